Source: an optimization exercise on an open RTL-to-GDS flow (aim: small area, a short achievable clock period and few clock cycles per item). Production flows keep margins and buffers that such runs may drop. RTL that was checked went through simulation tests only; none was proved equivalent to the original. Runs are listed by start time; runs that overlapped did not see each other's results, and the first one shown may already differ from the original design. Some runs may be left out. An edit can pass the tests and still lose a function that they never use. Function not checked in runs 2 to 6: the RTL went through the layout flow alone.

===== flow/config.mk =====
export PLATFORM = sky130hd
export DESIGN_NAME = circular_queue_with_dump
export DESIGN_NICKNAME = circular_queue_with_dump
export VERILOG_FILES = /design/flow/design.v
export SDC_FILE = /design/flow/constraint.sdc
export NUM_CORES = 4
export LEC_CHECK = 0
export CAP_MARGIN = 20
export CORE_MARGIN = 2
export CORE_UTILIZATION = 40
export SLEW_MARGIN = 20

===== flow/constraint.sdc =====
create_clock -name core_clock -period 6.0 [get_ports {clk}]
set_input_delay 1.2000 -clock core_clock [delete_from_list [all_inputs] [get_ports {clk}]]
set_output_delay 1.2000 -clock core_clock [all_outputs]
set_load 0.01 [all_outputs]

===== flow/design.v =====
`timescale 1ns / 1ps
package cq_pkg;
  localparam int DEPTH  = 64;
  localparam int IDX_W  = $clog2(DEPTH);
  localparam int CAP_W  = 7;
  localparam int DATA_W = 32;
  localparam logic [CAP_W-1:0] CAP_RESET = 7'd64;
  localparam int OP_W   = 2 + DATA_W;
  localparam int RES_W  = 3 + DATA_W;
  typedef enum logic [1:0] {
    CMD_ENQ  = 2'd0,
    CMD_DEQ  = 2'd1,
    CMD_DISP = 2'd2,
    CMD_NONE = 2'd3
  } cmd_t;
  typedef enum logic [1:0] {
    OP_ENQ,
    OP_DEQ,
    OP_DISP
  } op_kind_t;
  typedef enum logic [1:0] {
    ST_OK        = 2'd0,
    ST_OVERFLOW  = 2'd1,
    ST_UNDERFLOW = 2'd2,
    ST_EMPTY     = 2'd3
  } status_t;
  typedef struct packed {
    op_kind_t                  kind;
    logic signed [DATA_W-1:0]  value;
  } op_t;
  typedef struct packed {
    status_t                   status;
    logic signed [DATA_W-1:0]  data;
    logic                      last;
  } res_t;
endpackage
`timescale 1ns / 1ps
module cq_front (
  input  logic                     clk,
  input  logic                     rst_n,
  input  logic                     in_push,
  output logic                     in_full,
  input  logic [1:0]               in_command,
  input  logic signed [cq_pkg::DATA_W-1:0] in_value,
  output logic                     op_valid,
  output cq_pkg::op_t                      op,
  input  logic                     op_take
);
  logic [cq_pkg::OP_W-1:0] q_r [2];
  logic       wp_r, wp_nxt;
  logic       rp_r, rp_nxt;
  logic [1:0] cnt_r, cnt_nxt;
  logic       accept, store, take;
  cq_pkg::op_t        new_op;
  assign in_full  = (cnt_r == 2'd2);
  assign op_valid = (cnt_r != 2'd0);
  assign op       = q_r[rp_r];
  assign accept = in_push && !in_full;
  assign store  = accept && (in_command != cq_pkg::CMD_NONE);
  assign take   = op_take && op_valid;
  always_comb begin
    new_op.value = in_value;
    case (in_command)
      cq_pkg::CMD_ENQ: new_op.kind = cq_pkg::OP_ENQ;
      cq_pkg::CMD_DEQ: new_op.kind = cq_pkg::OP_DEQ;
      default: new_op.kind = cq_pkg::OP_DISP;
    endcase
  end
  always_comb begin
    wp_nxt  = store ? ~wp_r : wp_r;
    rp_nxt  = take ? ~rp_r : rp_r;
    cnt_nxt = cnt_r + 2'(store) - 2'(take);
  end
  always_ff @(posedge clk) begin
    if (!rst_n) begin
      wp_r  <= 1'b0;
      rp_r  <= 1'b0;
      cnt_r <= 2'd0;
    end else begin
      wp_r  <= wp_nxt;
      rp_r  <= rp_nxt;
      cnt_r <= cnt_nxt;
    end
  end
  always_ff @(posedge clk) begin
    if (store) begin
      q_r[wp_r] <= new_op;
    end
  end
endmodule
`timescale 1ns / 1ps
module cq_back (
  input  logic             clk,
  input  logic             rst_n,
  input  logic             cfg_we,
  input  logic [cq_pkg::CAP_W-1:0] cfg_data,
  input  logic             op_valid,
  input  cq_pkg::op_t              op,
  output logic             op_take,
  input  logic             res_full,
  output logic             res_push,
  output cq_pkg::res_t             res
);
  typedef enum logic [1:0] {
    S_IDLE,
    S_DEQ,
    S_DISP
  } state_t;
  state_t             state_r, state_nxt;
  logic [cq_pkg::CAP_W-1:0]   cap_r;
  logic [cq_pkg::CAP_W-1:0]   eff_cap;
  logic [cq_pkg::IDX_W-1:0]   head_r, head_nxt;
  logic [cq_pkg::IDX_W-1:0]   tail_r, tail_nxt;
  logic               empty_r, empty_nxt;
  logic [cq_pkg::IDX_W-1:0]   ptr_r, ptr_nxt;
  logic [cq_pkg::IDX_W-1:0]   cnt_r, cnt_nxt;
  logic [cq_pkg::IDX_W-1:0]   succ_head, succ_tail, succ_ptr;
  logic               done;
  logic [cq_pkg::DATA_W-1:0]  mem [cq_pkg::DEPTH];
  logic [cq_pkg::DATA_W-1:0]  rd_data_r;
  logic               rd_en, wr_en;
  logic [cq_pkg::IDX_W-1:0]   rd_addr, wr_addr;
  function automatic logic [cq_pkg::IDX_W-1:0] succ(input logic [cq_pkg::IDX_W-1:0] i,
                                            input logic [cq_pkg::CAP_W-1:0] cap);
    logic [cq_pkg::CAP_W-1:0] n;
    n = cq_pkg::CAP_W'(i) + cq_pkg::CAP_W'(1);
    succ = (n >= cap) ? '0 : n[cq_pkg::IDX_W-1:0];
  endfunction
  always_comb begin
    if (cap_r == '0) begin
      eff_cap = cq_pkg::CAP_W'(1);
    end else if (cap_r > cq_pkg::CAP_W'(cq_pkg::DEPTH)) begin
      eff_cap = cq_pkg::CAP_W'(cq_pkg::DEPTH);
    end else begin
      eff_cap = cap_r;
    end
  end
  assign succ_head = succ(head_r, eff_cap);
  assign succ_tail = succ(tail_r, eff_cap);
  assign succ_ptr  = succ(ptr_r, eff_cap);
  assign done      = (ptr_r == tail_r) || (cnt_r == cq_pkg::IDX_W'(cq_pkg::DEPTH - 1));
  always_comb begin
    state_nxt  = state_r;
    head_nxt   = head_r;
    tail_nxt   = tail_r;
    empty_nxt  = empty_r;
    ptr_nxt    = ptr_r;
    cnt_nxt    = cnt_r;
    op_take    = 1'b0;
    res_push   = 1'b0;
    res.status = cq_pkg::ST_OK;
    res.data   = '0;
    res.last   = 1'b1;
    rd_en      = 1'b0;
    rd_addr    = head_r;
    wr_en      = 1'b0;
    wr_addr    = succ_tail;
    case (state_r)
      S_IDLE: begin
        if (op_valid && !res_full) begin
          op_take = 1'b1;
          case (op.kind)
            cq_pkg::OP_ENQ: begin
              res_push = 1'b1;
              if (empty_r) begin
                wr_en     = 1'b1;
                wr_addr   = '0;
                head_nxt  = '0;
                tail_nxt  = '0;
                empty_nxt = 1'b0;
              end else if (succ_tail == head_r) begin
                res.status = cq_pkg::ST_OVERFLOW;
              end else begin
                wr_en    = 1'b1;
                tail_nxt = succ_tail;
              end
            end
            cq_pkg::OP_DEQ: begin
              if (empty_r) begin
                res_push   = 1'b1;
                res.status = cq_pkg::ST_UNDERFLOW;
              end else begin
                rd_en     = 1'b1;
                state_nxt = S_DEQ;
                if (head_r == tail_r) begin
                  head_nxt  = '0;
                  tail_nxt  = '0;
                  empty_nxt = 1'b1;
                end else begin
                  head_nxt = succ_head;
                end
              end
            end
            cq_pkg::OP_DISP: begin
              if (empty_r) begin
                res_push   = 1'b1;
                res.status = cq_pkg::ST_EMPTY;
              end else begin
                rd_en     = 1'b1;
                ptr_nxt   = head_r;
                cnt_nxt   = '0;
                state_nxt = S_DISP;
              end
            end
            default: ;
          endcase
        end
      end
      S_DEQ: begin
        res.data = rd_data_r;
        if (!res_full) begin
          res_push  = 1'b1;
          state_nxt = S_IDLE;
        end
      end
      S_DISP: begin
        res.data = rd_data_r;
        res.last = done;
        if (!res_full) begin
          res_push = 1'b1;
          if (done) begin
            state_nxt = S_IDLE;
          end else begin
            ptr_nxt = succ_ptr;
            cnt_nxt = cnt_r + cq_pkg::IDX_W'(1);
            rd_en   = 1'b1;
            rd_addr = succ_ptr;
          end
        end
      end
      default: state_nxt = S_IDLE;
    endcase
  end
  always_ff @(posedge clk) begin
    if (!rst_n) begin
      state_r <= S_IDLE;
      cap_r   <= cq_pkg::CAP_RESET;
      head_r  <= '0;
      tail_r  <= '0;
      empty_r <= 1'b1;
      ptr_r   <= '0;
      cnt_r   <= '0;
    end else begin
      state_r <= state_nxt;
      if (cfg_we) begin
        cap_r <= cfg_data;
      end
      head_r  <= head_nxt;
      tail_r  <= tail_nxt;
      empty_r <= empty_nxt;
      ptr_r   <= ptr_nxt;
      cnt_r   <= cnt_nxt;
    end
  end
  always_ff @(posedge clk) begin
    if (wr_en) begin
      mem[wr_addr] <= op.value;
    end
    if (rd_en) begin
      rd_data_r <= mem[rd_addr];
    end
  end
endmodule
`timescale 1ns / 1ps
module cq_resq (
  input  logic                     clk,
  input  logic                     rst_n,
  input  logic                     res_push,
  input  cq_pkg::res_t                     res,
  output logic                     res_full,
  output logic                     out_empty,
  input  logic                     out_pop,
  output logic [1:0]               out_status,
  output logic signed [cq_pkg::DATA_W-1:0] out_data,
  output logic                     out_last
);
  logic [cq_pkg::RES_W-1:0] q_r [2];
  logic       wp_r, wp_nxt;
  logic       rp_r, rp_nxt;
  logic [1:0] cnt_r, cnt_nxt;
  logic       wr, rd;
  cq_pkg::res_t       head;
  assign res_full  = (cnt_r == 2'd2);
  assign out_empty = (cnt_r == 2'd0);
  assign head      = q_r[rp_r];
  assign out_status = head.status;
  assign out_data   = head.data;
  assign out_last   = head.last;
  assign wr = res_push && !res_full;
  assign rd = out_pop && !out_empty;
  always_comb begin
    wp_nxt  = wr ? ~wp_r : wp_r;
    rp_nxt  = rd ? ~rp_r : rp_r;
    cnt_nxt = cnt_r + 2'(wr) - 2'(rd);
  end
  always_ff @(posedge clk) begin
    if (!rst_n) begin
      wp_r  <= 1'b0;
      rp_r  <= 1'b0;
      cnt_r <= 2'd0;
    end else begin
      wp_r  <= wp_nxt;
      rp_r  <= rp_nxt;
      cnt_r <= cnt_nxt;
    end
  end
  always_ff @(posedge clk) begin
    if (wr) begin
      q_r[wp_r] <= res;
    end
  end
endmodule
`timescale 1ns / 1ps
module circular_queue_with_dump (
  input  logic                     clk,
  input  logic                     rst_n,
  input  logic                     cfg_we,
  input  logic [cq_pkg::CAP_W-1:0]         cfg_data,
  input  logic                     in_push,
  output logic                     in_full,
  input  logic [1:0]               in_command,
  input  logic signed [cq_pkg::DATA_W-1:0] in_value,
  output logic                     out_empty,
  input  logic                     out_pop,
  output logic [1:0]               out_status,
  output logic signed [cq_pkg::DATA_W-1:0] out_data,
  output logic                     out_last
);
  logic op_valid;
  cq_pkg::op_t  op;
  logic op_take;
  logic res_full;
  logic res_push;
  cq_pkg::res_t res;
  cq_front u_front (
    .clk        (clk),
    .rst_n      (rst_n),
    .in_push    (in_push),
    .in_full    (in_full),
    .in_command (in_command),
    .in_value   (in_value),
    .op_valid   (op_valid),
    .op         (op),
    .op_take    (op_take)
  );
  cq_back u_back (
    .clk      (clk),
    .rst_n    (rst_n),
    .cfg_we   (cfg_we),
    .cfg_data (cfg_data),
    .op_valid (op_valid),
    .op       (op),
    .op_take  (op_take),
    .res_full (res_full),
    .res_push (res_push),
    .res      (res)
  );
  cq_resq u_resq (
    .clk        (clk),
    .rst_n      (rst_n),
    .res_push   (res_push),
    .res        (res),
    .res_full   (res_full),
    .out_empty  (out_empty),
    .out_pop    (out_pop),
    .out_status (out_status),
    .out_data   (out_data),
    .out_last   (out_last)
  );
endmodule

===== flow/run.sh =====
#!/bin/bash
# synth_recipe.tcl (not shown) runs the flow's synth.tcl, then flattens the netlist and writes it again
# the make line also repeats each setting of config.mk as NAME=value (left out here)
make -C /OpenROAD-flow-scripts/flow DESIGN_CONFIG=/design/flow/config.mk WORK_HOME=/design/flow/orfs CLKGATE_MAP_FILE= SYNTH_SCRIPT=/design/flow/synth_recipe.tcl finish

==> key figures, run 1 <==
Status
  – Status: no timing/DRC/antenna violations

STA
  – Relative slew slack: 0.278
  – Tmin final: roughly 5.6 ns
  – Part of the cycle the worst path needs: 0.939
  – Setup violators final: 0
  – RSZ-0062 raised after global routing: no
  – Endpoints failing hold: 0
  – Final Max Tran Viols: 0
  – Worst slew pin tran: about 1.1 ns
  – Clock skew: approximately 0.052 ns
  – Fmax: 0.177 GHz

Floorplanning
  – Top Ports: between 80 and 90
  – Die area: roughly 230000 sq um
  – Die height: around 480 microns
  – Starting Density: 0.401
  – Cell Rows: around 170
  – Core Box Area: around 220000 sq um
  – Die width: approximately 480 microns

Synthesis
  – Post-Syn Nets: 6711
  – Number of synthesized flops with an enable pin: roughly 2200
  – Post-synthesis sequential area ratio: 0.759
  – Mapped cell area: ~89000 sq um
  – Synth Register Bits: between 2000 and 2500
  – Mapped Avg Cell Area: around 13 sq um
  – Post-synth top area cell: edfxtp_1
  – Yosys cell types: 67
  – Cells after Synth: 6628
  – Synth Warn #: 3
  – Most used DFF post-synth: edfxtp_1
  – Area share of the leading cell type in the synthesized netlist: 0.749
  – Synth area leaders: edfxtp_1, nand2_1, nand3_1
  – Asr flop ratio synth: 0

Clock network
  – TritonCTS clock tree: built
  – Root buffer cell: clkbuf_16
  – Post-CTS Hold Buffers: 0
  – Clock-pin slew on the worst setup and hold paths: 0.06 ns
  – Post-CTS sizing: 0
  – Clk sinks: about 2300
  – Clock tree buffer depth: 3
  – Setup bufs post-CTS: 0
  – CTS Buf Count: 225
  – H-tree Lvls: 4
  – Clock latency (worst-skew pair): 0.88 ns

Global routing
  – Largest net degree at the start of global routing: 110
  – GR Util met3: 0.0365
  – Total grt overflow: 0
  – First-pass GRT wire length: around 370000 microns
  – Global routing usage on met2: 0.351
  – Total track usage: 0.222
  – Most Crowded Layer GR: met2
  – Vias in the first global route: roughly 52000
  – GRT met1 Usage: 0.319
  – Initial antenna violation count: 16

Routing
  – Total vias in the final route: 55600
  – DRC viols: 0
  – Initial drt markers: ~7600
  – Drt total wl: around 250000 microns
  – Mean routed wirelength per cell: ~26 microns
  – Initial DRT Pass Iterations: 7
  – Final ANT Viol Nets: 0
  – DR vias/cell: between 5 and 6

Setup path
  – Worst Path Max Fanout: 43
  – Crit Path Class: reg2reg
  – WP data required: approximately 6.6 ns
  – CP Launch Type: flop
  – Worst Setup End Kind: flop
  – Critical Path AT: between 6 and 7 ns

Cells and area
  – Final core utilization: 0.456
  – Share of layout cells above drive strength 1: 0.0962
  – Post-layout nets: 6832
  – Layout Area Growth over Synthesis: 13.6%

Min path
  – Hold crit path type: reg2reg

Placement
  – Routability cong.: 0.883
  – I/O Buffers: between 80 and 90
  – Detailed Place HPWL: around 140000 microns

Job
  – Max cap viols: 0
-- layer usage --
| metal | up-vias | routed length, microns | part of all wire |
|---|---|---|---|
| met5 | - | 66 | 0.00026 |
| met4 | 12 | 5360 | 0.021 |
| met3 | 373 | 22700 | 0.089 |
| met2 | 2596 | 119000 | 0.47 |
| met1 | 28000 | 108000 | 0.42 |
| li1 | 24600 | - | - |
-- sequential cells by signal, summed over array words and instances (netlist names), named ones only --
signal,count
u_back.mem,2048
u_resq.q_r,70
u_front.q_r,68
u_back.rd_data_r,32
u_back.cap_r,7
u_back.cnt_r,6
u_back.head_r,6
u_back.ptr_r,6
u_back.tail_r,6
u_back.state_r,2
u_front.cnt_r,2
u_resq.cnt_r,2
u_back.empty_r,1
u_front.rp_r,1
u_front.wp_r,1
u_resq.rp_r,1
u_resq.wp_r,1
-- worst max-delay path, cell delays in order (launching register included) --
cell,delay (ns)
dfxtp_1,0.55
nand2_1,0.11
nor2_1,0.13
xor2_1,0.55
ha_1,0.36
and3_1,0.21
a221oi_2,0.36
o21a_2,0.42
nand2_1,0.15
o31ai_4,0.64
buf_4,0.33
buf_12,0.28
a32oi_1,0.16
and3_1,0.35
a31oi_1,0.43
nand4_1,0.27
-- path summary, 6_finish.rpt --
| check | startpoint | to | slack (ns) | cells after the start |
|---|---|---|---|---|
| worst max-delay path | u_back.ptr_r[0]$_SDFFE_PN0P_ | u_back.rd_data_r[13]$_DFFE_PP_ | 0.36 | 15 |
| worst min-delay path | u_back.cnt_r[5]$_SDFFE_PN0P_ | u_back.cnt_r[5]$_SDFFE_PN0P_ | 0.50 | 2 |
| worst max register to register | u_back.ptr_r[0]$_SDFFE_PN0P_ | u_back.rd_data_r[13]$_DFFE_PP_ | 0.36 | 15 |
| worst min register to register | u_back.cnt_r[5]$_SDFFE_PN0P_ | u_back.cnt_r[5]$_SDFFE_PN0P_ | 0.50 | 2 |
-- cell usage in the layout, fill, tap and decap left out, types with 7 or more instances in the layout --
cell             Yosys  final
a21o_1              11     11
a21oi_1             24     23
a31oi_1            275    275
a32oi_1             34     34
and2_1              39     37
and3_1              23     22
and4_1              18     18
buf_12               0     44
buf_4               28    173
clkbuf_1           129     67
clkbuf_16            0    225
clkdlybuf4s50_1      0     82
clkinv_1             2     57
clkinv_2             0     31
dfxtp_1             44     42
edfxtp_1          2218   2218
ha_1                37     36
inv_1               23     23
mux2_2              68     59
mux2_4               0      9
mux2i_1             45     45
nand2_1           2084   2084
nand2b_1            12     12
nand3_1            731    731
nand4_1            249    249
nor2_1              68     61
nor2_4               0      7
nor3_1              53      9
nor3_2               0     44
nor4_2               0     12
o211ai_1             8      8
o21ai_0             23     22
or4_1               20     20
xnor2_1             15     15
xor2_1              19     19
-- cells in the mapped netlist, drive strengths merged (2+ instances only) --
library cell	instances
mux2	68
edfxtp	2218
clkinv	2
nand2	2084
or4	20
nor2	68
o21a	4
mux2i	45
a32o	3
nand3	731
o31ai	3
nor4b	2
nor3b	3
a22oi	3
and2	39
nor2b	7
a32oi	34
buf	277
xor2	19
and4	18
inv	24
o211ai	8
a31oi	275
nor3	53
nand4	249
or2	5
a211oi	3
o21ai	29
nand2b	12
dfxtp	44
a21oi	25
a221oi	2
or3	6
and3	23
nor4	17
ha	37
a21o	11
clkbuf	129
xnor2	15
-- per-stage QoR --
stage,setup TNS [ns],hold WS (ns),worst slack [ns],instance area (sq um),std cells
CTS,0,0.504,0.523,101000,9900
global placement,0,0.475,0.495,94200,9496
floorplan,-246.42,0.458,-0.690,88900,6628
finish,0,0.502,0.363,101000,9904
detailed placement,0,0.493,0.556,94200,9496
global route,0,0.534,0.0950,101000,9902
-- area by class of cell --
cell class / instances / area, sq um
Fill cell: 19500 / 121000
Sequential cell: 2262 / 67500
Multi-Input combinational cell: 3934 / 19900
Clock buffer: 293 / 5900
Tap cell: 2975 / 3720
Timing Repair Buffer: 300 / 3030
Clock inverter: 111 / 848
Inverter: 26 / 97.6
Antenna cell: 3 / 7.51
-- cell families after synthesis --
family | after synthesis | share of synthesized area
and+or+nand+nor | 3341 | 0.165
DFF | 2262 | 0.759
buffers and inverters | 432 | 0.0231
AOI/OAI and AO/OA | 409 | 0.0307
muxes | 113 | 0.0137
adders and majority gates | 37 | 0.00521
xor gates and xnor gates | 34 | 0.00335
Testbench counts, summed over its fixed seeds: cycles 20,511, items 12,000.
Power of run 1 is not shown: the default activity estimate is doubtful for this run.
==> run 2, diff against run 1 <==
==> flow/design.v (replaced) <==
`timescale 1ns / 1ps
package cq_pkg;
  localparam int DEPTH  = 64;
  localparam int IDX_W  = $clog2(DEPTH);
  localparam int CAP_W  = 7;
  localparam int DATA_W = 32;
  localparam logic [CAP_W-1:0] CAP_RESET = 7'd64;
  localparam logic [1:0] CMD_ENQ  = 2'd0;
  localparam logic [1:0] CMD_DEQ  = 2'd1;
  localparam logic [1:0] CMD_DISP = 2'd2;
  localparam logic [1:0] CMD_NONE = 2'd3;
  localparam logic [1:0] ST_OK        = 2'd0;
  localparam logic [1:0] ST_OVERFLOW  = 2'd1;
  localparam logic [1:0] ST_UNDERFLOW = 2'd2;
  localparam logic [1:0] ST_EMPTY     = 2'd3;
endpackage
`timescale 1ns / 1ps
module cq_front (
  input  logic                      clk,
  input  logic                      rst_n,
  input  logic                      in_push,
  output logic                      in_full,
  input  logic [1:0]                in_command,
  input  logic [cq_pkg::DATA_W-1:0] in_value,
  output logic                      op_valid,
  output logic [1:0]                op_cmd,
  output logic [cq_pkg::DATA_W-1:0] op_value,
  input  logic                      op_take
);
  logic                      v0_r, v1_r;
  logic [1:0]                cmd0_r, cmd1_r;
  logic [cq_pkg::DATA_W-1:0] val0_r, val1_r;
  logic                      store, ld0;
  assign in_full  = v1_r;
  assign op_valid = v0_r;
  assign op_cmd   = cmd0_r;
  assign op_value = val0_r;
  assign store = in_push && !v1_r && (in_command != cq_pkg::CMD_NONE);
  assign ld0   = !v0_r || op_take;
  always_ff @(posedge clk) begin
    if (!rst_n) begin
      v0_r <= 1'b0;
      v1_r <= 1'b0;
    end else begin
      v0_r <= v1_r || store || (v0_r && !op_take);
      v1_r <= v0_r && !op_take && (v1_r || store);
    end
  end
  always_ff @(posedge clk) begin
    if (ld0) begin
      cmd0_r <= v1_r ? cmd1_r : in_command;
      val0_r <= v1_r ? val1_r : in_value;
    end
    if (!v1_r) begin
      cmd1_r <= in_command;
      val1_r <= in_value;
    end
  end
endmodule
`timescale 1ns / 1ps
module cq_back (
  input  logic                      clk,
  input  logic                      rst_n,
  input  logic                      cfg_we,
  input  logic [cq_pkg::CAP_W-1:0]  cfg_data,
  input  logic                      op_valid,
  input  logic [1:0]                op_cmd,
  input  logic [cq_pkg::DATA_W-1:0] op_value,
  output logic                      op_take,
  input  logic                      res_full,
  output logic                      res_push,
  output logic [1:0]                res_status,
  output logic [cq_pkg::DATA_W-1:0] res_data,
  output logic                      res_last
);
  localparam int D  = cq_pkg::DEPTH;
  localparam int IW = cq_pkg::IDX_W;
  localparam int CW = cq_pkg::CAP_W;
  localparam int DW = cq_pkg::DATA_W;
  logic [DW-1:0] mem [D];
  logic [CW-1:0] cap_r, eff_cap;
  logic [CW-1:0] cnt_r, cnt_nxt;
  logic [IW-1:0] ridx_r;
  logic          empty_r, full_r;
  logic          dump_r;
  logic          is_enq, is_deq, is_disp;
  logic          go, enq_fire, deq_fire, disp_start, rd_en, idx0;
  logic [D-1:0]  sel;
  logic [DW-1:0] rd_data;
  always_comb begin
    if (cap_r == '0) begin
      eff_cap = CW'(1);
    end else if (cap_r > CW'(D)) begin
      eff_cap = CW'(D);
    end else begin
      eff_cap = cap_r;
    end
  end
  assign is_enq  = (op_cmd == cq_pkg::CMD_ENQ);
  assign is_deq  = (op_cmd == cq_pkg::CMD_DEQ);
  assign is_disp = (op_cmd == cq_pkg::CMD_DISP);
  assign go         = op_valid && !dump_r && !res_full;
  assign op_take    = go;
  assign enq_fire   = go && is_enq && !full_r;
  assign deq_fire   = go && is_deq && !empty_r;
  assign disp_start = go && is_disp && !empty_r;
  assign idx0       = (ridx_r == '0);
  assign rd_en      = dump_r || ((is_deq || is_disp) && !empty_r);
  assign res_push = go || (dump_r && !res_full);
  always_comb begin
    res_status = cq_pkg::ST_OK;
    if (!dump_r) begin
      if (is_enq && full_r)       res_status = cq_pkg::ST_OVERFLOW;
      else if (is_deq && empty_r) res_status = cq_pkg::ST_UNDERFLOW;
      else if (is_disp && empty_r) res_status = cq_pkg::ST_EMPTY;
    end
  end
  assign res_last = !(dump_r || (is_disp && !empty_r)) || idx0;
  always_comb begin
    for (int i = 0; i < D; i++) begin
      sel[i] = rd_en && (ridx_r == IW'(i));
    end
  end
  always_comb begin
    rd_data = '0;
    for (int i = 0; i < D; i++) begin
      rd_data = rd_data | ({DW{sel[i]}} & mem[i]);
    end
  end
  assign res_data = rd_data;
  always_comb begin
    cnt_nxt = cnt_r;
    if (enq_fire) cnt_nxt = cnt_r + CW'(1);
    else if (deq_fire) cnt_nxt = cnt_r - CW'(1);
  end
  always_ff @(posedge clk) begin
    if (!rst_n) begin
      cap_r   <= cq_pkg::CAP_RESET;
      cnt_r   <= '0;
      ridx_r  <= '1;
      empty_r <= 1'b1;
      full_r  <= 1'b0;
      dump_r  <= 1'b0;
    end else begin
      if (cfg_we) begin
        cap_r <= cfg_data;
      end
      cnt_r   <= cnt_nxt;
      empty_r <= (cnt_nxt == '0);
      full_r  <= (cnt_nxt >= eff_cap);
      if (enq_fire) begin
        ridx_r <= ridx_r + IW'(1);
      end else if (deq_fire) begin
        ridx_r <= ridx_r - IW'(1);
      end else if (disp_start || (dump_r && !res_full)) begin
        if (idx0) begin
          dump_r <= 1'b0;
          ridx_r <= cnt_r[IW-1:0] - IW'(1);
        end else begin
          dump_r <= 1'b1;
          ridx_r <= ridx_r - IW'(1);
        end
      end
    end
  end
  always_ff @(posedge clk) begin
    if (enq_fire) begin
      mem[0] <= op_value;
      for (int i = 1; i < D; i++) begin
        mem[i] <= mem[i-1];
      end
    end
  end
endmodule
`timescale 1ns / 1ps
module cq_resq (
  input  logic                      clk,
  input  logic                      rst_n,
  input  logic                      res_push,
  input  logic [1:0]                res_status,
  input  logic [cq_pkg::DATA_W-1:0] res_data,
  input  logic                      res_last,
  output logic                      res_full,
  output logic                      out_empty,
  input  logic                      out_pop,
  output logic [1:0]                out_status,
  output logic [cq_pkg::DATA_W-1:0] out_data,
  output logic                      out_last
);
  logic                      e0_r, v1_r;
  logic [1:0]                st0_r, st1_r;
  logic [cq_pkg::DATA_W-1:0] d0_r, d1_r;
  logic                      l0_r, l1_r;
  logic                      ld0;
  assign res_full   = v1_r;
  assign out_empty  = e0_r;
  assign out_status = st0_r;
  assign out_data   = d0_r;
  assign out_last   = l0_r;
  assign ld0 = e0_r || out_pop;
  always_ff @(posedge clk) begin
    if (!rst_n) begin
      e0_r <= 1'b1;
      v1_r <= 1'b0;
    end else begin
      e0_r <= !(v1_r || res_push || (!e0_r && !out_pop));
      v1_r <= !e0_r && !out_pop && (v1_r || res_push);
    end
  end
  always_ff @(posedge clk) begin
    if (ld0) begin
      st0_r <= v1_r ? st1_r : res_status;
      d0_r  <= v1_r ? d1_r  : res_data;
      l0_r  <= v1_r ? l1_r  : res_last;
    end
    if (!v1_r) begin
      st1_r <= res_status;
      d1_r  <= res_data;
      l1_r  <= res_last;
    end
  end
endmodule
`timescale 1ns / 1ps
module circular_queue_with_dump (
  input  logic                            clk,
  input  logic                            rst_n,
  input  logic                            cfg_we,
  input  logic [cq_pkg::CAP_W-1:0]        cfg_data,
  input  logic                            in_push,
  output logic                            in_full,
  input  logic [1:0]                      in_command,
  input  logic signed [cq_pkg::DATA_W-1:0] in_value,
  output logic                            out_empty,
  input  logic                            out_pop,
  output logic [1:0]                      out_status,
  output logic signed [cq_pkg::DATA_W-1:0] out_data,
  output logic                            out_last
);
  logic                      op_valid, op_take;
  logic [1:0]                op_cmd;
  logic [cq_pkg::DATA_W-1:0] op_value;
  logic                      res_full, res_push, res_last;
  logic [1:0]                res_status;
  logic [cq_pkg::DATA_W-1:0] res_data;
  cq_front u_front (
    .clk        (clk),
    .rst_n      (rst_n),
    .in_push    (in_push),
    .in_full    (in_full),
    .in_command (in_command),
    .in_value   (in_value),
    .op_valid   (op_valid),
    .op_cmd     (op_cmd),
    .op_value   (op_value),
    .op_take    (op_take)
  );
  cq_back u_back (
    .clk        (clk),
    .rst_n      (rst_n),
    .cfg_we     (cfg_we),
    .cfg_data   (cfg_data),
    .op_valid   (op_valid),
    .op_cmd     (op_cmd),
    .op_value   (op_value),
    .op_take    (op_take),
    .res_full   (res_full),
    .res_push   (res_push),
    .res_status (res_status),
    .res_data   (res_data),
    .res_last   (res_last)
  );
  cq_resq u_resq (
    .clk        (clk),
    .rst_n      (rst_n),
    .res_push   (res_push),
    .res_status (res_status),
    .res_data   (res_data),
    .res_last   (res_last),
    .res_full   (res_full),
    .out_empty  (out_empty),
    .out_pop    (out_pop),
    .out_status (out_status),
    .out_data   (out_data),
    .out_last   (out_last)
  );
endmodule
==> key figures, run 2 <==
Status
  – Status: no timing/DRC/antenna violations

Clock network
  – H-tree Lvls: 4 (unchanged)
  – Clk sinks: 2213 (-2.2%)
  – Setup bufs post-CTS: 0 (unchanged)
  – Clock latency (worst-skew pair): 0.91 ns (+0.03 ns)
  – Root buffer cell: clkbuf_16
  – Clock tree buffer depth: 3 (unchanged)
  – CTS Buf Count: 210 (-6.7%)
  – Post-CTS sizing: 0 (unchanged)
  – Clock-pin slew on the worst setup and hold paths: 0.06 ns (about the same)
  – TritonCTS clock tree: built
  – Post-CTS Hold Buffers: 0 (unchanged)

Setup path
  – Worst Setup End Kind: flop
  – Sum of buffers and inverters on the critical path: 3 (+1)
  – Critical path's most frequent cell: buf_4
  – CP Launch Type: flop
  – Crit path max-delay cell type: a21o_4
  – Critical Path AT: 5.40 ns (-0.79 ns)
  – Crit-path cells: inv_1, ha_2, nand2b_2, buf_4, a21o_4, nor2_2, buf_4, a22o_1, a221oi_1, nand4_1, o32a_1
  – Crit Path Class: reg2reg
  – Worst Path Max Fanout: 39 (-9.3%)
  – CP max stage delay: 0.78 ns (+0.14 ns)
  – CP top delay family: compound AO/OA/AOI/OAI gates
  – WP data required: 6.62 ns (+0.06 ns)

Cells and area
  – Share of layout cells above drive strength 1: 0.136 (+0.0402)
  – Fill count: 16800 (-14%)
  – Final Cell Area: 92400 sq um (-8.5%)
  – Post-layout nets: 4662 (-32%)
  – Register area: 65500 sq um (-2.9%)
  – Max FFs per register: 2048 (unchanged)
  – Footprint of the multi-input gates: 14000 sq um (-30%)
  – Commonest cells after routing, fill and taps aside: edfxtp_1, a22oi_1, clkbuf_16
  – Final core utilization: 0.463 (+0.00709)
  – Commonest non-fill, non-tap cell in the layout: edfxtp_1
  – Top reg by flops: u_back.mem
  – Layout Area Growth over Synthesis: 15.1%

Routing
  – Top sig layer: met5
  – Initial DRT Pass Iterations: 8 (+1)
  – Total vias in the final route: 49700 (-11%)
  – Metal-1 WL: 104000 microns (-4.1%)
  – DRC viols: 0 (unchanged)
  – Initial drt markers: 9993 (+32%)
  – Mean routed wirelength per cell: 37.8 microns (+47%)
  – Drt total wl: 281000 microns (+10%)
  – Final ANT Viol Nets: 0 (unchanged)
  – DR WL met2: 121000 microns (+2.1%)
  – Routed met3 length: 39800 microns (+76%)
  – DR vias/cell: 6.67 (+19%)

Global routing
  – First-pass GRT wire length: 379000 microns (+3.2%)
  – Vias in the first global route: 46300 (-12%)
  – Total grt overflow: 0 (unchanged)
  – Total track usage: 0.267 (+0.0456)
  – Initial antenna violation count: 7 (-9)
  – Largest net degree at the start of global routing: 191 (+74%)

Synthesis
  – Cells after Synth: 4368 (-34%)
  – Post-Syn Nets: 4431 (-34%)
  – Mapped Avg Cell Area: 18.4 sq um (+37%)
  – Number of synthesized flops with an enable pin: 2117 (-4.6%)
  – Asr flop ratio synth: 0 (unchanged)
  – Commonest cells in the synthesized netlist: edfxtp_1, a22oi_1, a22o_1, nand2_1, a221oi_1
  – Most used DFF post-synth: edfxtp_1
  – Post-synthesis sequential area ratio: 0.816 (+0.0570)
  – Area share of the leading cell type in the synthesized netlist: 0.792 (+0.0429)
  – Synth area leaders: edfxtp_1, a22oi_1, dfxtp_1
  – Synth Register Bits: 2213 (-2.2%)
  – Synth Warn #: 4 (+1)
  – Post-synth top area cell: edfxtp_1
  – Most common cell in the netlist: edfxtp_1
  – Mapped cell area: 80200 sq um (-9.7%)
  – Yosys cell types: 74 (+10%)

Min path
  – Hold crit path type: reg2reg

STA
  – Final Max Tran Viols: 0 (unchanged)
  – Setup violators final: 0 (unchanged)
  – Setup TNS: 0 ns (unchanged)
  – Clock skew: 0.0670 ns (+0.0147 ns)
  – Relative slew slack: 0.0979 (-0.180)
  – RSZ-0062 raised after global routing: no
  – Part of the cycle the worst path needs: 0.797 (-0.142)
  – Fmax: 0.209 GHz (+18%)
  – Worst slew pin tran: 1.35 ns (+0.268 ns)
  – Tmin final: 4.78 ns (-0.852 ns)
  – WHS: 0.414 ns (-0.0875 ns)
  – Endpoints failing hold: 0 (unchanged)

Floorplanning
  – Die area: 204000 sq um (-9.6%)
  – Die width: 452 microns (-4.9%)
  – Starting Density: 0.402 (+0.000889)
  – Core Box Area: 200000 sq um (-9.9%)
  – Cell Rows: 164 (-5.2%)
  – Die height: 452 microns (-4.9%)
  – Top Ports: 83 (unchanged)

Placement
  – Routability cong.: 0.925 (+4.8%)
  – Post-place instance area: 85500 sq um (-9.2%)
  – I/O Buffers: 82 (unchanged)
  – Detailed Place HPWL: 172000 microns (+25%)

Job
  – Max cap viols: 0 (unchanged)
==> run 2: cell count changes after synthesis, sizes merged, moves of 117 or more <==
cell / delta
nand2: -1950
nand3: -693
a22oi: +551
a31oi: -216
nand4: -177
a22o: +150
a221oi: +125
buf: -117
==> run 2: per-layer routing <==
| layer | vias to the layer above | GRT usage |
|---|---|---|
| met3 | 816 | 0.0767 |
| met4 | 9 | 0.138 |
| li1 | 18900 | - |
| met1 | 25500 | 0.367 |
| met5 | - | 0 |
| met2 | 4482 | 0.388 |
==> run 2: worst register-to-register path: stages, from the launching register on <==
cell	delay, ns
edfxtp_1	0.40
inv_1	0.11
ha_2	0.28
nand2b_2	0.61
buf_4	0.51
a21o_4	0.78
nor2_2	0.45
buf_4	0.34
a22o_1	0.25
a221oi_1	0.27
nand4_1	0.19
o32a_1	0.38
==> run 2: layout make-up <==
type,count,area share
tap,2656,0.0360
multi-input combinational,1874,0.151
inverter,23,0.000975
clock buffer,277,0.0615
timing repair buffer,277,0.0283
antenna,4,0.000108
sequential,2213,0.709
clock inverter,119,0.0129
==> run 2: path summary, 6_finish.rpt <==
check / to / slack, ns / start / cells past startpoint
setup / recovery: u_resq.d0_r[26]$_DFFE_PP_ / 1.22 / u_front.cmd0_r[1]$_DFFE_PN_ / 11
hold / removal: u_back.mem[5][25]$_DFFE_PP_ / 0.41 / u_back.mem[4][25]$_DFFE_PP_ / 0
setup reg to reg: u_resq.d0_r[26]$_DFFE_PP_ / 1.22 / u_front.cmd0_r[1]$_DFFE_PN_ / 11
hold reg to reg: u_back.mem[5][25]$_DFFE_PP_ / 0.41 / u_back.mem[4][25]$_DFFE_PP_ / 0
==> run 2: cell families (layout without fill, tap and decap cells) <==
logic type,Yosys count,after routing,synth area share
other cells,0,4,0
fa+ha+maj,17,17,0.00265
flops,2213,2213,0.816
xor+xnor,12,12,0.00131
mux,56,56,0.00762
compound gates,1302,1302,0.125
simple gates,487,487,0.0309
buf+inv,281,696,0.0166
==> run 2: through the flow <==
stage / std cells / setup slack, ns
finish: 7443 / 1.22
global route: 7440 / 1.13
CTS: 7438 / 1.30
detailed placement: 7042 / 1.28
global placement: 7042 / 1.43
floorplan: 4368 / -26.04
Power of run 2 is not shown: the default activity estimate is doubtful for this run.
==> run 3, diff against run 2 <==
--- a/flow/design.v
+++ b/flow/design.v
@@ -25,3 +25,5 @@
   output logic                      op_valid,
-  output logic [1:0]                op_cmd,
+  output logic                      op_enq,
+  output logic                      op_deq,
+  output logic                      op_disp,
   output logic [cq_pkg::DATA_W-1:0] op_value,
@@ -30,11 +32,25 @@
   logic                      v0_r, v1_r;
-  logic [1:0]                cmd0_r, cmd1_r;
+  logic [2:0]                k0_r, k1_r;    
   logic [cq_pkg::DATA_W-1:0] val0_r, val1_r;
-  logic                      store, ld0;
+  logic [2:0]                k_in;
+  logic                      acc, ld0;
   assign in_full  = v1_r;
   assign op_valid = v0_r;
-  assign op_cmd   = cmd0_r;
+  assign op_enq   = k0_r[0];
+  assign op_deq   = k0_r[1];
+  assign op_disp  = k0_r[2];
   assign op_value = val0_r;
-  assign store = in_push && !v1_r && (in_command != cq_pkg::CMD_NONE);
-  assign ld0   = !v0_r || op_take;
+  assign acc = in_push && !v1_r;
+  always_comb begin
+    k_in = 3'b000;
+    if (acc) begin
+      case (in_command)
+        cq_pkg::CMD_ENQ:  k_in = 3'b001;
+        cq_pkg::CMD_DEQ:  k_in = 3'b010;
+        cq_pkg::CMD_DISP: k_in = 3'b100;
+        default:          k_in = 3'b000;
+      endcase
+    end
+  end
+  assign ld0 = !v0_r || op_take;
   always_ff @(posedge clk) begin
@@ -43,5 +59,13 @@
       v1_r <= 1'b0;
+      k0_r <= 3'b000;
+      k1_r <= 3'b000;
     end else begin
-      v0_r <= v1_r || store || (v0_r && !op_take);
-      v1_r <= v0_r && !op_take && (v1_r || store);
+      if (ld0) begin
+        v0_r <= v1_r || (k_in != 3'b000);
+        k0_r <= v1_r ? k1_r : k_in;
+        v1_r <= 1'b0;
+      end else if (!v1_r) begin
+        v1_r <= (k_in != 3'b000);
+        k1_r <= k_in;
+      end
     end
@@ -50,3 +74,2 @@
     if (ld0) begin
-      cmd0_r <= v1_r ? cmd1_r : in_command;
       val0_r <= v1_r ? val1_r : in_value;
@@ -54,3 +77,2 @@
     if (!v1_r) begin
-      cmd1_r <= in_command;
       val1_r <= in_value;
@@ -66,3 +88,5 @@
   input  logic                      op_valid,
-  input  logic [1:0]                op_cmd,
+  input  logic                      op_enq,
+  input  logic                      op_deq,
+  input  logic                      op_disp,
   input  logic [cq_pkg::DATA_W-1:0] op_value,
@@ -98,5 +122,5 @@
   end
-  assign is_enq  = (op_cmd == cq_pkg::CMD_ENQ);
-  assign is_deq  = (op_cmd == cq_pkg::CMD_DEQ);
-  assign is_disp = (op_cmd == cq_pkg::CMD_DISP);
+  assign is_enq  = op_enq;
+  assign is_deq  = op_deq;
+  assign is_disp = op_disp;
   assign go         = op_valid && !dump_r && !res_full;
@@ -189,8 +213,7 @@
 );
-  logic                      e0_r, v1_r;
-  logic [1:0]                st0_r, st1_r;
-  logic [cq_pkg::DATA_W-1:0] d0_r, d1_r;
-  logic                      l0_r, l1_r;
+  logic                      e0_r;
+  logic [1:0]                st0_r;
+  logic [cq_pkg::DATA_W-1:0] d0_r;
+  logic                      l0_r;
   logic                      ld0;
-  assign res_full   = v1_r;
   assign out_empty  = e0_r;
@@ -199,3 +222,4 @@
   assign out_last   = l0_r;
-  assign ld0 = e0_r || out_pop;
+  assign ld0      = e0_r || out_pop;
+  assign res_full = !ld0;
   always_ff @(posedge clk) begin
@@ -203,6 +227,4 @@
       e0_r <= 1'b1;
-      v1_r <= 1'b0;
-    end else begin
-      e0_r <= !(v1_r || res_push || (!e0_r && !out_pop));
-      v1_r <= !e0_r && !out_pop && (v1_r || res_push);
+    end else if (ld0) begin
+      e0_r <= !res_push;
     end
@@ -211,10 +233,5 @@
     if (ld0) begin
-      st0_r <= v1_r ? st1_r : res_status;
-      d0_r  <= v1_r ? d1_r  : res_data;
-      l0_r  <= v1_r ? l1_r  : res_last;
-    end
-    if (!v1_r) begin
-      st1_r <= res_status;
-      d1_r  <= res_data;
-      l1_r  <= res_last;
+      st0_r <= res_status;
+      d0_r  <= res_data;
+      l0_r  <= res_last;
     end
@@ -239,3 +256,3 @@
   logic                      op_valid, op_take;
-  logic [1:0]                op_cmd;
+  logic                      op_enq, op_deq, op_disp;
   logic [cq_pkg::DATA_W-1:0] op_value;
@@ -252,3 +269,5 @@
     .op_valid   (op_valid),
-    .op_cmd     (op_cmd),
+    .op_enq     (op_enq),
+    .op_deq     (op_deq),
+    .op_disp    (op_disp),
     .op_value   (op_value),
@@ -262,3 +281,5 @@
     .op_valid   (op_valid),
-    .op_cmd     (op_cmd),
+    .op_enq     (op_enq),
+    .op_deq     (op_deq),
+    .op_disp    (op_disp),
     .op_value   (op_value),
--- a/flow/config.mk
+++ b/flow/config.mk
@@ -10,2 +10,3 @@
 export CORE_UTILIZATION = 40
+export SETUP_SLACK_MARGIN = 3.0
 export SLEW_MARGIN = 20
==> key figures, run 3 <==
Status
  – Status: no timing/DRC/antenna violations

Cells and area
  – Commonest non-fill, non-tap cell in the layout: edfxtp_1
  – Max FFs per register: 2048 (unchanged)
  – Fin cells: 7558 (+1.5%)
  – Share of layout cells above drive strength 1: 0.171 (+0.0352)
  – Final core utilization: 0.477 (+0.0142)
  – Fill count: 16300 (-3.1%)
  – Post-layout nets: 4783 (+2.6%)
  – Commonest cells after routing, fill and taps aside: edfxtp_1, a22oi_1, clkbuf_16
  – Top reg by flops: u_back.mem
  – Layout Area Growth over Synthesis: 18.7%

Synthesis
  – Synth area leaders: edfxtp_1, a22oi_1, dfxtp_1
  – Cells after Synth: 4368 (unchanged)
  – Area share of the leading cell type in the synthesized netlist: 0.793 (+0.00118)
  – Synth Warn #: 4 (unchanged)
  – Commonest cells in the synthesized netlist: edfxtp_1, a22oi_1, nand2_1, clkbuf_1, a22o_1
  – Mapped Avg Cell Area: 18.3 sq um (-0.24%)
  – Yosys cell types: 77 (+4.1%)
  – Post-Syn Nets: 4428 (-0.068%)
  – Most used DFF post-synth: edfxtp_1
  – Most common cell in the netlist: edfxtp_1
  – Post-synthesis sequential area ratio: 0.809 (-0.00676)
  – Post-synth top area cell: edfxtp_1
  – Synth Register Bits: 2179 (-1.5%)
  – Number of synthesized flops with an enable pin: 2115 (-0.094%)
  – Mapped cell area: 80000 sq um (-0.24%)
  – Asr flop ratio synth: 0 (unchanged)

Floorplanning
  – Core Box Area: 199000 sq um (-0.21%)
  – Die width: 451 microns (-0.12%)
  – Die height: 451 microns (-0.12%)
  – Die area: 204000 sq um (-0.24%)
  – Cell Rows: 164 (unchanged)
  – Top Ports: 83 (unchanged)
  – Starting Density: 0.402 (about the same)

Placement
  – I/O Buffers: 82 (unchanged)
  – Detailed Place HPWL: 163000 microns (-5.6%)
  – Post-Place Cells: 7006 (-0.51%)
  – Routability cong.: 0.917 (-0.82%)

Routing
  – Drt total wl: 287000 microns (+2.0%)
  – Mean routed wirelength per cell: 37.9 microns (+0.43%)
  – DRC viols: 0 (unchanged)
  – Total vias in the final route: 50900 (+2.5%)
  – DR vias/cell: 6.74 (+0.94%)
  – Final ANT Viol Nets: 0 (unchanged)
  – Initial drt markers: 10400 (+4.4%)
  – Initial DRT Pass Iterations: 6 (-2)

STA
  – Part of the cycle the worst path needs: 0.518 (-0.280)
  – Tmin final: 3.11 ns (-1.68 ns)
  – Relative slew slack: 0.247 (+0.149)
  – Endpoints failing hold: 0 (unchanged)
  – Worst slew pin tran: 1.13 ns (-0.222 ns)
  – Clock skew: 0.0443 ns (-0.0227 ns)
  – Final Max Tran Viols: 0 (unchanged)
  – Setup violators final: 0 (unchanged)
  – Fmax: 0.322 GHz (+54%)
  – RSZ-0062 raised after global routing: yes
  – Setup TNS: 0 ns (unchanged)

Global routing
  – Vias in the first global route: 47300 (+2.1%)
  – Largest net degree at the start of global routing: 195 (+2.1%)
  – Initial antenna violation count: 19 (+12)
  – Total track usage: 0.270 (+0.00217)
  – Total grt overflow: 0 (unchanged)
  – First-pass GRT wire length: 381000 microns (+0.65%)

Clock network
  – H-tree Lvls: 4 (unchanged)
  – Clock-pin slew on the worst setup and hold paths: 0.07 ns (about the same)
  – CTS Buf Count: 209 (-0.48%)
  – Clock tree buffer depth: 3 (unchanged)
  – TritonCTS clock tree: built
  – Clk sinks: 2179 (-1.5%)
  – Post-CTS Hold Buffers: 0 (unchanged)
  – Clock latency (worst-skew pair): 0.87 ns (-0.04 ns)
  – Root buffer cell: clkbuf_16

Min path
  – Hold crit path type: reg2reg

Job
  – Max cap viols: 0 (unchanged)

Setup path
  – CP Launch Type: flop
  – Crit Path Class: reg2reg
  – R2R depth: 8 (-3)
  – Reg2reg start: u_back.ridx_r[5]$_SDFFE_PN1P_
  – Worst Path Max Fanout: 13 (-67%)
  – Critical R2R Capture: u_resq.d0_r[30]$_DFFE_PN_
  – Flop2flop setup slack: 2.89 ns (+1.68 ns)
  – Worst Setup End Kind: flop
  – CP Launch Point: u_back.ridx_r[5]$_SDFFE_PN1P_
  – WP data required: 6.70 ns (+0.08 ns)
  – Worst Setup EP: u_resq.d0_r[30]$_DFFE_PN_
  – Critical Path AT: 3.81 ns (-1.59 ns)
run 3: changes by cell type after synthesis, sizes merged, moves of 39 or more:
cell    before  now
nor2       108   44
clkbuf      98  153
a21oi      126   73
a221oi     127   74
a22oi      554  600
a31oi       59   20
run 3: timing repair:
item	4_1_cts	5_1_grt
gates cloned	13	5
endpoints found under the setup margin	446	365
resized for setup	200	82
pin swaps	31	10
setup buffers	99	45
run 3: worst max-delay path, stage by stage, from the launching register on:
cell and delay [ns]:
dfxtp_4 0.52, buf_4 0.21, nand4_1 0.36, a211oi_4 0.99, buf_6 0.39, a22oi_1 0.15, nand2_1 0.11, nor4_1 0.06
nand4_1 0.12
run 3: area by class of cell:
class | count | area, sq um | share of cell area
flip-flops and latches | 2179 | 64800 | 0.682
diodes | 9 | 22.5 | 0.000237
repair buffers | 413 | 4700 | 0.0494
repair inverters | 4 | 40.0 | 0.000421
clock buffers | 249 | 5450 | 0.0574
inverters | 24 | 150 | 0.00158
clock inverters | 132 | 1390 | 0.0146
well taps | 2656 | 3320 | 0.0350
multi-input cells | 1892 | 15100 | 0.159
run 3: worst min path at each step:
stage                                  end  slack (ns)  cells after the start                    startpoint
2_1_floorplan   u_back.mem[0][0]$_DFFE_PP_        0.40                      0   u_front.val0_r[0]$_DFFE_PP_
3_3_place_gp    u_back.mem[0][7]$_DFFE_PP_        0.41                      0   u_front.val0_r[7]$_DFFE_PP_
3_5_place_dp   u_back.mem[0][16]$_DFFE_PP_        0.40                      0  u_front.val0_r[16]$_DFFE_PP_
4_1_cts         u_back.mem[0][4]$_DFFE_PP_        0.40                      0   u_front.val0_r[4]$_DFFE_PP_
5_1_grt        u_back.mem[0][12]$_DFFE_PP_        0.42                      0  u_front.val0_r[12]$_DFFE_PP_
6_report        u_back.mem[0][4]$_DFFE_PP_        0.39                      0   u_front.val0_r[4]$_DFFE_PP_
run 3: logic make-up after synthesis:
kind of cell / Yosys count / synth area share
adder cells (fa/ha/maj): 14 / 0.00219
AND/OR/NAND/NOR: 502 / 0.0350
AO/OA/AOI/OAI: 1287 / 0.126
multiplexers: 74 / 0.0100
buffers and inverters: 300 / 0.0158
flip-flops: 2179 / 0.809
XOR/XNOR: 12 / 0.00131
run 3: layer usage:
layer  GRT usage  up-vias  part of all wire
met1       0.373    25900              0.36
met4       0.125        6             0.055
met5           0        -           0.00014
li1            -    19200                 -
met3      0.0848      853              0.15
met2       0.388     4903              0.43
run 3: stage by stage:
stage | hold WS (ns) | worst slack, ns | instance area, sq um
floorplan | 0.400 | -1.09 | 80100
global placement | 0.405 | 1.92 | 85400
detailed placement | 0.405 | 1.88 | 85400
CTS | 0.396 | 2.81 | 94100
global route | 0.422 | 2.89 | 95000
finish | 0.394 | 2.89 | 95000
Power of run 3 is not shown: the default activity estimate is doubtful for this run.
==> run 4, diff against run 3 <==
--- a/flow/config.mk
+++ b/flow/config.mk
@@ -7,2 +7,3 @@
 export LEC_CHECK = 0
+export ABC_CLOCK_PERIOD_IN_PS = 2500
 export CAP_MARGIN = 20
@@ -10,3 +11,3 @@
 export CORE_UTILIZATION = 40
-export SETUP_SLACK_MARGIN = 3.0
+export SETUP_SLACK_MARGIN = 3.4
 export SLEW_MARGIN = 20
==> key figures, run 4 <==
Global routing
  – Largest net degree at the start of global routing: 195 (unchanged)
  – First-pass GRT wire length: 403000 microns (+5.6%)
  – Vias in the first global route: 49100 (+3.9%)
  – Initial antenna violation count: 17 (-2)
  – Total grt overflow: 0 (unchanged)
  – Total track usage: 0.286 (+0.0169)

Synthesis
  – Most used DFF post-synth: edfxtp_1
  – Commonest cells in the synthesized netlist: edfxtp_1, a22oi_1, nand2_1, clkbuf_1, a22o_1
  – Number of synthesized flops with an enable pin: 2115 (unchanged)
  – Area share of the leading cell type in the synthesized netlist: 0.793 (unchanged)
  – Post-synth top area cell: edfxtp_1
  – Mapped cell area: 80000 sq um (unchanged)
  – Synth Warn #: 4 (unchanged)
  – Compound-gate portion of the synthesized area: 0.126 (unchanged)
  – Adder-cell share of the synthesized area: 0.00219 (unchanged)
  – Yosys cell types: 77 (unchanged)
  – Synth area leaders: edfxtp_1, a22oi_1, dfxtp_1
  – Largest family of logic cells by synthesized area: compound AO/OA/AOI/OAI gates
  – Post-Syn Nets: 4428 (unchanged)
  – Asr flop ratio synth: 0 (unchanged)
  – Cells after Synth: 4368 (unchanged)
  – Post-synthesis xor/xnor area fraction: 0.00131 (unchanged)
  – Most common cell in the netlist: edfxtp_1
  – Post-synthesis sequential area ratio: 0.809 (unchanged)
  – Synth Register Bits: 2179 (unchanged)
  – Simple-gate share of the synthesized area: 0.0350 (unchanged)
  – Mapped Avg Cell Area: 18.3 sq um (unchanged)
  – Post-synthesis mux area share: 0.0100 (unchanged)

Setup path
  – Worst Setup End Kind: flop
  – Critical Path AT: 3.61 ns (-0.20 ns)
  – CP Launch Type: flop
  – Crit Path Class: reg2reg
  – Worst Path Max Fanout: 5 (-8)
  – WP data required: 6.58 ns (-0.12 ns)

Routing
  – DR vias/cell: 6.81 (+1.1%)
  – Initial DRT Pass Iterations: 10 (+4)
  – Final ANT Viol Nets: 0 (unchanged)
  – Drt total wl: 305000 microns (+6.2%)
  – DRC viols: 0 (unchanged)
  – Mean routed wirelength per cell: 39.1 microns (+3.2%)
  – Initial drt markers: 11000 (+5.6%)
  – Total vias in the final route: 53000 (+4.1%)

Cells and area
  – Share of layout cells above drive strength 1: 0.234 (+0.0623)
  – Fin cells: 7782 (+3.0%)
  – Layout Area Growth over Synthesis: 23.4%
  – Commonest non-fill, non-tap cell in the layout: edfxtp_1
  – Final Cell Area: 98800 sq um (+4.0%)
  – Top reg by flops: u_back.mem
  – Max FFs per register: 2048 (unchanged)
  – Post-layout nets: 4993 (+4.4%)
  – Commonest cells after routing, fill and taps aside: edfxtp_1, a22oi_1, buf_4

STA
  – Relative slew slack: 0.142 (-0.105)
  – WHS: 0.395 ns (+0.000303 ns)
  – Fmax: 0.331 GHz (+2.8%)
  – RSZ-0062 raised after global routing: yes
  – Part of the cycle the worst path needs: 0.504 (-0.0141)
  – Clock skew: 0.0620 ns (+0.0177 ns)
  – Endpoints failing hold: 0 (unchanged)
  – Worst slew pin tran: 1.29 ns (+0.157 ns)
  – Setup violators final: 0 (unchanged)
  – Final setup margin: 2.98 ns (+0.0848 ns)
  – Tmin final: 3.02 ns (-0.0848 ns)
  – Final Max Tran Viols: 0 (unchanged)

Placement
  – Detailed Place HPWL: 163000 microns (unchanged)
  – Post-place instance area: 85400 sq um (unchanged)
  – Routability cong.: 0.917 (unchanged)
  – Post-Place Cells: 7006 (unchanged)
  – I/O Buffers: 82 (unchanged)
  – Pre-CTS setup slack: 1.88 ns (unchanged)

Floorplanning
  – Cell Rows: 164 (unchanged)
  – Die height: 451 microns (unchanged)
  – Top Ports: 83 (unchanged)
  – Starting Density: 0.402 (unchanged)
  – Core Box Area: 199000 sq um (unchanged)
  – Die width: 451 microns (unchanged)
  – Die area: 204000 sq um (unchanged)

Clock network
  – Post-CTS Hold Buffers: 0 (unchanged)
  – H-tree Lvls: 4 (unchanged)
  – Clock tree buffer depth: 3 (unchanged)
  – Clk sinks: 2179 (unchanged)
  – CTS Buf Count: 209 (unchanged)
  – Clock-pin slew on the worst setup and hold paths: 0.06 ns (about the same)
  – Root buffer cell: clkbuf_16
  – TritonCTS clock tree: built
  – Clock latency (worst-skew pair): 0.89 ns (+0.02 ns)

Min path
  – Hold crit path type: reg2reg

Job
  – Max cap viols: 0 (unchanged)

Status
  – Status: no timing/DRC/antenna violations
run 4: cells by family after synthesis:
group           after synthesis
xor+xnor                     12
buf+inv                     300
flops                      2179
compound gates             1287
mux                          74
simple gates                502
fa+ha+maj                    14
run 4: worst paths after layout:
path                            startpoint                    endpoint  slack (ns)  cells past startpoint
max          u_back.ridx_r[1]$_SDFFE_PN1P_    u_resq.d0_r[4]$_DFFE_PN_        2.98                     12
min reg2reg    u_front.val0_r[4]$_DFFE_PP_  u_back.mem[0][4]$_DFFE_PP_        0.39                      0
max reg2reg  u_back.ridx_r[1]$_SDFFE_PN1P_    u_resq.d0_r[4]$_DFFE_PN_        2.98                     12
min            u_front.val0_r[4]$_DFFE_PP_  u_back.mem[0][4]$_DFFE_PP_        0.39                      0
run 4: critical path: stages, from the launching register on:
cell and delay [ns]:
dfxtp_4 0.38, inv_6 0.05, ha_4 0.16, buf_12 0.13, clkinvlp_4 0.15, buf_12 0.13, buf_16 0.12, a211oi_4 0.06
buf_6 0.16, a222oi_1 0.32, nand2_1 0.09, or4_4 0.54, or4_4 0.42
run 4: cell type report:
| type | instances | area (sq um) |
|---|---|---|
| diodes | 23 | 57.6 |
| clock buffers | 249 | 5450 |
| clock inverters | 132 | 1390 |
| fillers | 15800 | 100000 |
| inverters | 24 | 160 |
| multi-input cells | 1894 | 15900 |
| flip-flops and latches | 2179 | 64800 |
| well taps | 2656 | 3320 |
| repair buffers | 621 | 7660 |
| repair inverters | 4 | 37.5 |
run 4: per-layer routing:
metal  GRT usage  vias up  share of wire
met5           0        -        0.00037
met1       0.382    26700           0.35
met2       0.405     5524           0.42
met4       0.155       10          0.065
met3       0.107     1082           0.16
li1            -    19700              -
run 4: repair_timing:
| item | in CTS | in global routing |
|---|---|---|
| gates cloned | 37 | 5 |
| resized for setup | 612 | 108 |
| setup endpoints to repair | 2003 | 1079 |
| pin swaps | 87 | 60 |
| setup buffers | 276 | 54 |
run 4: per-stage QoR:
step	setup TNS, ns	utilization
floorplan	-2078.72	-
global placement	0	0.429
detailed placement	0	0.429
CTS	0	0.490
global route	0	0.496
finish	0	0.496
Power of run 4 is not shown: the default activity estimate is doubtful for this run.
==> run 5, diff against run 4 <==
--- a/flow/design.v
+++ b/flow/design.v
@@ -106,8 +106,7 @@
   logic [CW-1:0] cnt_r, cnt_nxt;
-  logic [IW-1:0] ridx_r;
+  logic [D-1:0]  sel_r;           
+  logic [D-1:0]  top;             
   logic          empty_r, full_r;
   logic          dump_r;
-  logic          is_enq, is_deq, is_disp;
-  logic          go, enq_fire, deq_fire, disp_start, rd_en, idx0;
-  logic [D-1:0]  sel;
+  logic          go, enq_fire, deq_fire, dump_step, rd_en, idx0;
   logic [DW-1:0] rd_data;
@@ -122,12 +121,9 @@
   end
-  assign is_enq  = op_enq;
-  assign is_deq  = op_deq;
-  assign is_disp = op_disp;
-  assign go         = op_valid && !dump_r && !res_full;
-  assign op_take    = go;
-  assign enq_fire   = go && is_enq && !full_r;
-  assign deq_fire   = go && is_deq && !empty_r;
-  assign disp_start = go && is_disp && !empty_r;
-  assign idx0       = (ridx_r == '0);
-  assign rd_en      = dump_r || ((is_deq || is_disp) && !empty_r);
+  assign go        = op_valid && !dump_r && !res_full;
+  assign op_take   = go;
+  assign enq_fire  = go && op_enq && !full_r;
+  assign deq_fire  = go && op_deq && !empty_r;
+  assign dump_step = (go && op_disp && !empty_r) || (dump_r && !res_full);
+  assign idx0      = sel_r[0];
+  assign rd_en     = dump_r || ((op_deq || op_disp) && !empty_r);
   assign res_push = go || (dump_r && !res_full);
@@ -136,20 +132,20 @@
     if (!dump_r) begin
-      if (is_enq && full_r)       res_status = cq_pkg::ST_OVERFLOW;
-      else if (is_deq && empty_r) res_status = cq_pkg::ST_UNDERFLOW;
-      else if (is_disp && empty_r) res_status = cq_pkg::ST_EMPTY;
+      if (op_enq && full_r)       res_status = cq_pkg::ST_OVERFLOW;
+      else if (op_deq && empty_r) res_status = cq_pkg::ST_UNDERFLOW;
+      else if (op_disp && empty_r) res_status = cq_pkg::ST_EMPTY;
     end
   end
-  assign res_last = !(dump_r || (is_disp && !empty_r)) || idx0;
+  assign res_last = !(dump_r || (op_disp && !empty_r)) || idx0;
   always_comb begin
+    rd_data = '0;
     for (int i = 0; i < D; i++) begin
-      sel[i] = rd_en && (ridx_r == IW'(i));
+      rd_data = rd_data | ({DW{sel_r[i]}} & mem[i]);
     end
   end
+  assign res_data = rd_en ? rd_data : '0;
   always_comb begin
-    rd_data = '0;
     for (int i = 0; i < D; i++) begin
-      rd_data = rd_data | ({DW{sel[i]}} & mem[i]);
+      top[i] = (cnt_r == CW'(i + 1));
     end
   end
-  assign res_data = rd_data;
   always_comb begin
@@ -163,3 +159,3 @@
       cnt_r   <= '0;
-      ridx_r  <= '1;
+      sel_r   <= '0;
       empty_r <= 1'b1;
@@ -175,12 +171,12 @@
       if (enq_fire) begin
-        ridx_r <= ridx_r + IW'(1);
+        sel_r <= {sel_r[D-2:0], empty_r};
       end else if (deq_fire) begin
-        ridx_r <= ridx_r - IW'(1);
-      end else if (disp_start || (dump_r && !res_full)) begin
+        sel_r <= sel_r >> 1;
+      end else if (dump_step) begin
         if (idx0) begin
           dump_r <= 1'b0;
-          ridx_r <= cnt_r[IW-1:0] - IW'(1);
+          sel_r  <= top;
         end else begin
           dump_r <= 1'b1;
-          ridx_r <= ridx_r - IW'(1);
+          sel_r  <= sel_r >> 1;
         end
--- a/flow/config.mk
+++ b/flow/config.mk
@@ -7,3 +7,2 @@
 export LEC_CHECK = 0
-export ABC_CLOCK_PERIOD_IN_PS = 2500
 export CAP_MARGIN = 20
@@ -11,3 +10,3 @@
 export CORE_UTILIZATION = 40
-export SETUP_SLACK_MARGIN = 3.4
+export SETUP_SLACK_MARGIN = 3.3
 export SLEW_MARGIN = 20
==> key figures, run 5 <==
Status
  – Status: no timing/DRC/antenna violations

Global routing
  – Total grt overflow: 0 (unchanged)
  – First-pass GRT wire length: 374000 microns (-7.2%)
  – Initial antenna violation count: 9 (-8)
  – Total track usage: 0.262 (-0.0241)
  – Largest net degree at the start of global routing: 164 (-16%)
  – Vias in the first global route: 46200 (-5.9%)

Synthesis
  – Synth Warn #: 4 (unchanged)
  – Post-Syn Nets: 4445 (+0.38%)
  – Yosys cell types: 57 (-26%)
  – Commonest cells in the synthesized netlist: edfxtp_1, a22oi_1, a221oi_1, a22o_1, clkbuf_1
  – Cells after Synth: 4388 (+0.46%)
  – Most common cell in the netlist: edfxtp_1
  – Most used DFF post-synth: edfxtp_1
  – Area share of the leading cell type in the synthesized netlist: 0.787 (-0.00668)
  – Mapped Avg Cell Area: 18.4 sq um (+0.39%)
  – Post-synth top area cell: edfxtp_1
  – Post-synthesis sequential area ratio: 0.817 (+0.00757)
  – Mapped cell area: 80700 sq um (+0.85%)
  – Number of synthesized flops with an enable pin: 2115 (unchanged)
  – Synth Register Bits: 2237 (+2.7%)
  – Synth area leaders: edfxtp_1, a22oi_1, a221oi_1
  – Asr flop ratio synth: 0 (unchanged)

Placement
  – Routability cong.: 0.853 (-7.0%)
  – I/O Buffers: 82 (unchanged)
  – Detailed Place HPWL: 146000 microns (-10%)

Routing
  – Total vias in the final route: 49700 (-6.1%)
  – Mean routed wirelength per cell: 38.1 microns (-2.6%)
  – Initial DRT Pass Iterations: 6 (-4)
  – Drt total wl: 279000 microns (-8.4%)
  – DR vias/cell: 6.80 (-0.16%)
  – Initial drt markers: 9309 (-16%)
  – DRC viols: 0 (unchanged)
  – Final ANT Viol Nets: 0 (unchanged)

STA
  – Worst slew pin tran: 1.27 ns (-0.0127 ns)
  – Tmin final: 2.79 ns (-0.234 ns)
  – RSZ-0062 raised after global routing: yes
  – Endpoints failing hold: 0 (unchanged)
  – Final Max Tran Viols: 0 (unchanged)
  – Part of the cycle the worst path needs: 0.465 (-0.0389)
  – Fmax: 0.359 GHz (+8.4%)
  – Clock skew: 0.0340 ns (-0.0280 ns)
  – Relative slew slack: 0.151 (+0.00845)
  – Setup violators final: 0 (unchanged)
  – Setup TNS: 0 ns (unchanged)

Setup path
  – Flop2flop setup slack: 3.21 ns (+0.23 ns)
  – CP Launch Type: flop
  – WP data required: 6.57 ns (about the same)
  – Reg2reg start: u_back.sel_r[34]$_SDFFE_PN0P_
  – Worst Path Max Fanout: 21 (+16)
  – CP max stage delay: 0.76 ns (+0.22 ns)
  – Crit Path Class: reg2reg
  – Worst Setup End Kind: flop
  – Critical Path AT: 3.36 ns (-0.25 ns)
  – Crit path max-delay cell type: dfxtp_4
  – CP Launch Point: u_back.sel_r[34]$_SDFFE_PN0P_
  – Crit-path cells: buf_4, a22o_1, a221oi_1, nand4_1, nor3_1, a21oi_1

Clock network
  – Clock-pin slew on the worst setup and hold paths: 0.06 ns (about the same)
  – Clock tree buffer depth: 3 (unchanged)
  – Clock latency (worst-skew pair): 0.86 ns (-0.03 ns)
  – Clk sinks: 2237 (+2.7%)
  – Root buffer cell: clkbuf_16
  – TritonCTS clock tree: built
  – H-tree Lvls: 4 (unchanged)
  – CTS Buf Count: 212 (+1.4%)

Cells and area
  – Footprint of the multi-input gates: 13600 sq um (-14%)
  – Largest regs: u_back.mem x2048, u_back.sel_r x64
  – Share of layout cells above drive strength 1: 0.123 (-0.110)
  – Register area: 66200 sq um (+2.1%)
  – Layout Area Growth over Synthesis: 13.9%
  – Fill count: 16800 (+5.9%)
  – Commonest cells after routing, fill and taps aside: edfxtp_1, a22oi_1, a22o_1, a221oi_1, clkbuf_16
  – Commonest non-fill, non-tap cell in the layout: edfxtp_1
  – Top reg by flops: u_back.mem
  – Max FFs per register: 2048 (unchanged)
  – Post-layout nets: 4543 (-9.0%)

Floorplanning
  – Top Ports: 83 (unchanged)
  – Die area: 205000 sq um (+0.84%)
  – Starting Density: 0.403 (+0.00175)
  – Die height: 453 microns (+0.42%)
  – Die width: 453 microns (+0.42%)
  – Core Box Area: 200000 sq um (+0.41%)
  – Cell Rows: 164 (unchanged)

Job
  – Max cap viols: 0 (unchanged)

Min path
  – Hold crit path type: reg2reg
  – Hold path start: u_front.val0_r[29]$_DFFE_PP_
## run 5: cell types whose count changed in the layout (fill, tap and decap cells not counted), moves of 80 or more
cell / change
a22oi_1: -106
buf_6: -80
a221oi_1: +233
buf_4: -181
buf_12: -109
nand4_1: +87
a22o_1: +141
## run 5: routing by layer
layer | track usage | up-vias | wire (microns)
li1 | - | 18800 | -
met1 | 0.370 | 25700 | 104000
met2 | 0.386 | 4450 | 121000
met3 | 0.0662 | 810 | 40000
met4 | 0.113 | 2 | 14000
met5 | 0 | - | 13
## run 5: repair_timing
action                                  4_1_cts  5_1_grt
setup buffers                                10       13
gates cloned                                 10        5
hold buffers                                  0        0
gates resized for setup                     159       12
hold endpoints to repair                      0        0
pin swaps                                     4        7
endpoints found under the setup margin     2158      821
## run 5: critical path: cells and delay by family (launching register included)
| family | cells | cell delay (ns) |
|---|---|---|
| flops | 1 | 0.76 |
| buf+inv | 1 | 0.67 |
| simple gates | 2 | 0.25 |
| compound gates | 3 | 0.81 |
## run 5: path summary, 6_finish.rpt
check / to / cells after the start
worst max register to register: u_resq.d0_r[0]$_SDFFCE_PN0N_ / 6
worst min register to register: u_back.mem[0][29]$_DFFE_PP_ / 0
worst max-delay path: u_resq.d0_r[0]$_SDFFCE_PN0N_ / 6
worst min-delay path: u_back.mem[0][29]$_DFFE_PP_ / 0
## run 5: kinds of logic (layout without fill, tap and decap cells)
| kind of cell | Yosys count | in the layout | synth area share |
|---|---|---|---|
| AO/OA/AOI/OAI | 1281 | 1281 | 0.128 |
| XOR/XNOR | 6 | 6 | 0.000651 |
| adder cells (fa/ha/maj) | 11 | 11 | 0.00170 |
| buffers and inverters | 333 | 598 | 0.0160 |
| flip-flops | 2237 | 2237 | 0.817 |
| multiplexers | 41 | 41 | 0.00560 |
| other | 0 | 3 | 0 |
| AND/OR/NAND/NOR | 479 | 483 | 0.0312 |
## run 5: layout make-up
class,count,area share
Sequential cell,2237,0.720
Multi-Input combinational cell,1822,0.148
Clock buffer,282,0.0629
Tap cell,2656,0.0361
Timing Repair Buffer,204,0.0227
Clock inverter,103,0.00955
Timing Repair inverter,4,0.000544
Inverter,5,0.000503
Antenna cell,3,0.0000816
## run 5: per-stage QoR
stage	worst slack, ns	instances	cell area [sq um]	util	hold slack (ns)
global placement	1.19	6889	84700	0.423	0.404
detailed placement	1.27	6890	84700	0.424	0.405
finish	3.21	7316	91900	0.460	0.418
CTS	3.12	7295	91700	0.459	0.419
floorplan	-1.24	4388	80700	-	0.400
global route	3.23	7313	91900	0.460	0.427
Power of run 5 is not shown: the default activity estimate is doubtful for this run.
==> run 6, diff against run 5 <==
==> flow/design.v (replaced) <==
`timescale 1ns / 1ps
package cq_pkg;
  localparam int DEPTH  = 64;
  localparam int IDX_W  = $clog2(DEPTH);
  localparam int CAP_W  = 7;
  localparam int DATA_W = 32;
  localparam logic [CAP_W-1:0] CAP_RESET = 7'd64;
  localparam logic [1:0] CMD_ENQ  = 2'd0;
  localparam logic [1:0] CMD_DEQ  = 2'd1;
  localparam logic [1:0] CMD_DISP = 2'd2;
  localparam logic [1:0] CMD_NONE = 2'd3;
  localparam logic [1:0] ST_OK        = 2'd0;
  localparam logic [1:0] ST_OVERFLOW  = 2'd1;
  localparam logic [1:0] ST_UNDERFLOW = 2'd2;
  localparam logic [1:0] ST_EMPTY     = 2'd3;
endpackage
`timescale 1ns / 1ps
module cq_front (
  input  logic       in_push,
  input  logic       in_full,
  input  logic [1:0] in_command,
  output logic       op_enq,
  output logic       op_deq,
  output logic       op_disp
);
  logic acc;
  assign acc     = in_push && !in_full;
  assign op_enq  = acc && (in_command == cq_pkg::CMD_ENQ);
  assign op_deq  = acc && (in_command == cq_pkg::CMD_DEQ);
  assign op_disp = acc && (in_command == cq_pkg::CMD_DISP);
endmodule
`timescale 1ns / 1ps
module cq_back (
  input  logic                      clk,
  input  logic                      rst_n,
  input  logic                      cfg_we,
  input  logic [cq_pkg::CAP_W-1:0]  cfg_data,
  output logic                      in_full,
  input  logic                      op_enq,
  input  logic                      op_deq,
  input  logic                      op_disp,
  input  logic [cq_pkg::DATA_W-1:0] op_value,
  input  logic                      res_full,
  input  logic                      res_full_nxt,
  output logic                      res_push,
  output logic [1:0]                res_status,
  output logic [cq_pkg::DATA_W-1:0] res_data,
  output logic                      res_last
);
  localparam int D  = cq_pkg::DEPTH;
  localparam int CW = cq_pkg::CAP_W;
  localparam int DW = cq_pkg::DATA_W;
  logic [DW-1:0] mem [D];
  logic [CW-1:0] cap_r, eff_cap;
  logic [CW-1:0] cnt_r, cnt_nxt;
  logic [D-1:0]  sel_r;           
  logic [D-1:0]  top;             
  logic          empty_r, full_r;
  logic          dump_r, dump_nxt;
  logic          full_in_r;
  logic          enq_fire, deq_fire, dump_step, rd_en, idx0;
  logic [DW-1:0] rd_data;
  always_comb begin
    if (cap_r == '0) begin
      eff_cap = CW'(1);
    end else if (cap_r > CW'(D)) begin
      eff_cap = CW'(D);
    end else begin
      eff_cap = cap_r;
    end
  end
  assign in_full   = full_in_r;
  assign enq_fire  = op_enq && !full_r;
  assign deq_fire  = op_deq && !empty_r;
  assign dump_step = (op_disp && !empty_r) || (dump_r && !res_full);
  assign idx0      = sel_r[0];
  assign rd_en     = dump_r || ((op_deq || op_disp) && !empty_r);
  assign res_push = op_enq || op_deq || op_disp || (dump_r && !res_full);
  always_comb begin
    res_status = cq_pkg::ST_OK;
    if (op_enq && full_r)        res_status = cq_pkg::ST_OVERFLOW;
    else if (op_deq && empty_r)  res_status = cq_pkg::ST_UNDERFLOW;
    else if (op_disp && empty_r) res_status = cq_pkg::ST_EMPTY;
  end
  assign res_last = !(dump_r || (op_disp && !empty_r)) || idx0;
  always_comb begin
    rd_data = '0;
    for (int i = 0; i < D; i++) begin
      rd_data = rd_data | ({DW{sel_r[i]}} & mem[i]);
    end
  end
  assign res_data = rd_en ? rd_data : '0;
  always_comb begin
    for (int i = 0; i < D; i++) begin
      top[i] = (cnt_r == CW'(i + 1));
    end
  end
  always_comb begin
    cnt_nxt = cnt_r;
    if (enq_fire) cnt_nxt = cnt_r + CW'(1);
    else if (deq_fire) cnt_nxt = cnt_r - CW'(1);
  end
  assign dump_nxt = dump_step ? !idx0 : dump_r;
  always_ff @(posedge clk) begin
    if (!rst_n) begin
      cap_r     <= cq_pkg::CAP_RESET;
      cnt_r     <= '0;
      sel_r     <= '0;
      empty_r   <= 1'b1;
      full_r    <= 1'b0;
      dump_r    <= 1'b0;
      full_in_r <= 1'b0;
    end else begin
      if (cfg_we) begin
        cap_r <= cfg_data;
      end
      cnt_r     <= cnt_nxt;
      empty_r   <= (cnt_nxt == '0);
      full_r    <= (cnt_nxt >= eff_cap);
      dump_r    <= dump_nxt;
      full_in_r <= dump_nxt || res_full_nxt;
      if (enq_fire) begin
        sel_r <= {sel_r[D-2:0], empty_r};
      end else if (deq_fire) begin
        sel_r <= sel_r >> 1;
      end else if (dump_step) begin
        sel_r <= idx0 ? top : (sel_r >> 1);
      end
    end
  end
  always_ff @(posedge clk) begin
    if (enq_fire) begin
      mem[0] <= op_value;
      for (int i = 1; i < D; i++) begin
        mem[i] <= mem[i-1];
      end
    end
  end
endmodule
`timescale 1ns / 1ps
module cq_resq (
  input  logic                      clk,
  input  logic                      rst_n,
  input  logic                      res_push,
  input  logic [1:0]                res_status,
  input  logic [cq_pkg::DATA_W-1:0] res_data,
  input  logic                      res_last,
  output logic                      res_full,
  output logic                      res_full_nxt,
  output logic                      out_empty,
  input  logic                      out_pop,
  output logic [1:0]                out_status,
  output logic [cq_pkg::DATA_W-1:0] out_data,
  output logic                      out_last
);
  logic                      e0_r, v1_r;
  logic [1:0]                st0_r, st1_r;
  logic [cq_pkg::DATA_W-1:0] d0_r, d1_r;
  logic                      l0_r, l1_r;
  logic                      ld0;
  assign res_full   = v1_r;
  assign out_empty  = e0_r;
  assign out_status = st0_r;
  assign out_data   = d0_r;
  assign out_last   = l0_r;
  assign ld0          = e0_r || out_pop;
  assign res_full_nxt = !e0_r && !out_pop && (v1_r || res_push);
  always_ff @(posedge clk) begin
    if (!rst_n) begin
      e0_r <= 1'b1;
      v1_r <= 1'b0;
    end else begin
      e0_r <= !(v1_r || res_push || (!e0_r && !out_pop));
      v1_r <= res_full_nxt;
    end
  end
  always_ff @(posedge clk) begin
    if (ld0) begin
      st0_r <= v1_r ? st1_r : res_status;
      d0_r  <= v1_r ? d1_r  : res_data;
      l0_r  <= v1_r ? l1_r  : res_last;
    end
    if (!v1_r) begin
      st1_r <= res_status;
      d1_r  <= res_data;
      l1_r  <= res_last;
    end
  end
endmodule
`timescale 1ns / 1ps
module circular_queue_with_dump (
  input  logic                            clk,
  input  logic                            rst_n,
  input  logic                            cfg_we,
  input  logic [cq_pkg::CAP_W-1:0]        cfg_data,
  input  logic                            in_push,
  output logic                            in_full,
  input  logic [1:0]                      in_command,
  input  logic signed [cq_pkg::DATA_W-1:0] in_value,
  output logic                            out_empty,
  input  logic                            out_pop,
  output logic [1:0]                      out_status,
  output logic signed [cq_pkg::DATA_W-1:0] out_data,
  output logic                            out_last
);
  logic                      op_enq, op_deq, op_disp;
  logic                      res_full, res_full_nxt, res_push, res_last;
  logic [1:0]                res_status;
  logic [cq_pkg::DATA_W-1:0] res_data;
  cq_front u_front (
    .in_push    (in_push),
    .in_full    (in_full),
    .in_command (in_command),
    .op_enq     (op_enq),
    .op_deq     (op_deq),
    .op_disp    (op_disp)
  );
  cq_back u_back (
    .clk          (clk),
    .rst_n        (rst_n),
    .cfg_we       (cfg_we),
    .cfg_data     (cfg_data),
    .in_full      (in_full),
    .op_enq       (op_enq),
    .op_deq       (op_deq),
    .op_disp      (op_disp),
    .op_value     (in_value),
    .res_full     (res_full),
    .res_full_nxt (res_full_nxt),
    .res_push     (res_push),
    .res_status   (res_status),
    .res_data     (res_data),
    .res_last     (res_last)
  );
  cq_resq u_resq (
    .clk          (clk),
    .rst_n        (rst_n),
    .res_push     (res_push),
    .res_status   (res_status),
    .res_data     (res_data),
    .res_last     (res_last),
    .res_full     (res_full),
    .res_full_nxt (res_full_nxt),
    .out_empty    (out_empty),
    .out_pop      (out_pop),
    .out_status   (out_status),
    .out_data     (out_data),
    .out_last     (out_last)
  );
endmodule
==> key figures, run 6 <==
Placement
  – Post-place instance area: 83400 sq um (-1.6%)
  – Routability cong.: 0.843 (-1.3%)
  – Post-Place Cells: 6680 (-3.0%)
  – I/O Buffers: 82 (unchanged)
  – Detailed Place HPWL: 140000 microns (-4.0%)

Min path
  – Hold crit path type: reg2reg

Routing
  – Mean routed wirelength per cell: 38.7 microns (+1.5%)
  – Initial DRT Pass Iterations: 6 (unchanged)
  – DRC viols: 0 (unchanged)
  – Drt total wl: 276000 microns (-0.95%)
  – Initial drt markers: 8872 (-4.7%)
  – Final ANT Viol Nets: 0 (unchanged)
  – DR vias/cell: 6.80 (about the same)
  – Total vias in the final route: 48500 (-2.4%)

Synthesis
  – Synth Register Bits: 2202 (-1.6%)
  – Commonest cells in the synthesized netlist: edfxtp_1, a22o_1, a221oi_1, clkbuf_1, nand2_1
  – Most used DFF post-synth: edfxtp_1
  – Post-synthesis sequential area ratio: 0.818 (+0.00102)
  – Synth Warn #: 3 (-1)
  – Post-Syn Nets: 4258 (-4.2%)
  – Most common cell in the netlist: edfxtp_1
  – Area share of the leading cell type in the synthesized netlist: 0.788 (+0.00126)
  – Yosys cell types: 49 (-14%)
  – Number of synthesized flops with an enable pin: 2083 (-1.5%)
  – Mapped cell area: 79400 sq um (-1.7%)
  – Synth area leaders: edfxtp_1, a22o_1, a221oi_1
  – Mapped Avg Cell Area: 18.9 sq um (+2.7%)
  – Cells after Synth: 4201 (-4.3%)
  – Asr flop ratio synth: 0 (unchanged)
  – Post-synth top area cell: edfxtp_1

STA
  – Endpoints failing hold: 0 (unchanged)
  – Setup violators final: 0 (unchanged)
  – Fmax: 0.359 GHz (about the same)
  – Part of the cycle the worst path needs: 0.464 (about the same)
  – Tmin final: 2.79 ns (-0.00181 ns)
  – Final Max Tran Viols: 0 (unchanged)
  – Clock skew: 0.0361 ns (+0.00208 ns)
  – Relative slew slack: 0.142 (-0.00832)
  – WHS: 0.434 ns (+0.0162 ns)
  – Worst slew pin tran: 1.29 ns (+0.0125 ns)
  – RSZ-0062 raised after global routing: yes
  – Setup TNS: 0 ns (unchanged)

Floorplanning
  – Cell Rows: 163 (-0.61%)
  – Die area: 202000 sq um (-1.7%)
  – Die width: 449 microns (-0.83%)
  – Core Box Area: 197000 sq um (-1.4%)
  – Top Ports: 83 (unchanged)
  – Die height: 449 microns (-0.83%)
  – Starting Density: 0.402 (-0.00101)

Setup path
  – Worst Setup End Kind: primary output
  – Critical Path AT: 1.59 ns (-1.77 ns)
  – Sum of buffers and inverters on the critical path: 1 (unchanged)
  – Crit-path cells: buf_2
  – Crit path max-delay cell type: edfxtp_1
  – CP Launch Type: flop
  – WP data required: 4.80 ns (-1.77 ns)
  – Crit Path Class: reg2out
  – CP top delay family: flip-flops
  – CP max stage delay: 0.53 ns (-0.23 ns)
  – Worst Path Max Fanout: 1 (-95%)

Clock network
  – TritonCTS clock tree: built
  – CTS Buf Count: 216 (+1.9%)
  – H-tree Lvls: 4 (unchanged)
  – Clock latency (worst-skew pair): 0.86 ns (about the same)
  – Clock tree buffer depth: 3 (unchanged)
  – Clock-pin slew on the worst setup and hold paths: 0.06 ns (about the same)
  – Root buffer cell: clkbuf_16
  – Clk sinks: 2202 (-1.6%)

Cells and area
  – Fin cells: 7138 (-2.4%)
  – Max FFs per register: 2048 (unchanged)
  – Commonest non-fill, non-tap cell in the layout: edfxtp_1
  – Footprint of the multi-input gates: 13400 sq um (-1.6%)
  – Share of layout cells above drive strength 1: 0.131 (+0.00721)
  – Final Cell Area: 91800 sq um (-0.12%)
  – Largest regs: u_back.mem x2048, u_back.sel_r x64
  – Commonest cells after routing, fill and taps aside: edfxtp_1, a22o_1, a221oi_1
  – Fill count: 16400 (-2.5%)
  – Top reg by flops: u_back.mem
  – Post-layout nets: 4363 (-4.0%)
  – Layout Area Growth over Synthesis: 15.7%
  – Register area: 65200 sq um (-1.5%)

Global routing
  – Initial antenna violation count: 14 (+5)
  – Total track usage: 0.264 (+0.00124)
  – Vias in the first global route: 45200 (-2.2%)
  – First-pass GRT wire length: 372000 microns (-0.56%)
  – Total grt overflow: 0 (unchanged)
  – Largest net degree at the start of global routing: 177 (+7.9%)

Job
  – Max cap viols: 0 (unchanged)

Status
  – Status: no timing/DRC/antenna violations
## run 6: cell count changes after synthesis, moves of 13 or more
cell and change:
nand4_1 -31, clkbuf_1 +19, a221oi_1 +227, buf_1 -13, or4_1 +33, o311ai_0 +42, a22o_1 +259, nand3_1 -35
a22oi_1 -453, mux2_2 -33, a21oi_1 -33, nor3_1 -63, o311ai_1 -42, edfxtp_1 -32
## run 6: final cells by class
type,count,area share
antenna,6,0.000163
clock buffer,263,0.0615
clock inverter,141,0.0165
inverter,8,0.000627
multi-input combinational,1667,0.146
sequential,2202,0.710
tap,2640,0.0360
timing repair buffer,207,0.0294
timing repair inverter,4,0.000708
## run 6: kinds of logic after synthesis
family	count (synthesis)	share of synthesized area
buffers and inverters	334	0.0161
and+or+nand+nor	366	0.0247
muxes	7	0.000883
AOI/OAI and AO/OA	1275	0.138
DFF	2202	0.818
adders and majority gates	11	0.00173
xor gates and xnor gates	6	0.000662
## run 6: metrics by stage
stage | utilization | setup slack [ns]
after floorplan | - | -1.93
after global placement | 0.423 | 1.47
after detailed placement | 0.423 | 1.46
after CTS | 0.463 | 3.15
after global routing | 0.466 | 3.20
final | 0.466 | 3.21
## run 6: repair_timing
item / 4_1_cts / 5_1_grt
gates resized for setup: 240 / 76
pin swaps: 5 / 4
endpoints found under the setup margin: 2052 / 725
gates cloned: 13 / 3
hold buffers: 0 / 0
setup buffers: 22 / 10
## run 6: path summary, 6_finish.rpt
check                          startpoint                     endpoint  slack, ns  cells past startpoint
max reg2reg  u_back.sel_r[5]$_SDFFE_PN0P_     u_resq.d0_r[7]$_DFFE_PP_       3.28                      6
min           u_back.mem[7][23]$_DFFE_PP_  u_back.mem[8][23]$_DFFE_PP_       0.43                      0
min reg2reg   u_back.mem[7][23]$_DFFE_PP_  u_back.mem[8][23]$_DFFE_PP_       0.43                      0
max             u_resq.d0_r[31]$_DFFE_PP_                 out_data[31]       3.21                      1
## run 6: layer usage
metal	track usage	routed length (microns)
met1	0.354	99400
met2	0.402	123000
met3	0.0673	38200
met4	0.124	15300
met5	0.00118	139
Power of run 6 is not shown: the default activity estimate is doubtful for this run.
==> run 7, diff against run 6 <==
--- a/flow/design.v
+++ b/flow/design.v
@@ -61,2 +61,3 @@
   logic          enq_fire, deq_fire, dump_step, rd_en, idx0;
+  logic          full_up, full_dn, empty_dn;
   logic [DW-1:0] rd_data;
@@ -102,2 +103,5 @@
   end
+  assign full_up  = ({1'b0, cnt_r} + 8'd1 >= {1'b0, eff_cap});
+  assign full_dn  = ({1'b0, cnt_r} >= {1'b0, eff_cap} + 8'd1);
+  assign empty_dn = (cnt_r == CW'(1));
   assign dump_nxt = dump_step ? !idx0 : dump_r;
@@ -117,4 +121,9 @@
       cnt_r     <= cnt_nxt;
-      empty_r   <= (cnt_nxt == '0);
-      full_r    <= (cnt_nxt >= eff_cap);
+      if (enq_fire) begin
+        empty_r <= 1'b0;
+        full_r  <= full_up;
+      end else if (deq_fire) begin
+        empty_r <= empty_dn;
+        full_r  <= full_dn;
+      end
       dump_r    <= dump_nxt;
==> key figures, run 7 <==
Status
  – Status: no timing/DRC/antenna violations

Clock network
  – H-tree Lvls: 4 (unchanged)
  – Clock tree buffer depth: 3 (unchanged)
  – Clk sinks: 2202 (unchanged)
  – Clock latency (worst-skew pair): 0.85 ns (about the same)
  – TritonCTS clock tree: built
  – Clock-pin slew on the worst setup and hold paths: 0.06 ns (about the same)
  – Post-CTS Hold Buffers: 0 (unchanged)
  – CTS Buf Count: 213 (-1.4%)
  – Root buffer cell: clkbuf_16

Routing
  – Final ANT Viol Nets: 0 (unchanged)
  – Mean routed wirelength per cell: 38.2 microns (-1.2%)
  – Drt total wl: 273000 microns (-1.1%)
  – Metal-1 WL: 101000 microns (+1.2%)
  – Routed met3 length: 39300 microns (+2.9%)
  – Initial drt markers: 9308 (+4.9%)
  – DRC viols: 0 (unchanged)
  – DR WL met2: 120000 microns (-2.8%)
  – Total vias in the final route: 48500 (-0.10%)
  – DR vias/cell: 6.79 (-0.18%)
  – Top sig layer: met4
  – Initial DRT Pass Iterations: 8 (+2)

STA
  – Setup violators final: 0 (unchanged)
  – Final setup margin: 3.26 ns (+0.0465 ns)
  – Fmax: 0.365 GHz (+1.7%)
  – Part of the cycle the worst path needs: 0.457 (-0.00775)
  – Tmin final: 2.74 ns (-0.0465 ns)
  – Worst slew pin tran: 1.30 ns (+0.0171 ns)
  – RSZ-0062 raised after global routing: yes
  – Final Max Tran Viols: 0 (unchanged)
  – Clock skew: 0.0466 ns (+0.0104 ns)
  – Endpoints failing hold: 0 (unchanged)
  – Relative slew slack: 0.131 (-0.0114)

Synthesis
  – Post-synthesis xor/xnor area fraction: 0.00131 (+0.000645)
  – Mapped Avg Cell Area: 19.2 sq um (+1.5%)
  – Yosys cell types: 53 (+8.2%)
  – Area share of the leading cell type in the synthesized netlist: 0.778 (-0.0100)
  – Post-synthesis sequential area ratio: 0.808 (-0.0104)
  – Mapped cell area: 80400 sq um (+1.3%)
  – Adder-cell share of the synthesized area: 0.00311 (+0.00138)
  – Post-synth top area cell: edfxtp_1
  – Compound-gate portion of the synthesized area: 0.135 (-0.00272)
  – Number of synthesized flops with an enable pin: 2083 (unchanged)
  – Synth Warn #: 3 (unchanged)
  – Post-Syn Nets: 4260 (+0.047%)
  – Cells after Synth: 4194 (-0.17%)
  – Synth area leaders: edfxtp_1, a221oi_1, a22o_1
  – Commonest cells in the synthesized netlist: edfxtp_1, a221oi_1, a22o_1, nand4_1
  – Largest family of logic cells by synthesized area: compound AO/OA/AOI/OAI gates
  – Most used DFF post-synth: edfxtp_1
  – Synth Register Bits: 2202 (unchanged)
  – Most common cell in the netlist: edfxtp_1
  – Post-synthesis mux area share: 0.000872 (-0.0000112)
  – Simple-gate share of the synthesized area: 0.0243 (-0.000423)
  – Asr flop ratio synth: 0 (unchanged)

Setup path
  – Crit Path Class: reg2out
  – Reg2reg start: u_back.sel_r[27]$_SDFFE_PN0P_
  – Flop2flop setup slack: 3.27 ns (about the same)
  – Crit-path cells: clkbuf_2
  – CP top delay family: flip-flops
  – Sum of buffers and inverters on the critical path: 1 (unchanged)
  – CP Launch Type: flop
  – Crit path max-delay cell type: edfxtp_1
  – WP data required: 4.80 ns (about the same)
  – Critical Path AT: 1.54 ns (-0.05 ns)
  – Worst Path Max Fanout: 1 (unchanged)
  – CP max stage delay: 0.52 ns (about the same)
  – Worst Setup End Kind: primary output
  – CP Launch Point: u_resq.d0_r[9]$_DFFE_PP_

Floorplanning
  – Die width: 452 microns (+0.64%)
  – Die height: 452 microns (+0.64%)
  – Die area: 205000 sq um (+1.3%)
  – Cell Rows: 164 (+0.61%)
  – Top Ports: 83 (unchanged)
  – Core Box Area: 200000 sq um (+1.2%)
  – Starting Density: 0.403 (about the same)

Cells and area
  – Layout Area Growth over Synthesis: 13.9%
  – Commonest cells after routing, fill and taps aside: edfxtp_1, a221oi_1, a22o_1
  – Largest regs: u_back.mem x2048, u_back.sel_r x64
  – Final core utilization: 0.459 (-0.00683)
  – Post-layout nets: 4367 (+0.092%)
  – Max FFs per register: 2048 (unchanged)
  – Fin cells: 7144 (+0.084%)
  – Share of layout cells above drive strength 1: 0.128 (-0.00228)
  – Top reg by flops: u_back.mem
  – Final Cell Area: 91600 sq um (-0.25%)
  – Commonest non-fill, non-tap cell in the layout: edfxtp_1

Min path
  – Hold crit path type: reg2reg
  – Hold path start: u_back.mem[40][18]$_DFFE_PP_

Global routing
  – Total track usage: 0.258 (-0.00587)
  – Largest net degree at the start of global routing: 129 (-27%)
  – Vias in the first global route: 45300 (+0.26%)
  – Initial antenna violation count: 6 (-8)
  – First-pass GRT wire length: 368000 microns (-0.89%)
  – Total grt overflow: 0 (unchanged)

Placement
  – I/O Buffers: 82 (unchanged)
  – Post-Place Cells: 6716 (+0.54%)
  – Post-place instance area: 83800 sq um (+0.54%)
  – Pre-CTS setup slack: 2.12 ns (+0.661 ns)
  – Detailed Place HPWL: 142000 microns (+1.4%)
  – Routability cong.: 0.849 (+0.74%)

Job
  – Max cap viols: 0 (unchanged)
## run 7: changes by cell type in the layout (fill, tap and decap cells not counted), moves of 12 or more
cell / before / now
nand3_1: 4 / 66
o21ai_0: 6 / 74
o311ai_0: 62 / 0
o31ai_1: 0 / 63
buf_8: 19 / 7
a21boi_1: 60 / 0
clkbuf_8: 2 / 17
a221oi_1: 506 / 569
buf_6: 29 / 47
nand2_1: 141 / 19
clkinv_2: 51 / 38
o211ai_1: 63 / 2
nor2_1: 14 / 31
## run 7: cell type report
cell class | instances | area (sq um)
Fill cell | 16500 | 108000
Sequential cell | 2202 | 65200
Multi-Input combinational cell | 1657 | 13400
Clock buffer | 270 | 5760
Tap cell | 2656 | 3320
Timing Repair Buffer | 213 | 2530
Clock inverter | 130 | 1330
Inverter | 10 | 65.1
Timing Repair inverter | 4 | 55.1
Antenna cell | 2 | 5.00
## run 7: timing repair
| item | CTS | global route |
|---|---|---|
| setup buffers | 2 | 15 |
| setup endpoints to repair | 1514 | 863 |
| resized for setup | 191 | 70 |
| pin swaps | 2 | 7 |
| gates cloned | 4 | 5 |
## run 7: per-stage QoR
step	TNS (ns)	hold slack, ns
floorplan	-2144.39	0.417
global placement	0	0.428
detailed placement	0	0.434
CTS	0	0.421
global route	0	0.438
finish	0	0.433
## run 7: routing by layer
metal | track usage | up-vias
li1 | - | 18400
met1 | 0.361 | 25000
met2 | 0.386 | 4290
met3 | 0.0650 | 764
met4 | 0.101 | 0
met5 | 0 | -
## run 7: kinds of logic (layout without fill, tap and decap cells)
family	count (synthesis)	in the layout
DFF	2202	2202
AOI/OAI and AO/OA	1285	1285
buffers and inverters	336	627
and+or+nand+nor	332	333
adders and majority gates	20	20
xor gates and xnor gates	12	12
muxes	7	7
other	0	2
## run 7: worst paths after layout
path	to	cells after the start
worst max-delay path	out_data[9]	1
worst min-delay path	u_back.mem[41][18]$_DFFE_PP_	0
worst max register to register	u_resq.d0_r[19]$_DFFE_PP_	6
worst min register to register	u_back.mem[41][18]$_DFFE_PP_	0
Testbench counts for the RTL of run 7, summed over its fixed seeds: cycles 15,130, items 12,000.
Power of run 7 is not shown: the default activity estimate is doubtful for this run.
==> run 8, diff against run 7 <==
--- a/flow/config.mk
+++ b/flow/config.mk
@@ -10,2 +10,5 @@
 export CORE_UTILIZATION = 40
+export CTS_BUF_LIST = sky130_fd_sc_hd__clkbuf_16
+export CTS_CLUSTER_DIAMETER = 100
+export CTS_CLUSTER_SIZE = 30
 export SETUP_SLACK_MARGIN = 3.3
==> key figures, run 8 <==
Status
  – Status: no timing/DRC/antenna violations

Synthesis
  – Mapped cell area: 80400 sq um (unchanged)
  – Synth area leaders: edfxtp_1, a221oi_1, a22o_1
  – Post-synthesis sequential area ratio: 0.808 (unchanged)
  – Synth Warn #: 3 (unchanged)
  – Commonest cells in the synthesized netlist: edfxtp_1, a221oi_1, a22o_1, nand4_1
  – Number of synthesized flops with an enable pin: 2083 (unchanged)
  – Synth Register Bits: 2202 (unchanged)
  – Asr flop ratio synth: 0 (unchanged)
  – Most common cell in the netlist: edfxtp_1
  – Mapped Avg Cell Area: 19.2 sq um (unchanged)
  – Area share of the leading cell type in the synthesized netlist: 0.778 (unchanged)
  – Post-Syn Nets: 4260 (unchanged)
  – Cells after Synth: 4194 (unchanged)
  – Post-synth top area cell: edfxtp_1
  – Most used DFF post-synth: edfxtp_1
  – Yosys cell types: 53 (unchanged)

STA
  – Worst slew pin tran: 1.27 ns (-0.0305 ns)
  – RSZ-0062 raised after global routing: yes
  – Clock skew: 0.0632 ns (+0.0166 ns)
  – Fmax: 0.357 GHz (-2.2%)
  – Setup TNS: 0 ns (unchanged)
  – Tmin final: 2.80 ns (+0.0620 ns)
  – Endpoints failing hold: 0 (unchanged)
  – Part of the cycle the worst path needs: 0.467 (+0.0103)
  – Relative slew slack: 0.151 (+0.0203)
  – WHS: 0.414 ns (-0.0183 ns)
  – Setup violators final: 0 (unchanged)
  – Final Max Tran Viols: 0 (unchanged)

Global routing
  – Largest net degree at the start of global routing: 129 (unchanged)
  – Vias in the first global route: 43900 (-3.1%)
  – Total track usage: 0.254 (-0.00416)
  – Total grt overflow: 0 (unchanged)
  – Initial antenna violation count: 8 (+2)
  – First-pass GRT wire length: 362000 microns (-1.8%)

Cells and area
  – Top reg by flops: u_back.mem
  – Commonest cells after routing, fill and taps aside: edfxtp_1, a221oi_1, a22o_1
  – Commonest non-fill, non-tap cell in the layout: edfxtp_1
  – Largest regs: u_back.mem x2048, u_back.sel_r x64
  – Post-layout nets: 4251 (-2.7%)
  – Max FFs per register: 2048 (unchanged)
  – Final core utilization: 0.437 (-0.0217)
  – Layout Area Growth over Synthesis: 8.56%
  – Share of layout cells above drive strength 1: 0.0856 (-0.0428)

Setup path
  – CP max stage delay: 0.53 ns (about the same)
  – Flop2flop setup slack: 3.25 ns (-0.02 ns)
  – Worst Path Max Fanout: 106 (+105)
  – Crit-path cells: clkdlybuf4s50_1, nor3b_4, nand2_8, clkinv_16, buf_12
  – Critical R2R Capture: u_resq.d0_r[31]$_DFFE_PP_
  – R2R depth: 6 (unchanged)
  – CP Launch Type: input port
  – Worst Setup End Kind: flop
  – Critical Path AT: 3.21 ns (+1.67 ns)
  – Reg2reg start: u_back.sel_r[59]$_SDFFE_PN0P_
  – WP data required: 6.40 ns (+1.60 ns)
  – Crit Path Class: in2reg
  – Crit path max-delay cell type: clkdlybuf4s50_1

Clock network
  – TritonCTS clock tree: built
  – Clock tree buffer depth: 3 (unchanged)
  – H-tree Lvls: 3 (-1)
  – CTS Buf Count: 85 (-60%)
  – Root buffer cell: clkbuf_16
  – Clk sinks: 2202 (unchanged)
  – Post-CTS Hold Buffers: 0 (unchanged)
  – Clock latency (worst-skew pair): 0.76 ns (-0.09 ns)
  – Clock-pin slew on the worst setup and hold paths: 0.11 ns (+0.05 ns)

Routing
  – Total vias in the final route: 47900 (-1.3%)
  – DRC viols: 0 (unchanged)
  – Initial drt markers: 9626 (+3.4%)
  – Final ANT Viol Nets: 0 (unchanged)
  – Initial DRT Pass Iterations: 7 (-1)
  – DR vias/cell: 6.93 (+2.1%)
  – Mean routed wirelength per cell: 39.3 microns (+2.9%)
  – Drt total wl: 272000 microns (-0.49%)

Floorplanning
  – Die area: 205000 sq um (unchanged)
  – Top Ports: 83 (unchanged)
  – Die width: 452 microns (unchanged)
  – Starting Density: 0.403 (unchanged)
  – Die height: 452 microns (unchanged)
  – Cell Rows: 164 (unchanged)
  – Core Box Area: 200000 sq um (unchanged)

Min path
  – Hold-critical path endpoint: u_back.mem[49][20]$_DFFE_PP_
  – Hold crit path type: reg2reg
  – Hold path start: u_back.mem[48][20]$_DFFE_PP_
  – Hold path depth: 0 (unchanged)

Job
  – Max cap viols: 0 (unchanged)

Placement
  – Detailed Place HPWL: 142000 microns (unchanged)
  – I/O Buffers: 82 (unchanged)
  – Routability cong.: 0.849 (unchanged)
==> run 8: final cells by class <==
type / instances / area [sq um]
inverter: 10 / 65.1
tap: 2656 / 3320
timing repair buffer: 224 / 2670
clock inverter: 63 / 340
antenna: 2 / 5.00
multi-input combinational: 1658 / 13400
timing repair inverter: 4 / 65.1
sequential: 2202 / 65200
fill: 16900 / 112000
clock buffer: 89 / 2230
==> run 8: logic make-up (layout without fill, tap and decap cells) <==
| group | Yosys count | count (layout) | share of synthesized area |
|---|---|---|---|
| flip-flops | 2202 | 2202 | 0.808 |
| AO/OA/AOI/OAI | 1285 | 1285 | 0.135 |
| buffers and inverters | 336 | 390 | 0.0276 |
| AND/OR/NAND/NOR | 332 | 334 | 0.0243 |
| adder cells (fa/ha/maj) | 20 | 20 | 0.00311 |
| XOR/XNOR | 12 | 12 | 0.00131 |
| multiplexers | 7 | 7 | 0.000872 |
| other | 0 | 2 | 0 |
==> run 8: worst max-delay path by stage <==
stage                                   startpoint                       endpoint  cells after the start
after detailed placement             in_command[1]      u_resq.d0_r[24]$_DFFE_PP_                      6
final                                in_command[1]   u_back.mem[12][17]$_DFFE_PP_                      5
after global placement               in_command[1]      u_resq.d0_r[19]$_DFFE_PP_                      6
after global routing                 in_command[1]    u_back.mem[43][3]$_DFFE_PP_                      6
after floorplan                      in_command[1]  u_back.sel_r[55]$_SDFFE_PN0P_                      6
after CTS                 u_resq.d0_r[9]$_DFFE_PP_                    out_data[9]                      1
==> run 8: worst max-delay path: cells and delay by family <==
family	cells	cell delay (ns)
buffers and inverters	3	1.21
AND/OR/NAND/NOR	2	0.63
==> run 8: through the flow <==
step | setup slack [ns] | area, sq um | cells
after floorplan | -1.06 | 80400 | 4194
after CTS | 3.10 | 86800 | 6878
after global placement | 2.16 | 83800 | 6716
after detailed placement | 2.12 | 83800 | 6716
final | 3.20 | 87300 | 6908
after global routing | 3.20 | 87300 | 6907
==> run 8: timing repair <==
item	in CTS	in global routing
resized for setup	165	62
cloned	6	8
setup endpoints to repair	1858	689
setup buffers	4	20
pin swaps	3	7
hold endpoints to repair	0	0
==> run 8: per-layer routing <==
metal / vias to the layer above / global-route usage / wire length, microns
li1: 18000 / - / -
met1: 24900 / 0.359 / 101000
met2: 4216 / 0.381 / 119000
met3: 716 / 0.0571 / 38200
met4: 0 / 0.0988 / 13200
met5: - / 0 / 0
Power of run 8 is not shown: the default activity estimate is doubtful for this run.
==> run 9, diff against run 8 <==
--- a/flow/config.mk
+++ b/flow/config.mk
@@ -9,3 +9,3 @@
 export CORE_MARGIN = 2
-export CORE_UTILIZATION = 40
+export CORE_UTILIZATION = 55
 export CTS_BUF_LIST = sky130_fd_sc_hd__clkbuf_16
@@ -13,2 +13,3 @@
 export CTS_CLUSTER_SIZE = 30
+export PLACE_DENSITY = 0.7
 export SETUP_SLACK_MARGIN = 3.3
==> key figures, run 9 <==
Status
  – Status: no timing/DRC/antenna violations

Clock network
  – Root buffer cell: clkbuf_16
  – Clock tree buffer depth: 3 (unchanged)
  – Clk sinks: 2202 (unchanged)
  – CTS Buf Count: 83 (-2.4%)
  – Clock latency (worst-skew pair): 0.75 ns (about the same)
  – H-tree Lvls: 3 (unchanged)
  – Clock-pin slew on the worst setup and hold paths: 0.12 ns (about the same)
  – TritonCTS clock tree: built

Floorplanning
  – Starting Density: 0.553 (+0.150)
  – Cell Rows: 140 (-15%)
  – Die width: 386 microns (-15%)
  – Die area: 149000 sq um (-27%)
  – Top Ports: 83 (unchanged)
  – Core Box Area: 145000 sq um (-27%)
  – Die height: 386 microns (-15%)

Synthesis
  – Commonest cells in the synthesized netlist: edfxtp_1, a221oi_1, a22o_1, nand4_1
  – Area share of the leading cell type in the synthesized netlist: 0.778 (unchanged)
  – Asr flop ratio synth: 0 (unchanged)
  – Synth area leaders: edfxtp_1, a221oi_1, a22o_1
  – Compound-gate portion of the synthesized area: 0.135 (unchanged)
  – Yosys cell types: 53 (unchanged)
  – Adder-cell share of the synthesized area: 0.00311 (unchanged)
  – Mapped cell area: 80400 sq um (unchanged)
  – Simple-gate share of the synthesized area: 0.0243 (unchanged)
  – Post-synth top area cell: edfxtp_1
  – Cells after Synth: 4194 (unchanged)
  – Most common cell in the netlist: edfxtp_1
  – Post-synthesis xor/xnor area fraction: 0.00131 (unchanged)
  – Synth Warn #: 3 (unchanged)
  – Largest family of logic cells by synthesized area: compound AO/OA/AOI/OAI gates
  – Post-synthesis mux area share: 0.000872 (unchanged)
  – Mapped Avg Cell Area: 19.2 sq um (unchanged)
  – Post-synthesis sequential area ratio: 0.808 (unchanged)
  – Synth Register Bits: 2202 (unchanged)
  – Post-Syn Nets: 4260 (unchanged)
  – Most used DFF post-synth: edfxtp_1
  – Number of synthesized flops with an enable pin: 2083 (unchanged)

Placement
  – Post-Place Cells: 5943 (-12%)
  – Routability cong.: 0.871 (+2.7%)
  – Detailed Place HPWL: 130000 microns (-8.0%)
  – I/O Buffers: 82 (unchanged)

Setup path
  – Worst Setup EP: u_resq.d0_r[17]$_DFFE_PP_
  – Critical R2R Capture: u_resq.d0_r[17]$_DFFE_PP_
  – WP data required: 6.48 ns (+0.08 ns)
  – CP max stage delay: 0.64 ns (+0.11 ns)
  – Worst Path Max Fanout: 26 (-75%)
  – CP top delay family: compound AO/OA/AOI/OAI gates
  – Critical Path AT: 3.21 ns (about the same)
  – Critical path's most frequent cell: a22o_1
  – Crit-path cells: buf_8, a22o_1, a221oi_1, nand4_1, or4_1, a22o_1
  – CP Launch Type: flop
  – Crit path max-delay cell type: or4_1
  – Flop2flop setup slack: 3.27 ns (+0.02 ns)
  – Crit Path Class: reg2reg
  – CP Depth: 6 (+1)
  – CP Launch Point: u_back.sel_r[48]$_SDFFE_PN0P_
  – Sum of buffers and inverters on the critical path: 1 (-2)
  – R2R depth: 6 (unchanged)
  – Reg2reg start: u_back.sel_r[48]$_SDFFE_PN0P_
  – Worst Setup End Kind: flop

Cells and area
  – Fill count: 10400 (-39%)
  – Final core utilization: 0.593 (+0.156)
  – Layout Area Growth over Synthesis: 7.20%
  – Largest regs: u_back.mem x2048, u_back.sel_r x64
  – Commonest cells after routing, fill and taps aside: edfxtp_1, a221oi_1, a22o_1
  – Commonest non-fill, non-tap cell in the layout: edfxtp_1
  – Max FFs per register: 2048 (unchanged)
  – Fin cells: 6157 (-11%)
  – Share of layout cells above drive strength 1: 0.0788 (-0.00689)
  – Post-layout nets: 4232 (-0.45%)
  – Top reg by flops: u_back.mem

Global routing
  – Global routing usage on met2: 0.490 (+0.109)
  – Initial antenna violation count: 13 (+5)
  – Total grt overflow: 0 (unchanged)
  – GR Util met3: 0.0934 (+0.0363)
  – Vias in the first global route: 43800 (-0.37%)
  – First-pass GRT wire length: 346000 microns (-4.4%)
  – Largest net degree at the start of global routing: 159 (+23%)
  – GRT met1 Usage: 0.480 (+0.120)
  – Most Crowded Layer GR: met2
  – Total track usage: 0.336 (+0.0827)

STA
  – WHS: 0.436 ns (+0.0220 ns)
  – Worst slew pin tran: 1.25 ns (-0.0261 ns)
  – Relative slew slack: 0.169 (+0.0174)
  – Endpoints failing hold: 0 (unchanged)
  – Part of the cycle the worst path needs: 0.455 (-0.0117)
  – Setup violators final: 0 (unchanged)
  – Setup TNS: 0 ns (unchanged)
  – Fmax: 0.366 GHz (+2.6%)
  – Final Max Tran Viols: 0 (unchanged)
  – RSZ-0062 raised after global routing: yes
  – Tmin final: 2.73 ns (-0.0702 ns)
  – Clock skew: 0.0334 ns (-0.0298 ns)

Routing
  – DRC viols: 0 (unchanged)
  – Total vias in the final route: 48600 (+1.5%)
  – Initial drt markers: 10700 (+11%)
  – DR vias/cell: 7.89 (+14%)
  – Initial DRT Pass Iterations: 6 (-1)
  – Drt total wl: 262000 microns (-3.7%)
  – Mean routed wirelength per cell: 42.5 microns (+8.1%)
  – Final ANT Viol Nets: 0 (unchanged)

Min path
  – Hold crit path type: reg2reg

Job
  – Max cap viols: 0 (unchanged)
[run 9: cell counts after synthesis]
No cell type changed its count.
[run 9: worst register-to-register path: cells and delay by family (launching register included)]
| family | cells | cell delay [ns] |
|---|---|---|
| AO/OA/AOI/OAI | 3 | 0.93 |
| buffers and inverters | 1 | 0.26 |
| AND/OR/NAND/NOR | 2 | 0.81 |
| flip-flops | 1 | 0.47 |
[run 9: final cells by class]
cell class,count,area (sq um),share of cell area
repair inverters,4,68.8,0.000798
well taps,1917,2400,0.0278
clock inverters,62,284,0.00330
repair buffers,208,2670,0.0309
inverters,10,65.1,0.000755
diodes,12,30.0,0.000348
clock buffers,85,2130,0.0247
flip-flops and latches,2202,65200,0.756
multi-input cells,1657,13400,0.155
[run 9: logic make-up after synthesis]
logic type                 count (synthesis)
muxes                                      7
and+or+nand+nor                          332
AOI/OAI and AO/OA                       1285
xor gates and xnor gates                  12
adders and majority gates                 20
buffers and inverters                    336
DFF                                     2202
[run 9: per-layer routing]
layer / share of wire / vias up / routed length (microns)
li1: - / 18000 / -
met1: 0.34 / 24400 / 88200
met2: 0.43 / 5232 / 113000
met3: 0.18 / 902 / 46000
met4: 0.056 / 14 / 14600
met5: 0.00050 / - / 130
[run 9: repair_timing]
action,4_1_cts,5_1_grt
endpoints found under the setup margin,1846,970
setup buffers,11,28
cloned,6,10
resized for setup,128,63
hold buffers,0,0
pin swaps,4,2
[run 9: worst min-delay path by stage]
stage                            startpoint                      endpoint  slack, ns  cells past startpoint
3_3_place_gp   u_back.mem[60][24]$_DFFE_PP_  u_back.mem[61][24]$_DFFE_PP_       0.43                      0
2_1_floorplan       u_resq.st1_r[0]$_DFF_P_       u_resq.st1_r[0]$_DFF_P_       0.42                      2
3_5_place_dp    u_back.mem[5][27]$_DFFE_PP_   u_back.mem[6][27]$_DFFE_PP_       0.43                      0
6_report        u_back.mem[23][9]$_DFFE_PP_   u_back.mem[24][9]$_DFFE_PP_       0.44                      0
5_1_grt        u_back.mem[44][20]$_DFFE_PP_  u_back.mem[45][20]$_DFFE_PP_       0.46                      0
4_1_cts        u_back.mem[57][25]$_DFFE_PP_  u_back.mem[58][25]$_DFFE_PP_       0.44                      0
[run 9: per-stage QoR]
stage          worst slack, ns  area (sq um)
2_1_floorplan            -1.06         80400
3_3_place_gp              2.08         82500
3_5_place_dp              2.02         82500
4_1_cts                   3.30         85300
5_1_grt                   3.20         86200
6_report                  3.27         86200
Power of run 9 is not shown: the default activity estimate is doubtful for this run.
==> run 10, diff against run 9 <==
--- a/flow/design.v
+++ b/flow/design.v
@@ -53,6 +53,8 @@
   logic [DW-1:0] mem [D];
+  logic [DW-1:0] w_r;             
+  logic          wv_r;            
   logic [CW-1:0] cap_r, eff_cap;
   logic [CW-1:0] cnt_r, cnt_nxt;
-  logic [D-1:0]  sel_r;           
-  logic [D-1:0]  top;             
+  logic [D:0]    sel_r, sel_nxt, sel_hold, sel_adv;
+  logic [D:0]    top;             
   logic          empty_r, full_r;
@@ -60,3 +62,3 @@
   logic          full_in_r;
-  logic          enq_fire, deq_fire, dump_step, rd_en, idx0;
+  logic          enq_fire, deq_fire, dump_step, rd_en, last_word;
   logic          full_up, full_dn, empty_dn;
@@ -76,3 +78,3 @@
   assign dump_step = (op_disp && !empty_r) || (dump_r && !res_full);
-  assign idx0      = sel_r[0];
+  assign last_word = wv_r ? sel_r[0] : sel_r[1];
   assign rd_en     = dump_r || ((op_deq || op_disp) && !empty_r);
@@ -85,7 +87,7 @@
   end
-  assign res_last = !(dump_r || (op_disp && !empty_r)) || idx0;
-  always_comb begin
-    rd_data = '0;
+  assign res_last = !(dump_r || (op_disp && !empty_r)) || last_word;
+  always_comb begin
+    rd_data = {DW{sel_r[0]}} & w_r;
     for (int i = 0; i < D; i++) begin
-      rd_data = rd_data | ({DW{sel_r[i]}} & mem[i]);
+      rd_data = rd_data | ({DW{sel_r[i+1]}} & mem[i]);
     end
@@ -94,4 +96,17 @@
   always_comb begin
-    for (int i = 0; i < D; i++) begin
-      top[i] = (cnt_r == CW'(i + 1));
+    top[0] = 1'b0;
+    for (int i = 1; i <= D; i++) begin
+      top[i] = (cnt_r == CW'(i));
+    end
+  end
+  assign sel_hold = wv_r ? {sel_r[D-1:0], 1'b0} : sel_r;
+  assign sel_adv  = wv_r ? {sel_r[D:1], 1'b0} : {1'b0, sel_r[D:1]};
+  always_comb begin
+    sel_nxt = sel_hold;
+    if (enq_fire) begin
+      sel_nxt = empty_r ? (D+1)'(1) : sel_hold;
+    end else if (deq_fire) begin
+      sel_nxt = sel_adv;
+    end else if (dump_step) begin
+      sel_nxt = last_word ? top : sel_adv;
     end
@@ -106,3 +121,3 @@
   assign empty_dn = (cnt_r == CW'(1));
-  assign dump_nxt = dump_step ? !idx0 : dump_r;
+  assign dump_nxt = dump_step ? !last_word : dump_r;
   always_ff @(posedge clk) begin
@@ -112,2 +127,3 @@
       sel_r     <= '0;
+      wv_r      <= 1'b0;
       empty_r   <= 1'b1;
@@ -120,3 +136,3 @@
       end
-      cnt_r     <= cnt_nxt;
+      cnt_r <= cnt_nxt;
       if (enq_fire) begin
@@ -128,16 +144,12 @@
       end
+      sel_r     <= sel_nxt;
+      wv_r      <= enq_fire;
       dump_r    <= dump_nxt;
       full_in_r <= dump_nxt || res_full_nxt;
-      if (enq_fire) begin
-        sel_r <= {sel_r[D-2:0], empty_r};
-      end else if (deq_fire) begin
-        sel_r <= sel_r >> 1;
-      end else if (dump_step) begin
-        sel_r <= idx0 ? top : (sel_r >> 1);
-      end
-    end
-  end
-  always_ff @(posedge clk) begin
-    if (enq_fire) begin
-      mem[0] <= op_value;
+    end
+  end
+  always_ff @(posedge clk) begin
+    w_r <= op_value;
+    if (wv_r) begin
+      mem[0] <= w_r;
       for (int i = 1; i < D; i++) begin
--- a/flow/config.mk
+++ b/flow/config.mk
@@ -9,8 +9,7 @@
 export CORE_MARGIN = 2
-export CORE_UTILIZATION = 55
+export CORE_UTILIZATION = 40
 export CTS_BUF_LIST = sky130_fd_sc_hd__clkbuf_16
-export CTS_CLUSTER_DIAMETER = 100
-export CTS_CLUSTER_SIZE = 30
-export PLACE_DENSITY = 0.7
-export SETUP_SLACK_MARGIN = 3.3
+export CTS_CLUSTER_DIAMETER = 80
+export CTS_CLUSTER_SIZE = 24
+export SETUP_SLACK_MARGIN = 3.4
 export SLEW_MARGIN = 20
==> key figures, run 10 <==
Clock network
  – Clock tree buffer depth: 3 (unchanged)
  – H-tree Lvls: 3 (unchanged)
  – Root buffer cell: clkbuf_16
  – CTS Buf Count: 109 (+31%)
  – Clock-pin slew on the worst setup and hold paths: 0.11 ns (about the same)
  – Clk sinks: 2236 (+1.5%)
  – Post-CTS Hold Buffers: 0 (unchanged)
  – TritonCTS clock tree: built
  – Clock latency (worst-skew pair): 0.80 ns (+0.05 ns)

Setup path
  – CP Launch Type: flop
  – R2R depth: 2 (-4)
  – CP max stage delay: 0.55 ns (-0.09 ns)
  – Worst Setup End Kind: primary output
  – Flop2flop setup slack: 3.43 ns (+0.16 ns)
  – Crit path max-delay cell type: edfxtp_1
  – WP data required: 4.80 ns (-1.68 ns)
  – Crit Path Class: reg2out
  – Crit-path cells: buf_2
  – Reg2reg start: u_back.wv_r$_SDFF_PN0_
  – Critical R2R Capture: u_back.mem[39][10]$_DFFE_PP_
  – Critical Path AT: 1.57 ns (-1.64 ns)
  – CP top delay family: flip-flops
  – Worst Path Max Fanout: 1 (-96%)
  – Sum of buffers and inverters on the critical path: 1 (unchanged)
  – CP Depth: 1 (-5)

Routing
  – Top sig layer: met5
  – Routed met3 length: 40000 microns (-13%)
  – Mean routed wirelength per cell: 38.3 microns (-10%)
  – Metal-1 WL: 102000 microns (+15%)
  – Drt total wl: 276000 microns (+5.6%)
  – Total vias in the final route: 49500 (+1.9%)
  – Final ANT Viol Nets: 0 (unchanged)
  – DRC viols: 0 (unchanged)
  – DR WL met2: 121000 microns (+7.5%)
  – DR vias/cell: 6.85 (-13%)
  – Initial DRT Pass Iterations: 6 (unchanged)
  – Initial drt markers: 9791 (-8.6%)

Global routing
  – Vias in the first global route: 45700 (+4.5%)
  – Largest net degree at the start of global routing: 199 (+25%)
  – Initial antenna violation count: 12 (-1)
  – Total grt overflow: 0 (unchanged)
  – Total track usage: 0.260 (-0.0761)
  – First-pass GRT wire length: 372000 microns (+7.6%)

Floorplanning
  – Core Box Area: 201000 sq um (+39%)
  – Starting Density: 0.401 (-0.151)
  – Top Ports: 83 (unchanged)
  – Die area: 206000 sq um (+38%)
  – Die height: 454 microns (+17%)
  – Cell Rows: 165 (+18%)
  – Die width: 454 microns (+17%)

Synthesis
  – Synth area leaders: edfxtp_1, dfxtp_1, a221oi_1
  – Most used DFF post-synth: edfxtp_1
  – Adder-cell share of the synthesized area: 0.00309 (-0.0000192)
  – Post-synthesis xor/xnor area fraction: 0.00152 (+0.000208)
  – Largest family of logic cells by synthesized area: compound AO/OA/AOI/OAI gates
  – Commonest cells in the synthesized netlist: edfxtp_1, a22oi_1, a221oi_1, a22o_1, clkbuf_1
  – Most common cell in the netlist: edfxtp_1
  – Mapped cell area: 80900 sq um (+0.62%)
  – Mapped Avg Cell Area: 18.0 sq um (-5.8%)
  – Synth Warn #: 3 (unchanged)
  – Cells after Synth: 4482 (+6.9%)
  – Area share of the leading cell type in the synthesized netlist: 0.773 (-0.00480)
  – Compound-gate portion of the synthesized area: 0.123 (-0.0118)
  – Post-Syn Nets: 4548 (+6.8%)
  – Synth Register Bits: 2236 (+1.5%)
  – Post-synth top area cell: edfxtp_1
  – Number of synthesized flops with an enable pin: 2083 (unchanged)
  – Post-synthesis sequential area ratio: 0.811 (+0.00343)
  – Simple-gate share of the synthesized area: 0.0355 (+0.0112)
  – Yosys cell types: 53 (unchanged)
  – Asr flop ratio synth: 0 (unchanged)
  – Post-synthesis mux area share: 0.00894 (+0.00807)

Min path
  – Hold path start: u_back.w_r[5]$_DFF_P_
  – Hold crit path type: reg2reg
  – Hold-critical path endpoint: u_back.mem[0][5]$_DFFE_PP_
  – Hold path depth: 0 (unchanged)

STA
  – Setup violators final: 0 (unchanged)
  – WHS: 0.433 ns (-0.00355 ns)
  – Clock skew: 0.0384 ns (+0.00497 ns)
  – Endpoints failing hold: 0 (unchanged)
  – Fmax: 0.362 GHz (-1.2%)
  – Setup TNS: 0 ns (unchanged)
  – Part of the cycle the worst path needs: 0.461 (+0.00570)
  – RSZ-0062 raised after global routing: yes
  – Final Max Tran Viols: 0 (unchanged)
  – Worst slew pin tran: 1.26 ns (+0.0168 ns)
  – Relative slew slack: 0.157 (-0.0112)
  – Tmin final: 2.77 ns (+0.0342 ns)

Placement
  – Routability cong.: 0.854 (-2.0%)
  – Post-place instance area: 84800 sq um (+2.7%)
  – Detailed Place HPWL: 145000 microns (+11%)
  – I/O Buffers: 82 (unchanged)

Job
  – Max cap viols: 0 (unchanged)

Cells and area
  – Commonest cells after routing, fill and taps aside: edfxtp_1, a22oi_1, a22o_1, a221oi_1, nor3_1
  – Top reg by flops: u_back.mem
  – Final Cell Area: 88800 sq um (+3.0%)
  – Commonest non-fill, non-tap cell in the layout: edfxtp_1
  – Final core utilization: 0.441 (-0.152)
  – Largest regs: u_back.mem x2048, u_back.sel_r x65
  – Share of layout cells above drive strength 1: 0.0852 (+0.00644)
  – Layout Area Growth over Synthesis: 9.76%
  – Max FFs per register: 2048 (unchanged)
  – Fill count: 17500 (+69%)
  – Post-layout nets: 4527 (+7.0%)

Status
  – Status: no timing/DRC/antenna violations
-- run 10: cell types whose count changed after synthesis, sizes merged, moves of 79 or more --
cell | before | now
clkbuf | 119 | 265
a221oi | 576 | 343
a22oi | 1 | 373
a22o | 544 | 342
nand2 | 21 | 100
buf | 207 | 60
nor3 | 6 | 126
-- run 10: through the flow --
| step | setup slack [ns] | cells |
|---|---|---|
| final | 3.23 | 7228 |
| after global routing | 3.23 | 7226 |
| after CTS | 3.22 | 7219 |
| after detailed placement | 1.87 | 6991 |
| after global placement | 1.84 | 6991 |
| after floorplan | -12.03 | 4482 |
-- run 10: how the worst max path moves through the flow --
stage | startpoint | to
floorplan | u_back.wv_r$_SDFF_PN0_ | u_back.sel_r[10]$_SDFF_PN0_
detailed placement | in_command[1] | u_resq.d0_r[19]$_DFFE_PP_
CTS | u_resq.d0_r[1]$_DFFE_PP_ | out_data[1]
finish | u_resq.d0_r[1]$_DFFE_PP_ | out_data[1]
global placement | in_command[1] | u_back.sel_r[62]$_SDFF_PN0_
global route | u_resq.d0_r[1]$_DFFE_PP_ | out_data[1]
-- run 10: worst reg2reg max path, stage by stage, from the launching register on --
cell	delay, ns
dfxtp_4	0.81
buf_16	0.48
buf_16	0.66
-- run 10: metal layers --
layer  GRT usage  vias to the layer above
li1            -                    18700
met1       0.368                    25700
met2       0.388                     4312
met3      0.0599                      708
met4       0.107                        4
met5           0                        -
-- run 10: logic make-up after synthesis --
kind of cell / Yosys count
buffers and inverters: 337
multiplexers: 72
XOR/XNOR: 14
AND/OR/NAND/NOR: 574
AO/OA/AOI/OAI: 1229
adder cells (fa/ha/maj): 20
flip-flops: 2236
-- run 10: layout make-up --
class | count | area [sq um] | area share
antenna | 2 | 5.00 | 0.0000564
timing repair buffer | 187 | 1910 | 0.0215
sequential | 2236 | 65900 | 0.742
clock inverter | 93 | 647 | 0.00729
clock buffer | 111 | 2780 | 0.0313
multi-input combinational | 1915 | 14200 | 0.160
tap | 2672 | 3340 | 0.0377
inverter | 12 | 55.1 | 0.000620
-- run 10: timing repair --
| action | 4_1_cts | 5_1_grt |
|---|---|---|
| pin swaps | 9 | 5 |
| hold endpoints to repair | 0 | 0 |
| setup endpoints to repair | 1487 | 405 |
| cloned | 11 | 1 |
| setup buffers | 13 | 6 |
| gates resized for setup | 209 | 20 |
Testbench counts for the RTL of run 10, summed over its fixed seeds: cycles 15,130, items 12,000.
Power of run 10 is not shown: the default activity estimate is doubtful for this run.
==> run 11, diff against run 10 <==
--- a/flow/design.v
+++ b/flow/design.v
@@ -180,2 +180,8 @@
   logic                      l0_r, l1_r;
+  logic [1:0]                st0_hn;
+  logic [cq_pkg::DATA_W-1:0] d0_hn;
+  logic                      l0_hn;
+  logic [1:0]                st_nx;
+  logic [cq_pkg::DATA_W-1:0] d_nx;
+  logic                      l_nx;
   logic                      ld0;
@@ -197,7 +203,13 @@
   end
-  always_ff @(posedge clk) begin
+  assign st_nx = v1_r ? st1_r : res_status;
+  assign d_nx  = v1_r ? d1_r  : res_data;
+  assign l_nx  = v1_r ? l1_r  : res_last;
+  always_ff @(posedge clk) begin
+    st0_r <= ld0 ? st_nx : ~st0_hn;
+    d0_r  <= ld0 ? d_nx  : ~d0_hn;
+    l0_r  <= ld0 ? l_nx  : ~l0_hn;
     if (ld0) begin
-      st0_r <= v1_r ? st1_r : res_status;
-      d0_r  <= v1_r ? d1_r  : res_data;
-      l0_r  <= v1_r ? l1_r  : res_last;
+      st0_hn <= ~st_nx;
+      d0_hn  <= ~d_nx;
+      l0_hn  <= ~l_nx;
     end
--- a/flow/config.mk
+++ b/flow/config.mk
@@ -9,3 +9,3 @@
 export CORE_MARGIN = 2
-export CORE_UTILIZATION = 40
+export CORE_UTILIZATION = 55
 export CTS_BUF_LIST = sky130_fd_sc_hd__clkbuf_16
@@ -13,2 +13,3 @@
 export CTS_CLUSTER_SIZE = 24
+export PLACE_DENSITY = 0.7
 export SETUP_SLACK_MARGIN = 3.4
==> key figures, run 11 <==
Setup path
  – Crit Path Class: reg2reg
  – Crit-path cells: buf_6, a22o_1, a221oi_1, nand4_1, or4_1, o21ai_2, mux2i_1
  – CP max stage delay: 0.60 ns (+0.05 ns)
  – Sum of buffers and inverters on the critical path: 1 (unchanged)
  – CP Launch Type: flop
  – WP data required: 6.65 ns (+1.85 ns)
  – Critical Path AT: 3.27 ns (+1.70 ns)
  – CP top delay family: compound AO/OA/AOI/OAI gates
  – Crit path max-delay cell type: dfxtp_4
  – Worst Setup End Kind: flop
  – Worst Path Max Fanout: 21 (+20)

Synthesis
  – Mapped Avg Cell Area: 17.7 sq um (-2.0%)
  – Synth area leaders: edfxtp_1, a22oi_1, dfxtp_1
  – Asr flop ratio synth: 0 (unchanged)
  – Synth Warn #: 3 (unchanged)
  – Yosys cell types: 59 (+11%)
  – Post-synthesis xor/xnor area fraction: 0.00126 (-0.000254)
  – Post-synthesis sequential area ratio: 0.796 (-0.0148)
  – Area share of the leading cell type in the synthesized netlist: 0.751 (-0.0221)
  – Post-synth top area cell: edfxtp_1
  – Cells after Synth: 4708 (+5.0%)
  – Synth Register Bits: 2271 (+1.6%)
  – Post-synthesis mux area share: 0.0128 (+0.00385)
  – Simple-gate share of the synthesized area: 0.0299 (-0.00566)
  – Most used DFF post-synth: edfxtp_1
  – Post-Syn Nets: 4774 (+5.0%)
  – Largest family of logic cells by synthesized area: compound AO/OA/AOI/OAI gates
  – Number of synthesized flops with an enable pin: 2083 (unchanged)
  – Adder-cell share of the synthesized area: 0.00300 (-0.0000885)
  – Most common cell in the netlist: edfxtp_1
  – Commonest cells in the synthesized netlist: edfxtp_1, a22oi_1, a22o_1, a221oi_1, nand4_1
  – Mapped cell area: 83300 sq um (+2.9%)
  – Compound-gate portion of the synthesized area: 0.133 (+0.00975)

Global routing
  – First-pass GRT wire length: 373000 microns (+0.10%)
  – Vias in the first global route: 47500 (+3.8%)
  – Total track usage: 0.351 (+0.0908)
  – Initial antenna violation count: 11 (-1)
  – Largest net degree at the start of global routing: 203 (+2.0%)
  – Total grt overflow: 0 (unchanged)

Floorplanning
  – Die width: 393 microns (-13%)
  – Core Box Area: 150000 sq um (-25%)
  – Die height: 393 microns (-13%)
  – Die area: 155000 sq um (-25%)
  – Starting Density: 0.555 (+0.153)
  – Top Ports: 83 (unchanged)
  – Cell Rows: 142 (-14%)

Cells and area
  – Max FFs per register: 2048 (unchanged)
  – Post-layout nets: 4809 (+6.2%)
  – Layout Area Growth over Synthesis: 9.53%
  – Top reg by flops: u_back.mem
  – Commonest non-fill, non-tap cell in the layout: edfxtp_1
  – Fill count: 10700 (-39%)
  – Footprint of the multi-input gates: 15300 sq um (+7.8%)
  – Commonest cells after routing, fill and taps aside: edfxtp_1, a22oi_1, a22o_1
  – Share of layout cells above drive strength 1: 0.112 (+0.0269)
  – Register area: 66600 sq um (+1.1%)
  – Largest regs: u_back.mem x2048, u_back.sel_r x65

Clock network
  – TritonCTS clock tree: built
  – Clock-pin slew on the worst setup and hold paths: 0.10 ns (about the same)
  – H-tree Lvls: 3 (unchanged)
  – Root buffer cell: clkbuf_16
  – Clock latency (worst-skew pair): 0.79 ns (about the same)
  – CTS Buf Count: 109 (unchanged)
  – Clk sinks: 2271 (+1.6%)
  – Clock tree buffer depth: 3 (unchanged)

STA
  – Fmax: 0.382 GHz (+5.7%)
  – Tmin final: 2.62 ns (-0.148 ns)
  – RSZ-0062 raised after global routing: yes
  – Worst slew pin tran: 1.26 ns (-0.00469 ns)
  – Endpoints failing hold: 0 (unchanged)
  – Setup violators final: 0 (unchanged)
  – Final Max Tran Viols: 0 (unchanged)
  – Setup TNS: 0 ns (unchanged)
  – Clock skew: 0.0311 ns (-0.00724 ns)
  – Relative slew slack: 0.160 (+0.00313)
  – Part of the cycle the worst path needs: 0.436 (-0.0247)

Routing
  – Drt total wl: 280000 microns (+1.4%)
  – Initial DRT Pass Iterations: 9 (+3)
  – DR vias/cell: 7.60 (+11%)
  – Mean routed wirelength per cell: 40.8 microns (+6.7%)
  – Initial drt markers: 11600 (+19%)
  – Final ANT Viol Nets: 0 (unchanged)
  – Total vias in the final route: 52200 (+5.5%)
  – DRC viols: 0 (unchanged)

Job
  – Max cap viols: 0 (unchanged)

Placement
  – Detailed Place HPWL: 146000 microns (+0.38%)
  – I/O Buffers: 82 (unchanged)
  – Routability cong.: 0.896 (+5.0%)

Min path
  – Hold crit path type: reg2reg

Status
  – Status: no timing/DRC/antenna violations
## run 11: cell count changes in the layout (fill, tap and decap cells not counted), sizes merged, moves of 35 or more
cell and change:
a211oi +47, a21oi +97, a221oi -116, a22o -114, a22oi +244, buf +62, dfxtp +35, inv +75
nand2 -60, nand3 -56, nand4 +85, nor3 -110, o221ai -61
## run 11: worst register-to-register path, stage by stage (launching register included)
cell and delay (ns):
dfxtp_4 0.60, buf_6 0.36, a22o_1 0.24, a221oi_1 0.28
nand4_1 0.13, or4_1 0.58, o21ai_2 0.22, mux2i_1 0.10
## run 11: final timing paths
check / from / to / slack [ns] / cells after the start
worst max-delay path: u_back.sel_r[9]$_SDFF_PN0_ / u_resq.d0_r[3]$_DFF_P_ / 3.38 / 7
worst min register to register: u_resq.d0_hn[22]$_DFFE_PN_ / u_resq.d0_r[22]$_DFF_P_ / 0.42 / 1
worst min-delay path: u_resq.d0_hn[22]$_DFFE_PN_ / u_resq.d0_r[22]$_DFF_P_ / 0.42 / 1
worst max register to register: u_back.sel_r[9]$_SDFF_PN0_ / u_resq.d0_r[3]$_DFF_P_ / 3.38 / 7
## run 11: repair_timing
action	CTS	global route
hold buffers	0	0
gates resized for setup	195	84
endpoints found under the hold margin	0	0
pin swaps	3	4
setup buffers	48	39
gates cloned	8	2
setup endpoints to repair	1136	1160
## run 11: cell type report
class / count / share of cell area
diodes: 18 / 0.000494
repair buffers: 273 / 0.0349
clock inverters: 94 / 0.00556
multi-input cells: 2013 / 0.168
clock buffers: 110 / 0.0302
flip-flops and latches: 2271 / 0.730
well taps: 2016 / 0.0277
inverters: 75 / 0.00337
## run 11: cells by family (layout without fill, tap and decap cells)
kind of cell | count (synthesis) | count (layout)
DFF | 2271 | 2271
and+or+nand+nor | 440 | 440
adders and majority gates | 20 | 20
muxes | 105 | 105
other | 0 | 18
buffers and inverters | 428 | 552
AOI/OAI and AO/OA | 1432 | 1436
xor gates and xnor gates | 12 | 12
## run 11: through the flow
| step | std cells | utilization | instance area (sq um) | hold WS, ns | setup WS (ns) |
|---|---|---|---|---|---|
| 6_report | 6870 | 0.608 | 91200 | 0.420 | 3.38 |
| 5_1_grt | 6852 | 0.607 | 91200 | 0.443 | 3.31 |
| 4_1_cts | 6811 | 0.602 | 90400 | 0.419 | 3.37 |
| 3_5_place_dp | 6551 | 0.574 | 86200 | 0.410 | 1.90 |
| 3_3_place_gp | 6551 | 0.574 | 86200 | 0.416 | 1.97 |
| 2_1_floorplan | 4708 | - | 83500 | 0.404 | -10.61 |
## run 11: per-layer routing
layer	global-route usage	vias to the layer above	part of all wire
li1	-	19700	-
met1	0.501	26100	0.34
met2	0.494	5447	0.42
met3	0.0994	948	0.18
met4	0.182	12	0.061
met5	0	-	0.00053
Testbench counts for the RTL of run 11, summed over its fixed seeds: cycles 15,130, items 12,000.
Power of run 11 is not shown: the default activity estimate is doubtful for this run.
==> run 12, diff against run 11 <==
--- a/flow/design.v
+++ b/flow/design.v
@@ -180,8 +180,2 @@
   logic                      l0_r, l1_r;
-  logic [1:0]                st0_hn;
-  logic [cq_pkg::DATA_W-1:0] d0_hn;
-  logic                      l0_hn;
-  logic [1:0]                st_nx;
-  logic [cq_pkg::DATA_W-1:0] d_nx;
-  logic                      l_nx;
   logic                      ld0;
@@ -203,13 +197,7 @@
   end
-  assign st_nx = v1_r ? st1_r : res_status;
-  assign d_nx  = v1_r ? d1_r  : res_data;
-  assign l_nx  = v1_r ? l1_r  : res_last;
-  always_ff @(posedge clk) begin
-    st0_r <= ld0 ? st_nx : ~st0_hn;
-    d0_r  <= ld0 ? d_nx  : ~d0_hn;
-    l0_r  <= ld0 ? l_nx  : ~l0_hn;
+  always_ff @(posedge clk) begin
     if (ld0) begin
-      st0_hn <= ~st_nx;
-      d0_hn  <= ~d_nx;
-      l0_hn  <= ~l_nx;
+      st0_r <= v1_r ? st1_r : res_status;
+      d0_r  <= v1_r ? d1_r  : res_data;
+      l0_r  <= v1_r ? l1_r  : res_last;
     end
==> flow/flow/run.sh (new file) <==
#!/bin/bash
# The standard layout, with the port buffers inserted as buf_2 cells
# instead of the smallest buffer the placer would pick (a slow delay cell).
set -e
export BUFFER_PORTS_ARGS="-buffer_cell sky130_fd_sc_hd__buf_2"
bash standard.sh > standard.log 2>&1
==> flow/standard.sh (new file) <==
#!/bin/bash
# synth_recipe.tcl (not shown) runs the flow's synth.tcl, then flattens the netlist and writes it again
# the make line also repeats each setting of config.mk as NAME=value (left out here)
make -C /OpenROAD-flow-scripts/flow DESIGN_CONFIG=/design/flow/config.mk WORK_HOME=/design/flow/orfs CLKGATE_MAP_FILE= SYNTH_SCRIPT=/design/flow/synth_recipe.tcl "${@:-finish}"
removed: flow/run.sh
==> key figures, run 12 <==
Synthesis
  – Number of synthesized flops with an enable pin: 2083 (unchanged)
  – Mapped Avg Cell Area: 18.0 sq um (+2.0%)
  – Cells after Synth: 4482 (-4.8%)
  – Commonest cells in the synthesized netlist: edfxtp_1, a22oi_1, a221oi_1, a22o_1, clkbuf_1
  – Most common cell in the netlist: edfxtp_1
  – Post-synthesis sequential area ratio: 0.811 (+0.0148)
  – Most used DFF post-synth: edfxtp_1
  – Synth Register Bits: 2236 (-1.5%)
  – Asr flop ratio synth: 0 (unchanged)
  – Mapped cell area: 80900 sq um (-2.9%)
  – Synth Warn #: 3 (unchanged)
  – Synth area leaders: edfxtp_1, dfxtp_1, a221oi_1
  – Post-synth top area cell: edfxtp_1
  – Yosys cell types: 53 (-10%)
  – Area share of the leading cell type in the synthesized netlist: 0.773 (+0.0221)
  – Post-Syn Nets: 4548 (-4.7%)

STA
  – Fmax: 0.370 GHz (-3.2%)
  – WHS: 0.445 ns (+0.0254 ns)
  – Worst slew pin tran: 1.26 ns (+0.00355 ns)
  – Final setup margin: 3.29 ns (-0.0877 ns)
  – Final Max Tran Viols: 0 (unchanged)
  – Part of the cycle the worst path needs: 0.451 (+0.0146)
  – Clock skew: 0.0239 ns (-0.00723 ns)
  – Endpoints failing hold: 0 (unchanged)
  – Relative slew slack: 0.158 (-0.00237)
  – Tmin final: 2.71 ns (+0.0877 ns)
  – Setup violators final: 0 (unchanged)
  – RSZ-0062 raised after global routing: yes
  – Setup TNS: 0 ns (unchanged)

Setup path
  – Critical Path AT: 1.51 ns (-1.76 ns)
  – Sum of buffers and inverters on the critical path: 1 (unchanged)
  – CP Launch Type: flop
  – Crit path max-delay cell type: edfxtp_1
  – Worst Path Max Fanout: 1 (-95%)
  – Crit-path cells: buf_6
  – CP max stage delay: 0.55 ns (-0.05 ns)
  – Worst Setup End Kind: primary output
  – WP data required: 4.80 ns (-1.85 ns)
  – Crit Path Class: reg2out
  – CP top delay family: flip-flops

Cells and area
  – Layout Area Growth over Synthesis: 7.48%
  – Top reg by flops: u_back.mem
  – Max FFs per register: 2048 (unchanged)
  – Commonest cells after routing, fill and taps aside: edfxtp_1, a22oi_1, a221oi_1
  – Largest regs: u_back.mem x2048, u_back.sel_r x65
  – Post-layout nets: 4500 (-6.4%)
  – Share of layout cells above drive strength 1: 0.0834 (-0.0287)
  – Commonest non-fill, non-tap cell in the layout: edfxtp_1
  – Fin cells: 6449 (-6.1%)

Clock network
  – Clock-pin slew on the worst setup and hold paths: 0.10 ns (about the same)
  – Post-CTS Hold Buffers: 0 (unchanged)
  – TritonCTS clock tree: built
  – CTS Buf Count: 104 (-4.6%)
  – Clk sinks: 2236 (-1.5%)
  – Clock tree buffer depth: 3 (unchanged)
  – Root buffer cell: clkbuf_16
  – Clock latency (worst-skew pair): 0.76 ns (-0.03 ns)
  – H-tree Lvls: 3 (unchanged)

Global routing
  – Initial antenna violation count: 7 (-4)
  – Total grt overflow: 0 (unchanged)
  – Largest net degree at the start of global routing: 190 (-6.4%)
  – Total track usage: 0.338 (-0.0128)
  – Vias in the first global route: 45300 (-4.5%)
  – First-pass GRT wire length: 353000 microns (-5.3%)

Floorplanning
  – Die area: 150000 sq um (-2.8%)
  – Die height: 388 microns (-1.4%)
  – Die width: 388 microns (-1.4%)
  – Starting Density: 0.554 (about the same)
  – Top Ports: 83 (unchanged)
  – Core Box Area: 146000 sq um (-2.8%)
  – Cell Rows: 140 (-1.4%)

Placement
  – I/O Buffers: 82 (unchanged)
  – Routability cong.: 0.873 (-2.6%)
  – Post-Place Cells: 6223 (-5.0%)
  – Detailed Place HPWL: 136000 microns (-6.9%)
  – Pre-CTS setup slack: 2.20 ns (+0.297 ns)

Routing
  – Drt total wl: 261000 microns (-6.7%)
  – DRC viols: 0 (unchanged)
  – Initial DRT Pass Iterations: 6 (-3)
  – Final ANT Viol Nets: 0 (unchanged)
  – Total vias in the final route: 49500 (-5.3%)
  – Initial drt markers: 9919 (-15%)
  – Mean routed wirelength per cell: 40.5 microns (-0.63%)
  – DR vias/cell: 7.67 (+0.90%)

Job
  – Max cap viols: 0 (unchanged)

Min path
  – Hold crit path type: reg2reg

Status
  – Status: no timing/DRC/antenna violations
-- run 12: cell count changes after synthesis, moves of 94 or more --
cell,before,now
buf_2,120,8
a221oi_1,199,343
a22o_1,228,342
a21oi_1,105,9
nor3_1,16,125
a22oi_1,617,373
clkbuf_1,171,265
-- run 12: timing repair --
action | 4_1_cts | 5_1_grt
setup endpoints to repair | 1522 | 831
cloned | 7 | 6
pin swaps | 1 | 9
gates resized for setup | 19 | 21
setup buffers | 4 | 5
-- run 12: through the flow --
step	instance area, sq um	utilization
after global placement	83300	0.571
after CTS	86700	0.594
after floorplan	80900	-
after global routing	86900	0.596
final	86900	0.596
after detailed placement	83300	0.571
-- run 12: path summary, 6_finish.rpt --
path                                                   from                            to  slack [ns]  depth (start not counted)
worst min register to register  u_back.mem[51][8]$_DFFE_PP_   u_back.mem[52][8]$_DFFE_PP_        0.45                          0
worst min-delay path            u_back.mem[51][8]$_DFFE_PP_   u_back.mem[52][8]$_DFFE_PP_        0.45                          0
worst max register to register       u_back.wv_r$_SDFF_PN0_  u_back.mem[46][14]$_DFFE_PP_        3.39                          2
worst max-delay path               u_resq.d0_r[6]$_DFFE_PP_                   out_data[6]        3.29                          1
-- run 12: metal layers --
layer  share of wire  global-route usage  routed length (microns)
met2            0.42               0.477                   110000
met4           0.055               0.144                    14400
met5        0.000088                   0                       23
met1            0.35               0.489                    90200
met3            0.18               0.106                    46900
-- run 12: layout make-up --
class                           instances  area (sq um)
Sequential cell                      2236         65900
Fill cell                           10400         59000
Inverter                               12          47.5
Tap cell                             1917          2400
Clock inverter                         88           382
Timing Repair Buffer                  167          1500
Antenna cell                           10          25.0
Clock buffer                          106          2650
Multi-Input combinational cell       1913         14100
-- run 12: cell families (layout without fill, tap and decap cells) --
logic type | count (synthesis) | in the layout | share of synthesized area
adder cells (fa/ha/maj) | 20 | 20 | 0.00309
multiplexers | 72 | 72 | 0.00894
buffers and inverters | 337 | 373 | 0.0164
flip-flops | 2236 | 2236 | 0.811
other | 0 | 10 | 0
XOR/XNOR | 14 | 14 | 0.00152
AND/OR/NAND/NOR | 574 | 578 | 0.0355
AO/OA/AOI/OAI | 1229 | 1229 | 0.123
Testbench counts for the RTL of run 12, summed over its fixed seeds: cycles 15,130, items 12,000.
Power of run 12 is not shown: the default activity estimate is doubtful for this run.
==> run 13, diff against run 12 <==
--- a/flow/design.v
+++ b/flow/design.v
@@ -180,2 +180,8 @@
   logic                      l0_r, l1_r;
+  logic [1:0]                st0_hn;
+  logic [cq_pkg::DATA_W-1:0] d0_hn;
+  logic                      l0_hn;
+  logic [1:0]                st_nx;
+  logic [cq_pkg::DATA_W-1:0] d_nx;
+  logic                      l_nx;
   logic                      ld0;
@@ -197,7 +203,13 @@
   end
-  always_ff @(posedge clk) begin
+  assign st_nx = v1_r ? st1_r : res_status;
+  assign d_nx  = v1_r ? d1_r  : res_data;
+  assign l_nx  = v1_r ? l1_r  : res_last;
+  always_ff @(posedge clk) begin
+    st0_r <= ld0 ? st_nx : ~st0_hn;
+    d0_r  <= ld0 ? d_nx  : ~d0_hn;
+    l0_r  <= ld0 ? l_nx  : ~l0_hn;
     if (ld0) begin
-      st0_r <= v1_r ? st1_r : res_status;
-      d0_r  <= v1_r ? d1_r  : res_data;
-      l0_r  <= v1_r ? l1_r  : res_last;
+      st0_hn <= ~st_nx;
+      d0_hn  <= ~d_nx;
+      l0_hn  <= ~l_nx;
     end
--- a/flow/config.mk
+++ b/flow/config.mk
@@ -14,3 +14,3 @@
 export PLACE_DENSITY = 0.7
-export SETUP_SLACK_MARGIN = 3.4
+export SETUP_SLACK_MARGIN = 3.5
 export SLEW_MARGIN = 20
==> key figures, run 13 <==
STA
  – Worst slew pin tran: 1.06 ns (-0.201 ns)
  – Part of the cycle the worst path needs: 0.427 (-0.0241)
  – RSZ-0062 raised after global routing: yes
  – Relative slew slack: 0.292 (+0.134)
  – Final Max Tran Viols: 0 (unchanged)
  – Final setup margin: 3.44 ns (+0.145 ns)
  – Endpoints failing hold: 0 (unchanged)
  – Setup violators final: 0 (unchanged)
  – Setup TNS: 0 ns (unchanged)
  – Tmin final: 2.56 ns (-0.145 ns)
  – Fmax: 0.391 GHz (+5.6%)
  – Clock skew: 0.0406 ns (+0.0168 ns)

Routing
  – Initial drt markers: 11600 (+17%)
  – Total vias in the final route: 53100 (+7.4%)
  – Initial DRT Pass Iterations: 14 (+8)
  – DRC viols: 0 (unchanged)
  – Drt total wl: 286000 microns (+9.3%)
  – Final ANT Viol Nets: 0 (unchanged)
  – DR vias/cell: 7.64 (-0.43%)
  – Mean routed wirelength per cell: 41.1 microns (+1.3%)

Placement
  – Detailed Place HPWL: 145000 microns (+6.7%)
  – Routability cong.: 0.892 (+2.2%)
  – I/O Buffers: 82 (unchanged)
  – Pre-CTS setup slack: 2.15 ns (-0.0520 ns)
  – Post-place instance area: 85700 sq um (+2.9%)

Setup path
  – CP Launch Type: flop
  – Crit Path Class: reg2reg
  – Worst Setup End Kind: flop
  – Reg2reg start: u_back.cap_r[2]$_SDFFE_PN0P_
  – Worst Path Max Fanout: 3 (+2)
  – CP Launch Point: u_back.cap_r[2]$_SDFFE_PN0P_
  – Critical Path AT: 3.26 ns (+1.75 ns)
  – WP data required: 6.70 ns (+1.90 ns)

Synthesis
  – Cells after Synth: 4708 (+5.0%)
  – Largest family of logic cells by synthesized area: compound AO/OA/AOI/OAI gates
  – Compound-gate portion of the synthesized area: 0.133 (+0.00975)
  – Simple-gate share of the synthesized area: 0.0299 (-0.00566)
  – Mapped cell area: 83300 sq um (+2.9%)
  – Post-synthesis mux area share: 0.0128 (+0.00385)
  – Post-synth top area cell: edfxtp_1
  – Synth area leaders: edfxtp_1, a22oi_1, dfxtp_1
  – Post-synthesis sequential area ratio: 0.796 (-0.0148)
  – Commonest cells in the synthesized netlist: edfxtp_1, a22oi_1, a22o_1, a221oi_1, nand4_1
  – Yosys cell types: 59 (+11%)
  – Most common cell in the netlist: edfxtp_1
  – Adder-cell share of the synthesized area: 0.00300 (-0.0000885)
  – Area share of the leading cell type in the synthesized netlist: 0.751 (-0.0221)
  – Most used DFF post-synth: edfxtp_1
  – Asr flop ratio synth: 0 (unchanged)
  – Synth Register Bits: 2271 (+1.6%)
  – Number of synthesized flops with an enable pin: 2083 (unchanged)
  – Synth Warn #: 3 (unchanged)
  – Mapped Avg Cell Area: 17.7 sq um (-2.0%)
  – Post-synthesis xor/xnor area fraction: 0.00126 (-0.000254)
  – Post-Syn Nets: 4774 (+5.0%)

Clock network
  – Root buffer cell: clkbuf_16
  – Clock tree buffer depth: 3 (unchanged)
  – TritonCTS clock tree: built
  – CTS Buf Count: 109 (+4.8%)
  – Post-CTS Hold Buffers: 0 (unchanged)
  – Clock-pin slew on the worst setup and hold paths: 0.09 ns (about the same)
  – H-tree Lvls: 3 (unchanged)
  – Clk sinks: 2271 (+1.6%)
  – Clock latency (worst-skew pair): 0.78 ns (+0.02 ns)

Floorplanning
  – Die area: 155000 sq um (+2.9%)
  – Starting Density: 0.555 (about the same)
  – Core Box Area: 150000 sq um (+2.9%)
  – Die height: 393 microns (+1.4%)
  – Cell Rows: 142 (+1.4%)
  – Top Ports: 83 (unchanged)
  – Die width: 393 microns (+1.4%)

Global routing
  – Total grt overflow: 0 (unchanged)
  – Total track usage: 0.361 (+0.0226)
  – Largest net degree at the start of global routing: 219 (+15%)
  – Initial antenna violation count: 20 (+13)
  – First-pass GRT wire length: 380000 microns (+7.6%)
  – Vias in the first global route: 47800 (+5.3%)

Cells and area
  – Final Cell Area: 92100 sq um (+5.9%)
  – Final core utilization: 0.613 (+0.0176)
  – Layout Area Growth over Synthesis: 10.6%
  – Commonest cells after routing, fill and taps aside: edfxtp_1, a22oi_1, a22o_1
  – Commonest non-fill, non-tap cell in the layout: edfxtp_1
  – Top reg by flops: u_back.mem
  – Post-layout nets: 4896 (+8.8%)
  – Share of layout cells above drive strength 1: 0.140 (+0.0570)
  – Largest regs: u_back.mem x2048, u_back.sel_r x65
  – Max FFs per register: 2048 (unchanged)

Status
  – Status: no timing/DRC/antenna violations

Min path
  – Hold crit path type: reg2reg
  – Hold path start: u_resq.d0_hn[7]$_DFFE_PN_

Job
  – Max cap viols: 0 (unchanged)
[run 13: critical path, cell delays in order (launching register included)]
cell and delay, ns:
dfxtp_4 0.35, or4_1 0.49, nor2_1 0.10, o21a_1 0.17, ha_2 0.20, nand4_1 0.11, xnor2_1 0.17, ha_1 0.28
o2111ai_1 0.09, o211ai_1 0.27, o211ai_1 0.13, o21ai_1 0.12
[run 13: timing repair]
item | 4_1_cts | 5_1_grt
pin swaps | 8 | 6
setup buffers | 129 | 50
gates resized for setup | 159 | 56
gates cloned | 5 | 4
endpoints found under the setup margin | 1346 | 276
[run 13: through the flow]
step / std cells / hold WS [ns]
global route: 6938 / 0.434
CTS: 6883 / 0.421
finish: 6954 / 0.409
floorplan: 4708 / 0.404
detailed placement: 6546 / 0.412
global placement: 6546 / 0.414
[run 13: path summary, 6_finish.rpt]
path	end	slack (ns)	cells past startpoint
hold reg to reg	u_resq.d0_r[7]$_DFF_P_	0.41	1
setup reg to reg	u_back.full_r$_SDFFE_PN0P_	3.44	11
hold / removal	u_resq.d0_r[7]$_DFF_P_	0.41	1
setup / recovery	u_back.full_r$_SDFFE_PN0P_	3.44	11
[run 13: per-layer routing]
metal,routed length [microns],part of all wire,GRT usage
met1,94500,0.33,0.492
met2,120000,0.42,0.507
met3,52600,0.18,0.126
met4,18600,0.065,0.205
met5,164,0.00057,0
[run 13: kinds of logic (layout without fill, tap and decap cells)]
group           count (synthesis)  in the layout
compound gates               1432           1434
fa+ha+maj                      20             20
buf+inv                       428            639
simple gates                  440            441
flops                        2271           2271
xor+xnor                       12             12
other cells                     0             16
mux                           105            105
[run 13: cell type report]
cell class / instances / area (sq um)
Timing Repair Buffer: 361 / 4000
Fill cell: 10500 / 58000
Tap cell: 2016 / 2520
Antenna cell: 16 / 40.0
Multi-Input combinational cell: 2012 / 15300
Clock inverter: 91 / 515
Clock buffer: 112 / 2800
Sequential cell: 2271 / 66600
Inverter: 75 / 287
Testbench counts for the RTL of run 13, summed over its fixed seeds: cycles 15,130, items 12,000.
Power of run 13 is not shown: the default activity estimate is doubtful for this run.
==> run 14, diff against run 13 <==
--- a/flow/design.v
+++ b/flow/design.v
@@ -180,8 +180,2 @@
   logic                      l0_r, l1_r;
-  logic [1:0]                st0_hn;
-  logic [cq_pkg::DATA_W-1:0] d0_hn;
-  logic                      l0_hn;
-  logic [1:0]                st_nx;
-  logic [cq_pkg::DATA_W-1:0] d_nx;
-  logic                      l_nx;
   logic                      ld0;
@@ -203,13 +197,7 @@
   end
-  assign st_nx = v1_r ? st1_r : res_status;
-  assign d_nx  = v1_r ? d1_r  : res_data;
-  assign l_nx  = v1_r ? l1_r  : res_last;
-  always_ff @(posedge clk) begin
-    st0_r <= ld0 ? st_nx : ~st0_hn;
-    d0_r  <= ld0 ? d_nx  : ~d0_hn;
-    l0_r  <= ld0 ? l_nx  : ~l0_hn;
+  always_ff @(posedge clk) begin
     if (ld0) begin
-      st0_hn <= ~st_nx;
-      d0_hn  <= ~d_nx;
-      l0_hn  <= ~l_nx;
+      st0_r <= v1_r ? st1_r : res_status;
+      d0_r  <= v1_r ? d1_r  : res_data;
+      l0_r  <= v1_r ? l1_r  : res_last;
     end
--- a/flow/config.mk
+++ b/flow/config.mk
@@ -9,3 +9,3 @@
 export CORE_MARGIN = 2
-export CORE_UTILIZATION = 55
+export CORE_UTILIZATION = 60
 export CTS_BUF_LIST = sky130_fd_sc_hd__clkbuf_16
@@ -13,4 +13,4 @@
 export CTS_CLUSTER_SIZE = 24
-export PLACE_DENSITY = 0.7
-export SETUP_SLACK_MARGIN = 3.5
+export PLACE_DENSITY = 0.75
+export SETUP_SLACK_MARGIN = 3.4
 export SLEW_MARGIN = 20
==> key figures, run 14 <==
Floorplanning
  – Starting Density: 0.605 (+0.0507)
  – Die height: 371 microns (-5.6%)
  – Die width: 371 microns (-5.6%)
  – Die area: 138000 sq um (-11%)
  – Cell Rows: 134 (-5.6%)
  – Top Ports: 83 (unchanged)
  – Core Box Area: 134000 sq um (-11%)

Cells and area
  – Commonest non-fill, non-tap cell in the layout: edfxtp_1
  – Layout Area Growth over Synthesis: 6.76%
  – Max FFs per register: 2048 (unchanged)
  – Top reg by flops: u_back.mem
  – Final Cell Area: 86400 sq um (-6.2%)
  – Post-layout nets: 4467 (-8.8%)
  – Commonest cells after routing, fill and taps aside: edfxtp_1, a22oi_1, a221oi_1
  – Fill count: 8819 (-16%)
  – Largest regs: u_back.mem x2048, u_back.sel_r x65
  – Fin cells: 6266 (-9.9%)
  – Share of layout cells above drive strength 1: 0.0798 (-0.0606)

Synthesis
  – Cells after Synth: 4482 (-4.8%)
  – Mapped Avg Cell Area: 18.0 sq um (+2.0%)
  – Area share of the leading cell type in the synthesized netlist: 0.773 (+0.0221)
  – Number of synthesized flops with an enable pin: 2083 (unchanged)
  – Synth area leaders: edfxtp_1, dfxtp_1, a221oi_1
  – Post-Syn Nets: 4548 (-4.7%)
  – Yosys cell types: 53 (-10%)
  – Synth Warn #: 3 (unchanged)
  – Post-synthesis sequential area ratio: 0.811 (+0.0148)
  – Post-synth top area cell: edfxtp_1
  – Mapped cell area: 80900 sq um (-2.9%)
  – Asr flop ratio synth: 0 (unchanged)
  – Most common cell in the netlist: edfxtp_1
  – Commonest cells in the synthesized netlist: edfxtp_1, a22oi_1, a221oi_1, a22o_1, clkbuf_1
  – Synth Register Bits: 2236 (-1.5%)
  – Most used DFF post-synth: edfxtp_1

STA
  – Clock skew: 0.0334 ns (-0.00728 ns)
  – Final Max Tran Viols: 0 (unchanged)
  – Part of the cycle the worst path needs: 0.451 (+0.0242)
  – Fmax: 0.370 GHz (-5.4%)
  – Tmin final: 2.71 ns (+0.145 ns)
  – Setup violators final: 0 (unchanged)
  – RSZ-0062 raised after global routing: yes
  – Setup TNS: 0 ns (unchanged)
  – Relative slew slack: 0.136 (-0.156)
  – Worst slew pin tran: 1.30 ns (+0.234 ns)
  – Endpoints failing hold: 0 (unchanged)

Routing
  – Initial DRT Pass Iterations: 8 (-6)
  – Total vias in the final route: 49300 (-7.2%)
  – DR vias/cell: 7.87 (+3.0%)
  – DRC viols: 0 (unchanged)
  – Mean routed wirelength per cell: 40.7 microns (-1.1%)
  – Drt total wl: 255000 microns (-11%)
  – Initial drt markers: 10300 (-11%)
  – Final ANT Viol Nets: 0 (unchanged)

Clock network
  – H-tree Lvls: 3 (unchanged)
  – Clk sinks: 2236 (-1.5%)
  – Clock tree buffer depth: 3 (unchanged)
  – Clock latency (worst-skew pair): 0.77 ns (about the same)
  – CTS Buf Count: 104 (-4.6%)
  – Post-CTS Hold Buffers: 0 (unchanged)
  – Root buffer cell: clkbuf_16
  – TritonCTS clock tree: built
  – Clock-pin slew on the worst setup and hold paths: 0.10 ns (about the same)

Setup path
  – Crit path max-delay cell type: edfxtp_1
  – Worst Setup End Kind: primary output
  – WP data required: 4.80 ns (-1.90 ns)
  – Reg2reg start: u_back.wv_r$_SDFF_PN0_
  – Worst Path Max Fanout: 1 (-2)
  – Crit-path cells: buf_2
  – Sum of buffers and inverters on the critical path: 1 (+1)
  – CP max stage delay: 0.53 ns (+0.04 ns)
  – Crit Path Class: reg2out
  – CP top delay family: flip-flops
  – Critical Path AT: 1.51 ns (-1.75 ns)
  – CP Launch Point: u_resq.d0_r[1]$_DFFE_PP_
  – CP Launch Type: flop

Job
  – Max cap viols: 0 (unchanged)

Placement
  – Routability cong.: 0.868 (-2.8%)
  – Detailed Place HPWL: 125000 microns (-13%)
  – I/O Buffers: 82 (unchanged)
  – Post-place instance area: 83000 sq um (-3.2%)
  – Post-Place Cells: 6054 (-7.5%)

Global routing
  – Most Crowded Layer GR: met2
  – Largest net degree at the start of global routing: 201 (-8.2%)
  – Global routing usage on met2: 0.516 (+0.00912)
  – GR Util met3: 0.123 (-0.00297)
  – Total grt overflow: 0 (unchanged)
  – GRT met1 Usage: 0.511 (+0.0197)
  – Initial antenna violation count: 8 (-60%)
  – Vias in the first global route: 45500 (-4.8%)
  – First-pass GRT wire length: 347000 microns (-8.7%)
  – Total track usage: 0.365 (+0.00436)

Min path
  – Hold crit path type: reg2reg
  – Hold path start: u_back.mem[42][1]$_DFFE_PP_

Status
  – Status: no timing/DRC/antenna violations
## run 14: cell types whose count changed after synthesis, moves of 96 or more
cell,change
nor3_1,+109
a22oi_1,-244
buf_2,-112
a22o_1,+114
a21oi_1,-96
a221oi_1,+144
## run 14: stage by stage
| stage | setup WS (ns) | util | hold slack [ns] |
|---|---|---|---|
| after floorplan | -12.03 | - | 0.409 |
| final | 3.29 | 0.646 | 0.432 |
| after global routing | 3.26 | 0.646 | 0.450 |
| after CTS | 3.30 | 0.645 | 0.437 |
| after global placement | 2.39 | 0.621 | 0.426 |
| after detailed placement | 2.28 | 0.621 | 0.426 |
## run 14: cell type report
| type | instances | area, sq um | share of cell area |
|---|---|---|---|
| repair buffers | 137 | 1100 | 0.0127 |
| clock buffers | 106 | 2650 | 0.0307 |
| well taps | 1768 | 2210 | 0.0256 |
| inverters | 12 | 50.0 | 0.000579 |
| multi-input cells | 1910 | 14100 | 0.163 |
| diodes | 10 | 25.0 | 0.000290 |
| flip-flops and latches | 2236 | 65900 | 0.763 |
| clock inverters | 87 | 375 | 0.00435 |
## run 14: cells by family after synthesis
kind of cell	Yosys count	synth area share
flip-flops	2236	0.811
AO/OA/AOI/OAI	1229	0.123
AND/OR/NAND/NOR	574	0.0355
buffers and inverters	337	0.0164
multiplexers	72	0.00894
adder cells (fa/ha/maj)	20	0.00309
XOR/XNOR	14	0.00152
## run 14: what timing repair did
action | 4_1_cts | 5_1_grt
setup buffers | 3 | 3
resized for setup | 17 | 28
setup endpoints to repair | 1487 | 779
pin swaps | 0 | 7
gates cloned | 2 | 1
## run 14: layer usage
metal	vias up	routed length (microns)
met5	-	146
met4	10	17200
met3	1061	47900
met2	5075	106000
met1	24500	83000
li1	18600	-
## run 14: worst paths after layout
check,depth (start not counted),slack (ns),end
worst min register to register,0,0.43,u_back.mem[43][1]$_DFFE_PP_
worst max-delay path,1,3.29,out_data[1]
worst min-delay path,0,0.43,u_back.mem[43][1]$_DFFE_PP_
worst max register to register,2,3.47,u_back.mem[38][19]$_DFFE_PP_
Testbench counts for the RTL of run 14, summed over its fixed seeds: cycles 15,130, items 12,000.
Power of run 14 is not shown: the default activity estimate is doubtful for this run.
==> run 15, diff against run 14 <==
--- a/flow/config.mk
+++ b/flow/config.mk
@@ -11,4 +11,4 @@
 export CTS_BUF_LIST = sky130_fd_sc_hd__clkbuf_16
-export CTS_CLUSTER_DIAMETER = 80
-export CTS_CLUSTER_SIZE = 24
+export CTS_CLUSTER_DIAMETER = 90
+export CTS_CLUSTER_SIZE = 28
 export PLACE_DENSITY = 0.75
==> key figures, run 15 <==
Clock network
  – Root buffer cell: clkbuf_16
  – Clock latency (worst-skew pair): 0.74 ns (-0.03 ns)
  – TritonCTS clock tree: built
  – Clock tree buffer depth: 3 (unchanged)
  – Clock-pin slew on the worst setup and hold paths: 0.11 ns (about the same)
  – CTS Buf Count: 90 (-13%)
  – Post-CTS Hold Buffers: 0 (unchanged)
  – H-tree Lvls: 3 (unchanged)
  – Clk sinks: 2236 (unchanged)

Cells and area
  – Max FFs per register: 2048 (unchanged)
  – Post-layout nets: 4455 (-0.27%)
  – Commonest non-fill, non-tap cell in the layout: edfxtp_1
  – Top reg by flops: u_back.mem
  – Commonest cells after routing, fill and taps aside: edfxtp_1, a22oi_1, a221oi_1
  – Layout Area Growth over Synthesis: 6.35%
  – Fill count: 8877 (+0.66%)
  – Largest regs: u_back.mem x2048, u_back.sel_r x65
  – Fin cells: 6246 (-0.32%)
  – Share of layout cells above drive strength 1: 0.0755 (-0.00422)

STA
  – Clock skew: 0.0322 ns (-0.00119 ns)
  – Final Max Tran Viols: 0 (unchanged)
  – Relative slew slack: 0.161 (+0.0252)
  – Tmin final: 2.66 ns (-0.0446 ns)
  – Worst slew pin tran: 1.26 ns (-0.0378 ns)
  – Setup violators final: 0 (unchanged)
  – Fmax: 0.376 GHz (+1.7%)
  – Part of the cycle the worst path needs: 0.444 (-0.00743)
  – RSZ-0062 raised after global routing: yes
  – Setup TNS: 0 ns (unchanged)
  – Endpoints failing hold: 0 (unchanged)
  – Final setup margin: 3.34 ns (+0.0446 ns)

Placement
  – Post-Place Cells: 6054 (unchanged)
  – Pre-CTS setup slack: 2.28 ns (unchanged)
  – Routability cong.: 0.868 (unchanged)
  – Detailed Place HPWL: 125000 microns (unchanged)
  – I/O Buffers: 82 (unchanged)

Status
  – Status: no timing/DRC/antenna violations

Setup path
  – CP top delay family: flip-flops
  – Critical Path AT: 1.46 ns (-0.05 ns)
  – Worst Path Max Fanout: 1 (unchanged)
  – CP Launch Type: flop
  – WP data required: 4.80 ns (about the same)
  – Crit Path Class: reg2out
  – Crit-path cells: buf_2
  – CP max stage delay: 0.53 ns (about the same)
  – Sum of buffers and inverters on the critical path: 1 (unchanged)
  – Crit path max-delay cell type: edfxtp_1
  – Worst Setup End Kind: primary output

Routing
  – Final ANT Viol Nets: 0 (unchanged)
  – Initial drt markers: 9702 (-6.1%)
  – Mean routed wirelength per cell: 40.7 microns (+0.23%)
  – Initial DRT Pass Iterations: 6 (-2)
  – Drt total wl: 255000 microns (about the same)
  – DR vias/cell: 7.90 (+0.45%)
  – DRC viols: 0 (unchanged)
  – Total vias in the final route: 49300 (+0.13%)

Floorplanning
  – Core Box Area: 134000 sq um (unchanged)
  – Die height: 371 microns (unchanged)
  – Die width: 371 microns (unchanged)
  – Top Ports: 83 (unchanged)
  – Starting Density: 0.605 (unchanged)
  – Die area: 138000 sq um (unchanged)
  – Cell Rows: 134 (unchanged)

Global routing
  – Largest net degree at the start of global routing: 201 (unchanged)
  – Total track usage: 0.363 (-0.00235)
  – First-pass GRT wire length: 345000 microns (-0.56%)
  – Total grt overflow: 0 (unchanged)
  – Initial antenna violation count: 7 (-1)
  – Vias in the first global route: 45200 (-0.53%)

Synthesis
  – Cells after Synth: 4482 (unchanged)
  – Synth Warn #: 3 (unchanged)
  – Area share of the leading cell type in the synthesized netlist: 0.773 (unchanged)
  – Synth area leaders: edfxtp_1, dfxtp_1, a221oi_1
  – Post-synthesis sequential area ratio: 0.811 (unchanged)
  – Number of synthesized flops with an enable pin: 2083 (unchanged)
  – Yosys cell types: 53 (unchanged)
  – Synth Register Bits: 2236 (unchanged)
  – Most common cell in the netlist: edfxtp_1
  – Asr flop ratio synth: 0 (unchanged)
  – Post-synth top area cell: edfxtp_1
  – Mapped cell area: 80900 sq um (unchanged)
  – Most used DFF post-synth: edfxtp_1
  – Post-Syn Nets: 4548 (unchanged)
  – Commonest cells in the synthesized netlist: edfxtp_1, a22oi_1, a221oi_1, a22o_1, clkbuf_1
  – Mapped Avg Cell Area: 18.0 sq um (unchanged)

Job
  – Max cap viols: 0 (unchanged)

Min path
  – Hold crit path type: reg2reg
-- run 15: final timing paths --
path | slack, ns | startpoint | cells after the start | end
worst max-delay path | 3.34 | u_resq.d0_r[9]$_DFFE_PP_ | 1 | out_data[9]
worst min-delay path | 0.44 | u_back.mem[50][7]$_DFFE_PP_ | 0 | u_back.mem[51][7]$_DFFE_PP_
worst max register to register | 3.38 | u_back.wv_r$_SDFF_PN0_ | 2 | u_back.mem[61][15]$_DFFE_PP_
worst min register to register | 0.44 | u_back.mem[50][7]$_DFFE_PP_ | 0 | u_back.mem[51][7]$_DFFE_PP_
-- run 15: area by class of cell --
type / count / area (sq um) / area share
Antenna cell: 17 / 42.5 / 0.000494
Tap cell: 1768 / 2210 / 0.0257
Inverter: 12 / 50.0 / 0.000582
Clock buffer: 93 / 2330 / 0.0271
Timing Repair Buffer: 139 / 1170 / 0.0136
Clock inverter: 71 / 299 / 0.00348
Sequential cell: 2236 / 65900 / 0.766
Multi-Input combinational cell: 1910 / 14100 / 0.163
-- run 15: routing by layer --
layer  GRT usage  vias up  wire [microns]
li1            -    18600               -
met1       0.508    24500           83100
met2       0.512     5227          108000
met3       0.123     1000           47600
met4       0.183        4           16200
met5           0        -              33
-- run 15: kinds of logic after synthesis --
family	Yosys count	share of synthesized area
xor+xnor	14	0.00152
buf+inv	337	0.0164
compound gates	1229	0.123
flops	2236	0.811
simple gates	574	0.0355
mux	72	0.00894
fa+ha+maj	20	0.00309
-- run 15: what timing repair did --
item / CTS / global route
endpoints found under the setup margin: 1480 / 1184
setup buffers: 3 / 2
pin swaps: 0 / 7
gates cloned: 0 / 5
gates resized for setup: 16 / 29
endpoints found under the hold margin: 0 / 0
-- run 15: through the flow --
| step | cell area [sq um] | utilization | hold WS (ns) |
|---|---|---|---|
| floorplan | 80900 | - | 0.409 |
| global placement | 83000 | 0.621 | 0.426 |
| detailed placement | 83000 | 0.621 | 0.426 |
| CTS | 85700 | 0.642 | 0.442 |
| global route | 86000 | 0.644 | 0.452 |
| finish | 86000 | 0.644 | 0.439 |
Power of run 15 is not shown: the default activity estimate is doubtful for this run.

-- separate check: timing with driven ports --
Ports are ideal in the flow. The routed layouts listed here were re-timed in OpenROAD.
Step 1 assumes that a clkbuf_16 drives the clock port and a buf_2 every other input.
Step 2, shift: input delay + t, output delay - t, t = (earliest + latest rising clock arrival at the registers) / 2. This alone moves slack from input paths to output paths.
Three values: ideal, step 1, step 2; two values: the first two.
| run | shift t [ns] | setup WS [ns] | hold WS [ns] | slew at the worst register clock pin (ns) |
|---|---|---|---|---|
| run 1 | 0.937 | 0.363 / 0.363 / 0.363 | 0.502 / 0.502 / 0.502 | 0.07 / 0.07 |
| run 2 | 0.962 | 1.216 / 1.216 / 1.216 | 0.414 / 0.414 / 0.414 | 0.07 / 0.07 |
| run 3 | 0.935 | 2.893 / 2.893 / 2.339 | 0.394 / 0.394 / 0.394 | 0.07 / 0.07 |
| run 4 | 0.941 | 2.978 / 2.978 / 2.654 | 0.395 / 0.395 / 0.395 | 0.07 / 0.07 |
| run 5 | 0.926 | 3.212 / 3.180 / 2.697 | 0.418 / 0.418 / 0.418 | 0.07 / 0.07 |
| run 6 | 0.929 | 3.214 / 3.130 / 2.389 | 0.434 / 0.434 / 0.434 | 0.07 / 0.07 |
| run 7 | 0.909 | 3.260 / 3.176 / 2.513 | 0.433 / 0.433 / 0.433 | 0.07 / 0.07 |
| run 8 | 0.818 | 3.198 / 3.231 / 2.439 | 0.414 / 0.414 / 0.414 | 0.12 / 0.12 |
| run 9 | 0.813 | 3.268 / 3.233 / 2.517 | 0.436 / 0.436 / 0.436 | 0.12 / 0.12 |
| run 10 | 0.862 | 3.234 / 3.147 / 2.717 | 0.433 / 0.433 / 0.433 | 0.11 / 0.11 |
| run 11 | 0.865 | 3.382 / 3.354 / 2.616 | 0.420 / 0.420 / 0.420 | 0.10 / 0.10 |
| run 12 | 0.827 | 3.295 / 3.213 / 2.582 | 0.445 / 0.445 / 0.445 | 0.11 / 0.11 |
| run 13 | 0.843 | 3.439 / 3.408 / 2.717 | 0.409 / 0.409 / 0.409 | 0.10 / 0.10 |
| run 14 | 0.837 | 3.294 / 3.216 / 2.653 | 0.432 / 0.432 / 0.432 | 0.10 / 0.10 |
| run 15 | 0.807 | 3.339 / 3.257 / 2.694 | 0.439 / 0.439 / 0.439 | 0.12 / 0.12 |
After both steps setup and hold are still met in every run listed. For run 6, which loses most, drivers alone change the setup slack by -0.084 ns; drivers and shift together by -0.825 ns.
